From an optimization exercise on the open Yosys and OpenROAD flow, aimed at small area; shortcuts taken in it are not production practice. RTL that was checked went through simulation tests only; none was proved equivalent to the original. The runs stand in the order in which they began. Some may have run side by side, so a run need not build on the results above it, and the first need not be the original design. Some runs may be left out. An edit can pass the tests and still lose a function that they never use. The RTL of runs 1, 8, 11 and 16 was laid out without a check of its function. Power is estimated from default activity; no workload was simulated.

### run.sh
#!/bin/bash
# synth_recipe.tcl (not shown) runs the flow's synth.tcl, then flattens the netlist and writes it again
# the make line also repeats each setting of config.mk as NAME=value (left out here)
make -C /OpenROAD-flow-scripts/flow DESIGN_CONFIG=/design/flow/config.mk WORK_HOME=/design/flow/orfs CLKGATE_MAP_FILE= SYNTH_SCRIPT=/design/flow/synth_recipe.tcl finish
### config.mk
export PLATFORM = sky130hd
export DESIGN_NAME = rs_encode_line_adapter
export DESIGN_NICKNAME = rs_encode_line_adapter
export VERILOG_FILES = /design/flow/design.v
export SDC_FILE = /design/flow/constraint.sdc
export NUM_CORES = 4
export LEC_CHECK = 0
export CAP_MARGIN = 20
export CORE_MARGIN = 2
export CORE_UTILIZATION = 40
export SLEW_MARGIN = 20
### constraint.sdc
create_clock -name core_clock -period 6.0 [get_ports {clk}]
set_input_delay 1.2000 -clock core_clock [delete_from_list [all_inputs] [get_ports {clk}]]
set_output_delay 1.2000 -clock core_clock [all_outputs]
set_load 0.01 [all_outputs]
### design.v
module rs_encode_line_adapter #(
    parameter int DATA_W    = 64,
    parameter int RS_K_MAX  = 223,
    parameter int NUM_PAR   = 32,
    parameter int OUT_DEPTH = 4,
    localparam int DATA_BYTES = DATA_W / 8,
    localparam int CFG_W      = $clog2(RS_K_MAX + 1),
    localparam int PARITY_W   = 8 * NUM_PAR
) (
    input  logic                clk,
    input  logic                rst_n,
    input  logic [CFG_W-1:0]    cfg_k,
    input  logic                src_line_val,
    input  logic [DATA_W-1:0]   src_line,
    output logic                src_line_rdy,
    output logic                enc_start,
    output logic                enc_sym_val,
    output logic [7:0]          enc_sym,
    input  logic                enc_par_val,
    input  logic [7:0]          enc_par,
    output logic                dst_line_val,
    output logic [DATA_W-1:0]   dst_line,
    output logic [PARITY_W-1:0] dst_parity,
    output logic                dst_last,
    input  logic                dst_line_rdy,
    output logic                busy,
    output logic [1:0]          dbg_state
);
    localparam int BI_W  = $clog2(DATA_BYTES);
    localparam int PTR_W = $clog2(OUT_DEPTH);
    localparam int CNT_W = $clog2(OUT_DEPTH + 1);
    localparam int PC_W  = $clog2(NUM_PAR + 1);
    localparam int ENT_W = DATA_W + PARITY_W + 1;
    localparam logic [CFG_W-1:0] K_MAX = CFG_W'(RS_K_MAX);
    typedef enum logic [1:0] {IDLE = 2'd0, SER = 2'd1, WAIT_PAR = 2'd2} state_t;
    state_t                state, state_nxt;
    logic                  blk_active;    
    logic                  first_byte;    
    logic                  last_line;     
    logic                  init_done;     
    logic [BI_W-1:0]       byte_idx;
    logic [CFG_W-1:0]      rem;           
    logic [DATA_W-1:0]     shreg;
    logic [DATA_W-1:0]     held_line;
    logic [PARITY_W-1:0]   par_sr;
    logic [PC_W-1:0]       par_cnt;
    logic [ENT_W-1:0]      mem [OUT_DEPTH];
    logic [PTR_W-1:0]      rd_ptr, wr_ptr;
    logic [CNT_W-1:0]      count;
    logic [CFG_W-1:0]      k_new, rem_in;
    logic                  next_is_last, room, line_end, ser_done;
    logic                  par_hit, par_final, accept, push, pop;
    logic [PARITY_W-1:0]   par_next;
    logic [DATA_W-1:0]     held_next;
    logic [ENT_W-1:0]      push_data, head;
    always_comb begin
        state_nxt = state;
        k_new     = (cfg_k == '0 || cfg_k > K_MAX) ? K_MAX : cfg_k;
        case (state)
            IDLE:    rem_in = blk_active ? rem : k_new;
            SER:     rem_in = rem - 1'b1;
            default: rem_in = rem;
        endcase
        next_is_last = (32'(rem_in) <= DATA_BYTES);
        room = next_is_last ? (count < CNT_W'(OUT_DEPTH)) : (count < CNT_W'(OUT_DEPTH - 1));
        line_end  = (state == SER) && (byte_idx == BI_W'(DATA_BYTES - 1)) && !last_line;
        ser_done  = (state == SER) && last_line && (rem == CFG_W'(1));
        src_line_rdy = init_done && room && ((state == IDLE) || line_end);
        accept    = src_line_val && src_line_rdy;
        par_hit   = (state == WAIT_PAR) && enc_par_val;
        par_final = par_hit && (par_cnt == PC_W'(NUM_PAR - 1));
        par_next  = PARITY_W'({par_sr, enc_par});
        held_next = src_line;
        case (state)
            IDLE:     if (accept) state_nxt = SER;
            SER:      if (ser_done) state_nxt = WAIT_PAR;
                      else if (line_end && !accept) state_nxt = IDLE;
            WAIT_PAR: if (par_final) state_nxt = IDLE;
            default:  state_nxt = IDLE;
        endcase
    end
    always_ff @(posedge clk or negedge rst_n) begin
        if (!rst_n) state <= IDLE;
        else        state <= state_nxt;
    end
    always_ff @(posedge clk or negedge rst_n) begin
        if (!rst_n) begin
            blk_active <= 1'b0;
            first_byte <= 1'b0;
            last_line  <= 1'b0;
            init_done  <= 1'b0;
            byte_idx   <= '0;
            rem        <= '0;
            shreg      <= '0;
            held_line  <= '0;
            par_sr     <= '0;
            par_cnt    <= '0;
        end else begin
            init_done <= 1'b1;
            if (state == SER) begin
                shreg      <= shreg << 8;
                byte_idx   <= byte_idx + 1'b1;
                rem        <= rem - 1'b1;
                first_byte <= 1'b0;
            end
            if (accept) begin
                shreg      <= src_line;
                byte_idx   <= '0;
                rem        <= rem_in;
                last_line  <= next_is_last;
                first_byte <= !blk_active;
                blk_active <= 1'b1;
                if (next_is_last) held_line <= held_next;
            end
            if (par_hit) begin
                par_sr  <= par_next;
                par_cnt <= par_cnt + 1'b1;
            end
            if (par_final) begin
                par_cnt    <= '0;
                blk_active <= 1'b0;
            end
        end
    end
    always_comb begin
        push      = (accept && !next_is_last) || par_final;
        push_data = par_final ? {held_line, par_next, 1'b1} : {src_line, PARITY_W'(0), 1'b0};
        pop       = dst_line_val && dst_line_rdy;
        head      = mem[rd_ptr];
    end
    always_ff @(posedge clk or negedge rst_n) begin
        if (!rst_n) begin
            rd_ptr <= '0;
            wr_ptr <= '0;
            count  <= '0;
        end else begin
            if (push) wr_ptr <= (wr_ptr == PTR_W'(OUT_DEPTH - 1)) ? '0 : wr_ptr + 1'b1;
            if (pop)  rd_ptr <= (rd_ptr == PTR_W'(OUT_DEPTH - 1)) ? '0 : rd_ptr + 1'b1;
            case ({push, pop})
                2'b10:   count <= count + 1'b1;
                2'b01:   count <= count - 1'b1;
                default: count <= count;
            endcase
        end
    end
    always_ff @(posedge clk) begin
        if (push) mem[wr_ptr] <= push_data;
    end
    assign dst_line_val = (count != '0);
    assign dst_line     = dst_line_val ? head[ENT_W-1 -: DATA_W] : '0;
    assign dst_parity   = dst_line_val ? head[PARITY_W:1] : '0;
    assign dst_last     = dst_line_val & head[0];
    assign enc_sym_val  = (state == SER);
    assign enc_start    = (state == SER) && first_byte;
    assign enc_sym      = (state == SER) ? shreg[DATA_W-1 -: 8] : 8'h00;
    assign busy         = blk_active;
    assign dbg_state    = state;
endmodule
==> results of run 1 <==
## placed cells by master (no fill, tap or decap), types with 5 or more instances in the layout
cell type,count
clkdlybuf4s50_1,419
mux2i_1,61
mux2_1,50
nand4_1,5
and2_1,587
clkbuf_8,17
nand3_1,68
buf_12,36
o21ai_0,68
o21ai_1,9
nand2b_1,7
clkbuf_1,59
nor2_1,14
mux4_2,321
a21oi_1,12
inv_1,14
edfxtp_1,1284
nor3_1,10
buf_4,34
a21o_1,5
nand2_1,971
mux2_2,17
dfrtp_1,404
ha_1,11
clkbuf_16,176
clkinv_2,27
bufinv_16,15
clkinv_1,16
## cell type report
type	count	area [µm²]
Clock buffer	252	4860
Clock inverter	77	950
Fill cell	14373	87100
Inverter	16	67.6
Multi-Input combinational cell	2292	17800
Sequential cell	1690	48700
Tap cell	2204	2760
Timing Repair Buffer	490	5180
## per-layer routing
layer | share of wire | track usage
met1 | 0.43 | 0.254
met4 | 0.022 | 0.0516
met3 | 0.040 | 0.0266
met2 | 0.51 | 0.317
met5 | 0.000062 | 0
## through the flow
| step | utilization | power (µW) | cells | hold WS [ps] |
|---|---|---|---|---|
| 6_report | 0.480 | 37100 | 7021 | 417 |
| 2_1_floorplan | - | 21200 | 4254 | 437 |
| 3_5_place_dp | 0.445 | 26800 | 6692 | 455 |
| 4_1_cts | 0.480 | 37700 | 7021 | 389 |
| 3_3_place_gp | 0.445 | 26700 | 6692 | 456 |
| 5_1_grt | 0.480 | 38900 | 7021 | 424 |
## final timing paths
| kind | slack (ps) | cells past startpoint | start | end |
|---|---|---|---|---|
| hold reg to reg | 470 | 2 | par_sr[245] | par_sr[245] |
| hold / removal | 420 | 1 | rst_n | par_sr[12] |
| setup / recovery | 870 | 6 | state[0] | enc_sym[6] |
| max in group asynchronous | 4250 | 2 | rst_n | shreg[63] |
| min in group core_clock | 470 | 2 | par_sr[245] | par_sr[245] |
| setup reg to reg | 1750 | 10 | state[0] | mem[0][138] |
## report_power, final
group / switching (µW) / total (µW) / internal, µW
Combinational: 5690 / 11200 / 5560
Sequential: 1090 / 15000 / 13900
Clock: 4520 / 10800 / 6330
Total: 11300 / 37100 / 25800
## flip-flops by register name, summed over array words and instances (netlist names)
register and cells:
byte_idx 3, state 2, held_line 64, init_done 1, last_line 1, first_byte 1
mem 1284, rd_ptr 2, shreg 64, rem 8, par_sr 248, blk_active 1
wr_ptr 2, count 3, par_cnt 6
## worst max-delay path, stage by stage, from the launching register on
cell,delay (ps)
dfrtp_1,780
nand2b_1,260
buf_4,320
inv_2,180
buf_4,760
and2_1,230
clkdlybuf4s50_1,540
## cells by family after synthesis
group,count (synthesis),synth area share
fa+ha+maj,12,0.00234
mux,449,0.127
xor+xnor,7,0.000909
compound gates,129,0.0117
flops,1690,0.722
other cells,1,0.0000556
simple gates,1694,0.120
buf+inv,272,0.0160
==> results by group, run 1 <==
Synthesis
  – Top post-synthesis cells by area: edfxtp_1, dfrtp_1, mux4_2
  – Syn Area/Cell: around 16 µm²
  – Synth unique cells: 67
  – Dominant cell type by area after synthesis: edfxtp_1
  – Syn_nets: 4351
  – Yosys Warn Count: 1
  – Yosys reg bits: 1690
  – Post-synth ARST share: 0.240
  – Cell area after synthesis: about 0.067 mm²
  – Sequential element share of the synthesized area: 0.722
  – Cells after Synth: around 4300
  – Synth top area share: 0.571
  – Top cells by count, synth: edfxtp_1, nand2_1, and2_1
  – Most frequent cell after synthesis: edfxtp_1
  – Ys flop type: edfxtp_1
  – Post-synth EDFFs: 1284

Setup path
  – CP Max Fanout: slightly above 60
  – Worst EP required: between 4000 and 5000 ps
  – Crit path launch type: register
  – Crit end category: primary output
  – Crit Path Category: register to primary output
  – Critical Path AT: about 3900 ps

Global routing
  – Gr usage total: 0.187
  – First-pass GRT wire length: 245000 µm
  – GRT overflow: 0
  – Vias in the first global route: 37185
  – Initial antenna violation count: 4
  – Largest net degree at the start of global routing: between 150 and 200

Job
  – # Max-Cap Violations: 0

Detailed routing
  – Drt drc: 0
  – DRT iter0 DRCs: about 2700
  – DRT Pass-1 Iters: 5
  – Vias per std cell: 5.14
  – ANT nets after route: 0
  – Vias: ~36000
  – Average wire per standard cell: ~23 µm
  – Final WL: ~160000 µm

Cells and area
  – Area grow syn2layout: 19.0%
  – Post-route cell area: around 0.08 mm²
  – Share of cells above drive strength 1: 0.144
  – Post-layout nets: about 4800
  – N_diodes: 0

STA
  – Final period utilization: 0.854
  – Crit path time final: 5130 ps
  – Final hold viol count: 0
  – Worst Skew: slightly above 40 ps
  – Worst setup margin: a little under 900 ps
  – Setup TNS: 0 ps
  – Slew Limit Headroom: 0.336
  – Max Slew Vio Count: 0
  – Worst Tran Pin Value: between 900 and 1000 ps
  – Unrepaired setup endpoints after global routing: false
  – Peak Freq: roughly 200 MHz
  – Setup-failing EPs final: 0

Floorplan
  – Die area: around 0.17 mm²
  – Die W: about 410 µm
  – Rows: 150
  – IO Pins: 421
  – Die height: about 410 µm
  – Starting Density: 0.403
  – Core area: roughly 0.17 mm²

Clock network
  – CTS resizes: 0
  – Worst-path clk slew: around 60 ps
  – Clk sinks: between 1500 and 2000
  – Clk buf depth: 3
  – Root buf cell: clkbuf_16
  – H-tree depth: 4
  – Clock latency on the worst-skew pair: just over 800 ps
  – CTS Buf Count: approximately 180
  – TritonCTS clock tree: built
  – Post-CTS Setup Inserts: 0
  – Post-CTS Hold Fix Bufs: 0

Place
  – IO Port Bufs: 420
  – Routability congestion estimate from global placement: a little over 0.8
  – Placed cell area: approximately 0.075 mm²
  – Dpl hpwl: about 98000 µm
  – Pre-CTS setup slack: about 1100 ps

Run status
  – Outcome: finished clean

Pwr
  – Power per Cell Area: 462 mW/mm²
  – Lkg Pwr: around 0.03 µW
  – Maximum VDD drop: ~0.00033 V

Worst hold path
  – Class of the worst hold path: primary input to async pin
==> run 2, diff against run 1 <==
--- a/design.v
+++ b/design.v
@@ -29,30 +29,28 @@
     localparam int BI_W  = $clog2(DATA_BYTES);
     localparam int PTR_W = $clog2(OUT_DEPTH);
     localparam int CNT_W = $clog2(OUT_DEPTH + 1);
-    localparam int PC_W  = $clog2(NUM_PAR + 1);
-    localparam int ENT_W = DATA_W + PARITY_W + 1;
+    localparam int PC_W  = $clog2(NUM_PAR);
     localparam logic [CFG_W-1:0] K_MAX = CFG_W'(RS_K_MAX);
-    typedef enum logic [1:0] {IDLE = 2'd0, SER = 2'd1, WAIT_PAR = 2'd2} state_t;
-    state_t                state, state_nxt;
-    logic                  blk_active;    
-    logic                  first_byte;    
-    logic                  last_line;     
-    logic                  init_done;     
+    localparam logic [1:0] IDLE = 2'd0, SER = 2'd1, WAIT_PAR = 2'd2;
+    logic [1:0]            state, state_nxt;
+    logic                  blk_active;
+    logic                  first_byte;
+    logic                  last_line;
+    logic                  init_done;
     logic [BI_W-1:0]       byte_idx;
-    logic [CFG_W-1:0]      rem;           
-    logic [DATA_W-1:0]     shreg;
-    logic [DATA_W-1:0]     held_line;
-    logic [PARITY_W-1:0]   par_sr;
+    logic [CFG_W-1:0]      rem;
     logic [PC_W-1:0]       par_cnt;
-    logic [ENT_W-1:0]      mem [OUT_DEPTH];
-    logic [PTR_W-1:0]      rd_ptr, wr_ptr;
+    logic [DATA_W-1:0]     mem_line [OUT_DEPTH];
+    logic [PARITY_W-1:0]   mem_par  [OUT_DEPTH];
+    logic [OUT_DEPTH-1:0]  mem_last;
+    logic [PTR_W-1:0]      wr_ptr, ser_ptr;
+    logic [OUT_DEPTH-1:0]  rd_oh;         
     logic [CNT_W-1:0]      count;
     logic [CFG_W-1:0]      k_new, rem_in;
     logic                  next_is_last, room, line_end, ser_done;
     logic                  par_hit, par_final, accept, push, pop;
-    logic [PARITY_W-1:0]   par_next;
     logic [DATA_W-1:0]     held_next;
-    logic [ENT_W-1:0]      push_data, head;
+    logic [DATA_W-1:0]     ser_line;
     always_comb begin
         state_nxt = state;
         k_new     = (cfg_k == '0 || cfg_k > K_MAX) ? K_MAX : cfg_k;
@@ -69,7 +67,6 @@
         accept    = src_line_val && src_line_rdy;
         par_hit   = (state == WAIT_PAR) && enc_par_val;
         par_final = par_hit && (par_cnt == PC_W'(NUM_PAR - 1));
-        par_next  = PARITY_W'({par_sr, enc_par});
         held_next = src_line;
         case (state)
             IDLE:     if (accept) state_nxt = SER;
@@ -91,51 +88,37 @@
             init_done  <= 1'b0;
             byte_idx   <= '0;
             rem        <= '0;
-            shreg      <= '0;
-            held_line  <= '0;
-            par_sr     <= '0;
             par_cnt    <= '0;
         end else begin
             init_done <= 1'b1;
             if (state == SER) begin
-                shreg      <= shreg << 8;
                 byte_idx   <= byte_idx + 1'b1;
                 rem        <= rem - 1'b1;
                 first_byte <= 1'b0;
             end
             if (accept) begin
-                shreg      <= src_line;
                 byte_idx   <= '0;
                 rem        <= rem_in;
                 last_line  <= next_is_last;
                 first_byte <= !blk_active;
                 blk_active <= 1'b1;
-                if (next_is_last) held_line <= held_next;
             end
-            if (par_hit) begin
-                par_sr  <= par_next;
-                par_cnt <= par_cnt + 1'b1;
-            end
-            if (par_final) begin
-                par_cnt    <= '0;
-                blk_active <= 1'b0;
-            end
+            if (par_hit) par_cnt <= par_cnt + 1'b1;
+            if (par_final) blk_active <= 1'b0;
         end
     end
     always_comb begin
-        push      = (accept && !next_is_last) || par_final;
-        push_data = par_final ? {held_line, par_next, 1'b1} : {src_line, PARITY_W'(0), 1'b0};
-        pop       = dst_line_val && dst_line_rdy;
-        head      = mem[rd_ptr];
+        push = (accept && !next_is_last) || par_final;
+        pop  = dst_line_val && dst_line_rdy;
     end
     always_ff @(posedge clk or negedge rst_n) begin
         if (!rst_n) begin
-            rd_ptr <= '0;
+            rd_oh  <= OUT_DEPTH'(1);
             wr_ptr <= '0;
             count  <= '0;
         end else begin
             if (push) wr_ptr <= (wr_ptr == PTR_W'(OUT_DEPTH - 1)) ? '0 : wr_ptr + 1'b1;
-            if (pop)  rd_ptr <= (rd_ptr == PTR_W'(OUT_DEPTH - 1)) ? '0 : rd_ptr + 1'b1;
+            if (pop)  rd_oh  <= {rd_oh[OUT_DEPTH-2:0], rd_oh[OUT_DEPTH-1]};
             case ({push, pop})
                 2'b10:   count <= count + 1'b1;
                 2'b01:   count <= count - 1'b1;
@@ -144,15 +127,31 @@
         end
     end
     always_ff @(posedge clk) begin
-        if (push) mem[wr_ptr] <= push_data;
+        for (int i = 0; i < OUT_DEPTH; i++) begin
+            if (accept && wr_ptr == PTR_W'(i)) begin
+                mem_line[i] <= held_next;
+                mem_last[i] <= next_is_last;
+            end
+            if (par_hit && wr_ptr == PTR_W'(i))
+                mem_par[i] <= PARITY_W'({mem_par[i], enc_par});
+        end
     end
+    assign ser_ptr  = last_line ? wr_ptr : wr_ptr - 1'b1;
+    assign ser_line = mem_line[ser_ptr];
     assign dst_line_val = (count != '0);
-    assign dst_line     = dst_line_val ? head[ENT_W-1 -: DATA_W] : '0;
-    assign dst_parity   = dst_line_val ? head[PARITY_W:1] : '0;
-    assign dst_last     = dst_line_val & head[0];
+    always_comb begin
+        dst_line   = '0;
+        dst_parity = '0;
+        dst_last   = 1'b0;
+        for (int i = 0; i < OUT_DEPTH; i++) begin
+            dst_line   = dst_line   | (mem_line[i] & {DATA_W{rd_oh[i]}});
+            dst_parity = dst_parity | (mem_par[i]  & {PARITY_W{rd_oh[i]}});
+            dst_last   = dst_last   | (mem_last[i] & rd_oh[i]);
+        end
+    end
     assign enc_sym_val  = (state == SER);
     assign enc_start    = (state == SER) && first_byte;
-    assign enc_sym      = (state == SER) ? shreg[DATA_W-1 -: 8] : 8'h00;
+    assign enc_sym      = ser_line[DATA_W-1-8*byte_idx -: 8];
     assign busy         = blk_active;
     assign dbg_state    = state;
 endmodule
==> results by group, run 2 <==
Cells and area
  – Largest registers: mem_par x1024, mem_line x256, rem x8 (was mem x1284, par_sr x248)
  – Share of cells above drive strength 1: 0.108 (was 0.144)
  – Max reg flops: 1024 (was 1284)
  – Commonest non-fill, non-tap cell in the layout: edfxtp_1 (unchanged)
  – Fillers: 10325 (was 14373)
  – Most frequent cells in the layout: edfxtp_1, a22oi_1, clkdlybuf4s50_1 (was edfxtp_1, nand2_1, and2_1)
  – Most flops, register: mem_par (was mem)
  – Area grow syn2layout: 22.2% (was 19.0%)
  – Post-route cell area: 0.0605 mm² (was 0.0803 mm²)
  – Post-layout nets: 3428 (was 4762)

Floorplan
  – IO Pins: 421 (unchanged)
  – Die W: 356 µm (was 415 µm)
  – Die height: 356 µm (was 415 µm)
  – Core area: 0.123 mm² (was 0.167 mm²)
  – Die area: 0.127 mm² (was 0.172 mm²)
  – Rows: 129 (was 150)
  – Starting Density: 0.401 (was 0.403)

Setup path
  – Worst EP required: 4800 ps (about the same)
  – Crit path launch type: register (unchanged)
  – Critical Path AT: 4390 ps (was 3930 ps)
  – CP Max Fanout: 7 (was 62)
  – Crit end category: primary output (unchanged)
  – Reg2reg end: mem_line[0][59] (was mem[0][138])
  – Reg2Reg Depth: 8 (was 10)
  – R2R setup slack: 1550 ps (was 1750 ps)
  – Crit Path Category: register to primary output (unchanged)
  – Critical Path Source: wr_ptr[0] (was state[0])
  – Setup crit end: enc_sym[1] (was enc_sym[6])
  – Reg2Reg Launch Point: state[0] (unchanged)

STA
  – Max Slew Vio Count: 0 (unchanged)
  – Setup-failing EPs final: 0 (unchanged)
  – Crit path time final: 5590 ps (was 5130 ps)
  – Final hold slack: 428 ps (was 417 ps)
  – Worst setup margin: 407 ps (was 873 ps)
  – Worst Skew: 19.2 ps (was 40.6 ps)
  – Worst Tran Pin Value: 954 ps (was 996 ps)
  – Final hold viol count: 0 (unchanged)
  – Final period utilization: 0.932 (was 0.854)
  – Slew Limit Headroom: 0.364 (was 0.336)
  – Unrepaired setup endpoints after global routing: false (unchanged)
  – Peak Freq: 179 MHz (was 195 MHz)
  – Setup TNS: 0 ps (unchanged)

Worst hold path
  – Class of the worst hold path: register to register (was primary input to async pin)

Place
  – Pre-CTS setup slack: 945 ps (was 1110 ps)
  – Placed cell area: 0.0560 mm² (was 0.0745 mm²)
  – IO Port Bufs: 420 (unchanged)
  – Dpl hpwl: 76400 µm (was 97800 µm)
  – Routability congestion estimate from global placement: 0.834 (was 0.817)

Synthesis
  – Post-synth EDFFs: 1284 (unchanged)
  – Top cells by count, synth: edfxtp_1, a22oi_1, nand2_1 (was edfxtp_1, nand2_1, and2_1)
  – Synth unique cells: 72 (was 67)
  – Syn_nets: 2968 (was 4351)
  – Dominant cell type by area after synthesis: edfxtp_1 (unchanged)
  – Syn Area/Cell: 17.2 µm² (was 15.9 µm²)
  – Yosys Warn Count: 3 (was 1)
  – Ys flop type: edfxtp_1 (unchanged)
  – Synth top area share: 0.779 (was 0.571)
  – Post-synth ARST share: 0.0236 (was 0.240)
  – Cell area after synthesis: 0.0495 mm² (was 0.0675 mm²)
  – Cells after Synth: 2870 (was 4254)
  – Yosys reg bits: 1315 (was 1690)
  – Sequential element share of the synthesized area: 0.795 (was 0.722)
  – Most frequent cell after synthesis: edfxtp_1 (unchanged)
  – Top post-synthesis cells by area: edfxtp_1, a22oi_1, nand2_1 (was edfxtp_1, dfrtp_1, mux4_2)

Detailed routing
  – Drt drc: 0 (unchanged)
  – Vias: 28191 (was 36104)
  – DRT Pass-1 Iters: 5 (unchanged)
  – DRT iter0 DRCs: 3049 (was 2733)
  – Average wire per standard cell: 24.4 µm (was 23.0 µm)
  – Final WL: 124000 µm (was 162000 µm)
  – ANT nets after route: 0 (unchanged)
  – Vias per std cell: 5.55 (was 5.14)

Job
  – # Max-Cap Violations: 0 (unchanged)

Clock network
  – CTS Buf Count: 141 (was 175)
  – Clk buf depth: 3 (unchanged)
  – Root buf cell: clkbuf_16 (unchanged)
  – Worst-path clk slew: 60 ps (about the same)
  – Clock latency on the worst-skew pair: 760 ps (was 810 ps)
  – TritonCTS clock tree: built (unchanged)
  – Post-CTS Hold Fix Bufs: 0 (unchanged)
  – H-tree depth: 4 (unchanged)
  – Clk sinks: 1315 (was 1690)

Pwr
  – NetSw: 6340 µW (was 11300 µW)
  – Share of total power in the clock network: 0.352 (was 0.292)
  – P_int: 17600 µW (was 25800 µW)
  – Sw Ratio: 0.264 (was 0.304)
  – Sequential share of power: 0.487 (was 0.404)
  – Power per Cell Area: 396 mW/mm² (was 462 mW/mm²)
  – Maximum VDD drop: 0.000376 V (was 0.000328 V)
  – Combinational share of power: 0.162 (was 0.303)
  – Lkg Pwr: 0.0201 µW (was 0.0301 µW)

Global routing
  – Initial antenna violation count: 6 (was 4)
  – Vias in the first global route: 28274 (was 37185)
  – Largest net degree at the start of global routing: 109 (was 176)
  – GRT overflow: 0 (unchanged)
  – First-pass GRT wire length: 184000 µm (was 245000 µm)
  – Gr usage total: 0.193 (was 0.187)

Run status
  – Outcome: finished clean (unchanged)
run 2: kinds of logic after synthesis:
logic type      synth area share
fa+ha+maj                0.00344
buf+inv                   0.0154
mux                       0.0279
xor+xnor                 0.00230
simple gates              0.0397
flops                      0.795
compound gates             0.116
other cells            0.0000758
run 2: power by group through the flow:
stage,combinational (µW),sequential (µW),clock [µW]
detailed placement,3840,11900,0
finish,3870,11700,8430
global route,4160,11800,8970
CTS,3870,11700,8630
floorplan,2490,11800,0
global placement,3800,11800,0
run 2: worst min path at each step:
stage | cells past startpoint | slack, ps | endpoint | startpoint
finish | 0 | 430 | mem_par[1][139] | mem_par[1][131]
global route | 0 | 440 | mem_par[1][106] | mem_par[1][98]
CTS | 0 | 430 | mem_par[1][37] | mem_par[1][29]
detailed placement | 0 | 430 | mem_par[3][14] | mem_par[3][6]
global placement | 0 | 430 | mem_par[3][244] | mem_par[3][236]
floorplan | 0 | 430 | mem_par[1][100] | mem_par[1][92]
run 2: metrics by stage:
step	power, µW	util	std cells
after CTS	24200	0.490	5077
after global routing	24900	0.490	5081
after floorplan	14300	-	2870
final	24000	0.491	5083
after global placement	15600	0.454	4824
after detailed placement	15700	0.454	4824
run 2: layer usage:
layer  share of wire  vias up  global-route usage  wire [µm]
met3           0.077      172              0.0481       9530
met5               0        -                   0          0
met4           0.024        0              0.0614       3030
met1            0.45    14363               0.280      55200
li1                -    12567                   -          -
met2            0.45     1089               0.287      56200
run 2: final cells by class:
type,instances,area (µm²),share of cell area
flip-flops and latches,1315,39300,0.651
multi-input cells,1358,9430,0.156
repair buffers,495,5080,0.0840
clock buffers,174,3780,0.0624
well taps,1637,2050,0.0339
clock inverters,79,713,0.0118
inverters,19,73.8,0.00122
diodes,6,15.0,0.000248
run 2: critical path, cell delays in order, from the launching register on:
cell	delay, ps
dfrtp_1	570
inv_1	130
ha_1	330
or2_2	320
a21oi_1	640
a22oi_1	180
o22ai_1	220
a31oi_1	70
a21oi_1	230
a2bb2oi_1	350
clkdlybuf4s50_1	610
run 2: repair_timing:
action	4_1_cts	5_1_grt
gates resized for setup	0	1
setup endpoints to repair	0	2
setup buffers	0	0
==> run 3, diff against run 2 <==
--- a/config.mk
+++ b/config.mk
@@ -8,4 +8,5 @@
 export CAP_MARGIN = 20
 export CORE_MARGIN = 2
 export CORE_UTILIZATION = 40
+export CTS_BUF_LIST = sky130_fd_sc_hd__clkbuf_4
 export SLEW_MARGIN = 20
==> results by group, run 3 <==
Synthesis
  – Top post-synthesis cells by area: edfxtp_1, a22oi_1, nand2_1 (unchanged)
  – Dominant cell type by area after synthesis: edfxtp_1 (unchanged)
  – Post-synth ARST share: 0.0236 (unchanged)
  – Synth top area share: 0.779 (unchanged)
  – Post-synth EDFFs: 1284 (unchanged)
  – Sequential element share of the synthesized area: 0.795 (unchanged)
  – Yosys Warn Count: 3 (unchanged)
  – Cell area after synthesis: 0.0495 mm² (unchanged)
  – Top cells by count, synth: edfxtp_1, a22oi_1, nand2_1 (unchanged)
  – Syn_nets: 2968 (unchanged)
  – Most frequent cell after synthesis: edfxtp_1 (unchanged)
  – Cells after Synth: 2870 (unchanged)
  – Syn Area/Cell: 17.2 µm² (unchanged)
  – Ys flop type: edfxtp_1 (unchanged)
  – Synth unique cells: 72 (unchanged)
  – Yosys reg bits: 1315 (unchanged)

Cells and area
  – Commonest non-fill, non-tap cell in the layout: edfxtp_1 (unchanged)
  – Area of the multi-input gates: 0.00945 mm² (was 0.00943 mm²)
  – Share of cells above drive strength 1: 0.194 (was 0.108)
  – Reg area: 0.0394 mm² (was 0.0393 mm²)
  – Area grow syn2layout: 22.1% (was 22.2%)
  – Post-layout nets: 3651 (was 3428)
  – Max reg flops: 1024 (unchanged)
  – Most flops, register: mem_par (unchanged)
  – Largest registers: mem_par x1024, mem_line x256, rem x8 (unchanged)
  – Fillers: 10547 (was 10325)
  – Most frequent cells in the layout: edfxtp_1, a22oi_1, clkbuf_4 (was edfxtp_1, a22oi_1, clkdlybuf4s50_1)

Floorplan
  – Core area: 0.123 mm² (unchanged)
  – IO Pins: 421 (unchanged)
  – Starting Density: 0.401 (unchanged)
  – Die area: 0.127 mm² (unchanged)
  – Die W: 356 µm (unchanged)
  – Rows: 129 (unchanged)
  – Die height: 356 µm (unchanged)

Clock network
  – Root buf cell: clkbuf_4 (was clkbuf_16)
  – Clock latency on the worst-skew pair: 1260 ps (was 760 ps)
  – Clk buf depth: 4 (was 3)
  – H-tree depth: 5 (was 4)
  – TritonCTS clock tree: built (unchanged)
  – Clk sinks: 1315 (unchanged)
  – CTS Buf Count: 358 (was 141)
  – Worst-path clk slew: 70 ps (was 60 ps)
  – Post-CTS Hold Fix Bufs: 0 (unchanged)

STA
  – Peak Freq: 174 MHz (was 179 MHz)
  – Final hold viol count: 0 (unchanged)
  – Max Slew Vio Count: 0 (unchanged)
  – Worst setup margin: 265 ps (was 407 ps)
  – Setup TNS: 0 ps (unchanged)
  – Worst Tran Pin Value: 939 ps (was 954 ps)
  – Slew Limit Headroom: 0.374 (was 0.364)
  – Unrepaired setup endpoints after global routing: true (was false)
  – Final period utilization: 0.956 (was 0.932)
  – Crit path time final: 5740 ps (was 5590 ps)
  – Worst Skew: 98.8 ps (was 19.2 ps)
  – Setup-failing EPs final: 0 (unchanged)

Worst hold path
  – Hold Crit Start: mem_par[2][40] (was mem_par[1][131])
  – WHS Endpoint: mem_par[2][48] (was mem_par[1][139])
  – Hold depth: 0 (unchanged)
  – Class of the worst hold path: register to register (unchanged)

Setup path
  – R2R setup slack: 1810 ps (was 1550 ps)
  – Critical Path AT: 4540 ps (was 4390 ps)
  – Reg2Reg Launch Point: state[1] (was state[0])
  – Crit end category: primary output (unchanged)
  – Reg2reg end: mem_line[0][59] (unchanged)
  – Crit path launch type: register (unchanged)
  – CP Max Fanout: 12 (was 7)
  – Reg2Reg Depth: 9 (was 8)
  – Worst EP required: 4800 ps (about the same)
  – Crit Path Category: register to primary output (unchanged)

Global routing
  – Initial antenna violation count: 8 (was 6)
  – Largest net degree at the start of global routing: 109 (unchanged)
  – GRT overflow: 0 (unchanged)
  – Gr usage total: 0.196 (was 0.193)
  – Vias in the first global route: 30017 (was 28274)
  – First-pass GRT wire length: 187000 µm (was 184000 µm)

Pwr
  – Power per Cell Area: 386 mW/mm² (was 396 mW/mm²)
  – Lkg Pwr: 0.0205 µW (was 0.0201 µW)
  – Maximum VDD drop: 0.000364 V (was 0.000376 V)

Detailed routing
  – DRT iter0 DRCs: 2853 (was 3049)
  – Drt drc: 0 (unchanged)
  – Vias per std cell: 5.42 (was 5.55)
  – Vias: 29431 (was 28191)
  – Final WL: 125000 µm (was 124000 µm)
  – DRT Pass-1 Iters: 8 (was 5)
  – Average wire per standard cell: 23.1 µm (was 24.4 µm)
  – ANT nets after route: 0 (unchanged)

Place
  – Pre-CTS setup slack: 945 ps (unchanged)
  – Dpl hpwl: 76400 µm (unchanged)
  – IO Port Bufs: 420 (unchanged)
  – Routability congestion estimate from global placement: 0.834 (unchanged)

Run status
  – Outcome: finished clean (unchanged)

Job
  – # Max-Cap Violations: 0 (unchanged)
[run 3: report_power, final]
part | switching (µW) | internal (µW) | total [µW] | leakage, µW
combinational | 2330 | 1640 | 3970 | 0.00597
clock | 3490 | 4200 | 7690 | 0.00262
sequential | 480 | 11200 | 11700 | 0.0120
total | 6300 | 17000 | 23300 | 0.0205
[run 3: how the worst max path moves through the flow]
| stage | start | to | slack [ps] | cells past startpoint |
|---|---|---|---|---|
| 2_1_floorplan | enc_par_val | mem_par[3][0] | 430 | 2 |
| 3_3_place_gp | cfg_k[5] | src_line_rdy | 1010 | 8 |
| 3_5_place_dp | cfg_k[5] | src_line_rdy | 950 | 8 |
| 4_1_cts | last_line | enc_sym[0] | 10 | 6 |
| 5_1_grt | wr_ptr[0] | enc_sym[0] | -50 | 11 |
| 6_report | wr_ptr[0] | enc_sym[5] | 260 | 10 |
[run 3: repair_timing]
action                     in CTS  in global routing
setup endpoints to repair       9                  3
setup buffers                   1                  4
gates resized for setup         6                  2
pin swaps                       1                  1
gates cloned                    1                  0
[run 3: stage by stage]
stage	cells	util	power (µW)	hold WS (ps)	area [µm²]
finish	5427	0.490	23300	373	60400
detailed placement	4824	0.454	15700	433	56000
CTS	5412	0.489	23500	249	60300
global route	5426	0.490	24400	296	60400
global placement	4824	0.454	15600	428	56000
floorplan	2870	-	14300	427	49500
[run 3: layout make-up]
class / instances / area share
Antenna cell: 11 / 0.000456
Clock buffer: 538 / 0.0669
Clock inverter: 48 / 0.00480
Inverter: 19 / 0.00128
Multi-Input combinational cell: 1359 / 0.156
Sequential cell: 1315 / 0.651
Tap cell: 1637 / 0.0339
Timing Repair Buffer: 500 / 0.0849
[run 3: kinds of logic after synthesis]
family / synth area share
and+or+nand+nor: 0.0397
xor gates and xnor gates: 0.00230
DFF: 0.795
other: 0.0000758
buffers and inverters: 0.0154
AOI/OAI and AO/OA: 0.116
muxes: 0.0279
adders and majority gates: 0.00344
[run 3: per-layer routing]
metal / wire length [µm] / vias to the layer above / part of all wire / global-route usage
li1: - / 13206 / - / -
met1: 54900 / 14746 / 0.44 / 0.273
met2: 56900 / 1246 / 0.45 / 0.290
met3: 10500 / 233 / 0.084 / 0.0590
met4: 3070 / 0 / 0.024 / 0.0722
met5: 0 / - / 0 / 0
[run 3: worst max-delay path, cell delays in order (launching register included)]
cell and delay (ps):
dfrtp_2 420, inv_1 90, ha_1 310, or2_2 370, and2_4 260, buf_4 230
mux4_2 280, mux2_2 280, a221o_1 350, a32o_1 280, clkdlybuf4s50_1 480
==> run 4, diff against run 3 <==
==> flow/run.sh (new file) <==
#!/bin/bash
# Standard ORFS layout with smaller port buffers and a leaner clock tree.
set -e
cat >> config.mk <<'MK'
export BUFFER_PORTS_ARGS = -buffer_cell sky130_fd_sc_hd__buf_1
export CTS_ARGS = -sink_clustering_enable -repair_clock_nets -buf_list sky130_fd_sc_hd__clkbuf_8 -sink_clustering_size 16 -sink_clustering_max_diameter 50 -dont_use_dummy_load
MK
bash standard.sh > standard.log 2>&1
==> standard.sh (new file) <==
#!/bin/bash
# synth_recipe.tcl (not shown) runs the flow's synth.tcl, then flattens the netlist and writes it again
# the make line also repeats each setting of config.mk as NAME=value (left out here)
make -C /OpenROAD-flow-scripts/flow DESIGN_CONFIG=/design/flow/config.mk WORK_HOME=/design/flow/orfs CLKGATE_MAP_FILE= SYNTH_SCRIPT=/design/flow/synth_recipe.tcl "${@:-finish}"
--- a/config.mk
+++ b/config.mk
@@ -8,5 +8,6 @@
 export CAP_MARGIN = 20
 export CORE_MARGIN = 2
 export CORE_UTILIZATION = 40
-export CTS_BUF_LIST = sky130_fd_sc_hd__clkbuf_4
 export SLEW_MARGIN = 20
+export BUFFER_PORTS_ARGS = -buffer_cell sky130_fd_sc_hd__buf_1
+export CTS_ARGS = -sink_clustering_enable -repair_clock_nets -buf_list sky130_fd_sc_hd__clkbuf_8 -sink_clustering_size 16 -sink_clustering_max_diameter 50 -dont_use_dummy_load
removed: run.sh
==> results by group, run 4 <==
Global routing
  – GRT overflow: 0 (unchanged)
  – Gr usage total: 0.187 (was 0.196)
  – First-pass GRT wire length: 178000 µm (was 187000 µm)
  – Largest net degree at the start of global routing: 125 (was 109)
  – Initial antenna violation count: 9 (was 8)
  – Vias in the first global route: 27699 (was 30017)

Floorplan
  – Rows: 129 (unchanged)
  – Core area: 0.123 mm² (unchanged)
  – Die W: 356 µm (unchanged)
  – IO Pins: 421 (unchanged)
  – Starting Density: 0.401 (unchanged)
  – Die area: 0.127 mm² (unchanged)
  – Die height: 356 µm (unchanged)

Synthesis
  – Sequential element share of the synthesized area: 0.795 (unchanged)
  – Dominant cell type by area after synthesis: edfxtp_1 (unchanged)
  – Syn_nets: 2968 (unchanged)
  – Post-synth ARST share: 0.0236 (unchanged)
  – Complex-gate fraction of the synthesized area: 0.116 (unchanged)
  – Simple-gate share of the synthesized area: 0.0397 (unchanged)
  – Post-synthesis mux area share: 0.0279 (unchanged)
  – Top cells by count, synth: edfxtp_1, a22oi_1, nand2_1 (unchanged)
  – Yosys Warn Count: 3 (unchanged)
  – Largest family of logic cells by synthesized area: compound AO/OA/AOI/OAI gates (unchanged)
  – Post-synthesis adder-cell area fraction: 0.00344 (unchanged)
  – Cell area after synthesis: 0.0495 mm² (unchanged)
  – Top post-synthesis cells by area: edfxtp_1, a22oi_1, nand2_1 (unchanged)
  – Syn Area/Cell: 17.2 µm² (unchanged)
  – Most frequent cell after synthesis: edfxtp_1 (unchanged)
  – Ys flop type: edfxtp_1 (unchanged)
  – XOR/XNOR share of the synthesized area: 0.00230 (unchanged)
  – Synth unique cells: 72 (unchanged)
  – Cells after Synth: 2870 (unchanged)
  – Yosys reg bits: 1315 (unchanged)
  – Post-synth EDFFs: 1284 (unchanged)
  – Synth top area share: 0.779 (unchanged)

Setup path
  – Crit path launch type: register (unchanged)
  – Critical Path AT: 4460 ps (was 4540 ps)
  – Critical Path Source: wr_ptr[0] (unchanged)
  – Worst EP required: 4800 ps (about the same)
  – Buffers and inverters on the worst path: 2 (was 3)
  – CP Max Fanout: 34 (was 12)
  – Worst path slowest cell: and2_2 (was clkdlybuf4s50_1)
  – Reg2Reg Launch Point: state[0] (was state[1])
  – Slowest stage delay, CP: 790 ps (was 480 ps)
  – Crit Path Category: register to primary output (unchanged)
  – Top Family by Delay on Critical Path: simple AND/OR/NAND/NOR gates (was buffers and inverters)
  – Worst-path cell chain: inv_1, ha_1, or2_2, and2_2, mux2_2, mux4_2, a221oi_1, o21a_1, a21oi_1, buf_1 (was inv_1, ha_1, or2_2, and2_4, buf_4, mux4_2, mux2_2, a221o_1, a32o_1, clkdlybuf4s50_1)
  – Crit end category: primary output (unchanged)

Clock network
  – Root buf cell: clkbuf_8 (was clkbuf_4)
  – Clk buf depth: 3 (was 4)
  – Clock latency on the worst-skew pair: 850 ps (was 1260 ps)
  – H-tree depth: 4 (was 5)
  – Clk sinks: 1315 (unchanged)
  – CTS resizes: 0 (was 6)
  – Worst-path clk slew: 80 ps (was 70 ps)
  – Post-CTS Setup Inserts: 0 (was 1)
  – CTS Buf Count: 139 (was 358)
  – Post-CTS Hold Fix Bufs: 0 (unchanged)
  – TritonCTS clock tree: built (unchanged)

STA
  – Max Slew Vio Count: 0 (unchanged)
  – Worst Tran Pin Value: 1020 ps (was 939 ps)
  – Slew Limit Headroom: 0.321 (was 0.374)
  – Final hold viol count: 0 (unchanged)
  – Setup-failing EPs final: 0 (unchanged)
  – Worst Skew: 79.1 ps (was 98.8 ps)
  – Crit path time final: 5660 ps (was 5740 ps)
  – Final period utilization: 0.943 (was 0.956)
  – Final hold slack: 378 ps (was 373 ps)
  – Unrepaired setup endpoints after global routing: false (was true)
  – Peak Freq: 177 MHz (was 174 MHz)
  – Setup TNS: 0 ps (unchanged)

Cells and area
  – Post-route cell area: 0.0553 mm² (was 0.0604 mm²)
  – Most frequent cells in the layout: edfxtp_1, a22oi_1, buf_1 (was edfxtp_1, a22oi_1, clkbuf_4)
  – Reg area: 0.0393 mm² (was 0.0394 mm²)
  – Most flops, register: mem_par (unchanged)
  – Layout Utilization: 0.448 (was 0.490)
  – Max reg flops: 1024 (unchanged)
  – Area grow syn2layout: 11.7% (was 22.1%)
  – Area of the multi-input gates: 0.00943 mm² (was 0.00945 mm²)
  – Largest registers: mem_par x1024, mem_line x256, rem x8 (unchanged)
  – Share of cells above drive strength 1: 0.0930 (was 0.194)
  – Post-layout nets: 3423 (was 3651)
  – Fillers: 10814 (was 10547)
  – Finished Layout Cells: 4972 (was 5427)
  – Commonest non-fill, non-tap cell in the layout: edfxtp_1 (unchanged)

Place
  – IO Port Bufs: 420 (unchanged)
  – Routability congestion estimate from global placement: 0.859 (was 0.834)
  – Dpl hpwl: 74400 µm (was 76400 µm)
  – Placed cell area: 0.0533 mm² (was 0.0560 mm²)
  – # placed instances: 4820 (was 4824)

Pwr
  – Lkg Pwr: 0.0179 µW (was 0.0205 µW)
  – Maximum VDD drop: 0.000265 V (was 0.000364 V)
  – Power per Cell Area: 366 mW/mm² (was 386 mW/mm²)

Detailed routing
  – Met3 WL: 10400 µm (was 10500 µm)
  – ANT nets after route: 0 (unchanged)
  – DRT Pass-1 Iters: 5 (was 8)
  – Vias: 27728 (was 29431)
  – DRT iter0 DRCs: 2945 (was 2853)
  – Final WL: 121000 µm (was 125000 µm)
  – Highest routed layer: met4 (unchanged)
  – Metal2 WL: 55100 µm (was 56900 µm)
  – Vias per std cell: 5.58 (was 5.42)
  – Drt drc: 0 (unchanged)
  – Average wire per standard cell: 24.3 µm (was 23.1 µm)
  – M1 wire length: 52400 µm (was 54900 µm)

Worst hold path
  – Hold Crit Start: mem_par[1][152] (was mem_par[2][40])
  – Class of the worst hold path: register to register (unchanged)

Job
  – # Max-Cap Violations: 0 (unchanged)

Run status
  – Outcome: finished clean (unchanged)
[run 4: final timing paths]
| check | endpoint | slack (ps) | cells after the start |
|---|---|---|---|
| max | enc_sym[7] | 340 | 10 |
| min | mem_par[1][160] | 380 | 0 |
| max reg2reg | mem_line[2][12] | 1250 | 8 |
| min reg2reg | mem_par[1][160] | 380 | 0 |
| min in group asynchronous | par_cnt[0] | 480 | 1 |
| max in group asynchronous | rd_oh[1] | 4920 | 1 |
[run 4: final cells by class]
type                    instances  area share
diodes                         12    0.000543
clock buffers                 139      0.0346
inverters                      19     0.00133
multi-input cells            1358       0.171
flip-flops and latches       1315       0.712
well taps                    1637      0.0370
repair buffers                492      0.0444
[run 4: cell families after synthesis]
group	Yosys count
xor+xnor	13
fa+ha+maj	13
mux	76
compound gates	773
simple gates	482
flops	1315
buf+inv	197
other cells	1
[run 4: per-stage QoR]
step / setup WS, ps / total power [µW]
floorplan: 429 / 14300
global placement: 1270 / 15500
detailed placement: 1190 / 15600
CTS: 246 / 20500
global route: 133 / 21200
finish: 345 / 20300
[run 4: power breakdown]
part           internal (µW)  total (µW)  switching, µW  leakage, µW
clock network           2060        4880           2820     0.000999
registers              11200       11600            483       0.0120
logic                   1430        3730           2300      0.00496
total                  14700       20300           5600       0.0179
[run 4: per-layer routing]
metal,vias to the layer above,GRT usage
li1,12408,-
met1,14113,0.266
met3,167,0.0534
met2,1040,0.281
met5,-,0
met4,0,0.0556
==> run 5, diff against run 4 <==
--- a/config.mk
+++ b/config.mk
@@ -7,7 +7,8 @@
 export LEC_CHECK = 0
 export CAP_MARGIN = 20
 export CORE_MARGIN = 2
-export CORE_UTILIZATION = 40
+export CORE_UTILIZATION = 65
+export PLACE_DENSITY = 0.75
 export SLEW_MARGIN = 20
 export BUFFER_PORTS_ARGS = -buffer_cell sky130_fd_sc_hd__buf_1
 export CTS_ARGS = -sink_clustering_enable -repair_clock_nets -buf_list sky130_fd_sc_hd__clkbuf_8 -sink_clustering_size 16 -sink_clustering_max_diameter 50 -dont_use_dummy_load
==> results by group, run 5 <==
Run status
  – Outcome: finished clean (unchanged)

Synthesis
  – Post-synth EDFFs: 1284 (unchanged)
  – Sequential element share of the synthesized area: 0.795 (unchanged)
  – Ys flop type: edfxtp_1 (unchanged)
  – Synth top area share: 0.779 (unchanged)
  – Cells after Synth: 2870 (unchanged)
  – Top cells by count, synth: edfxtp_1, a22oi_1, nand2_1 (unchanged)
  – Top post-synthesis cells by area: edfxtp_1, a22oi_1, nand2_1 (unchanged)
  – Syn_nets: 2968 (unchanged)
  – Most frequent cell after synthesis: edfxtp_1 (unchanged)
  – Yosys Warn Count: 3 (unchanged)
  – Synth unique cells: 72 (unchanged)
  – Post-synth ARST share: 0.0236 (unchanged)
  – Cell area after synthesis: 0.0495 mm² (unchanged)
  – Yosys reg bits: 1315 (unchanged)
  – Dominant cell type by area after synthesis: edfxtp_1 (unchanged)
  – Syn Area/Cell: 17.2 µm² (unchanged)

Global routing
  – First-pass GRT wire length: 173000 µm (was 178000 µm)
  – Initial antenna violation count: 13 (was 9)
  – Gr usage total: 0.292 (was 0.187)
  – Largest net degree at the start of global routing: 182 (was 125)
  – Vias in the first global route: 28108 (was 27699)
  – GRT overflow: 0 (unchanged)

STA
  – Unrepaired setup endpoints after global routing: false (unchanged)
  – Peak Freq: 183 MHz (was 177 MHz)
  – Setup-failing EPs final: 0 (unchanged)
  – Crit path time final: 5470 ps (was 5660 ps)
  – Worst Skew: 91.1 ps (was 79.1 ps)
  – Final hold viol count: 0 (unchanged)
  – Final period utilization: 0.912 (was 0.943)
  – Slew Limit Headroom: 0.198 (was 0.321)
  – Setup TNS: 0 ps (unchanged)
  – Worst Tran Pin Value: 1200 ps (was 1020 ps)
  – Max Slew Vio Count: 0 (unchanged)

Setup path
  – R2R setup slack: 1650 ps (was 1250 ps)
  – Worst EP required: 4800 ps (about the same)
  – CP Max Fanout: 25 (was 34)
  – Reg2Reg Launch Point: state[0] (unchanged)
  – Crit Path Category: register to primary output (unchanged)
  – Crit path launch type: register (unchanged)
  – Crit end category: primary output (unchanged)
  – Critical Path AT: 4270 ps (was 4460 ps)
  – Reg2reg end: mem_line[1][19] (was mem_line[2][12])
  – Reg2Reg Depth: 9 (was 8)

Detailed routing
  – ANT nets after route: 0 (unchanged)
  – Vias per std cell: 6.66 (was 5.58)
  – DRT iter0 DRCs: 3127 (was 2945)
  – DRT Pass-1 Iters: 6 (was 5)
  – Average wire per standard cell: 27.2 µm (was 24.3 µm)
  – Vias: 28372 (was 27728)
  – Final WL: 116000 µm (was 121000 µm)
  – Drt drc: 0 (unchanged)

Clock network
  – Post-CTS Hold Fix Bufs: 0 (unchanged)
  – Root buf cell: clkbuf_8 (unchanged)
  – CTS resizes: 0 (unchanged)
  – Post-CTS Setup Inserts: 0 (unchanged)
  – Clock latency on the worst-skew pair: 750 ps (was 850 ps)
  – Clk buf depth: 3 (unchanged)
  – CTS Buf Count: 113 (was 139)
  – Clk sinks: 1315 (unchanged)
  – TritonCTS clock tree: built (unchanged)
  – H-tree depth: 3 (was 4)
  – Worst-path clk slew: 90 ps (was 80 ps)

Floorplan
  – Die height: 280 µm (was 356 µm)
  – Die area: 0.0784 mm² (was 0.127 mm²)
  – IO Pins: 421 (unchanged)
  – Starting Density: 0.654 (was 0.401)
  – Core area: 0.0757 mm² (was 0.123 mm²)
  – Die W: 280 µm (was 356 µm)
  – Rows: 101 (was 129)

Cells and area
  – Most frequent cells in the layout: edfxtp_1, a22oi_1, buf_1 (unchanged)
  – Most flops, register: mem_par (unchanged)
  – Area grow syn2layout: 8.88% (was 11.7%)
  – Post-layout nets: 3371 (was 3423)
  – Commonest non-fill, non-tap cell in the layout: edfxtp_1 (unchanged)
  – Max reg flops: 1024 (unchanged)
  – Share of cells above drive strength 1: 0.0789 (was 0.0930)
  – Largest registers: mem_par x1024, mem_line x256, rem x8 (unchanged)

Worst hold path
  – WHS Endpoint: mem_par[0][171] (was mem_par[1][160])
  – Hold Crit Start: mem_par[0][163] (was mem_par[1][152])
  – Hold depth: 0 (unchanged)
  – Class of the worst hold path: register to register (unchanged)

Pwr
  – Final Power: 19600 µW (was 20300 µW)
  – Maximum VDD drop: 0.000278 V (was 0.000265 V)
  – Lkg Pwr: 0.0176 µW (was 0.0179 µW)
  – Power per Cell Area: 364 mW/mm² (was 366 mW/mm²)

Place
  – Dpl hpwl: 72400 µm (was 74400 µm)
  – Routability congestion estimate from global placement: 0.902 (was 0.859)
  – IO Port Bufs: 420 (unchanged)

Job
  – # Max-Cap Violations: 0 (unchanged)
-- run 5: changes by cell type in the layout (fill, tap and decap cells not counted), sizes merged --
| cell | change |
|---|---|
| clkbuf | -27 |
| buf | -25 |
| diode | -1 |
-- run 5: cell families (layout without fill, tap and decap cells) --
group / Yosys count / in the layout / share of synthesized area
compound gates: 773 / 773 / 0.116
xor+xnor: 13 / 13 / 0.00230
fa+ha+maj: 13 / 13 / 0.00344
buf+inv: 197 / 598 / 0.0154
flops: 1315 / 1315 / 0.795
mux: 76 / 76 / 0.0279
other cells: 1 / 12 / 0.0000758
simple gates: 482 / 482 / 0.0397
-- run 5: layout make-up --
type | instances | area, µm²
Multi-Input combinational cell | 1358 | 9450
Antenna cell | 11 | 27.5
Inverter | 19 | 73.8
Timing Repair Buffer | 466 | 2210
Clock buffer | 113 | 1560
Fill cell | 4685 | 21800
Tap cell | 978 | 1220
Sequential cell | 1315 | 39300
-- run 5: power breakdown --
group          internal, µW  switching, µW
Combinational          1380           2270
Clock                  1670           2600
Sequential            11200            527
-- run 5: worst max-delay path, cell delays in order, from the launching register on --
cell and delay (ps):
dfrtp_1 590, inv_1 130, ha_1 320, or2_2 160
and2_2 550, mux2_2 400, mux4_2 480, a221o_1 300
o21ai_0 240, a22oi_1 210, buf_1 190
-- run 5: how the worst max path moves through the flow --
stage	cells after the start	to	slack (ps)	from
finish	10	enc_sym[4]	530	wr_ptr[0]
global route	10	enc_sym[4]	430	wr_ptr[0]
CTS	10	enc_sym[4]	520	wr_ptr[0]
detailed placement	10	enc_sym[4]	1320	wr_ptr[0]
global placement	10	enc_sym[4]	1390	wr_ptr[0]
floorplan	2	mem_par[3][0]	430	enc_par_val
-- run 5: stage by stage --
stage               setup slack, ps  area (µm²)  utilization  std cells  hold slack, ps
floorplan                       429       49500            -       2870             427
global placement               1390       52300        0.691       4136             428
detailed placement             1320       52300        0.691       4136             433
CTS                             523       53900        0.711       4249             400
global route                    428       53900        0.712       4260             399
finish                          528       53900        0.712       4260             401
-- run 5: metal layers --
layer / part of all wire / vias up / global-route usage
met5: 0.00010 / - / 0
li1: - / 12302 / -
met3: 0.089 / 233 / 0.0598
met2: 0.49 / 1448 / 0.468
met1: 0.38 / 14387 / 0.400
met4: 0.038 / 2 / 0.120
==> run 6, diff against run 5 <==
==> flow/run.sh (replaced) <==
#!/bin/bash
# Standard ORFS layout with smaller port buffers and a leaner clock tree.
set -e
cat >> config.mk <<'MK'
export BUFFER_PORTS_ARGS = -buffer_cell sky130_fd_sc_hd__buf_1
export CTS_ARGS = -sink_clustering_enable -repair_clock_nets -buf_list sky130_fd_sc_hd__clkbuf_8 -sink_clustering_size 20 -sink_clustering_max_diameter 40 -dont_use_dummy_load
MK
bash standard.sh > standard.log 2>&1
==> config.mk (replaced) <==
export PLATFORM = sky130hd
export DESIGN_NAME = rs_encode_line_adapter
export DESIGN_NICKNAME = rs_encode_line_adapter
export VERILOG_FILES = /design/flow/design.v
export SDC_FILE = /design/flow/constraint.sdc
export NUM_CORES = 4
export LEC_CHECK = 0
export CAP_MARGIN = 5
export CORE_MARGIN = 2
export CORE_UTILIZATION = 65
export PLACE_DENSITY = 0.75
export SLEW_MARGIN = 5
export BUFFER_PORTS_ARGS = -buffer_cell sky130_fd_sc_hd__buf_1
export CTS_ARGS = -sink_clustering_enable -repair_clock_nets -buf_list sky130_fd_sc_hd__clkbuf_8 -sink_clustering_size 20 -sink_clustering_max_diameter 40 -dont_use_dummy_load
==> results by group, run 6 <==
Detailed routing
  – ANT nets after route: 0 (unchanged)
  – Average wire per standard cell: 27.2 µm (about the same)
  – DRT iter0 DRCs: 3205 (was 3127)
  – DRT Pass-1 Iters: 5 (was 6)
  – Final WL: 117000 µm (was 116000 µm)
  – Vias per std cell: 6.64 (was 6.66)
  – Drt drc: 0 (unchanged)
  – Vias: 28510 (was 28372)

Global routing
  – Vias in the first global route: 28395 (was 28108)
  – GRT overflow: 0 (unchanged)
  – Initial antenna violation count: 16 (was 13)
  – Gr usage total: 0.295 (was 0.292)
  – Largest net degree at the start of global routing: 182 (unchanged)
  – First-pass GRT wire length: 173000 µm (about the same)

Pwr
  – Maximum VDD drop: 0.000272 V (was 0.000278 V)
  – Combinational share of power: 0.182 (was 0.186)
  – Lkg Pwr: 0.0178 µW (was 0.0176 µW)
  – Share of total power in the clock network: 0.237 (was 0.218)
  – NetSw: 5500 µW (was 5400 µW)
  – Sw Ratio: 0.273 (was 0.275)
  – Sequential share of power: 0.581 (was 0.596)
  – P_int: 14600 µW (was 14200 µW)
  – Power per Cell Area: 371 mW/mm² (was 364 mW/mm²)

Synthesis
  – Cells after Synth: 2870 (unchanged)
  – Most frequent cell after synthesis: edfxtp_1 (unchanged)
  – Dominant cell type by area after synthesis: edfxtp_1 (unchanged)
  – Syn_nets: 2968 (unchanged)
  – Post-synth ARST share: 0.0236 (unchanged)
  – Top cells by count, synth: edfxtp_1, a22oi_1, nand2_1 (unchanged)
  – Sequential element share of the synthesized area: 0.795 (unchanged)
  – Yosys reg bits: 1315 (unchanged)
  – Cell area after synthesis: 0.0495 mm² (unchanged)
  – Syn Area/Cell: 17.2 µm² (unchanged)
  – Top post-synthesis cells by area: edfxtp_1, a22oi_1, nand2_1 (unchanged)
  – Synth top area share: 0.779 (unchanged)
  – Synth unique cells: 72 (unchanged)
  – Yosys Warn Count: 3 (unchanged)
  – Ys flop type: edfxtp_1 (unchanged)
  – Post-synth EDFFs: 1284 (unchanged)

Place
  – Pre-CTS setup slack: 1320 ps (unchanged)
  – IO Port Bufs: 420 (unchanged)
  – Routability congestion estimate from global placement: 0.902 (unchanged)
  – Dpl hpwl: 72400 µm (unchanged)

Setup path
  – Crit end category: primary output (unchanged)
  – Critical Path Source: wr_ptr[0] (unchanged)
  – Crit path launch type: register (unchanged)
  – Crit Path Category: register to primary output (unchanged)
  – CP Max Fanout: 25 (unchanged)
  – Critical Path AT: 4290 ps (was 4270 ps)
  – Reg2Reg Launch Point: state[0] (unchanged)
  – Worst EP required: 4800 ps (about the same)

Run status
  – Outcome: finished clean (unchanged)

Cells and area
  – Most flops, register: mem_par (unchanged)
  – Area grow syn2layout: 9.65% (was 8.88%)
  – Share of cells above drive strength 1: 0.0864 (was 0.0789)
  – Post-layout nets: 3398 (was 3371)
  – Commonest non-fill, non-tap cell in the layout: edfxtp_1 (unchanged)
  – Max reg flops: 1024 (unchanged)
  – Most frequent cells in the layout: edfxtp_1, a22oi_1, buf_1 (unchanged)
  – Largest registers: mem_par x1024, mem_line x256, rem x8 (unchanged)

STA
  – Worst setup margin: 511 ps (was 528 ps)
  – Unrepaired setup endpoints after global routing: false (unchanged)
  – Final hold viol count: 0 (unchanged)
  – Max Slew Vio Count: 0 (unchanged)
  – Crit path time final: 5490 ps (was 5470 ps)
  – Peak Freq: 182 MHz (was 183 MHz)
  – Setup-failing EPs final: 0 (unchanged)
  – Worst Tran Pin Value: 1100 ps (was 1200 ps)
  – Final period utilization: 0.915 (was 0.912)
  – Worst Skew: 100 ps (was 91.1 ps)
  – Setup TNS: 0 ps (unchanged)
  – Slew Limit Headroom: 0.267 (was 0.198)

Clock network
  – Worst-path clk slew: 60 ps (was 90 ps)
  – H-tree depth: 4 (was 3)
  – CTS Buf Count: 140 (was 113)
  – Post-CTS Setup Inserts: 0 (unchanged)
  – Clock latency on the worst-skew pair: 820 ps (was 750 ps)
  – Post-CTS Hold Fix Bufs: 0 (unchanged)
  – CTS resizes: 0 (unchanged)
  – Clk sinks: 1315 (unchanged)
  – TritonCTS clock tree: built (unchanged)
  – Clk buf depth: 3 (unchanged)
  – Root buf cell: clkbuf_8 (unchanged)

Worst hold path
  – Hold Crit Start: mem_par[3][139] (was mem_par[0][163])
  – Class of the worst hold path: register to register (unchanged)

Floorplan
  – Core area: 0.0757 mm² (unchanged)
  – Rows: 101 (unchanged)
  – Starting Density: 0.654 (unchanged)
  – Die W: 280 µm (unchanged)
  – Die height: 280 µm (unchanged)
  – Die area: 0.0784 mm² (unchanged)
  – IO Pins: 421 (unchanged)

Job
  – # Max-Cap Violations: 0 (unchanged)
-- run 6: area by class of cell --
cell class | instances | area, µm²
Sequential cell | 1315 | 39300
Clock buffer | 140 | 1930
Fill cell | 4697 | 21400
Antenna cell | 15 | 37.5
Tap cell | 978 | 1220
Multi-Input combinational cell | 1358 | 9450
Timing Repair Buffer | 466 | 2210
Inverter | 19 | 73.8
-- run 6: worst paths after layout --
path / end / depth (start not counted) / slack, ps
max: enc_sym[4] / 10 / 510
min: mem_par[3][147] / 0 / 400
max reg2reg: mem_line[1][28] / 9 / 1620
min reg2reg: mem_par[3][147] / 0 / 400
max in group asynchronous: rd_oh[3] / 2 / 5140
min in group asynchronous: byte_idx[1] / 2 / 500
-- run 6: cell families after synthesis --
kind of cell | after synthesis | synth area share
xor+xnor | 13 | 0.00230
fa+ha+maj | 13 | 0.00344
compound gates | 773 | 0.116
flops | 1315 | 0.795
buf+inv | 197 | 0.0154
mux | 76 | 0.0279
simple gates | 482 | 0.0397
other cells | 1 | 0.0000758
-- run 6: per-stage QoR --
stage | hold WS (ps) | total power [µW] | std cells | instance area [µm²] | util
2_1_floorplan | 427 | 14300 | 2870 | 49500 | -
3_3_place_gp | 428 | 15400 | 4136 | 52300 | 0.691
3_5_place_dp | 433 | 15500 | 4136 | 52300 | 0.691
4_1_cts | 398 | 20200 | 4276 | 54200 | 0.716
5_1_grt | 409 | 20900 | 4291 | 54300 | 0.717
6_report | 398 | 20100 | 4291 | 54300 | 0.717
-- run 6: layer usage --
layer  up-vias  wire length, µm  GRT usage
met1     14346            43600      0.394
met2      1530            57000      0.466
met3       271            10900     0.0734
met4         2             4970      0.135
met5         -               12          0
li1      12361                -          -
-- run 6: worst max-delay path, cell delays in order (launching register included) --
cell     delay [ps]
dfrtp_1         570
inv_1           130
ha_1            320
or2_2           150
and2_2          550
mux2_2          410
mux4_2          470
a221o_1         300
o21ai_0         240
a22oi_1         210
buf_1           190
-- run 6: power groups by stage --
stage               registers, µW  clock network (µW)  logic, µW
finish                      11700                4770       3660
global route                11800                5190       3920
CTS                         11700                4870       3640
detailed placement          11900                   0       3630
global placement            11800                   0       3570
floorplan                   11800                   0       2490
==> run 7, diff against run 6 <==
==> flow/run.sh (replaced) <==
#!/bin/bash
# Standard ORFS layout with smaller port buffers and a leaner clock tree.
set -e
cat >> config.mk <<'MK'
export BUFFER_PORTS_ARGS = -buffer_cell sky130_fd_sc_hd__buf_1
export CTS_ARGS = -sink_clustering_enable -repair_clock_nets -buf_list sky130_fd_sc_hd__clkbuf_16 -sink_clustering_size 30 -sink_clustering_max_diameter 60 -dont_use_dummy_load
MK
bash standard.sh > standard.log 2>&1
==> config.mk (replaced) <==
export PLATFORM = sky130hd
export DESIGN_NAME = rs_encode_line_adapter
export DESIGN_NICKNAME = rs_encode_line_adapter
export VERILOG_FILES = /design/flow/design.v
export SDC_FILE = /design/flow/constraint.sdc
export NUM_CORES = 4
export LEC_CHECK = 0
export CAP_MARGIN = 20
export CORE_MARGIN = 2
export CORE_UTILIZATION = 65
export PLACE_DENSITY = 0.75
export SLEW_MARGIN = 20
export BUFFER_PORTS_ARGS = -buffer_cell sky130_fd_sc_hd__buf_1
export CTS_ARGS = -sink_clustering_enable -repair_clock_nets -buf_list sky130_fd_sc_hd__clkbuf_16 -sink_clustering_size 30 -sink_clustering_max_diameter 60 -dont_use_dummy_load
==> results by group, run 7 <==
Run status
  – Outcome: finished clean (unchanged)

Clock network
  – Post-CTS Setup Inserts: 0 (unchanged)
  – H-tree depth: 3 (was 4)
  – Clock latency on the worst-skew pair: 650 ps (was 820 ps)
  – Clk sinks: 1315 (unchanged)
  – Clk buf depth: 3 (unchanged)
  – CTS resizes: 0 (unchanged)
  – CTS Buf Count: 73 (was 140)
  – Root buf cell: clkbuf_16 (was clkbuf_8)
  – Worst-path clk slew: 110 ps (was 60 ps)
  – Post-CTS Hold Fix Bufs: 0 (unchanged)
  – TritonCTS clock tree: built (unchanged)

Detailed routing
  – DRT iter0 DRCs: 3232 (was 3205)
  – Vias: 28366 (was 28510)
  – Average wire per standard cell: 27.5 µm (was 27.2 µm)
  – Final WL: 116000 µm (was 117000 µm)
  – Drt drc: 0 (unchanged)
  – DRT Pass-1 Iters: 8 (was 5)
  – ANT nets after route: 0 (unchanged)
  – Vias per std cell: 6.72 (was 6.64)

Cells and area
  – Most frequent cells in the layout: edfxtp_1, a22oi_1, buf_1 (unchanged)
  – Layout Utilization: 0.716 (was 0.717)
  – Most flops, register: mem_par (unchanged)
  – Post-route cell area: 0.0542 mm² (was 0.0543 mm²)
  – Largest registers: mem_par x1024, mem_line x256, rem x8 (unchanged)
  – Fillers: 4634 (was 4697)
  – Max reg flops: 1024 (unchanged)
  – Finished Layout Cells: 4223 (was 4291)
  – Share of cells above drive strength 1: 0.0675 (was 0.0864)
  – Area grow syn2layout: 9.45% (was 9.65%)
  – Post-layout nets: 3331 (was 3398)
  – Commonest non-fill, non-tap cell in the layout: edfxtp_1 (unchanged)

Worst hold path
  – Hold depth: 0 (unchanged)
  – Class of the worst hold path: register to register (unchanged)

Synthesis
  – Post-synthesis adder-cell area fraction: 0.00344 (unchanged)
  – Yosys reg bits: 1315 (unchanged)
  – Synth unique cells: 72 (unchanged)
  – Ys flop type: edfxtp_1 (unchanged)
  – Cells after Synth: 2870 (unchanged)
  – Simple-gate share of the synthesized area: 0.0397 (unchanged)
  – Post-synth ARST share: 0.0236 (unchanged)
  – Post-synth EDFFs: 1284 (unchanged)
  – XOR/XNOR share of the synthesized area: 0.00230 (unchanged)
  – Dominant cell type by area after synthesis: edfxtp_1 (unchanged)
  – Largest family of logic cells by synthesized area: compound AO/OA/AOI/OAI gates (unchanged)
  – Syn Area/Cell: 17.2 µm² (unchanged)
  – Synth top area share: 0.779 (unchanged)
  – Top post-synthesis cells by area: edfxtp_1, a22oi_1, nand2_1 (unchanged)
  – Yosys Warn Count: 3 (unchanged)
  – Cell area after synthesis: 0.0495 mm² (unchanged)
  – Sequential element share of the synthesized area: 0.795 (unchanged)
  – Syn_nets: 2968 (unchanged)
  – Top cells by count, synth: edfxtp_1, a22oi_1, nand2_1 (unchanged)
  – Complex-gate fraction of the synthesized area: 0.116 (unchanged)
  – Post-synthesis mux area share: 0.0279 (unchanged)
  – Most frequent cell after synthesis: edfxtp_1 (unchanged)

Place
  – # placed instances: 4136 (unchanged)
  – Routability congestion estimate from global placement: 0.902 (unchanged)
  – IO Port Bufs: 420 (unchanged)
  – Placed cell area: 0.0523 mm² (unchanged)
  – Dpl hpwl: 72400 µm (unchanged)

Floorplan
  – Die area: 0.0784 mm² (unchanged)
  – Die height: 280 µm (unchanged)
  – Die W: 280 µm (unchanged)
  – Core area: 0.0757 mm² (unchanged)
  – IO Pins: 421 (unchanged)
  – Starting Density: 0.654 (unchanged)
  – Rows: 101 (unchanged)

Job
  – # Max-Cap Violations: 0 (unchanged)

STA
  – Slew Limit Headroom: 0.0684 (was 0.267)
  – Final hold viol count: 0 (unchanged)
  – Worst Tran Pin Value: 1400 ps (was 1100 ps)
  – Max Slew Vio Count: 0 (unchanged)
  – Peak Freq: 187 MHz (was 182 MHz)
  – Final hold slack: 402 ps (was 398 ps)
  – Setup-failing EPs final: 0 (unchanged)
  – Crit path time final: 5350 ps (was 5490 ps)
  – Setup TNS: 0 ps (unchanged)
  – Final period utilization: 0.891 (was 0.915)
  – Worst Skew: 89.4 ps (was 100 ps)
  – Unrepaired setup endpoints after global routing: false (unchanged)

Setup path
  – Reg2Reg Depth: 9 (unchanged)
  – Crit Path Category: register to primary output (unchanged)
  – Critical Path AT: 4150 ps (was 4290 ps)
  – CP Max Fanout: 25 (unchanged)
  – Crit end category: primary output (unchanged)
  – Crit path launch type: register (unchanged)
  – Worst EP required: 4800 ps (about the same)

Global routing
  – Initial antenna violation count: 13 (was 16)
  – GRT overflow: 0 (unchanged)
  – First-pass GRT wire length: 172000 µm (was 173000 µm)
  – Vias in the first global route: 27861 (was 28395)
  – Gr usage total: 0.292 (was 0.295)
  – Largest net degree at the start of global routing: 182 (unchanged)

Pwr
  – Power per Cell Area: 372 mW/mm² (was 371 mW/mm²)
  – Maximum VDD drop: 0.000276 V (was 0.000272 V)
  – Lkg Pwr: 0.0177 µW (was 0.0178 µW)
## run 7: cell counts after synthesis
No cell type changed its count.
## run 7: final cells by class
class	count	area [µm²]	area share
flip-flops and latches	1315	39300	0.726
inverters	19	73.8	0.00136
well taps	978	1220	0.0226
clock buffers	73	1830	0.0337
repair buffers	466	2210	0.0408
multi-input cells	1358	9450	0.174
diodes	14	35.0	0.000647
## run 7: final timing paths
| kind | start | to | slack [ps] |
|---|---|---|---|
| worst max-delay path | wr_ptr[0] | enc_sym[4] | 650 |
| max in group asynchronous | rst_n | rem[2] | 4980 |
| worst min-delay path | mem_par[1][4] | mem_par[1][12] | 400 |
| worst max register to register | state[0] | mem_line[3][47] | 1640 |
| worst min register to register | mem_par[1][4] | mem_par[1][12] | 400 |
| min in group asynchronous | rst_n | wr_ptr[1] | 630 |
## run 7: per-layer routing
layer | vias to the layer above | routed length, µm | part of all wire | track usage
met1 | 14507 | 44400 | 0.38 | 0.400
met5 | - | 11 | 0.000095 | 0
met3 | 225 | 9610 | 0.083 | 0.0570
li1 | 12237 | - | - | -
met2 | 1395 | 57400 | 0.49 | 0.469
met4 | 2 | 4740 | 0.041 | 0.118
## run 7: worst max-delay path, stage by stage (launching register included)
cell and delay, ps:
dfrtp_1 570, inv_1 130, ha_1 320, or2_2 160
and2_2 540, mux2_2 400, mux4_2 480, a221o_1 300
o21ai_0 240, a22oi_1 220, buf_1 190
## run 7: cell families after synthesis
family                   Yosys count
flip-flops                      1315
AO/OA/AOI/OAI                    773
AND/OR/NAND/NOR                  482
buffers and inverters            197
multiplexers                      76
adder cells (fa/ha/maj)           13
XOR/XNOR                          13
other                              1
## run 7: through the flow
stage / setup slack [ps] / total power, µW
CTS: 675 / 20200
global route: 577 / 20900
detailed placement: 1320 / 15500
global placement: 1390 / 15400
finish: 653 / 20200
floorplan: 429 / 14300
## run 7: report_power, final
part           switching (µW)  internal (µW)  total, µW  leakage, µW
clock                    2640           2170       4810     0.000900
sequential                530          11200      11700       0.0120
combinational            2260           1380       3650      0.00481
total                    5430          14700      20200       0.0177
==> run 8, diff against run 7 <==
--- a/design.v
+++ b/design.v
@@ -83,28 +83,26 @@
     always_ff @(posedge clk or negedge rst_n) begin
         if (!rst_n) begin
             blk_active <= 1'b0;
-            first_byte <= 1'b0;
-            last_line  <= 1'b0;
             init_done  <= 1'b0;
-            byte_idx   <= '0;
-            rem        <= '0;
             par_cnt    <= '0;
         end else begin
             init_done <= 1'b1;
-            if (state == SER) begin
-                byte_idx   <= byte_idx + 1'b1;
-                rem        <= rem - 1'b1;
-                first_byte <= 1'b0;
-            end
-            if (accept) begin
-                byte_idx   <= '0;
-                rem        <= rem_in;
-                last_line  <= next_is_last;
-                first_byte <= !blk_active;
-                blk_active <= 1'b1;
-            end
+            if (accept) blk_active <= 1'b1;
             if (par_hit) par_cnt <= par_cnt + 1'b1;
             if (par_final) blk_active <= 1'b0;
+        end
+    end
+    always_ff @(posedge clk) begin
+        if (state == SER) begin
+            byte_idx   <= byte_idx + 1'b1;
+            rem        <= rem - 1'b1;
+            first_byte <= 1'b0;
+        end
+        if (accept) begin
+            byte_idx   <= '0;
+            rem        <= rem_in;
+            last_line  <= next_is_last;
+            first_byte <= !blk_active;
         end
     end
     always_comb begin
==> flow/run.sh (replaced) <==
#!/bin/bash
# Standard ORFS layout with smaller port buffers and a leaner clock tree.
set -e
cat >> config.mk <<'MK'
export BUFFER_PORTS_ARGS = -buffer_cell sky130_fd_sc_hd__buf_1
export CTS_ARGS = -sink_clustering_enable -repair_clock_nets -buf_list sky130_fd_sc_hd__clkbuf_8 -sink_clustering_size 16 -sink_clustering_max_diameter 50 -dont_use_dummy_load
MK
bash standard.sh > standard.log 2>&1
--- a/config.mk
+++ b/config.mk
@@ -11,4 +11,4 @@
 export PLACE_DENSITY = 0.75
 export SLEW_MARGIN = 20
 export BUFFER_PORTS_ARGS = -buffer_cell sky130_fd_sc_hd__buf_1
-export CTS_ARGS = -sink_clustering_enable -repair_clock_nets -buf_list sky130_fd_sc_hd__clkbuf_16 -sink_clustering_size 30 -sink_clustering_max_diameter 60 -dont_use_dummy_load
+export CTS_ARGS = -sink_clustering_enable -repair_clock_nets -buf_list sky130_fd_sc_hd__clkbuf_8 -sink_clustering_size 16 -sink_clustering_max_diameter 50 -dont_use_dummy_load
==> results by group, run 8 <==
Floorplan
  – Die area: 0.0786 mm² (was 0.0784 mm²)
  – Die height: 280 µm (about the same)
  – Die W: 280 µm (about the same)
  – Core area: 0.0757 mm² (unchanged)
  – IO Pins: 421 (unchanged)
  – Rows: 101 (unchanged)
  – Starting Density: 0.655 (was 0.654)

Global routing
  – GRT overflow: 0 (unchanged)
  – Initial antenna violation count: 13 (unchanged)
  – First-pass GRT wire length: 174000 µm (was 172000 µm)
  – Largest net degree at the start of global routing: 137 (was 182)
  – Vias in the first global route: 28360 (was 27861)
  – Gr usage total: 0.295 (was 0.292)

Place
  – Placed cell area: 0.0523 mm² (about the same)
  – IO Port Bufs: 420 (unchanged)
  – Dpl hpwl: 72600 µm (was 72400 µm)
  – Routability congestion estimate from global placement: 0.881 (was 0.902)

Setup path
  – Reg2Reg Launch Point: byte_idx[0] (was state[0])
  – Worst EP required: 4800 ps (about the same)
  – Crit Path Category: register to primary output (unchanged)
  – Critical Path AT: 4330 ps (was 4150 ps)
  – Critical Path Source: wr_ptr[0] (unchanged)
  – Crit path launch type: register (unchanged)
  – Crit end category: primary output (unchanged)
  – CP Max Fanout: 31 (was 25)

Clock network
  – Post-CTS Hold Fix Bufs: 0 (unchanged)
  – Clk sinks: 1315 (unchanged)
  – Post-CTS Setup Inserts: 0 (unchanged)
  – H-tree depth: 3 (unchanged)
  – Clock latency on the worst-skew pair: 740 ps (was 650 ps)
  – CTS resizes: 0 (unchanged)
  – Clk buf depth: 3 (unchanged)
  – Worst-path clk slew: 90 ps (was 110 ps)
  – TritonCTS clock tree: built (unchanged)
  – Root buf cell: clkbuf_8 (was clkbuf_16)
  – CTS Buf Count: 110 (was 73)

Detailed routing
  – Average wire per standard cell: 27.6 µm (was 27.5 µm)
  – DRT Pass-1 Iters: 6 (was 8)
  – Final WL: 117000 µm (was 116000 µm)
  – ANT nets after route: 0 (unchanged)
  – Vias per std cell: 6.68 (was 6.72)
  – DRT iter0 DRCs: 2994 (was 3232)
  – Drt drc: 0 (unchanged)
  – Vias: 28332 (was 28366)

Cells and area
  – Most flops, register: mem_par (unchanged)
  – Post-route cell area: 0.0539 mm² (was 0.0542 mm²)
  – Reg area: 0.0394 mm² (was 0.0393 mm²)
  – Max reg flops: 1024 (unchanged)
  – Commonest non-fill, non-tap cell in the layout: edfxtp_1 (unchanged)
  – Share of cells above drive strength 1: 0.0753 (was 0.0675)
  – Largest registers: mem_par x1024, mem_line x256, rem x8 (unchanged)
  – Area of the multi-input gates: 0.00947 mm² (was 0.00945 mm²)
  – Most frequent cells in the layout: edfxtp_1, a22oi_1, buf_1 (unchanged)
  – Area grow syn2layout: 8.54% (was 9.45%)
  – Fillers: 4814 (was 4634)
  – Post-layout nets: 3354 (was 3331)

STA
  – Crit path time final: 5530 ps (was 5350 ps)
  – Unrepaired setup endpoints after global routing: false (unchanged)
  – Slew Limit Headroom: 0.256 (was 0.0684)
  – Worst Tran Pin Value: 1120 ps (was 1400 ps)
  – Setup-failing EPs final: 0 (unchanged)
  – Worst Skew: 95.1 ps (was 89.4 ps)
  – Max Slew Vio Count: 0 (unchanged)
  – Final period utilization: 0.922 (was 0.891)
  – Final hold viol count: 0 (unchanged)
  – Peak Freq: 181 MHz (was 187 MHz)
  – Setup TNS: 0 ps (unchanged)
  – Final hold slack: 400 ps (was 402 ps)

Pwr
  – Sw Ratio: 0.253 (was 0.270)
  – Maximum VDD drop: 0.000254 V (was 0.000276 V)
  – NetSw: 4360 µW (was 5430 µW)
  – P_int: 12900 µW (was 14700 µW)
  – Final Power: 17200 µW (was 20200 µW)
  – Power per Cell Area: 320 mW/mm² (was 372 mW/mm²)
  – Combinational share of power: 0.155 (was 0.181)
  – Share of total power in the clock network: 0.246 (was 0.239)
  – Lkg Pwr: 0.0175 µW (was 0.0177 µW)
  – Sequential share of power: 0.600 (was 0.580)

Run status
  – Outcome: finished clean (unchanged)

Synthesis
  – Largest family of logic cells by synthesized area: compound AO/OA/AOI/OAI gates (unchanged)
  – Synth top area share: 0.783 (was 0.779)
  – Ys flop type: edfxtp_1 (unchanged)
  – Post-synth EDFFs: 1294 (was 1284)
  – Top post-synthesis cells by area: edfxtp_1, a22oi_1, nand2_1 (unchanged)
  – Post-synthesis mux area share: 0.0293 (was 0.0279)
  – Syn Area/Cell: 17.3 µm² (was 17.2 µm²)
  – Sequential element share of the synthesized area: 0.793 (was 0.795)
  – Dominant cell type by area after synthesis: edfxtp_1 (unchanged)
  – Cells after Synth: 2860 (was 2870)
  – Post-synth ARST share: 0.0137 (was 0.0236)
  – Yosys Warn Count: 3 (unchanged)
  – Top cells by count, synth: edfxtp_1, a22oi_1, nand2_1 (unchanged)
  – Synth unique cells: 75 (was 72)
  – Cell area after synthesis: 0.0496 mm² (was 0.0495 mm²)
  – Yosys reg bits: 1315 (unchanged)
  – Post-synthesis adder-cell area fraction: 0.00343 (was 0.00344)
  – Syn_nets: 2958 (was 2968)
  – Complex-gate fraction of the synthesized area: 0.115 (was 0.116)
  – Most frequent cell after synthesis: edfxtp_1 (unchanged)
  – XOR/XNOR share of the synthesized area: 0.00320 (was 0.00230)
  – Simple-gate share of the synthesized area: 0.0389 (was 0.0397)

Worst hold path
  – Hold Crit Start: mem_par[1][96] (was mem_par[1][4])
  – Class of the worst hold path: register to register (unchanged)

Job
  – # Max-Cap Violations: 0 (unchanged)
[run 8: changes by cell type in the layout (fill, tap and decap cells not counted), moves of 8 or more]
cell and delta:
a21oi_1 -10, a31oi_1 -12, clkbuf_16 -73, clkbuf_8 +110, dfrtp_1 -13, edfxtp_1 +10
mux2_2 -8, mux2i_1 +15, nand2_1 -17, nor2_1 -9
[run 8: power groups by stage]
stage	Clock, µW	Combinational, µW	Sequential, µW
global placement	0	2580	10500
floorplan	0	1870	10400
CTS	4310	2640	10300
detailed placement	0	2630	10500
global route	4600	2830	10300
finish	4230	2660	10300
[run 8: final timing paths]
check,end,slack (ps),cells after the start
max,enc_sym[7],470,10
min,mem_par[1][104],400,0
max reg2reg,mem_line[1][23],1980,9
min reg2reg,mem_par[1][104],400,0
max in group asynchronous,rd_oh[0],5270,2
min in group asynchronous,count[1],470,2
[run 8: through the flow]
stage	utilization	worst slack (ps)	cells
detailed placement	0.691	1160	4122
floorplan	-	117	2860
finish	0.711	467	4244
global route	0.711	247	4241
CTS	0.711	430	4232
global placement	0.691	1250	4122
[run 8: cells by family after synthesis]
kind of cell	after synthesis
other	1
flip-flops	1315
adder cells (fa/ha/maj)	13
XOR/XNOR	16
AND/OR/NAND/NOR	468
AO/OA/AOI/OAI	755
buffers and inverters	208
multiplexers	84
[run 8: layout make-up]
class	count	share of cell area
flip-flops and latches	1315	0.731
multi-input cells	1337	0.176
repair buffers	466	0.0396
diodes	12	0.000558
clock buffers	110	0.0281
well taps	978	0.0227
inverters	26	0.00181
[run 8: worst max-delay path, stage by stage, from the launching register on]
cell and delay [ps]:
dfrtp_1 560, inv_1 120, ha_1 320, nor2_1 180, nor2_4 910, buf_4 390
mux4_2 530, nor2_1 110, a211oi_1 60, o31ai_1 270, buf_1 200
[run 8: metal layers]
layer  track usage  routed length (µm)
met1         0.397               43700
met2         0.476               57600
met3        0.0639               10900
met4         0.121                4790
met5             0                  46
==> run 9, diff against run 8 <==
--- a/design.v
+++ b/design.v
@@ -83,26 +83,28 @@
     always_ff @(posedge clk or negedge rst_n) begin
         if (!rst_n) begin
             blk_active <= 1'b0;
+            first_byte <= 1'b0;
+            last_line  <= 1'b0;
             init_done  <= 1'b0;
+            byte_idx   <= '0;
+            rem        <= '0;
             par_cnt    <= '0;
         end else begin
             init_done <= 1'b1;
-            if (accept) blk_active <= 1'b1;
+            if (state == SER) begin
+                byte_idx   <= byte_idx + 1'b1;
+                rem        <= rem - 1'b1;
+                first_byte <= 1'b0;
+            end
+            if (accept) begin
+                byte_idx   <= '0;
+                rem        <= rem_in;
+                last_line  <= next_is_last;
+                first_byte <= !blk_active;
+                blk_active <= 1'b1;
+            end
             if (par_hit) par_cnt <= par_cnt + 1'b1;
             if (par_final) blk_active <= 1'b0;
-        end
-    end
-    always_ff @(posedge clk) begin
-        if (state == SER) begin
-            byte_idx   <= byte_idx + 1'b1;
-            rem        <= rem - 1'b1;
-            first_byte <= 1'b0;
-        end
-        if (accept) begin
-            byte_idx   <= '0;
-            rem        <= rem_in;
-            last_line  <= next_is_last;
-            first_byte <= !blk_active;
         end
     end
     always_comb begin
==> flow/run.sh (replaced) <==
#!/bin/bash
# Standard ORFS layout with smaller port buffers and a leaner clock tree.
set -e
cat >> config.mk <<'MK'
export BUFFER_PORTS_ARGS = -buffer_cell sky130_fd_sc_hd__buf_1
export CTS_ARGS = -sink_clustering_enable -repair_clock_nets -buf_list sky130_fd_sc_hd__clkbuf_8 -sink_clustering_size 18 -sink_clustering_max_diameter 60 -dont_use_dummy_load
MK
bash standard.sh > standard.log 2>&1
==> config.mk (replaced) <==
export PLATFORM = sky130hd
export DESIGN_NAME = rs_encode_line_adapter
export DESIGN_NICKNAME = rs_encode_line_adapter
export VERILOG_FILES = /design/flow/design.v
export SDC_FILE = /design/flow/constraint.sdc
export NUM_CORES = 4
export LEC_CHECK = 0
export CAP_MARGIN = 20
export CORE_MARGIN = 2
export CORE_UTILIZATION = 75
export PLACE_DENSITY = 0.85
export SLEW_MARGIN = 20
export BUFFER_PORTS_ARGS = -buffer_cell sky130_fd_sc_hd__buf_1
export CTS_ARGS = -sink_clustering_enable -repair_clock_nets -buf_list sky130_fd_sc_hd__clkbuf_8 -sink_clustering_size 18 -sink_clustering_max_diameter 60 -dont_use_dummy_load
==> results by group, run 9 <==
Setup path
  – Reg2Reg Depth: 8 (was 9)
  – Critical Path Source: wr_ptr[0] (unchanged)
  – Crit path launch type: register (unchanged)
  – Setup crit end: enc_sym[5] (was enc_sym[7])
  – Worst EP required: 4800 ps (about the same)
  – R2R setup slack: 1060 ps (was 1980 ps)
  – Reg2reg end: mem_line[3][6] (was mem_line[1][23])
  – Critical Path AT: 4390 ps (was 4330 ps)
  – CP Max Fanout: 39 (was 31)
  – Crit Path Category: register to primary output (unchanged)
  – Crit end category: primary output (unchanged)
  – Reg2Reg Launch Point: state[0] (was byte_idx[0])

Worst hold path
  – Class of the worst hold path: register to register (unchanged)

Global routing
  – Initial antenna violation count: 13 (unchanged)
  – GR Util met1: 0.476 (was 0.397)
  – Largest net degree at the start of global routing: 174 (was 137)
  – First-pass GRT wire length: 176000 µm (was 174000 µm)
  – Met3 global-route usage: 0.0710 (was 0.0639)
  – GRT overflow: 0 (unchanged)
  – Met2 track utilization from global routing: 0.564 (was 0.476)
  – Layer with the highest usage: met2 (unchanged)
  – Vias in the first global route: 28534 (was 28360)
  – Gr usage total: 0.349 (was 0.295)

Place
  – Placed cell area: 0.0522 mm² (was 0.0523 mm²)
  – Dpl hpwl: 75300 µm (was 72600 µm)
  – IO Port Bufs: 420 (unchanged)
  – Routability congestion estimate from global placement: 0.965 (was 0.881)
  – # placed instances: 4030 (was 4122)

STA
  – Worst Skew: 81.7 ps (was 95.1 ps)
  – Crit path time final: 5590 ps (was 5530 ps)
  – Worst Tran Pin Value: 1110 ps (was 1120 ps)
  – Setup-failing EPs final: 0 (unchanged)
  – Peak Freq: 179 MHz (was 181 MHz)
  – Max Slew Vio Count: 0 (unchanged)
  – Unrepaired setup endpoints after global routing: false (unchanged)
  – Final hold viol count: 0 (unchanged)
  – Slew Limit Headroom: 0.262 (was 0.256)
  – Final period utilization: 0.931 (was 0.922)
  – Setup TNS: 0 ps (unchanged)

Synthesis
  – Yosys Warn Count: 3 (unchanged)
  – Yosys reg bits: 1315 (unchanged)
  – Cell area after synthesis: 0.0495 mm² (was 0.0496 mm²)
  – Post-synth EDFFs: 1284 (was 1294)
  – Most frequent cell after synthesis: edfxtp_1 (unchanged)
  – Complex-gate fraction of the synthesized area: 0.116 (was 0.115)
  – Dominant cell type by area after synthesis: edfxtp_1 (unchanged)
  – XOR/XNOR share of the synthesized area: 0.00230 (was 0.00320)
  – Simple-gate share of the synthesized area: 0.0397 (was 0.0389)
  – Post-synthesis mux area share: 0.0279 (was 0.0293)
  – Sequential element share of the synthesized area: 0.795 (was 0.793)
  – Ys flop type: edfxtp_1 (unchanged)
  – Top post-synthesis cells by area: edfxtp_1, a22oi_1, nand2_1 (unchanged)
  – Synth top area share: 0.779 (was 0.783)
  – Post-synthesis adder-cell area fraction: 0.00344 (was 0.00343)
  – Cells after Synth: 2870 (was 2860)
  – Syn_nets: 2968 (was 2958)
  – Post-synth ARST share: 0.0236 (was 0.0137)
  – Syn Area/Cell: 17.2 µm² (was 17.3 µm²)
  – Top cells by count, synth: edfxtp_1, a22oi_1, nand2_1 (unchanged)
  – Largest family of logic cells by synthesized area: compound AO/OA/AOI/OAI gates (unchanged)
  – Synth unique cells: 72 (was 75)

Clock network
  – Clock latency on the worst-skew pair: 690 ps (was 740 ps)
  – Clk sinks: 1315 (unchanged)
  – Worst-path clk slew: 110 ps (was 90 ps)
  – CTS Buf Count: 84 (was 110)
  – TritonCTS clock tree: built (unchanged)
  – Post-CTS Setup Inserts: 0 (unchanged)
  – Clk buf depth: 3 (unchanged)
  – Root buf cell: clkbuf_8 (unchanged)
  – CTS resizes: 0 (unchanged)
  – Post-CTS Hold Fix Bufs: 0 (unchanged)
  – H-tree depth: 3 (unchanged)

Floorplan
  – Die W: 261 µm (was 280 µm)
  – IO Pins: 421 (unchanged)
  – Rows: 94 (was 101)
  – Starting Density: 0.755 (was 0.655)
  – Die area: 0.0681 mm² (was 0.0786 mm²)
  – Die height: 261 µm (was 280 µm)
  – Core area: 0.0655 mm² (was 0.0757 mm²)

Cells and area
  – Share of cells above drive strength 1: 0.0723 (was 0.0753)
  – Commonest non-fill, non-tap cell in the layout: edfxtp_1 (unchanged)
  – Area grow syn2layout: 7.86% (was 8.54%)
  – Post-route cell area: 0.0534 mm² (was 0.0539 mm²)
  – Finished Layout Cells: 4126 (was 4244)
  – Max reg flops: 1024 (unchanged)
  – Post-layout nets: 3350 (was 3354)
  – Largest registers: mem_par x1024, mem_line x256, rem x8 (unchanged)
  – Most flops, register: mem_par (unchanged)
  – Most frequent cells in the layout: edfxtp_1, a22oi_1, buf_1 (unchanged)

Run status
  – Outcome: finished clean (unchanged)

Pwr
  – Maximum VDD drop: 0.000392 V (was 0.000254 V)
  – Lkg Pwr: 0.0174 µW (was 0.0175 µW)
  – Power per Cell Area: 360 mW/mm² (was 320 mW/mm²)

Detailed routing
  – ANT nets after route: 0 (unchanged)
  – Final WL: 120000 µm (was 117000 µm)
  – Vias per std cell: 7.09 (was 6.68)
  – Average wire per standard cell: 29.0 µm (was 27.6 µm)
  – Vias: 29250 (was 28332)
  – DRT Pass-1 Iters: 6 (unchanged)
  – Drt drc: 0 (unchanged)
  – DRT iter0 DRCs: 4668 (was 2994)

Job
  – # Max-Cap Violations: 0 (unchanged)
[run 9: worst min path at each step]
stage	from	endpoint	depth (start not counted)
finish	mem_par[1][175]	mem_par[1][183]	0
global route	mem_par[1][199]	mem_par[1][207]	0
CTS	mem_par[1][199]	mem_par[1][207]	0
detailed placement	mem_par[1][203]	mem_par[1][211]	0
global placement	mem_par[3][20]	mem_par[3][28]	0
floorplan	mem_par[1][92]	mem_par[1][100]	0
[run 9: kinds of logic after synthesis]
logic type      after synthesis
simple gates                482
fa+ha+maj                    13
compound gates              773
flops                      1315
other cells                   1
xor+xnor                     13
buf+inv                     197
mux                          76
[run 9: per-stage QoR]
step / hold slack (ps) / power (µW) / worst slack (ps) / utilization
after floorplan: 427 / 14300 / 429 / -
after global placement: 428 / 15400 / 1350 / 0.797
after detailed placement: 433 / 15600 / 1190 / 0.797
after CTS: 400 / 19200 / 464 / 0.814
after global routing: 416 / 19800 / 290 / 0.815
final: 400 / 19200 / 414 / 0.815
[run 9: power by group]
| group | total (µW) | leakage (µW) | switching [µW] | internal [µW] |
|---|---|---|---|---|
| combinational | 3720 | 0.00484 | 2330 | 1390 |
| clock | 3770 | 0.000604 | 2510 | 1260 |
| sequential | 11700 | 0.0120 | 562 | 11200 |
| total | 19200 | 0.0174 | 5400 | 13800 |
[run 9: cell type report]
cell class | instances | area, µm²
Antenna cell | 12 | 30.0
Clock buffer | 84 | 1160
Fill cell | 3260 | 12100
Inverter | 19 | 73.8
Multi-Input combinational cell | 1358 | 9430
Sequential cell | 1315 | 39300
Tap cell | 864 | 1080
Timing Repair Buffer | 474 | 2260
[run 9: worst max-delay path, stage by stage, from the launching register on]
cell      delay [ps]
dfrtp_1          610
inv_1            150
ha_1             320
or2_2            120
and2_2           400
buf_4            520
nand2_1          360
nand2b_1         230
a211oi_1          60
o21ai_0          360
a32o_1           330
buf_1            200
[run 9: per-layer routing]
layer  part of all wire  up-vias
li1                   -    12257
met1               0.35    14612
met2               0.50     2059
met3               0.11      318
met4              0.043        4
met5            0.00022        -
==> run 10, diff against run 9 <==
==> flow/run.sh (replaced) <==
#!/bin/bash
# Standard ORFS layout with smaller port buffers and a leaner clock tree.
set -e
cat >> config.mk <<'MK'
export BUFFER_PORTS_ARGS = -buffer_cell sky130_fd_sc_hd__buf_1
export CTS_ARGS = -sink_clustering_enable -repair_clock_nets -buf_list "sky130_fd_sc_hd__clkbuf_4 sky130_fd_sc_hd__clkbuf_8" -sink_clustering_size 12 -sink_clustering_max_diameter 40 -dont_use_dummy_load
MK
bash standard.sh > standard.log 2>&1
--- a/config.mk
+++ b/config.mk
@@ -8,7 +8,8 @@
 export CAP_MARGIN = 20
 export CORE_MARGIN = 2
 export CORE_UTILIZATION = 75
+export GPL_TIMING_DRIVEN = 0
 export PLACE_DENSITY = 0.85
 export SLEW_MARGIN = 20
 export BUFFER_PORTS_ARGS = -buffer_cell sky130_fd_sc_hd__buf_1
-export CTS_ARGS = -sink_clustering_enable -repair_clock_nets -buf_list sky130_fd_sc_hd__clkbuf_8 -sink_clustering_size 18 -sink_clustering_max_diameter 60 -dont_use_dummy_load
+export CTS_ARGS = -sink_clustering_enable -repair_clock_nets -buf_list "sky130_fd_sc_hd__clkbuf_4 sky130_fd_sc_hd__clkbuf_8" -sink_clustering_size 12 -sink_clustering_max_diameter 40 -dont_use_dummy_load
==> results by group, run 10 <==
Run status
  – Outcome: finished clean (unchanged)

Clock network
  – Clk sinks: 1315 (unchanged)
  – TritonCTS clock tree: built (unchanged)
  – H-tree depth: 4 (was 3)
  – CTS Buf Count: 142 (was 84)
  – Root buf cell: clkbuf_8 (unchanged)
  – Worst-path clk slew: 80 ps (was 110 ps)
  – Post-CTS Hold Fix Bufs: 0 (unchanged)
  – Clock latency on the worst-skew pair: 810 ps (was 690 ps)
  – Clk buf depth: 3 (unchanged)

Detailed routing
  – DRT Pass-1 Iters: 7 (was 6)
  – Vias per std cell: 7.19 (was 7.09)
  – Final WL: 133000 µm (was 120000 µm)
  – DRT iter0 DRCs: 4684 (was 4668)
  – Drt drc: 0 (unchanged)
  – Average wire per standard cell: 30.6 µm (was 29.0 µm)
  – Vias: 31186 (was 29250)
  – ANT nets after route: 0 (unchanged)

Global routing
  – Initial antenna violation count: 21 (was 13)
  – Largest net degree at the start of global routing: 59 (was 174)
  – Vias in the first global route: 31075 (was 28534)
  – First-pass GRT wire length: 193000 µm (was 176000 µm)
  – GRT overflow: 0 (unchanged)
  – Gr usage total: 0.393 (was 0.349)

Place
  – # placed instances: 4180 (was 4030)
  – IO Port Bufs: 420 (unchanged)
  – Routability congestion estimate from global placement: 0.928 (was 0.965)
  – Pre-CTS setup slack: -643 ps (was 1190 ps)
  – Dpl hpwl: 90600 µm (was 75300 µm)

Setup path
  – CP Max Fanout: 10 (was 39)
  – R2R setup slack: 1670 ps (was 1060 ps)
  – Critical Path AT: 4690 ps (was 4390 ps)
  – Reg2Reg Depth: 10 (was 8)
  – Top Family by Delay on Critical Path: buffers and inverters (was simple AND/OR/NAND/NOR gates)
  – Crit end category: primary output (unchanged)
  – Reg2Reg Launch Point: rem[1] (was state[0])
  – Slowest stage delay, CP: 620 ps (was 610 ps)
  – Worst-path cell chain: inv_1, ha_1, or2_2, and2_1, buf_2, buf_2, buf_1, a22oi_1, o22ai_1, a31oi_1, a21oi_1, a2bb2oi_1, buf_1 (was inv_1, ha_1, or2_2, and2_2, buf_4, nand2_1, nand2b_1, a211oi_1, o21ai_0, a32o_1, buf_1)
  – Buffers and inverters on the worst path: 5 (was 3)
  – Worst EP required: 4800 ps (about the same)
  – Reg2reg end: mem_line[0][54] (was mem_line[3][6])
  – Crit path launch type: register (unchanged)
  – Worst path slowest cell: buf_1 (was dfrtp_1)
  – Crit Path Category: register to primary output (unchanged)

Pwr
  – Sequential share of power: 0.566 (was 0.610)
  – Power per Cell Area: 378 mW/mm² (was 360 mW/mm²)
  – NetSw: 5990 µW (was 5400 µW)
  – Share of total power in the clock network: 0.235 (was 0.196)
  – Maximum VDD drop: 0.000284 V (was 0.000392 V)
  – Lkg Pwr: 0.0180 µW (was 0.0174 µW)
  – P_int: 14700 µW (was 13800 µW)
  – Combinational share of power: 0.199 (was 0.194)
  – Sw Ratio: 0.289 (was 0.281)

Floorplan
  – Die area: 0.0681 mm² (unchanged)
  – Rows: 94 (unchanged)
  – IO Pins: 421 (unchanged)
  – Die height: 261 µm (unchanged)
  – Core area: 0.0655 mm² (unchanged)
  – Die W: 261 µm (unchanged)
  – Starting Density: 0.755 (unchanged)

STA
  – Worst Tran Pin Value: 1050 ps (was 1110 ps)
  – Final period utilization: 0.981 (was 0.931)
  – Final hold slack: 189 ps (was 400 ps)
  – Max Slew Vio Count: 0 (unchanged)
  – Unrepaired setup endpoints after global routing: false (unchanged)
  – Crit path time final: 5890 ps (was 5590 ps)
  – Worst Skew: 80.0 ps (was 81.7 ps)
  – Slew Limit Headroom: 0.298 (was 0.262)
  – Final hold viol count: 0 (unchanged)
  – Worst setup margin: 113 ps (was 414 ps)
  – Peak Freq: 170 MHz (was 179 MHz)
  – Setup-failing EPs final: 0 (unchanged)

Cells and area
  – Post-layout nets: 3557 (was 3350)
  – Largest registers: mem_par x1024, mem_line x256, rem x8 (unchanged)
  – Most flops, register: mem_par (unchanged)
  – Area grow syn2layout: 10.8% (was 7.86%)
  – Max reg flops: 1024 (unchanged)
  – Fillers: 2949 (was 3260)
  – Share of cells above drive strength 1: 0.0807 (was 0.0723)
  – Most frequent cells in the layout: edfxtp_1, a22oi_1, buf_1 (unchanged)
  – Layout Utilization: 0.837 (was 0.815)
  – Commonest non-fill, non-tap cell in the layout: edfxtp_1 (unchanged)
  – Finished Layout Cells: 4338 (was 4126)

Job
  – # Max-Cap Violations: 0 (unchanged)

Synthesis
  – Post-synth ARST share: 0.0236 (unchanged)
  – Top post-synthesis cells by area: edfxtp_1, a22oi_1, nand2_1 (unchanged)
  – Yosys reg bits: 1315 (unchanged)
  – Cell area after synthesis: 0.0495 mm² (unchanged)
  – Syn_nets: 2968 (unchanged)
  – Synth top area share: 0.779 (unchanged)
  – Top cells by count, synth: edfxtp_1, a22oi_1, nand2_1 (unchanged)
  – Cells after Synth: 2870 (unchanged)
  – Post-synth EDFFs: 1284 (unchanged)
  – Ys flop type: edfxtp_1 (unchanged)
  – Synth unique cells: 72 (unchanged)
  – Yosys Warn Count: 3 (unchanged)
  – Sequential element share of the synthesized area: 0.795 (unchanged)
  – Most frequent cell after synthesis: edfxtp_1 (unchanged)
  – Syn Area/Cell: 17.2 µm² (unchanged)
  – Dominant cell type by area after synthesis: edfxtp_1 (unchanged)

Worst hold path
  – Class of the worst hold path: primary input to async pin (was register to register)
## run 10: cell counts after synthesis
Identical to the previous run, type by type.
## run 10: how the worst max path moves through the flow
stage / slack, ps / cells past startpoint / start / to
global route: 9 / 13 / wr_ptr[0] / enc_sym[6]
detailed placement: -640 / 10 / byte_idx[0] / enc_sym[4]
CTS: 120 / 9 / byte_idx[0] / enc_sym[4]
finish: 110 / 13 / wr_ptr[0] / enc_sym[6]
floorplan: 430 / 2 / enc_par_val / mem_par[3][0]
global placement: -1940 / 3 / enc_par_val / mem_par[1][74]
## run 10: cell families after synthesis
| logic type | Yosys count | synth area share |
|---|---|---|
| AO/OA/AOI/OAI | 773 | 0.116 |
| XOR/XNOR | 13 | 0.00230 |
| AND/OR/NAND/NOR | 482 | 0.0397 |
| flip-flops | 1315 | 0.795 |
| buffers and inverters | 197 | 0.0154 |
| multiplexers | 76 | 0.0279 |
| adder cells (fa/ha/maj) | 13 | 0.00344 |
| other | 1 | 0.0000758 |
## run 10: power groups by stage
stage               Sequential [µW]  Combinational (µW)  Clock [µW]
floorplan                     11800                2490           0
global placement              12000                3760           0
detailed placement            11900                3970           0
CTS                           11700                4020        4860
global route                  11800                4300        5170
finish                        11700                4120        4880
## run 10: final cells by class
cell class	instances	area [µm²]	area share
flip-flops and latches	1315	39300	0.717
multi-input cells	1358	9430	0.172
repair buffers	446	2240	0.0408
clock buffers	142	1950	0.0356
well taps	864	1080	0.0197
plain buffers	177	693	0.0126
inverters	19	75.1	0.00137
diodes	17	42.5	0.000776
## run 10: worst register-to-register path, stage by stage, from the launching register on
cell	delay, ps
dfrtp_1	440
inv_1	170
ha_1	320
or3b_2	530
o32ai_1	360
o22a_1	250
o2111ai_4	200
a21oi_4	390
buf_2	310
and2_4	670
buf_12	320
## run 10: timing repair
action                                  CTS  global route
endpoints found under the setup margin    8             5
setup buffers                             0             0
gates resized for setup                   8             5
## run 10: per-layer routing
metal  routed length (µm)  up-vias  global-route usage
li1                     -    12703                   -
met1                43600    15473               0.493
met2                65500     2525               0.637
met3                16600      473               0.113
met4                 7150       12               0.199
met5                   70        -                   0
## run 10: per-stage QoR
| step | instance area, µm² | power, µW | TNS [ps] |
|---|---|---|---|
| 2_1_floorplan | 49500 | 14300 | 0 |
| 3_3_place_gp | 52200 | 15700 | -2082220 |
| 3_5_place_dp | 52800 | 15900 | -3080 |
| 4_1_cts | 54800 | 20600 | 0 |
| 5_1_grt | 54800 | 21300 | 0 |
| 6_report | 54800 | 20700 | 0 |
==> run 11, diff against run 10 <==
--- a/design.v
+++ b/design.v
@@ -29,7 +29,6 @@
     localparam int BI_W  = $clog2(DATA_BYTES);
     localparam int PTR_W = $clog2(OUT_DEPTH);
     localparam int CNT_W = $clog2(OUT_DEPTH + 1);
-    localparam int PC_W  = $clog2(NUM_PAR);
     localparam logic [CFG_W-1:0] K_MAX = CFG_W'(RS_K_MAX);
     localparam logic [1:0] IDLE = 2'd0, SER = 2'd1, WAIT_PAR = 2'd2;
     logic [1:0]            state, state_nxt;
@@ -39,7 +38,6 @@
     logic                  init_done;
     logic [BI_W-1:0]       byte_idx;
     logic [CFG_W-1:0]      rem;
-    logic [PC_W-1:0]       par_cnt;
     logic [DATA_W-1:0]     mem_line [OUT_DEPTH];
     logic [PARITY_W-1:0]   mem_par  [OUT_DEPTH];
     logic [OUT_DEPTH-1:0]  mem_last;
@@ -66,7 +64,7 @@
         src_line_rdy = init_done && room && ((state == IDLE) || line_end);
         accept    = src_line_val && src_line_rdy;
         par_hit   = (state == WAIT_PAR) && enc_par_val;
-        par_final = par_hit && (par_cnt == PC_W'(NUM_PAR - 1));
+        par_final = par_hit && (rem == CFG_W'(-(NUM_PAR - 1)));
         held_next = src_line;
         case (state)
             IDLE:     if (accept) state_nxt = SER;
@@ -83,28 +81,24 @@
     always_ff @(posedge clk or negedge rst_n) begin
         if (!rst_n) begin
             blk_active <= 1'b0;
-            first_byte <= 1'b0;
-            last_line  <= 1'b0;
             init_done  <= 1'b0;
-            byte_idx   <= '0;
-            rem        <= '0;
-            par_cnt    <= '0;
         end else begin
             init_done <= 1'b1;
-            if (state == SER) begin
-                byte_idx   <= byte_idx + 1'b1;
-                rem        <= rem - 1'b1;
-                first_byte <= 1'b0;
-            end
-            if (accept) begin
-                byte_idx   <= '0;
-                rem        <= rem_in;
-                last_line  <= next_is_last;
-                first_byte <= !blk_active;
-                blk_active <= 1'b1;
-            end
-            if (par_hit) par_cnt <= par_cnt + 1'b1;
+            if (accept) blk_active <= 1'b1;
             if (par_final) blk_active <= 1'b0;
+        end
+    end
+    always_ff @(posedge clk) begin
+        if (state == SER || par_hit) rem <= rem - 1'b1;
+        if (state == SER) begin
+            byte_idx   <= byte_idx + 1'b1;
+            first_byte <= 1'b0;
+        end
+        if (accept) begin
+            byte_idx   <= '0;
+            rem        <= rem_in;
+            last_line  <= next_is_last;
+            first_byte <= !blk_active;
         end
     end
     always_comb begin
==> flow/run.sh (replaced) <==
#!/bin/bash
# Standard ORFS layout with smaller port buffers and a leaner clock tree.
set -e
cat >> config.mk <<'MK'
export BUFFER_PORTS_ARGS = -buffer_cell sky130_fd_sc_hd__buf_1
export CTS_ARGS = -sink_clustering_enable -repair_clock_nets -buf_list sky130_fd_sc_hd__clkbuf_8 -sink_clustering_size 18 -sink_clustering_max_diameter 60 -dont_use_dummy_load
MK
bash standard.sh > standard.log 2>&1
==> config.mk (replaced) <==
export PLATFORM = sky130hd
export DESIGN_NAME = rs_encode_line_adapter
export DESIGN_NICKNAME = rs_encode_line_adapter
export VERILOG_FILES = /design/flow/design.v
export SDC_FILE = /design/flow/constraint.sdc
export NUM_CORES = 4
export LEC_CHECK = 0
export CAP_MARGIN = 20
export CORE_MARGIN = 2
export CORE_UTILIZATION = 75
export PLACE_DENSITY = 0.85
export SLEW_MARGIN = 20
export BUFFER_PORTS_ARGS = -buffer_cell sky130_fd_sc_hd__buf_1
export CTS_ARGS = -sink_clustering_enable -repair_clock_nets -buf_list sky130_fd_sc_hd__clkbuf_8 -sink_clustering_size 18 -sink_clustering_max_diameter 60 -dont_use_dummy_load
==> results by group, run 11 <==
Run status
  – Outcome: finished clean (unchanged)

STA
  – Setup TNS: 0 ps (unchanged)
  – Final hold viol count: 0 (unchanged)
  – Worst Tran Pin Value: 1120 ps (was 1050 ps)
  – Worst Skew: 67.6 ps (was 80.0 ps)
  – Final period utilization: 0.888 (was 0.981)
  – Crit path time final: 5330 ps (was 5890 ps)
  – Setup-failing EPs final: 0 (unchanged)
  – Slew Limit Headroom: 0.252 (was 0.298)
  – Peak Freq: 188 MHz (was 170 MHz)
  – Final hold slack: 426 ps (was 189 ps)
  – Unrepaired setup endpoints after global routing: false (unchanged)
  – Max Slew Vio Count: 0 (unchanged)

Clock network
  – Root buf cell: clkbuf_8 (unchanged)
  – H-tree depth: 3 (was 4)
  – TritonCTS clock tree: built (unchanged)
  – CTS Buf Count: 85 (was 142)
  – Worst-path clk slew: 100 ps (was 80 ps)
  – Clock latency on the worst-skew pair: 700 ps (was 810 ps)
  – Post-CTS Hold Fix Bufs: 0 (unchanged)
  – Clk buf depth: 3 (unchanged)
  – CTS resizes: 0 (was 8)
  – Clk sinks: 1310 (was 1315)
  – Post-CTS Setup Inserts: 0 (unchanged)

Setup path
  – Critical Path Source: wr_ptr[0] (unchanged)
  – Crit end category: primary output (unchanged)
  – Crit path launch type: register (unchanged)
  – CP Max Fanout: 22 (was 10)
  – Reg2Reg Launch Point: state[1] (was rem[1])
  – Crit Path Category: register to primary output (unchanged)
  – Worst EP required: 4800 ps (about the same)
  – Critical Path AT: 4130 ps (was 4690 ps)

Place
  – # placed instances: 3957 (was 4180)
  – Dpl hpwl: 75000 µm (was 90600 µm)
  – IO Port Bufs: 420 (unchanged)
  – Routability congestion estimate from global placement: 0.925 (was 0.928)

Synthesis
  – Syn Area/Cell: 17.5 µm² (was 17.2 µm²)
  – Post-synth ARST share: 0.00992 (was 0.0236)
  – Most frequent cell after synthesis: edfxtp_1 (unchanged)
  – Top cells by count, synth: edfxtp_1, a22oi_1, nand2_1 (unchanged)
  – Post-synth EDFFs: 1294 (was 1284)
  – Syn_nets: 2913 (was 2968)
  – Sequential element share of the synthesized area: 0.798 (was 0.795)
  – Top post-synthesis cells by area: edfxtp_1, a22oi_1, nand2_1 (unchanged)
  – Ys flop type: edfxtp_1 (unchanged)
  – Dominant cell type by area after synthesis: edfxtp_1 (unchanged)
  – Cell area after synthesis: 0.0492 mm² (was 0.0495 mm²)
  – Cells after Synth: 2817 (was 2870)
  – Synth unique cells: 64 (was 72)
  – Yosys reg bits: 1310 (was 1315)
  – Yosys Warn Count: 3 (unchanged)
  – Synth top area share: 0.790 (was 0.779)

Detailed routing
  – Final WL: 119000 µm (was 133000 µm)
  – Vias per std cell: 7.09 (was 7.19)
  – Average wire per standard cell: 29.2 µm (was 30.6 µm)
  – DRT iter0 DRCs: 4170 (was 4684)
  – Vias: 28798 (was 31186)
  – DRT Pass-1 Iters: 6 (was 7)
  – ANT nets after route: 0 (unchanged)
  – Drt drc: 0 (unchanged)

Floorplan
  – Starting Density: 0.761 (was 0.755)
  – Die height: 260 µm (was 261 µm)
  – IO Pins: 421 (unchanged)
  – Die W: 260 µm (was 261 µm)
  – Die area: 0.0676 mm² (was 0.0681 mm²)
  – Rows: 93 (was 94)
  – Core area: 0.0646 mm² (was 0.0655 mm²)

Global routing
  – First-pass GRT wire length: 174000 µm (was 193000 µm)
  – Largest net degree at the start of global routing: 137 (was 59)
  – Initial antenna violation count: 16 (was 21)
  – GRT overflow: 0 (unchanged)
  – Gr usage total: 0.347 (was 0.393)
  – Vias in the first global route: 28444 (was 31075)

Pwr
  – Power per Cell Area: 329 mW/mm² (was 378 mW/mm²)
  – Lkg Pwr: 0.0172 µW (was 0.0180 µW)
  – Maximum VDD drop: 0.000243 V (was 0.000284 V)

Cells and area
  – Commonest non-fill, non-tap cell in the layout: edfxtp_1 (unchanged)
  – Most frequent cells in the layout: edfxtp_1, a22oi_1, buf_1 (unchanged)
  – Post-layout nets: 3288 (was 3557)
  – Fillers: 3094 (was 2949)
  – Area grow syn2layout: 7.87% (was 10.8%)
  – Share of cells above drive strength 1: 0.0680 (was 0.0807)
  – Largest registers: mem_par x1024, mem_line x256, rem x8 (unchanged)
  – Max reg flops: 1024 (unchanged)
  – Finished Layout Cells: 4061 (was 4338)
  – Most flops, register: mem_par (unchanged)
  – Layout Utilization: 0.821 (was 0.837)

Worst hold path
  – Hold Crit Start: mem_par[3][1]
  – Class of the worst hold path: register to register (was primary input to async pin)

Job
  – # Max-Cap Violations: 0 (unchanged)
-- run 11: final cells by class --
class,count,area (µm²),share of cell area
tap,855,1070,0.0202
multi-input combinational,1308,9170,0.173
inverter,20,75.1,0.00142
antenna,16,40.0,0.000755
sequential,1310,39300,0.740
clock buffer,85,1170,0.0221
timing repair buffer,467,2260,0.0426
-- run 11: final timing paths --
kind / cells after the start / end / slack, ps
worst max-delay path: 10 / enc_sym[5] / 670
worst min-delay path: 0 / mem_par[3][9] / 430
worst max register to register: 9 / mem_line[0][59] / 2050
worst min register to register: 0 / mem_par[3][9] / 430
max in group asynchronous: 1 / rd_oh[3] / 4770
min in group asynchronous: 1 / wr_ptr[0] / 610
-- run 11: cell families (layout without fill, tap and decap cells) --
family / after synthesis / count (layout) / synth area share
multiplexers: 70 / 70 / 0.0279
other: 1 / 17 / 0.0000763
adder cells (fa/ha/maj): 11 / 11 / 0.00295
AO/OA/AOI/OAI: 752 / 752 / 0.113
AND/OR/NAND/NOR: 462 / 462 / 0.0391
buffers and inverters: 199 / 572 / 0.0165
flip-flops: 1310 / 1310 / 0.798
XOR/XNOR: 12 / 12 / 0.00214
-- run 11: critical path: stages (launching register included) --
cell	delay, ps
dfrtp_1	600
inv_1	130
ha_1	340
nor2_1	550
or2_2	550
nand2_1	100
a311oi_1	300
o311ai_0	170
a211oi_1	320
o22a_1	170
buf_1	240
-- run 11: report_power, final --
| part | internal, µW | total (µW) | switching (µW) | leakage [µW] |
|---|---|---|---|---|
| logic | 1030 | 2670 | 1640 | 0.00474 |
| clock network | 1280 | 3790 | 2510 | 0.000611 |
| registers | 10600 | 11000 | 377 | 0.0118 |
| total | 12900 | 17500 | 4530 | 0.0172 |
-- run 11: metrics by stage --
stage | worst slack (ps) | total power (µW) | area, µm²
after floorplan | 986 | 12900 | 49200
after global placement | 1480 | 13700 | 51800
after detailed placement | 1300 | 13800 | 51800
after CTS | 519 | 17400 | 52900
after global routing | 487 | 18000 | 53000
final | 670 | 17500 | 53000
-- run 11: metal layers --
layer	vias to the layer above	track usage	part of all wire
met5	-	0	0.00023
li1	12070	-	-
met3	314	0.0749	0.11
met4	4	0.160	0.051
met2	2023	0.568	0.50
met1	14387	0.455	0.34
==> run 12, diff against run 11 <==
--- a/design.v
+++ b/design.v
@@ -41,7 +41,7 @@
     logic [DATA_W-1:0]     mem_line [OUT_DEPTH];
     logic [PARITY_W-1:0]   mem_par  [OUT_DEPTH];
     logic [OUT_DEPTH-1:0]  mem_last;
-    logic [PTR_W-1:0]      wr_ptr, ser_ptr;
+    logic [OUT_DEPTH-1:0]  wr_oh, ser_oh;
     logic [OUT_DEPTH-1:0]  rd_oh;         
     logic [CNT_W-1:0]      count;
     logic [CFG_W-1:0]      k_new, rem_in;
@@ -108,10 +108,10 @@
     always_ff @(posedge clk or negedge rst_n) begin
         if (!rst_n) begin
             rd_oh  <= OUT_DEPTH'(1);
-            wr_ptr <= '0;
+            wr_oh  <= OUT_DEPTH'(1);
             count  <= '0;
         end else begin
-            if (push) wr_ptr <= (wr_ptr == PTR_W'(OUT_DEPTH - 1)) ? '0 : wr_ptr + 1'b1;
+            if (push) wr_oh  <= {wr_oh[OUT_DEPTH-2:0], wr_oh[OUT_DEPTH-1]};
             if (pop)  rd_oh  <= {rd_oh[OUT_DEPTH-2:0], rd_oh[OUT_DEPTH-1]};
             case ({push, pop})
                 2'b10:   count <= count + 1'b1;
@@ -122,16 +122,20 @@
     end
     always_ff @(posedge clk) begin
         for (int i = 0; i < OUT_DEPTH; i++) begin
-            if (accept && wr_ptr == PTR_W'(i)) begin
+            if (accept && wr_oh[i]) begin
                 mem_line[i] <= held_next;
                 mem_last[i] <= next_is_last;
             end
-            if (par_hit && wr_ptr == PTR_W'(i))
+            if (par_hit && wr_oh[i])
                 mem_par[i] <= PARITY_W'({mem_par[i], enc_par});
         end
     end
-    assign ser_ptr  = last_line ? wr_ptr : wr_ptr - 1'b1;
-    assign ser_line = mem_line[ser_ptr];
+    assign ser_oh = last_line ? wr_oh : {wr_oh[0], wr_oh[OUT_DEPTH-1:1]};
+    always_comb begin
+        ser_line = '0;
+        for (int i = 0; i < OUT_DEPTH; i++)
+            ser_line = ser_line | (mem_line[i] & {DATA_W{ser_oh[i]}});
+    end
     assign dst_line_val = (count != '0);
     always_comb begin
         dst_line   = '0;
==> flow/run.sh (replaced) <==
#!/bin/bash
# Standard ORFS layout with smaller port buffers and a leaner clock tree.
set -e
cat >> config.mk <<'MK'
export BUFFER_PORTS_ARGS = -buffer_cell sky130_fd_sc_hd__buf_1
export CTS_ARGS = -sink_clustering_enable -repair_clock_nets -buf_list sky130_fd_sc_hd__clkbuf_8 -sink_clustering_size 16 -sink_clustering_max_diameter 50 -dont_use_dummy_load
MK
bash standard.sh > standard.log 2>&1
--- a/config.mk
+++ b/config.mk
@@ -11,4 +11,4 @@
 export PLACE_DENSITY = 0.85
 export SLEW_MARGIN = 20
 export BUFFER_PORTS_ARGS = -buffer_cell sky130_fd_sc_hd__buf_1
-export CTS_ARGS = -sink_clustering_enable -repair_clock_nets -buf_list sky130_fd_sc_hd__clkbuf_8 -sink_clustering_size 18 -sink_clustering_max_diameter 60 -dont_use_dummy_load
+export CTS_ARGS = -sink_clustering_enable -repair_clock_nets -buf_list sky130_fd_sc_hd__clkbuf_8 -sink_clustering_size 16 -sink_clustering_max_diameter 50 -dont_use_dummy_load
==> results by group, run 12 <==
Job
  – # Max-Cap Violations: 0 (unchanged)

Detailed routing
  – Final WL: 123000 µm (was 119000 µm)
  – Average wire per standard cell: 30.1 µm (was 29.2 µm)
  – DRT iter0 DRCs: 4828 (was 4170)
  – ANT nets after route: 0 (unchanged)
  – Vias: 29683 (was 28798)
  – Vias per std cell: 7.25 (was 7.09)
  – Drt drc: 0 (unchanged)
  – DRT Pass-1 Iters: 7 (was 6)

Cells and area
  – Post-layout nets: 3310 (was 3288)
  – Most flops, register: mem_par (unchanged)
  – Finished Layout Cells: 4093 (was 4061)
  – Fillers: 3017 (was 3094)
  – Area of the multi-input gates: 0.00868 mm² (was 0.00917 mm²)
  – Area grow syn2layout: 8.25% (was 7.87%)
  – Commonest non-fill, non-tap cell in the layout: edfxtp_1 (unchanged)
  – Reg area: 0.0393 mm² (about the same)
  – Largest registers: mem_par x1024, mem_line x256, rem x8 (unchanged)
  – Share of cells above drive strength 1: 0.0566 (was 0.0680)
  – Max reg flops: 1024 (unchanged)
  – Most frequent cells in the layout: edfxtp_1, a22oi_1, buf_1 (unchanged)

Floorplan
  – Core area: 0.0643 mm² (was 0.0646 mm²)
  – IO Pins: 421 (unchanged)
  – Die W: 259 µm (was 260 µm)
  – Starting Density: 0.757 (was 0.761)
  – Die height: 259 µm (was 260 µm)
  – Rows: 93 (unchanged)
  – Die area: 0.0670 mm² (was 0.0676 mm²)

STA
  – Setup-failing EPs final: 0 (unchanged)
  – Worst Tran Pin Value: 1090 ps (was 1120 ps)
  – Final period utilization: 0.833 (was 0.888)
  – Peak Freq: 200 MHz (was 188 MHz)
  – Unrepaired setup endpoints after global routing: false (unchanged)
  – Worst Skew: 95.7 ps (was 67.6 ps)
  – Final hold viol count: 0 (unchanged)
  – Crit path time final: 5000 ps (was 5330 ps)
  – Setup TNS: 0 ps (unchanged)
  – Max Slew Vio Count: 0 (unchanged)
  – Worst setup margin: 1000 ps (was 670 ps)
  – Slew Limit Headroom: 0.275 (was 0.252)

Synthesis
  – Cells after Synth: 2843 (was 2817)
  – Top cells by count, synth: edfxtp_1, a22oi_1, nand2_1 (unchanged)
  – Top post-synthesis cells by area: edfxtp_1, a22oi_1, nand2_1 (unchanged)
  – Most frequent cell after synthesis: edfxtp_1 (unchanged)
  – Post-synth EDFFs: 1294 (unchanged)
  – Ys flop type: edfxtp_1 (unchanged)
  – Dominant cell type by area after synthesis: edfxtp_1 (unchanged)
  – Syn_nets: 2935 (was 2913)
  – Sequential element share of the synthesized area: 0.806 (was 0.798)
  – Cell area after synthesis: 0.0487 mm² (was 0.0492 mm²)
  – Yosys Warn Count: 3 (unchanged)
  – Post-synth ARST share: 0.0114 (was 0.00992)
  – Synth unique cells: 66 (was 64)
  – Yosys reg bits: 1312 (was 1310)
  – Synth top area share: 0.797 (was 0.790)
  – Syn Area/Cell: 17.1 µm² (was 17.5 µm²)

Setup path
  – Worst-path cell chain: mux2_2, buf_4, a22o_1, a221oi_1, o22ai_1, a311oi_1, o32ai_1, buf_1 (was inv_1, ha_1, nor2_1, or2_2, nand2_1, a311oi_1, o311ai_0, a211oi_1, o22a_1, buf_1)
  – Crit path launch type: register (unchanged)
  – CP Max Fanout: 33 (was 22)
  – Crit end category: primary output (unchanged)
  – Worst path depth: 8 (was 10)
  – Critical Path AT: 3800 ps (was 4130 ps)
  – Worst EP required: 4800 ps (about the same)
  – Crit Path Category: register to primary output (unchanged)
  – Buffers and inverters on the worst path: 2 (unchanged)
  – R2R setup slack: 1800 ps (was 2050 ps)
  – Worst path slowest cell: mux2_2 (was dfrtp_1)
  – Slowest stage delay, CP: 810 ps (was 600 ps)
  – Reg2Reg Depth: 11 (was 9)
  – Top Family by Delay on Critical Path: compound AO/OA/AOI/OAI gates (was simple AND/OR/NAND/NOR gates)

Place
  – Dpl hpwl: 76000 µm (was 75000 µm)
  – # placed instances: 3970 (was 3957)
  – IO Port Bufs: 420 (unchanged)
  – Routability congestion estimate from global placement: 0.902 (was 0.925)
  – Pre-CTS setup slack: 1520 ps (was 1300 ps)

Global routing
  – GRT overflow: 0 (unchanged)
  – First-pass GRT wire length: 182000 µm (was 174000 µm)
  – Gr usage total: 0.366 (was 0.347)
  – Vias in the first global route: 28912 (was 28444)
  – Initial antenna violation count: 19 (was 16)
  – Largest net degree at the start of global routing: 114 (was 137)

Pwr
  – Lkg Pwr: 0.0174 µW (was 0.0172 µW)
  – Power per Cell Area: 387 mW/mm² (was 329 mW/mm²)
  – Maximum VDD drop: 0.000330 V (was 0.000243 V)

Clock network
  – Post-CTS Hold Fix Bufs: 0 (unchanged)
  – Clock latency on the worst-skew pair: 760 ps (was 700 ps)
  – Root buf cell: clkbuf_8 (unchanged)
  – Clk sinks: 1312 (was 1310)
  – Post-CTS Setup Inserts: 0 (unchanged)
  – TritonCTS clock tree: built (unchanged)
  – H-tree depth: 3 (unchanged)
  – Clk buf depth: 3 (unchanged)
  – CTS resizes: 0 (unchanged)
  – Worst-path clk slew: 90 ps (was 100 ps)
  – CTS Buf Count: 101 (was 85)

Worst hold path
  – Class of the worst hold path: register to register (unchanged)
  – Hold depth: 0 (unchanged)

Run status
  – Outcome: finished clean (unchanged)
==> run 12: final cells by class <==
class | instances | area share
flip-flops and latches | 1312 | 0.745
inverters | 21 | 0.00154
clock buffers | 101 | 0.0263
diodes | 22 | 0.00104
well taps | 855 | 0.0203
multi-input cells | 1321 | 0.165
repair buffers | 461 | 0.0412
==> run 12: power breakdown <==
| part | leakage (µW) | switching, µW | internal [µW] |
|---|---|---|---|
| logic | 0.00453 | 1940 | 615 |
| registers | 0.0121 | 1100 | 12700 |
| clock network | 0.000726 | 2580 | 1500 |
| total | 0.0174 | 5610 | 14800 |
==> run 12: per-layer routing <==
metal | part of all wire | global-route usage | up-vias
li1 | - | - | 12254
met1 | 0.34 | 0.496 | 14816
met2 | 0.50 | 0.598 | 2280
met3 | 0.12 | 0.0780 | 329
met4 | 0.043 | 0.142 | 4
met5 | 0.00016 | 0 | -
==> run 12: kinds of logic (layout without fill, tap and decap cells) <==
kind of cell               Yosys count  in the layout  synth area share
AOI/OAI and AO/OA                  853            853             0.133
and+or+nand+nor                    432            432            0.0362
other                                1             23         0.0000769
buffers and inverters              210            583            0.0167
adders and majority gates            7              7           0.00195
DFF                               1312           1312             0.806
xor gates and xnor gates             9              9           0.00162
muxes                               19             19           0.00436
==> run 12: through the flow <==
step                      cell area, µm²   util  power (µW)  hold WS, ps
after global placement             51300  0.797       16200          428
final                              52800  0.820       20400          409
after global routing               52700  0.820       21000          425
after detailed placement           51300  0.797       16400          433
after CTS                          52700  0.819       20400          405
after floorplan                    48700      -       15200          427
==> run 12: final timing paths <==
kind                                      start         endpoint
min in group asynchronous                 rst_n         wr_oh[2]
worst min register to register  mem_par[1][155]  mem_par[1][163]
max in group asynchronous                 rst_n         rd_oh[1]
worst max-delay path                  last_line       enc_sym[2]
worst max register to register           rem[0]  mem_line[0][11]
worst min-delay path            mem_par[1][155]  mem_par[1][163]
==> run 12: worst register-to-register path, cell delays in order, from the launching register on <==
cell and delay [ps]:
edfxtp_1 520, inv_1 130, ha_1 240, or3b_4 440
o31ai_2 250, a21oi_2 90, a2111oi_2 410, o2111ai_2 230
inv_2 210, o21ai_4 190, nor2_4 750, buf_12 360
==> run 13, diff against run 12 <==
--- a/config.mk
+++ b/config.mk
@@ -7,8 +7,8 @@
 export LEC_CHECK = 0
 export CAP_MARGIN = 20
 export CORE_MARGIN = 2
-export CORE_UTILIZATION = 75
-export PLACE_DENSITY = 0.85
+export CORE_UTILIZATION = 80
+export PLACE_DENSITY = 0.88
 export SLEW_MARGIN = 20
 export BUFFER_PORTS_ARGS = -buffer_cell sky130_fd_sc_hd__buf_1
 export CTS_ARGS = -sink_clustering_enable -repair_clock_nets -buf_list sky130_fd_sc_hd__clkbuf_8 -sink_clustering_size 16 -sink_clustering_max_diameter 50 -dont_use_dummy_load
==> results by group, run 13 <==
Place
  – IO Port Bufs: 420 (unchanged)
  – Pre-CTS setup slack: 1620 ps (was 1520 ps)
  – # placed instances: 3893 (was 3970)
  – Dpl hpwl: 74700 µm (was 76000 µm)
  – Placed cell area: 0.0511 mm² (was 0.0513 mm²)
  – Routability congestion estimate from global placement: 0.914 (was 0.902)

Synthesis
  – Cell area after synthesis: 0.0487 mm² (unchanged)
  – Dominant cell type by area after synthesis: edfxtp_1 (unchanged)
  – Synth unique cells: 66 (unchanged)
  – Syn Area/Cell: 17.1 µm² (unchanged)
  – Yosys Warn Count: 3 (unchanged)
  – Most frequent cell after synthesis: edfxtp_1 (unchanged)
  – Ys flop type: edfxtp_1 (unchanged)
  – Yosys reg bits: 1312 (unchanged)
  – Sequential element share of the synthesized area: 0.806 (unchanged)
  – Synth top area share: 0.797 (unchanged)
  – Top post-synthesis cells by area: edfxtp_1, a22oi_1, nand2_1 (unchanged)
  – Top cells by count, synth: edfxtp_1, a22oi_1, nand2_1 (unchanged)
  – Cells after Synth: 2843 (unchanged)
  – Syn_nets: 2935 (unchanged)
  – Post-synth ARST share: 0.0114 (unchanged)
  – Post-synth EDFFs: 1294 (unchanged)

Cells and area
  – Finished Layout Cells: 4013 (was 4093)
  – Max reg flops: 1024 (unchanged)
  – Area grow syn2layout: 7.87% (was 8.25%)
  – Share of cells above drive strength 1: 0.0560 (was 0.0566)
  – Commonest non-fill, non-tap cell in the layout: edfxtp_1 (unchanged)
  – Most frequent cells in the layout: edfxtp_1, a22oi_1, buf_1 (unchanged)
  – Area of the multi-input gates: 0.00868 mm² (unchanged)
  – Post-route cell area: 0.0526 mm² (was 0.0528 mm²)
  – Fillers: 2222 (was 3017)
  – Most flops, register: mem_par (unchanged)
  – Largest registers: mem_par x1024, mem_line x256, rem x8 (unchanged)
  – Post-layout nets: 3308 (was 3310)
  – Reg area: 0.0393 mm² (unchanged)

Detailed routing
  – DRT iter0 DRCs: 5437 (was 4828)
  – Vias per std cell: 7.52 (was 7.25)
  – Final WL: 127000 µm (was 123000 µm)
  – Drt drc: 0 (unchanged)
  – ANT nets after route: 0 (unchanged)
  – DRT Pass-1 Iters: 7 (unchanged)
  – Average wire per standard cell: 31.6 µm (was 30.1 µm)
  – Vias: 30192 (was 29683)

STA
  – Crit path time final: 5100 ps (was 5000 ps)
  – Final period utilization: 0.850 (was 0.833)
  – Setup TNS: 0 ps (unchanged)
  – Worst Tran Pin Value: 1120 ps (was 1090 ps)
  – Worst Skew: 103 ps (was 95.7 ps)
  – Unrepaired setup endpoints after global routing: false (unchanged)
  – Max Slew Vio Count: 0 (unchanged)
  – Slew Limit Headroom: 0.252 (was 0.275)
  – Final hold viol count: 0 (unchanged)
  – Worst setup margin: 902 ps (was 1000 ps)
  – Setup-failing EPs final: 0 (unchanged)
  – Peak Freq: 196 MHz (was 200 MHz)

Run status
  – Outcome: finished clean (unchanged)

Setup path
  – Top Family by Delay on Critical Path: multiplexers (was compound AO/OA/AOI/OAI gates)
  – Crit end category: primary output (unchanged)
  – Critical Path Source: last_line (unchanged)
  – Reg2Reg Launch Point: state[1] (was rem[0])
  – Crit path launch type: register (unchanged)
  – Reg2Reg Depth: 10 (was 11)
  – Worst path slowest cell: mux2_2 (unchanged)
  – Slowest stage delay, CP: 960 ps (was 810 ps)
  – Worst EP required: 4800 ps (about the same)
  – Buffers and inverters on the worst path: 2 (unchanged)
  – Worst path depth: 9 (was 8)
  – Crit Path Category: register to primary output (unchanged)
  – Critical Path AT: 3900 ps (was 3800 ps)
  – CP Max Fanout: 40 (was 33)
  – Worst-path cell chain: mux2_2, buf_4, a22o_1, a221oi_1, mux4_2, nor2_1, a21oi_1, o22ai_1, buf_1 (was mux2_2, buf_4, a22o_1, a221oi_1, o22ai_1, a311oi_1, o32ai_1, buf_1)

Global routing
  – First-pass GRT wire length: 186000 µm (was 182000 µm)
  – Gr usage total: 0.401 (was 0.366)
  – Initial antenna violation count: 22 (was 19)
  – Vias in the first global route: 29442 (was 28912)
  – Largest net degree at the start of global routing: 120 (was 114)
  – GRT overflow: 0 (unchanged)

Pwr
  – Power per Cell Area: 392 mW/mm² (was 387 mW/mm²)
  – Maximum VDD drop: 0.000335 V (was 0.000330 V)
  – Lkg Pwr: 0.0173 µW (was 0.0174 µW)

Clock network
  – H-tree depth: 3 (unchanged)
  – Post-CTS Hold Fix Bufs: 0 (unchanged)
  – Clock latency on the worst-skew pair: 750 ps (was 760 ps)
  – Clk sinks: 1312 (unchanged)
  – Root buf cell: clkbuf_8 (unchanged)
  – Worst-path clk slew: 90 ps (about the same)
  – CTS resizes: 0 (unchanged)
  – TritonCTS clock tree: built (unchanged)
  – Clk buf depth: 3 (unchanged)
  – CTS Buf Count: 103 (was 101)
  – Post-CTS Setup Inserts: 0 (unchanged)

Job
  – # Max-Cap Violations: 0 (unchanged)

Floorplan
  – Core area: 0.0602 mm² (was 0.0643 mm²)
  – Die area: 0.0629 mm² (was 0.0670 mm²)
  – Starting Density: 0.809 (was 0.757)
  – Rows: 90 (was 93)
  – Die height: 251 µm (was 259 µm)
  – Die W: 251 µm (was 259 µm)
  – IO Pins: 421 (unchanged)

Worst hold path
  – Hold depth: 0 (unchanged)
  – Class of the worst hold path: register to register (unchanged)
  – Hold Crit Start: mem_par[3][139] (was mem_par[1][155])
==> run 13: cell counts after synthesis <==
Identical to the previous run, type by type.
==> run 13: path summary, 6_finish.rpt <==
| kind | end | slack, ps |
|---|---|---|
| min reg2reg | mem_par[3][147] | 410 |
| max | enc_sym[0] | 900 |
| max reg2reg | rem[1] | 1920 |
| min | mem_par[3][147] | 410 |
| max in group asynchronous | rd_oh[1] | 4710 |
| min in group asynchronous | rd_oh[3] | 600 |
==> run 13: cell type report <==
type                    count  share of cell area
multi-input cells        1321               0.165
flip-flops and latches   1312               0.748
inverters                  21             0.00155
clock buffers             103              0.0270
diodes                     17            0.000809
well taps                 782              0.0186
repair buffers            457              0.0393
==> run 13: stage by stage <==
step	hold slack, ps	power [µW]	utilization
after global placement	428	16200	0.848
after floorplan	427	15200	-
after CTS	407	20500	0.872
final	407	20600	0.873
after global routing	412	21100	0.872
after detailed placement	434	16500	0.848
==> run 13: kinds of logic after synthesis <==
kind of cell	synth area share
flops	0.806
compound gates	0.133
simple gates	0.0362
buf+inv	0.0167
mux	0.00436
xor+xnor	0.00162
fa+ha+maj	0.00195
other cells	0.0000769
==> run 13: per-layer routing <==
metal  GRT usage  routed length, µm  up-vias
li1            -                  -    12236
met1       0.525              40100    14639
met2       0.650              62500     2847
met3       0.101              17300      454
met4       0.186               6660       16
met5           0                 92        -
==> run 13: where the power goes <==
group | internal (µW) | leakage, µW | total, µW | switching, µW
Clock | 1530 | 0.000741 | 4130 | 2590
Sequential | 12700 | 0.0121 | 13900 | 1170
Combinational | 596 | 0.00449 | 2590 | 2000
Total | 14800 | 0.0173 | 20600 | 5770
==> run 13: worst reg2reg max path: stages, from the launching register on <==
cell	delay [ps]
dfrtp_1	740
nand2b_1	520
inv_1	320
nand2_1	140
o221ai_1	140
and3_1	210
o2111ai_2	280
inv_2	160
o21ai_4	520
inv_4	160
or3_1	540
==> run 14, diff against run 13 <==
--- a/design.v
+++ b/design.v
@@ -39,7 +39,13 @@
     logic [BI_W-1:0]       byte_idx;
     logic [CFG_W-1:0]      rem;
     logic [DATA_W-1:0]     mem_line [OUT_DEPTH];
-    logic [PARITY_W-1:0]   mem_par  [OUT_DEPTH];
+    localparam int NQ = OUT_DEPTH - 1;
+    logic [PARITY_W-1:0]   par_q [NQ];    
+    logic [PARITY_W-1:0]   par_head;      
+    logic [NQ-1:0]         qw_oh, qr_oh;  
+    logic [2:0]            n_par;         
+    logic                  pop_last, head_from_q, head_from_col;
+    logic [PARITY_W-1:0]   q_head;
     logic [OUT_DEPTH-1:0]  mem_last;
     logic [OUT_DEPTH-1:0]  wr_oh, ser_oh;
     logic [OUT_DEPTH-1:0]  rd_oh;         
@@ -126,8 +132,39 @@
                 mem_line[i] <= held_next;
                 mem_last[i] <= next_is_last;
             end
-            if (par_hit && wr_oh[i])
-                mem_par[i] <= PARITY_W'({mem_par[i], enc_par});
+        end
+    end
+    always_comb begin
+        pop_last      = pop && dst_last;
+        head_from_q   = pop_last && (n_par >= 3'd2);
+        head_from_col = par_final && ((n_par == 3'd0) || (n_par == 3'd1 && pop_last));
+        q_head        = '0;
+        for (int i = 0; i < NQ; i++)
+            q_head = q_head | (par_q[i] & {PARITY_W{qr_oh[i]}});
+    end
+    always_ff @(posedge clk) begin
+        for (int i = 0; i < NQ; i++) begin
+            if (par_hit && !par_final && qw_oh[i])
+                par_q[i][PARITY_W-9:0] <= {par_q[i][PARITY_W-17:0], enc_par};
+            if (par_final && qw_oh[i])
+                par_q[i][PARITY_W-1 -: 8] <= enc_par;
+        end
+        if (head_from_q || head_from_col)
+            par_head <= {q_head[PARITY_W-9:0], head_from_q ? q_head[PARITY_W-1 -: 8] : enc_par};
+    end
+    always_ff @(posedge clk or negedge rst_n) begin
+        if (!rst_n) begin
+            qw_oh <= NQ'(1);
+            qr_oh <= NQ'(1);
+            n_par <= '0;
+        end else begin
+            if (par_final && !head_from_col) qw_oh <= {qw_oh[NQ-2:0], qw_oh[NQ-1]};
+            if (head_from_q)                 qr_oh <= {qr_oh[NQ-2:0], qr_oh[NQ-1]};
+            case ({par_final, pop_last})
+                2'b10:   n_par <= n_par + 1'b1;
+                2'b01:   n_par <= n_par - 1'b1;
+                default: n_par <= n_par;
+            endcase
         end
     end
     assign ser_oh = last_line ? wr_oh : {wr_oh[0], wr_oh[OUT_DEPTH-1:1]};
@@ -137,13 +174,12 @@
             ser_line = ser_line | (mem_line[i] & {DATA_W{ser_oh[i]}});
     end
     assign dst_line_val = (count != '0);
+    assign dst_parity   = par_head;
     always_comb begin
         dst_line   = '0;
-        dst_parity = '0;
         dst_last   = 1'b0;
         for (int i = 0; i < OUT_DEPTH; i++) begin
             dst_line   = dst_line   | (mem_line[i] & {DATA_W{rd_oh[i]}});
-            dst_parity = dst_parity | (mem_par[i]  & {PARITY_W{rd_oh[i]}});
             dst_last   = dst_last   | (mem_last[i] & rd_oh[i]);
         end
     end
--- a/config.mk
+++ b/config.mk
@@ -7,8 +7,8 @@
 export LEC_CHECK = 0
 export CAP_MARGIN = 20
 export CORE_MARGIN = 2
-export CORE_UTILIZATION = 80
-export PLACE_DENSITY = 0.88
+export CORE_UTILIZATION = 75
+export PLACE_DENSITY = 0.85
 export SLEW_MARGIN = 20
 export BUFFER_PORTS_ARGS = -buffer_cell sky130_fd_sc_hd__buf_1
 export CTS_ARGS = -sink_clustering_enable -repair_clock_nets -buf_list sky130_fd_sc_hd__clkbuf_8 -sink_clustering_size 16 -sink_clustering_max_diameter 50 -dont_use_dummy_load
==> results by group, run 14 <==
Cells and area
  – Share of cells above drive strength 1: 0.0654 (was 0.0560)
  – Reg area: 0.0395 mm² (was 0.0393 mm²)
  – Commonest non-fill, non-tap cell in the layout: edfxtp_1 (unchanged)
  – Post-layout nets: 3099 (was 3308)
  – Most frequent cells in the layout: edfxtp_1, buf_1, inv_1 (was edfxtp_1, a22oi_1, buf_1)
  – Max reg flops: 768 (was 1024)
  – Largest registers: par_q x768, mem_line x256, par_head x256 (was mem_par x1024, mem_line x256, rem x8)
  – Most flops, register: par_q (was mem_par)
  – Area of the multi-input gates: 0.00688 mm² (was 0.00868 mm²)
  – Fillers: 2910 (was 2222)
  – Area grow syn2layout: 8.26% (was 7.87%)

Synthesis
  – Yosys reg bits: 1321 (was 1312)
  – Syn Area/Cell: 18.5 µm² (was 17.1 µm²)
  – Post-synth ARST share: 0.0182 (was 0.0114)
  – Ys flop type: edfxtp_1 (unchanged)
  – Synth unique cells: 70 (was 66)
  – Sequential element share of the synthesized area: 0.823 (was 0.806)
  – Dominant cell type by area after synthesis: edfxtp_1 (unchanged)
  – Most frequent cell after synthesis: edfxtp_1 (unchanged)
  – Post-synth EDFFs: 1294 (unchanged)
  – Top cells by count, synth: edfxtp_1, inv_1, a222oi_1 (was edfxtp_1, a22oi_1, nand2_1)
  – Synth top area share: 0.809 (was 0.797)
  – Cells after Synth: 2595 (was 2843)
  – Top post-synthesis cells by area: edfxtp_1, a222oi_1, a22oi_1 (was edfxtp_1, a22oi_1, nand2_1)
  – Yosys Warn Count: 3 (unchanged)
  – Syn_nets: 2693 (was 2935)
  – Cell area after synthesis: 0.0480 mm² (was 0.0487 mm²)

STA
  – Unrepaired setup endpoints after global routing: false (unchanged)
  – Final period utilization: 0.884 (was 0.850)
  – Setup-failing EPs final: 0 (unchanged)
  – Worst Skew: 76.8 ps (was 103 ps)
  – Worst Tran Pin Value: 1120 ps (about the same)
  – Crit path time final: 5300 ps (was 5100 ps)
  – Peak Freq: 189 MHz (was 196 MHz)
  – Slew Limit Headroom: 0.252 (about the same)
  – Setup TNS: 0 ps (unchanged)
  – Worst setup margin: 698 ps (was 902 ps)
  – Final hold viol count: 0 (unchanged)
  – Max Slew Vio Count: 0 (unchanged)

Detailed routing
  – Vias: 27044 (was 30192)
  – Final WL: 108000 µm (was 127000 µm)
  – Vias per std cell: 7.02 (was 7.52)
  – DRT iter0 DRCs: 5028 (was 5437)
  – DRT Pass-1 Iters: 8 (was 7)
  – ANT nets after route: 0 (unchanged)
  – Average wire per standard cell: 27.9 µm (was 31.6 µm)
  – Drt drc: 0 (unchanged)

Global routing
  – Initial antenna violation count: 11 (was 22)
  – Gr usage total: 0.322 (was 0.401)
  – Largest net degree at the start of global routing: 187 (was 120)
  – Vias in the first global route: 26421 (was 29442)
  – First-pass GRT wire length: 160000 µm (was 186000 µm)
  – GRT overflow: 0 (unchanged)

Floorplan
  – Starting Density: 0.760 (was 0.809)
  – Core area: 0.0632 mm² (was 0.0602 mm²)
  – Rows: 92 (was 90)
  – Die W: 257 µm (was 251 µm)
  – Die area: 0.0661 mm² (was 0.0629 mm²)
  – Die height: 257 µm (was 251 µm)
  – IO Pins: 421 (unchanged)

Clock network
  – Worst-path clk slew: 90 ps (about the same)
  – H-tree depth: 3 (unchanged)
  – Post-CTS Setup Inserts: 0 (unchanged)
  – Clk sinks: 1321 (was 1312)
  – Clock latency on the worst-skew pair: 750 ps (about the same)
  – CTS Buf Count: 104 (was 103)
  – TritonCTS clock tree: built (unchanged)
  – Root buf cell: clkbuf_8 (unchanged)
  – Clk buf depth: 3 (unchanged)
  – Post-CTS Hold Fix Bufs: 0 (unchanged)
  – CTS resizes: 0 (unchanged)

Setup path
  – Reg2Reg Depth: 10 (unchanged)
  – CP Max Fanout: 40 (unchanged)
  – Critical Path AT: 4100 ps (was 3900 ps)
  – Setup crit end: enc_sym[7] (was enc_sym[0])
  – Crit end category: primary output (unchanged)
  – R2R setup slack: 1510 ps (was 1920 ps)
  – Critical Path Source: last_line (unchanged)
  – Worst EP required: 4800 ps (about the same)
  – Reg2Reg Launch Point: state[1] (unchanged)
  – Reg2reg end: mem_line[3][10] (was rem[1])
  – Crit path launch type: register (unchanged)
  – Crit Path Category: register to primary output (unchanged)

Place
  – IO Port Bufs: 420 (unchanged)
  – Dpl hpwl: 65500 µm (was 74700 µm)
  – Routability congestion estimate from global placement: 0.867 (was 0.914)
  – Pre-CTS setup slack: 1260 ps (was 1620 ps)

Pwr
  – Maximum VDD drop: 0.000247 V (was 0.000335 V)
  – Lkg Pwr: 0.0185 µW (was 0.0173 µW)
  – Power per Cell Area: 297 mW/mm² (was 392 mW/mm²)

Job
  – # Max-Cap Violations: 0 (unchanged)

Worst hold path
  – Class of the worst hold path: register to register (unchanged)

Run status
  – Outcome: finished clean (unchanged)
-- run 14: cell types whose count changed in the layout (fill, tap and decap cells not counted), moves of 8 or more --
cell,before,now
mux2_2,8,17
a22oi_1,678,177
a222oi_1,14,256
inv_1,18,266
a221oi_1,33,47
diode_2,17,8
nor2_1,11,27
nand3_1,17,4
a22o_1,34,42
nand2_1,359,93
-- run 14: worst min path at each step --
| stage | startpoint | to | slack [ps] | cells after the start |
|---|---|---|---|---|
| final | par_q[2][47] | par_q[2][55] | 410 | 0 |
| after global routing | rst_n | wr_oh[2] | 430 | 2 |
| after CTS | rst_n | wr_oh[2] | 410 | 2 |
| after detailed placement | par_q[2][87] | par_q[2][95] | 430 | 0 |
| after global placement | par_q[0][175] | par_q[0][183] | 430 | 0 |
| after floorplan | par_q[1][92] | par_q[1][100] | 430 | 0 |
-- run 14: power breakdown --
group / switching [µW] / internal [µW] / total [µW]
Combinational: 742 / 407 / 1150
Clock: 2560 / 1540 / 4110
Sequential: 114 / 10100 / 10200
-- run 14: cells by family (layout without fill, tap and decap cells) --
family / after synthesis / after routing / share of synthesized area
AO/OA/AOI/OAI: 604 / 604 / 0.109
adder cells (fa/ha/maj): 13 / 13 / 0.00354
flip-flops: 1321 / 1321 / 0.823
multiplexers: 33 / 33 / 0.00946
buffers and inverters: 426 / 830 / 0.0338
XOR/XNOR: 13 / 13 / 0.00237
AND/OR/NAND/NOR: 184 / 184 / 0.0180
other: 1 / 9 / 0.0000781
-- run 14: area by class of cell --
cell class	count	area share
sequential	1321	0.761
multi-input combinational	848	0.132
timing repair buffer	459	0.0393
clock buffer	104	0.0275
tap	846	0.0204
inverter	267	0.0193
antenna	8	0.000385
-- run 14: through the flow --
| stage | total power, µW | instances | cell area (µm²) | util | hold WS (ps) |
|---|---|---|---|---|---|
| floorplan | 11100 | 2595 | 48000 | - | 426 |
| global placement | 11500 | 3741 | 50500 | 0.800 | 428 |
| detailed placement | 11500 | 3741 | 50500 | 0.800 | 432 |
| CTS | 15500 | 3845 | 52000 | 0.822 | 406 |
| global route | 15900 | 3851 | 52000 | 0.822 | 430 |
| finish | 15500 | 3853 | 52000 | 0.822 | 414 |
-- run 14: worst max-delay path, cell delays in order, from the launching register on --
cell and delay, ps:
edfxtp_1 520, mux2_2 940, buf_4 440, a22o_1 200, a221oi_1 60, mux4_2 560
a211o_1 300, o21ai_0 140, buf_1 190
-- run 14: metal layers --
| metal | share of wire | routed length, µm | track usage | vias to the layer above |
|---|---|---|---|---|
| met5 | 0.00046 | 49 | 0 | - |
| met4 | 0.038 | 4110 | 0.112 | 8 |
| met3 | 0.11 | 12300 | 0.0676 | 233 |
| met2 | 0.49 | 53000 | 0.517 | 2037 |
| met1 | 0.35 | 38100 | 0.452 | 13413 |
| li1 | - | - | - | 11353 |
==> run 15, diff against run 14 <==
==> flow/run.sh (replaced) <==
#!/bin/bash
# Standard ORFS layout with smaller port buffers and a leaner clock tree.
set -e
cat >> config.mk <<'MK'
export BUFFER_PORTS_ARGS = -buffer_cell sky130_fd_sc_hd__buf_1
export CTS_ARGS = -sink_clustering_enable -repair_clock_nets -buf_list sky130_fd_sc_hd__clkbuf_16 -sink_clustering_size 40 -sink_clustering_max_diameter 50 -dont_use_dummy_load
MK
bash standard.sh > standard.log 2>&1
--- a/config.mk
+++ b/config.mk
@@ -11,4 +11,4 @@
 export PLACE_DENSITY = 0.85
 export SLEW_MARGIN = 20
 export BUFFER_PORTS_ARGS = -buffer_cell sky130_fd_sc_hd__buf_1
-export CTS_ARGS = -sink_clustering_enable -repair_clock_nets -buf_list sky130_fd_sc_hd__clkbuf_8 -sink_clustering_size 16 -sink_clustering_max_diameter 50 -dont_use_dummy_load
+export CTS_ARGS = -sink_clustering_enable -repair_clock_nets -buf_list sky130_fd_sc_hd__clkbuf_16 -sink_clustering_size 40 -sink_clustering_max_diameter 50 -dont_use_dummy_load
==> results by group, run 15 <==
Run status
  – Outcome: finished clean (unchanged)

Cells and area
  – Most frequent cells in the layout: edfxtp_1, buf_1, inv_1 (unchanged)
  – Area grow syn2layout: 9.92% (was 8.26%)
  – Max reg flops: 768 (unchanged)
  – Fillers: 2695 (was 2910)
  – Largest registers: par_q x768, mem_line x256, par_head x256 (unchanged)
  – Most flops, register: par_q (unchanged)
  – Post-layout nets: 3084 (was 3099)
  – Commonest non-fill, non-tap cell in the layout: edfxtp_1 (unchanged)
  – Share of cells above drive strength 1: 0.0607 (was 0.0654)
  – Post-route cell area: 0.0528 mm² (was 0.0520 mm²)

Global routing
  – Initial antenna violation count: 10 (was 11)
  – Largest net degree at the start of global routing: 187 (unchanged)
  – Met2 track utilization from global routing: 0.573 (was 0.517)
  – GRT overflow: 0 (unchanged)
  – First-pass GRT wire length: 172000 µm (was 160000 µm)
  – Gr usage total: 0.350 (was 0.322)
  – GR Util met1: 0.484 (was 0.452)
  – Layer with the highest usage: met2 (unchanged)
  – Met3 global-route usage: 0.0630 (was 0.0676)
  – Vias in the first global route: 27153 (was 26421)

Floorplan
  – Starting Density: 0.760 (unchanged)
  – Core area: 0.0632 mm² (unchanged)
  – Die W: 257 µm (unchanged)
  – Rows: 92 (unchanged)
  – Die area: 0.0661 mm² (unchanged)
  – Die height: 257 µm (unchanged)
  – IO Pins: 421 (unchanged)

Detailed routing
  – Vias: 27815 (was 27044)
  – Average wire per standard cell: 30.4 µm (was 27.9 µm)
  – DRT iter0 DRCs: 5369 (was 5028)
  – Drt drc: 0 (unchanged)
  – Vias per std cell: 7.25 (was 7.02)
  – ANT nets after route: 0 (unchanged)
  – Final WL: 117000 µm (was 108000 µm)
  – DRT Pass-1 Iters: 14 (was 8)

STA
  – Final period utilization: 0.866 (was 0.884)
  – Setup-failing EPs final: 0 (unchanged)
  – Setup TNS: 0 ps (unchanged)
  – Peak Freq: 192 MHz (was 189 MHz)
  – Crit path time final: 5200 ps (was 5300 ps)
  – Worst Skew: 65.6 ps (was 76.8 ps)
  – Worst setup margin: 805 ps (was 698 ps)
  – Unrepaired setup endpoints after global routing: false (unchanged)
  – Final hold viol count: 0 (unchanged)
  – Worst Tran Pin Value: 1040 ps (was 1120 ps)
  – Max Slew Vio Count: 0 (unchanged)
  – Slew Limit Headroom: 0.305 (was 0.252)

Place
  – Dpl hpwl: 65500 µm (unchanged)
  – Routability congestion estimate from global placement: 0.867 (unchanged)
  – IO Port Bufs: 420 (unchanged)
  – Placed cell area: 0.0505 mm² (unchanged)
  – Pre-CTS setup slack: 1260 ps (unchanged)

Synthesis
  – Cell area after synthesis: 0.0480 mm² (unchanged)
  – Syn_nets: 2693 (unchanged)
  – Ys flop type: edfxtp_1 (unchanged)
  – Sequential element share of the synthesized area: 0.823 (unchanged)
  – Post-synth ARST share: 0.0182 (unchanged)
  – Syn Area/Cell: 18.5 µm² (unchanged)
  – Post-synth EDFFs: 1294 (unchanged)
  – Yosys reg bits: 1321 (unchanged)
  – Top post-synthesis cells by area: edfxtp_1, a222oi_1, a22oi_1 (unchanged)
  – Synth unique cells: 70 (unchanged)
  – Top cells by count, synth: edfxtp_1, inv_1, a222oi_1 (unchanged)
  – Dominant cell type by area after synthesis: edfxtp_1 (unchanged)
  – Yosys Warn Count: 3 (unchanged)
  – Cells after Synth: 2595 (unchanged)
  – Synth top area share: 0.809 (unchanged)
  – Most frequent cell after synthesis: edfxtp_1 (unchanged)

Setup path
  – Critical Path AT: 4000 ps (was 4100 ps)
  – Crit path launch type: register (unchanged)
  – Worst EP required: 4800 ps (about the same)
  – Crit end category: primary output (unchanged)
  – CP Max Fanout: 40 (unchanged)
  – R2R setup slack: 1420 ps (was 1510 ps)
  – Reg2Reg Launch Point: state[1] (unchanged)
  – Crit Path Category: register to primary output (unchanged)
  – Critical Path Source: last_line (unchanged)

Job
  – # Max-Cap Violations: 0 (unchanged)

Clock network
  – CTS Buf Count: 89 (was 104)
  – TritonCTS clock tree: built (unchanged)
  – Worst-path clk slew: 80 ps (was 90 ps)
  – Post-CTS Setup Inserts: 0 (unchanged)
  – Clk buf depth: 3 (unchanged)
  – Root buf cell: clkbuf_16 (was clkbuf_8)
  – CTS resizes: 0 (unchanged)
  – Clock latency on the worst-skew pair: 670 ps (was 750 ps)
  – Clk sinks: 1321 (unchanged)
  – H-tree depth: 3 (unchanged)
  – Post-CTS Hold Fix Bufs: 0 (unchanged)

Worst hold path
  – Hold Crit Start: par_q[1][175] (was par_q[2][47])
  – Class of the worst hold path: register to register (unchanged)

Pwr
  – Power per Cell Area: 317 mW/mm² (was 297 mW/mm²)
  – Lkg Pwr: 0.0189 µW (was 0.0185 µW)
  – Maximum VDD drop: 0.000263 V (was 0.000247 V)
run 15: cell counts after synthesis:
No cell type changed its count.
run 15: routing by layer:
layer | vias to the layer above | part of all wire
met5 | - | 0.00027
met3 | 264 | 0.12
met1 | 13818 | 0.34
met2 | 2390 | 0.50
li1 | 11339 | -
met4 | 4 | 0.038
run 15: path summary, 6_finish.rpt:
check                      depth (start not counted)         endpoint
hold / removal                                     0    par_q[1][183]
min in group asynchronous                          2         wr_oh[2]
max in group asynchronous                          2         qw_oh[0]
setup reg to reg                                  10  mem_line[3][10]
setup / recovery                                   8       enc_sym[7]
hold reg to reg                                    0    par_q[1][183]
run 15: final cells by class:
type | instances | area (µm²) | share of cell area
Clock buffer | 89 | 2230 | 0.0422
Sequential cell | 1321 | 39500 | 0.749
Timing Repair Buffer | 459 | 2040 | 0.0387
Tap cell | 846 | 1060 | 0.0201
Inverter | 267 | 1000 | 0.0190
Antenna cell | 8 | 20.0 | 0.000379
Multi-Input combinational cell | 848 | 6880 | 0.130
run 15: cells by family after synthesis:
group | Yosys count | synth area share
xor gates and xnor gates | 13 | 0.00237
adders and majority gates | 13 | 0.00354
and+or+nand+nor | 184 | 0.0180
DFF | 1321 | 0.823
muxes | 33 | 0.00946
AOI/OAI and AO/OA | 604 | 0.109
buffers and inverters | 426 | 0.0338
other | 1 | 0.0000781
run 15: metrics by stage:
stage / hold WS [ps] / instances / util / total power [µW]
after detailed placement: 432 / 3741 / 0.800 / 11500
final: 402 / 3838 / 0.835 / 16700
after floorplan: 426 / 2595 / - / 11100
after global placement: 428 / 3741 / 0.800 / 11500
after global routing: 417 / 3836 / 0.835 / 17100
after CTS: 412 / 3830 / 0.835 / 16800
run 15: power by group:
| group | total, µW | leakage [µW] | internal [µW] | switching, µW |
|---|---|---|---|---|
| clock | 5390 | 0.00110 | 2620 | 2770 |
| combinational | 1150 | 0.00527 | 407 | 739 |
| sequential | 10200 | 0.0125 | 10100 | 114 |
run 15: worst max-delay path, stage by stage, from the launching register on:
cell      delay, ps
edfxtp_1        510
mux2_2          940
buf_4           440
a22o_1          190
a221oi_1         60
mux4_2          560
a211o_1         300
o21ai_0         140
buf_1           190
==> run 16, diff against run 15 <==
--- a/design.v
+++ b/design.v
@@ -27,7 +27,6 @@
     output logic [1:0]          dbg_state
 );
     localparam int BI_W  = $clog2(DATA_BYTES);
-    localparam int PTR_W = $clog2(OUT_DEPTH);
     localparam int CNT_W = $clog2(OUT_DEPTH + 1);
     localparam logic [CFG_W-1:0] K_MAX = CFG_W'(RS_K_MAX);
     localparam logic [1:0] IDLE = 2'd0, SER = 2'd1, WAIT_PAR = 2'd2;
@@ -47,8 +46,9 @@
     logic                  pop_last, head_from_q, head_from_col;
     logic [PARITY_W-1:0]   q_head;
     logic [OUT_DEPTH-1:0]  mem_last;
-    logic [OUT_DEPTH-1:0]  wr_oh, ser_oh;
-    logic [OUT_DEPTH-1:0]  rd_oh;         
+    logic [OUT_DEPTH-1:0]  wr_oh;         
+    logic [OUT_DEPTH-1:0]  ser_oh;        
+    logic [OUT_DEPTH-1:0]  rd_oc;         
     logic [CNT_W-1:0]      count;
     logic [CFG_W-1:0]      k_new, rem_in;
     logic                  next_is_last, room, line_end, ser_done;
@@ -113,12 +113,12 @@
     end
     always_ff @(posedge clk or negedge rst_n) begin
         if (!rst_n) begin
-            rd_oh  <= OUT_DEPTH'(1);
+            rd_oc  <= ~OUT_DEPTH'(1);
             wr_oh  <= OUT_DEPTH'(1);
             count  <= '0;
         end else begin
             if (push) wr_oh  <= {wr_oh[OUT_DEPTH-2:0], wr_oh[OUT_DEPTH-1]};
-            if (pop)  rd_oh  <= {rd_oh[OUT_DEPTH-2:0], rd_oh[OUT_DEPTH-1]};
+            if (pop)  rd_oc  <= {rd_oc[OUT_DEPTH-2:0], rd_oc[OUT_DEPTH-1]};
             case ({push, pop})
                 2'b10:   count <= count + 1'b1;
                 2'b01:   count <= count - 1'b1;
@@ -141,13 +141,14 @@
         q_head        = '0;
         for (int i = 0; i < NQ; i++)
             q_head = q_head | (par_q[i] & {PARITY_W{qr_oh[i]}});
+        q_head        = ~q_head;
     end
     always_ff @(posedge clk) begin
         for (int i = 0; i < NQ; i++) begin
             if (par_hit && !par_final && qw_oh[i])
-                par_q[i][PARITY_W-9:0] <= {par_q[i][PARITY_W-17:0], enc_par};
+                par_q[i][PARITY_W-9:0] <= {par_q[i][PARITY_W-17:0], ~enc_par};
             if (par_final && qw_oh[i])
-                par_q[i][PARITY_W-1 -: 8] <= enc_par;
+                par_q[i][PARITY_W-1 -: 8] <= ~enc_par;
         end
         if (head_from_q || head_from_col)
             par_head <= {q_head[PARITY_W-9:0], head_from_q ? q_head[PARITY_W-1 -: 8] : enc_par};
@@ -167,20 +168,22 @@
             endcase
         end
     end
-    assign ser_oh = last_line ? wr_oh : {wr_oh[0], wr_oh[OUT_DEPTH-1:1]};
+    always_ff @(posedge clk) begin
+        if (accept) ser_oh <= ~wr_oh;    
+    end
     always_comb begin
-        ser_line = '0;
+        ser_line = '1;
         for (int i = 0; i < OUT_DEPTH; i++)
-            ser_line = ser_line | (mem_line[i] & {DATA_W{ser_oh[i]}});
+            ser_line = ser_line & (mem_line[i] | {DATA_W{ser_oh[i]}});
     end
     assign dst_line_val = (count != '0);
     assign dst_parity   = par_head;
     always_comb begin
-        dst_line   = '0;
-        dst_last   = 1'b0;
+        dst_line   = '1;
+        dst_last   = 1'b1;
         for (int i = 0; i < OUT_DEPTH; i++) begin
-            dst_line   = dst_line   | (mem_line[i] & {DATA_W{rd_oh[i]}});
-            dst_last   = dst_last   | (mem_last[i] & rd_oh[i]);
+            dst_line   = dst_line   & (mem_line[i] | {DATA_W{rd_oc[i]}});
+            dst_last   = dst_last   & (mem_last[i] | rd_oc[i]);
         end
     end
     assign enc_sym_val  = (state == SER);
==> flow/run.sh (replaced) <==
#!/bin/bash
# Standard ORFS layout with smaller port buffers and a leaner clock tree.
set -e
cat >> config.mk <<'MK'
export BUFFER_PORTS_ARGS = -buffer_cell sky130_fd_sc_hd__buf_1
export CTS_ARGS = -sink_clustering_enable -repair_clock_nets -buf_list sky130_fd_sc_hd__clkbuf_8 -sink_clustering_size 18 -sink_clustering_max_diameter 60 -dont_use_dummy_load
MK
bash standard.sh > standard.log 2>&1
--- a/config.mk
+++ b/config.mk
@@ -11,4 +11,4 @@
 export PLACE_DENSITY = 0.85
 export SLEW_MARGIN = 20
 export BUFFER_PORTS_ARGS = -buffer_cell sky130_fd_sc_hd__buf_1
-export CTS_ARGS = -sink_clustering_enable -repair_clock_nets -buf_list sky130_fd_sc_hd__clkbuf_16 -sink_clustering_size 40 -sink_clustering_max_diameter 50 -dont_use_dummy_load
+export CTS_ARGS = -sink_clustering_enable -repair_clock_nets -buf_list sky130_fd_sc_hd__clkbuf_8 -sink_clustering_size 18 -sink_clustering_max_diameter 60 -dont_use_dummy_load
==> results by group, run 16 <==
Run status
  – Outcome: finished clean (unchanged)

Floorplan
  – Die area: 0.0643 mm² (was 0.0661 mm²)
  – Rows: 91 (was 92)
  – Die height: 254 µm (was 257 µm)
  – Core area: 0.0617 mm² (was 0.0632 mm²)
  – Starting Density: 0.757 (was 0.760)
  – IO Pins: 421 (unchanged)
  – Die W: 254 µm (was 257 µm)

Cells and area
  – Commonest non-fill, non-tap cell in the layout: edfxtp_1 (unchanged)
  – Layout Utilization: 0.816 (was 0.835)
  – Finished Layout Cells: 3614 (was 3838)
  – Most frequent cells in the layout: edfxtp_1, buf_1, o22ai_1 (was edfxtp_1, buf_1, inv_1)
  – Post-layout nets: 2868 (was 3084)
  – Largest registers: par_q x768, mem_line x256, par_head x256 (unchanged)
  – Reg area: 0.0397 mm² (was 0.0395 mm²)
  – Fillers: 2926 (was 2695)
  – Area grow syn2layout: 7.80% (was 9.92%)
  – Max reg flops: 768 (unchanged)
  – Most flops, register: par_q (unchanged)
  – Share of cells above drive strength 1: 0.0574 (was 0.0607)
  – Area of the multi-input gates: 0.00640 mm² (was 0.00688 mm²)

Synthesis
  – Dominant cell type by area after synthesis: edfxtp_1 (unchanged)
  – Synth top area share: 0.834 (was 0.809)
  – Cells after Synth: 2391 (was 2595)
  – Top post-synthesis cells by area: edfxtp_1, a222oi_1, o22ai_1 (was edfxtp_1, a222oi_1, a22oi_1)
  – Cell area after synthesis: 0.0467 mm² (was 0.0480 mm²)
  – Yosys Warn Count: 3 (unchanged)
  – Syn_nets: 2489 (was 2693)
  – Post-synth ARST share: 0.0181 (was 0.0182)
  – Sequential element share of the synthesized area: 0.848 (was 0.823)
  – Ys flop type: edfxtp_1 (unchanged)
  – Most frequent cell after synthesis: edfxtp_1 (unchanged)
  – Syn Area/Cell: 19.5 µm² (was 18.5 µm²)
  – Post-synth EDFFs: 1298 (was 1294)
  – Top cells by count, synth: edfxtp_1, o22ai_1, a222oi_1 (was edfxtp_1, inv_1, a222oi_1)
  – Yosys reg bits: 1325 (was 1321)
  – Synth unique cells: 60 (was 70)

Global routing
  – Gr usage total: 0.330 (was 0.350)
  – Largest net degree at the start of global routing: 153 (was 187)
  – Initial antenna violation count: 8 (was 10)
  – GRT overflow: 0 (unchanged)
  – First-pass GRT wire length: 155000 µm (was 172000 µm)
  – Vias in the first global route: 25368 (was 27153)

Setup path
  – Worst EP required: 4800 ps (about the same)
  – Critical Path AT: 4130 ps (was 4000 ps)
  – Crit end category: primary output (unchanged)
  – R2R setup slack: 1650 ps (was 1420 ps)
  – Crit Path Category: register to primary output (unchanged)
  – Reg2Reg Launch Point: rem[0] (was state[1])
  – Reg2reg end: mem_line[3][29] (was mem_line[3][10])
  – Reg2Reg Depth: 10 (unchanged)
  – Crit path launch type: register (unchanged)
  – CP Max Fanout: 29 (was 40)

Detailed routing
  – Final WL: 108000 µm (was 117000 µm)
  – Average wire per standard cell: 29.8 µm (was 30.4 µm)
  – DRT iter0 DRCs: 5056 (was 5369)
  – ANT nets after route: 0 (unchanged)
  – DRT Pass-1 Iters: 12 (was 14)
  – Vias: 26338 (was 27815)
  – Vias per std cell: 7.29 (was 7.25)
  – Drt drc: 0 (unchanged)

Clock network
  – Post-CTS Hold Fix Bufs: 0 (unchanged)
  – TritonCTS clock tree: built (unchanged)
  – Clk sinks: 1325 (was 1321)
  – H-tree depth: 3 (unchanged)
  – Root buf cell: clkbuf_8 (was clkbuf_16)
  – Post-CTS Setup Inserts: 0 (unchanged)
  – CTS resizes: 0 (unchanged)
  – Clock latency on the worst-skew pair: 720 ps (was 670 ps)
  – Clk buf depth: 3 (unchanged)
  – Worst-path clk slew: 100 ps (was 80 ps)
  – CTS Buf Count: 83 (was 89)

STA
  – Setup-failing EPs final: 0 (unchanged)
  – Crit path time final: 5330 ps (was 5200 ps)
  – Worst Tran Pin Value: 1070 ps (was 1040 ps)
  – Slew Limit Headroom: 0.289 (was 0.305)
  – Worst setup margin: 671 ps (was 805 ps)
  – Peak Freq: 188 MHz (was 192 MHz)
  – Max Slew Vio Count: 0 (unchanged)
  – Final period utilization: 0.888 (was 0.866)
  – Worst Skew: 63.6 ps (was 65.6 ps)
  – Unrepaired setup endpoints after global routing: false (unchanged)
  – Final hold viol count: 0 (unchanged)

Place
  – IO Port Bufs: 420 (unchanged)
  – Pre-CTS setup slack: 1400 ps (was 1260 ps)
  – Routability congestion estimate from global placement: 0.896 (was 0.867)
  – Dpl hpwl: 67300 µm (was 65500 µm)
  – # placed instances: 3522 (was 3741)

Job
  – # Max-Cap Violations: 0 (unchanged)

Worst hold path
  – Hold Crit Start: par_q[0][102] (was par_q[1][175])
  – WHS Endpoint: par_q[0][110] (was par_q[1][183])
  – Hold depth: 0 (unchanged)
  – Class of the worst hold path: register to register (unchanged)

Pwr
  – Maximum VDD drop: 0.000341 V (was 0.000263 V)
  – Lkg Pwr: 0.0140 µW (was 0.0189 µW)
  – Final Power: 15900 µW (was 16700 µW)
  – Power per Cell Area: 316 mW/mm² (was 317 mW/mm²)
==> run 16: routing by layer <==
layer,up-vias,wire length (µm),track usage
li1,10915,-,-
met1,13004,35800,0.432
met2,2111,54900,0.558
met3,302,12300,0.0699
met4,6,4390,0.117
met5,-,41,0
==> run 16: kinds of logic after synthesis <==
logic type | Yosys count | synth area share
mux | 22 | 0.00514
compound gates | 626 | 0.105
buf+inv | 191 | 0.0158
other cells | 1 | 0.0000802
flops | 1325 | 0.848
simple gates | 198 | 0.0196
fa+ha+maj | 13 | 0.00364
xor+xnor | 15 | 0.00281
==> run 16: area by class of cell <==
cell class | count | area share
clock buffer | 83 | 0.0227
sequential | 1325 | 0.787
timing repair buffer | 457 | 0.0398
inverter | 28 | 0.00211
antenna | 9 | 0.000447
tap | 837 | 0.0208
multi-input combinational | 875 | 0.127
==> run 16: where the power goes <==
part	total, µW	switching, µW	leakage [µW]	internal, µW
registers	10500	211	0.0111	10300
logic	1670	1110	0.00230	559
clock network	3730	2480	0.000597	1250
total	15900	3800	0.0140	12100
==> run 16: metrics by stage <==
step	cell area, µm²	TNS, ps	hold slack, ps
final	50400	0	427
after detailed placement	49200	0	433
after floorplan	46700	-4050	426
after global placement	49200	0	428
after CTS	50400	0	429
after global routing	50400	0	421
==> run 16: worst max-delay path by stage <==
stage | from | end | slack (ps)
after floorplan | cfg_k[6] | mem_last[0] | -20
after global placement | cfg_k[6] | mem_line[3][41] | 1500
after detailed placement | cfg_k[6] | mem_line[3][41] | 1400
after CTS | byte_idx[0] | enc_sym[7] | 810
after global routing | byte_idx[0] | enc_sym[5] | 540
final | byte_idx[0] | enc_sym[0] | 670
==> run 16: critical path, stage by stage, from the launching register on <==
cell	delay [ps]
dfxtp_1	320
buf_4	330
clkinv_1	380
ha_1	330
xor2_1	740
nand3b_1	470
o32ai_1	620
buf_1	200
==> run 17, diff against run 16 <==
--- a/design.v
+++ b/design.v
@@ -113,7 +113,7 @@
     end
     always_ff @(posedge clk or negedge rst_n) begin
         if (!rst_n) begin
-            rd_oc  <= ~OUT_DEPTH'(1);
+            rd_oc  <= {{(OUT_DEPTH-1){1'b1}}, 1'b0};
             wr_oh  <= OUT_DEPTH'(1);
             count  <= '0;
         end else begin
==> results by group, run 17 <==
Run status
  – Outcome: finished clean (unchanged)

Cells and area
  – Most flops, register: par_q (unchanged)
  – Post-layout nets: 2870 (was 2868)
  – Fillers: 2966 (was 2926)
  – Max reg flops: 768 (unchanged)
  – Area grow syn2layout: 7.83% (was 7.80%)
  – Most frequent cells in the layout: edfxtp_1, buf_1, o22ai_1 (unchanged)
  – Post-route cell area: 0.0504 mm² (about the same)
  – Share of cells above drive strength 1: 0.0581 (was 0.0574)
  – Largest registers: par_q x768, mem_line x256, par_head x256 (unchanged)
  – Commonest non-fill, non-tap cell in the layout: edfxtp_1 (unchanged)

Synthesis
  – Syn Area/Cell: 19.5 µm² (about the same)
  – Most frequent cell after synthesis: edfxtp_1 (unchanged)
  – Dominant cell type by area after synthesis: edfxtp_1 (unchanged)
  – Post-synth ARST share: 0.0181 (unchanged)
  – Top post-synthesis cells by area: edfxtp_1, a222oi_1, o22ai_1 (unchanged)
  – Cells after Synth: 2391 (unchanged)
  – Ys flop type: edfxtp_1 (unchanged)
  – Post-synth EDFFs: 1298 (unchanged)
  – Syn_nets: 2489 (unchanged)
  – Yosys Warn Count: 3 (unchanged)
  – Synth unique cells: 60 (unchanged)
  – Cell area after synthesis: 0.0467 mm² (about the same)
  – Top cells by count, synth: edfxtp_1, o22ai_1, a222oi_1 (unchanged)
  – Sequential element share of the synthesized area: 0.848 (about the same)
  – Yosys reg bits: 1325 (unchanged)
  – Synth top area share: 0.834 (about the same)

STA
  – Final period utilization: 0.866 (was 0.888)
  – Final hold viol count: 0 (unchanged)
  – Worst Skew: 52.2 ps (was 63.6 ps)
  – Crit path time final: 5200 ps (was 5330 ps)
  – Peak Freq: 192 MHz (was 188 MHz)
  – Slew Limit Headroom: 0.221 (was 0.289)
  – Setup-failing EPs final: 0 (unchanged)
  – Worst Tran Pin Value: 1170 ps (was 1070 ps)
  – Setup TNS: 0 ps (unchanged)
  – Max Slew Vio Count: 0 (unchanged)
  – Unrepaired setup endpoints after global routing: false (unchanged)

Global routing
  – First-pass GRT wire length: 158000 µm (was 155000 µm)
  – Gr usage total: 0.334 (was 0.330)
  – Largest net degree at the start of global routing: 158 (was 153)
  – Vias in the first global route: 25374 (was 25368)
  – Initial antenna violation count: 13 (was 8)
  – GRT overflow: 0 (unchanged)

Pwr
  – Maximum VDD drop: 0.000272 V (was 0.000341 V)
  – Power per Cell Area: 317 mW/mm² (was 316 mW/mm²)
  – Final Power: 16000 µW (was 15900 µW)
  – Lkg Pwr: 0.0141 µW (was 0.0140 µW)

Floorplan
  – Core area: 0.0617 mm² (unchanged)
  – IO Pins: 421 (unchanged)
  – Die height: 254 µm (about the same)
  – Die W: 254 µm (about the same)
  – Rows: 91 (unchanged)
  – Starting Density: 0.757 (about the same)
  – Die area: 0.0643 mm² (about the same)

Setup path
  – CP Max Fanout: 29 (unchanged)
  – Reg2Reg Depth: 8 (was 10)
  – Worst EP required: 4800 ps (about the same)
  – Critical Path AT: 4000 ps (was 4130 ps)
  – Crit end category: primary output (unchanged)
  – Reg2reg end: mem_line[3][31] (was mem_line[3][29])
  – Reg2Reg Launch Point: state[1] (was rem[0])
  – Crit path launch type: register (unchanged)
  – Crit Path Category: register to primary output (unchanged)
  – R2R setup slack: 1660 ps (was 1650 ps)

Worst hold path
  – Class of the worst hold path: register to register (unchanged)
  – Hold depth: 0 (unchanged)
  – WHS Endpoint: par_q[1][84] (was par_q[0][110])
  – Hold Crit Start: par_q[1][76] (was par_q[0][102])

Job
  – # Max-Cap Violations: 0 (unchanged)

Detailed routing
  – Vias per std cell: 7.27 (was 7.29)
  – Average wire per standard cell: 30.3 µm (was 29.8 µm)
  – Drt drc: 0 (unchanged)
  – Vias: 26263 (was 26338)
  – ANT nets after route: 0 (unchanged)
  – DRT iter0 DRCs: 4584 (was 5056)
  – Final WL: 109000 µm (was 108000 µm)
  – DRT Pass-1 Iters: 11 (was 12)

Clock network
  – Post-CTS Setup Inserts: 0 (unchanged)
  – Worst-path clk slew: 110 ps (was 100 ps)
  – Clk sinks: 1325 (unchanged)
  – Post-CTS Hold Fix Bufs: 0 (unchanged)
  – H-tree depth: 3 (unchanged)
  – TritonCTS clock tree: built (unchanged)
  – Clock latency on the worst-skew pair: 750 ps (was 720 ps)
  – CTS Buf Count: 83 (unchanged)
  – CTS resizes: 0 (unchanged)
  – Clk buf depth: 3 (unchanged)
  – Root buf cell: clkbuf_8 (unchanged)

Place
  – IO Port Bufs: 420 (unchanged)
  – Placed cell area: 0.0492 mm² (about the same)
  – Dpl hpwl: 68100 µm (was 67300 µm)
  – Routability congestion estimate from global placement: 0.961 (was 0.896)
==> run 17: changes by cell type in the layout (fill, tap and decap cells not counted), sizes merged <==
cell	previous run	this run
buf	457	459
dfrtp	20	18
dfstp	4	6
diode	9	5
==> run 17: cell families after synthesis <==
logic type,synth area share
xor gates and xnor gates,0.00281
other,0.0000802
adders and majority gates,0.00364
buffers and inverters,0.0158
and+or+nand+nor,0.0196
AOI/OAI and AO/OA,0.105
DFF,0.848
muxes,0.00514
==> run 17: where the power goes <==
| group | switching [µW] | total (µW) | internal, µW |
|---|---|---|---|
| registers | 209 | 10500 | 10300 |
| logic | 1120 | 1680 | 559 |
| clock network | 2490 | 3740 | 1250 |
==> run 17: worst max-delay path, cell delays in order (launching register included) <==
cell      delay (ps)
dfxtp_1          330
buf_4            310
clkinv_1         380
ha_2             310
xor2_1           730
nand3b_1         440
o32ai_1          590
buf_1            200
==> run 17: cell type report <==
type / count / area, µm² / share of cell area
Sequential cell: 1325 / 39700 / 0.787
Multi-Input combinational cell: 875 / 6400 / 0.127
Clock buffer: 83 / 1140 / 0.0227
Timing Repair Buffer: 459 / 2030 / 0.0403
Inverter: 28 / 106 / 0.00211
Antenna cell: 5 / 12.5 / 0.000248
Tap cell: 837 / 1050 / 0.0208
==> run 17: worst max path at each step <==
stage	start	endpoint	cells past startpoint	slack [ps]
finish	byte_idx[0]	enc_sym[6]	7	800
global route	byte_idx[0]	enc_sym[0]	7	610
floorplan	cfg_k[6]	mem_last[0]	9	-20
global placement	cfg_k[0]	rem[0]	9	1490
CTS	byte_idx[0]	enc_sym[6]	8	700
detailed placement	cfg_k[0]	rem[0]	9	1330
==> run 17: through the flow <==
| step | std cells | setup WS [ps] | hold slack (ps) | util |
|---|---|---|---|---|
| floorplan | 2391 | -15.6 | 426 | - |
| global placement | 3524 | 1490 | 429 | 0.798 |
| detailed placement | 3524 | 1330 | 432 | 0.798 |
| CTS | 3607 | 705 | 431 | 0.816 |
| global route | 3612 | 613 | 438 | 0.817 |
| finish | 3612 | 802 | 433 | 0.817 |
==> run 17: per-layer routing <==
layer / global-route usage / part of all wire / routed length, µm / up-vias
li1: - / - / - / 10906
met1: 0.458 / 0.34 / 37500 / 13007
met2: 0.548 / 0.50 / 55000 / 2079
met3: 0.0759 / 0.12 / 13200 / 255
met4: 0.106 / 0.033 / 3610 / 16
met5: 0 / 0.00073 / 80 / -
==> run 18, diff against run 17 <==
--- a/design.v
+++ b/design.v
@@ -44,7 +44,6 @@
     logic [NQ-1:0]         qw_oh, qr_oh;  
     logic [2:0]            n_par;         
     logic                  pop_last, head_from_q, head_from_col;
-    logic [PARITY_W-1:0]   q_head;
     logic [OUT_DEPTH-1:0]  mem_last;
     logic [OUT_DEPTH-1:0]  wr_oh;         
     logic [OUT_DEPTH-1:0]  ser_oh;        
@@ -134,24 +133,39 @@
             end
         end
     end
+    logic [NQ-1:0]         oc_q, oc_qlo;
+    logic                  oc_hold, oc_col;
+    logic [PARITY_W-1:0]   head_next;
     always_comb begin
         pop_last      = pop && dst_last;
         head_from_q   = pop_last && (n_par >= 3'd2);
         head_from_col = par_final && ((n_par == 3'd0) || (n_par == 3'd1 && pop_last));
-        q_head        = '0;
-        for (int i = 0; i < NQ; i++)
-            q_head = q_head | (par_q[i] & {PARITY_W{qr_oh[i]}});
-        q_head        = ~q_head;
+        oc_hold       = head_from_q || head_from_col;
+        oc_col        = !head_from_col;
+        for (int i = 0; i < NQ; i++) begin
+            oc_q[i]   = !(oc_hold && qr_oh[i]);
+            oc_qlo[i] = !(head_from_q && qr_oh[i]);
+        end
+    end
+    for (genvar b = 0; b < PARITY_W; b++) begin : g_head
+        if (b >= 8) begin : g_hi
+            rs_sel4oc u_sel (.oc({oc_hold, oc_q}),
+                             .d({par_head[b], par_q[2][b-8], par_q[1][b-8], par_q[0][b-8]}),
+                             .y(head_next[b]));
+        end else begin : g_lo
+            rs_sel5oc u_sel (.oc({oc_col, oc_hold, oc_qlo}),
+                             .d({enc_par[b], par_head[b], par_q[2][PARITY_W-8+b], par_q[1][PARITY_W-8+b], par_q[0][PARITY_W-8+b]}),
+                             .y(head_next[b]));
+        end
     end
     always_ff @(posedge clk) begin
         for (int i = 0; i < NQ; i++) begin
             if (par_hit && !par_final && qw_oh[i])
-                par_q[i][PARITY_W-9:0] <= {par_q[i][PARITY_W-17:0], ~enc_par};
+                par_q[i][PARITY_W-9:0] <= {par_q[i][PARITY_W-17:0], enc_par};
             if (par_final && qw_oh[i])
-                par_q[i][PARITY_W-1 -: 8] <= ~enc_par;
-        end
-        if (head_from_q || head_from_col)
-            par_head <= {q_head[PARITY_W-9:0], head_from_q ? q_head[PARITY_W-1 -: 8] : enc_par};
+                par_q[i][PARITY_W-1 -: 8] <= enc_par;
+        end
+        par_head <= head_next;
     end
     always_ff @(posedge clk or negedge rst_n) begin
         if (!rst_n) begin
@@ -192,3 +206,17 @@
     assign busy         = blk_active;
     assign dbg_state    = state;
 endmodule
+module rs_sel4oc (
+    input  logic [3:0] oc,
+    input  logic [3:0] d,
+    output logic       y
+);
+    assign y = &(oc | d);
+endmodule
+module rs_sel5oc (
+    input  logic [4:0] oc,
+    input  logic [4:0] d,
+    output logic       y
+);
+    assign y = &(oc | d);
+endmodule
--- a/config.mk
+++ b/config.mk
@@ -10,5 +10,6 @@
 export CORE_UTILIZATION = 75
 export PLACE_DENSITY = 0.85
 export SLEW_MARGIN = 20
+export SYNTH_HIERARCHICAL = 1
 export BUFFER_PORTS_ARGS = -buffer_cell sky130_fd_sc_hd__buf_1
 export CTS_ARGS = -sink_clustering_enable -repair_clock_nets -buf_list sky130_fd_sc_hd__clkbuf_8 -sink_clustering_size 18 -sink_clustering_max_diameter 60 -dont_use_dummy_load
==> results by group, run 18 <==
Worst hold path
  – Class of the worst hold path: register to register (unchanged)

Cells and area
  – Share of cells above drive strength 1: 0.0550 (was 0.0581)
  – Layout Utilization: 0.823 (was 0.817)
  – Max reg flops: 768 (unchanged)
  – Post-layout nets: 3393 (was 2870)
  – Largest registers: par_q x768, mem_line x256, par_head x256 (unchanged)
  – Most frequent cells in the layout: edfxtp_1, o22ai_1, buf_1 (was edfxtp_1, buf_1, o22ai_1)
  – Commonest non-fill, non-tap cell in the layout: edfxtp_1 (unchanged)
  – Fillers: 3053 (was 2966)
  – Most flops, register: par_q (unchanged)
  – Area grow syn2layout: 8.66% (was 7.83%)
  – Finished Layout Cells: 4085 (was 3612)

STA
  – Max Slew Vio Count: 0 (unchanged)
  – Peak Freq: 193 MHz (was 192 MHz)
  – Final period utilization: 0.863 (was 0.866)
  – Slew Limit Headroom: 0.219 (was 0.221)
  – Unrepaired setup endpoints after global routing: false (unchanged)
  – Final hold viol count: 0 (unchanged)
  – Setup-failing EPs final: 0 (unchanged)
  – Crit path time final: 5180 ps (was 5200 ps)
  – Worst Skew: 53.4 ps (was 52.2 ps)
  – Setup TNS: 0 ps (unchanged)
  – Final hold slack: 417 ps (was 433 ps)
  – Worst Tran Pin Value: 1170 ps (about the same)

Synthesis
  – Synth unique cells: 71 (was 60)
  – Simple-gate share of the synthesized area: 0.0444 (was 0.0196)
  – Cells after Synth: 2821 (was 2391)
  – Top cells by count, synth: edfxtp_1, o22ai_1, nor2_1 (was edfxtp_1, o22ai_1, a222oi_1)
  – Most frequent cell after synthesis: edfxtp_1 (unchanged)
  – XOR/XNOR share of the synthesized area: 0.00288 (was 0.00281)
  – Syn_nets: 2919 (was 2489)
  – Post-synthesis adder-cell area fraction: 0.00373 (was 0.00364)
  – Largest family of logic cells by synthesized area: compound AO/OA/AOI/OAI gates (unchanged)
  – Ys flop type: edfxtp_1 (unchanged)
  – Post-synth ARST share: 0.0181 (unchanged)
  – Top post-synthesis cells by area: edfxtp_1, dfxtp_1, o22ai_1 (was edfxtp_1, a222oi_1, o22ai_1)
  – Sequential element share of the synthesized area: 0.813 (was 0.848)
  – Syn Area/Cell: 16.2 µm² (was 19.5 µm²)
  – Complex-gate fraction of the synthesized area: 0.123 (was 0.105)
  – Dominant cell type by area after synthesis: edfxtp_1 (unchanged)
  – Post-synth EDFFs: 1042 (was 1298)
  – Yosys reg bits: 1325 (unchanged)
  – Synth top area share: 0.686 (was 0.834)
  – Cell area after synthesis: 0.0456 mm² (was 0.0467 mm²)
  – Yosys Warn Count: 9 (was 3)
  – Post-synthesis mux area share: 0.00469 (was 0.00514)

Floorplan
  – Die W: 251 µm (was 254 µm)
  – IO Pins: 421 (unchanged)
  – Core area: 0.0602 mm² (was 0.0617 mm²)
  – Starting Density: 0.757 (about the same)
  – Rows: 90 (was 91)
  – Die area: 0.0628 mm² (was 0.0643 mm²)
  – Die height: 251 µm (was 254 µm)

Pwr
  – Sw Ratio: 0.304 (was 0.239)
  – Power per Cell Area: 394 mW/mm² (was 317 mW/mm²)
  – Lkg Pwr: 0.0156 µW (was 0.0141 µW)
  – Sequential share of power: 0.599 (was 0.660)
  – Share of total power in the clock network: 0.192 (was 0.234)
  – NetSw: 5940 µW (was 3820 µW)
  – Maximum VDD drop: 0.000265 V (was 0.000272 V)
  – P_int: 13600 µW (was 12100 µW)
  – Combinational share of power: 0.209 (was 0.105)

Clock network
  – Post-CTS Setup Inserts: 0 (unchanged)
  – Clk buf depth: 3 (unchanged)
  – TritonCTS clock tree: built (unchanged)
  – Root buf cell: clkbuf_8 (unchanged)
  – Post-CTS Hold Fix Bufs: 0 (unchanged)
  – H-tree depth: 3 (unchanged)
  – CTS Buf Count: 84 (was 83)
  – Clk sinks: 1325 (unchanged)
  – Clock latency on the worst-skew pair: 720 ps (was 750 ps)
  – CTS resizes: 0 (unchanged)
  – Worst-path clk slew: 100 ps (was 110 ps)

Detailed routing
  – Average wire per standard cell: 26.0 µm (was 30.3 µm)
  – DRT iter0 DRCs: 3619 (was 4584)
  – Final WL: 106000 µm (was 109000 µm)
  – Drt drc: 0 (unchanged)
  – DRT Pass-1 Iters: 8 (was 11)
  – ANT nets after route: 0 (unchanged)
  – Vias: 28312 (was 26263)
  – Vias per std cell: 6.93 (was 7.27)

Setup path
  – Critical Path AT: 3980 ps (was 4000 ps)
  – Crit end category: primary output (unchanged)
  – Crit Path Category: register to primary output (unchanged)
  – Worst EP required: 4800 ps (about the same)
  – CP Max Fanout: 20 (was 29)
  – Crit path launch type: register (unchanged)

Place
  – # placed instances: 3991 (was 3524)
  – IO Port Bufs: 420 (unchanged)
  – Dpl hpwl: 65200 µm (was 68100 µm)
  – Routability congestion estimate from global placement: 0.868 (was 0.961)

Global routing
  – Vias in the first global route: 28155 (was 25374)
  – Initial antenna violation count: 7 (was 13)
  – Gr usage total: 0.332 (was 0.334)
  – Largest net degree at the start of global routing: 138 (was 158)
  – GRT overflow: 0 (unchanged)
  – First-pass GRT wire length: 160000 µm (was 158000 µm)

Run status
  – Outcome: finished clean (unchanged)

Job
  – # Max-Cap Violations: 0 (unchanged)
-- run 18: metrics by stage --
step | cell area, µm² | worst slack [ps] | power [µW]
floorplan | 45700 | -2330 | 14000
global placement | 48400 | 978 | 15600
detailed placement | 48400 | 993 | 15900
CTS | 49500 | 878 | 19500
global route | 49600 | 635 | 20200
finish | 49600 | 819 | 19500
-- run 18: logic make-up after synthesis --
kind of cell    count (synthesis)
compound gates                876
other cells                     1
xor+xnor                       15
buf+inv                       100
simple gates                  472
fa+ha+maj                      13
flops                        1325
mux                            19
-- run 18: worst paths after layout --
check / start / end / slack, ps / cells past startpoint
worst max register to register: rem[1] / par_head[111] / 1240 / 12
worst max-delay path: state[1] / src_line_rdy / 820 / 9
min in group asynchronous: rst_n / state[0] / 480 / 2
max in group asynchronous: rst_n / rd_oc[2] / 5190 / 2
worst min register to register: par_q[0][15] / par_q[0][23] / 420 / 0
worst min-delay path: par_q[0][15] / par_q[0][23] / 420 / 0
-- run 18: layout make-up --
type                            instances  area, µm²  share of cell area
Antenna cell                           10       25.0            0.000505
Clock buffer                           84       1160              0.0233
Inverter                               27        101             0.00204
Multi-Input combinational cell       1396       8220               0.166
Sequential cell                      1325      37100               0.748
Tap cell                              782        978              0.0197
Timing Repair Buffer                  461       2010              0.0406
-- run 18: per-module statistics from Yosys, one instance, submodules excluded --
module	cell area (µm²)	flops+latches	copies in the design	cells
rs_encode_line_adapter	41400	1325	1	2045
rs_sel4oc	16.3	0	248	3
rs_sel5oc	26.3	0	8	4
-- run 18: per-layer routing --
metal	wire, µm	up-vias	GRT usage
li1	-	12303	-
met1	39600	14048	0.459
met2	51400	1720	0.526
met3	10600	239	0.0657
met4	4440	2	0.148
met5	13	-	0
-- run 18: power by group through the flow --
stage / sequential (µW) / combinational (µW) / clock, µW
after floorplan: 12000 / 2010 / 0
after global placement: 11800 / 3860 / 0
after detailed placement: 11900 / 4000 / 0
after CTS: 11700 / 4020 / 3800
after global routing: 11800 / 4340 / 4080
final: 11700 / 4070 / 3750
-- run 18: critical path: stages, from the launching register on --
cell	delay [ps]
dfrtp_1	890
nand2b_1	540
inv_1	120
a221oi_1	290
o21ai_0	210
o32ai_1	530
nand3_4	180
inv_1	180
o21a_1	170
buf_1	180
==> run 19, diff against run 18 <==
--- a/design.v
+++ b/design.v
@@ -125,12 +125,24 @@
             endcase
         end
     end
+    logic [OUT_DEPTH-1:0]  ld_line;
+    logic [DATA_W-1:0]     line_next [OUT_DEPTH];
+    logic [OUT_DEPTH-1:0]  last_next;
+    for (genvar i = 0; i < OUT_DEPTH; i++) begin : g_slot
+        assign ld_line[i] = accept && wr_oh[i];
+        rs_sel2oc #(.W(DATA_W)) u_line (
+            .oc_a(ld_line[i]), .a(mem_line[i]),
+            .oc_b(!ld_line[i]), .b(held_next),
+            .y(line_next[i]));
+        rs_sel2oc #(.W(1)) u_last (
+            .oc_a(ld_line[i]), .a(mem_last[i]),
+            .oc_b(!ld_line[i]), .b(next_is_last),
+            .y(last_next[i]));
+    end
     always_ff @(posedge clk) begin
         for (int i = 0; i < OUT_DEPTH; i++) begin
-            if (accept && wr_oh[i]) begin
-                mem_line[i] <= held_next;
-                mem_last[i] <= next_is_last;
-            end
+            mem_line[i] <= line_next[i];
+            mem_last[i] <= last_next[i];
         end
     end
     logic [NQ-1:0]         oc_q, oc_qlo;
@@ -158,13 +170,23 @@
                              .y(head_next[b]));
         end
     end
-    always_ff @(posedge clk) begin
-        for (int i = 0; i < NQ; i++) begin
-            if (par_hit && !par_final && qw_oh[i])
-                par_q[i][PARITY_W-9:0] <= {par_q[i][PARITY_W-17:0], enc_par};
-            if (par_final && qw_oh[i])
-                par_q[i][PARITY_W-1 -: 8] <= enc_par;
-        end
+    logic [NQ-1:0]         ld_qsh, ld_qtop;
+    logic [PARITY_W-1:0]   q_next [NQ];
+    for (genvar i = 0; i < NQ; i++) begin : g_q
+        assign ld_qsh[i]  = par_hit && !par_final && qw_oh[i];
+        assign ld_qtop[i] = par_final && qw_oh[i];
+        rs_sel2oc #(.W(PARITY_W - 8)) u_sh (
+            .oc_a(ld_qsh[i]), .a(par_q[i][PARITY_W-9:0]),
+            .oc_b(!ld_qsh[i]), .b({par_q[i][PARITY_W-17:0], enc_par}),
+            .y(q_next[i][PARITY_W-9:0]));
+        rs_sel2oc #(.W(8)) u_top (
+            .oc_a(ld_qtop[i]), .a(par_q[i][PARITY_W-1 -: 8]),
+            .oc_b(!ld_qtop[i]), .b(enc_par),
+            .y(q_next[i][PARITY_W-1 -: 8]));
+    end
+    always_ff @(posedge clk) begin
+        for (int i = 0; i < NQ; i++)
+            par_q[i] <= q_next[i];
         par_head <= head_next;
     end
     always_ff @(posedge clk or negedge rst_n) begin
@@ -220,3 +242,14 @@
 );
     assign y = &(oc | d);
 endmodule
+module rs_sel2oc #(
+    parameter int W = 1
+) (
+    input  logic         oc_a,
+    input  logic [W-1:0] a,
+    input  logic         oc_b,
+    input  logic [W-1:0] b,
+    output logic [W-1:0] y
+);
+    assign y = ({W{oc_a}} | a) & ({W{oc_b}} | b);
+endmodule
==> results by group, run 19 <==
Setup path
  – Worst path slowest cell: ha_1 (was dfrtp_1)
  – Reg2Reg Launch Point: rem[1] (unchanged)
  – Slowest stage delay, CP: 540 ps (was 890 ps)
  – Crit end category: primary output (unchanged)
  – Critical Path AT: 3820 ps (was 3980 ps)
  – R2R setup slack: 1490 ps (was 1240 ps)
  – Crit path launch type: register (unchanged)
  – Worst EP required: 4800 ps (about the same)
  – Crit Path Category: register to primary output (unchanged)
  – Reg2reg end: mem_line[1][37] (was par_head[111])
  – Reg2Reg Depth: 11 (was 12)
  – Worst-path cell chain: clkinv_1, ha_1, buf_4, nor3_1, a211oi_1, a21oi_1, o21ai_0, o32ai_1, buf_1 (was nand2b_1, inv_1, a221oi_1, o21ai_0, o32ai_1, nand3_4, inv_1, o21a_1, buf_1)
  – CP Max Fanout: 29 (was 20)

Detailed routing
  – Drt drc: 0 (unchanged)
  – Vias per std cell: 7.23 (was 6.93)
  – Final WL: 125000 µm (was 106000 µm)
  – DRT Pass-1 Iters: 8 (unchanged)
  – Average wire per standard cell: 24.4 µm (was 26.0 µm)
  – DRT iter0 DRCs: 4256 (was 3619)
  – ANT nets after route: 0 (unchanged)
  – Vias: 37105 (was 28312)

Synthesis
  – Sequential element share of the synthesized area: 0.577 (was 0.813)
  – Yosys Warn Count: 13 (was 9)
  – Largest family of logic cells by synthesized area: compound AO/OA/AOI/OAI gates (unchanged)
  – Ys flop type: dfxtp_1 (was edfxtp_1)
  – XOR/XNOR share of the synthesized area: 0.00264 (was 0.00288)
  – Cell area after synthesis: 0.0465 mm² (was 0.0456 mm²)
  – Post-synthesis adder-cell area fraction: 0.00366 (was 0.00373)
  – Cells after Synth: 4080 (was 2821)
  – Syn Area/Cell: 11.4 µm² (was 16.2 µm²)
  – Synth top area share: 0.555 (was 0.686)
  – Syn_nets: 4178 (was 2919)
  – Yosys reg bits: 1325 (unchanged)
  – Post-synthesis mux area share: 0.00409 (was 0.00469)
  – Synth unique cells: 75 (was 71)
  – Dominant cell type by area after synthesis: dfxtp_1 (was edfxtp_1)
  – Post-synth ARST share: 0.0181 (unchanged)
  – Simple-gate share of the synthesized area: 0.0443 (was 0.0444)
  – Post-synth EDFFs: 14 (was 1042)
  – Complex-gate fraction of the synthesized area: 0.313 (was 0.123)
  – Top post-synthesis cells by area: dfxtp_1, o22a_1, o22ai_1 (was edfxtp_1, dfxtp_1, o22ai_1)
  – Top cells by count, synth: dfxtp_1, o22a_1, o22ai_1 (was edfxtp_1, o22ai_1, nor2_1)
  – Most frequent cell after synthesis: dfxtp_1 (was edfxtp_1)

Pwr
  – Lkg Pwr: 0.0181 µW (was 0.0156 µW)
  – Maximum VDD drop: 0.000421 V (was 0.000265 V)
  – Power per Cell Area: 418 mW/mm² (was 394 mW/mm²)
  – Final Power: 20300 µW (was 19500 µW)

STA
  – Crit path time final: 5020 ps (was 5180 ps)
  – Worst Skew: 34.8 ps (was 53.4 ps)
  – Final period utilization: 0.836 (was 0.863)
  – Setup-failing EPs final: 0 (unchanged)
  – Unrepaired setup endpoints after global routing: false (unchanged)
  – Final hold viol count: 0 (unchanged)
  – Worst Tran Pin Value: 1230 ps (was 1170 ps)
  – Max Slew Vio Count: 0 (unchanged)
  – Peak Freq: 199 MHz (was 193 MHz)
  – Slew Limit Headroom: 0.178 (was 0.219)

Job
  – # Max-Cap Violations: 0 (unchanged)

Cells and area
  – Share of cells above drive strength 1: 0.0448 (was 0.0550)
  – Finished Layout Cells: 5135 (was 4085)
  – Commonest non-fill, non-tap cell in the layout: dfxtp_1 (was edfxtp_1)
  – Largest registers: par_q x768, mem_line x256, par_head x256 (unchanged)
  – Most frequent cells in the layout: dfxtp_1, o22a_1, o22ai_1 (was edfxtp_1, o22ai_1, buf_1)
  – Max reg flops: 768 (unchanged)
  – Post-layout nets: 4435 (was 3393)
  – Most flops, register: par_q (unchanged)
  – Area grow syn2layout: 4.32% (was 8.66%)

Clock network
  – H-tree depth: 3 (unchanged)
  – Worst-path clk slew: 110 ps (was 100 ps)
  – TritonCTS clock tree: built (unchanged)
  – Clk sinks: 1325 (unchanged)
  – CTS Buf Count: 83 (was 84)
  – Root buf cell: clkbuf_8 (unchanged)
  – Post-CTS Setup Inserts: 0 (unchanged)
  – Post-CTS Hold Fix Bufs: 0 (unchanged)
  – Clock latency on the worst-skew pair: 730 ps (was 720 ps)
  – CTS resizes: 0 (unchanged)
  – Clk buf depth: 3 (unchanged)

Worst hold path
  – Class of the worst hold path: primary input to async pin (was register to register)

Floorplan
  – Die height: 253 µm (was 251 µm)
  – Rows: 91 (was 90)
  – Die area: 0.0639 mm² (was 0.0628 mm²)
  – Die W: 253 µm (was 251 µm)
  – Starting Density: 0.756 (was 0.757)
  – IO Pins: 421 (unchanged)
  – Core area: 0.0615 mm² (was 0.0602 mm²)

Global routing
  – Gr usage total: 0.376 (was 0.332)
  – First-pass GRT wire length: 193000 µm (was 160000 µm)
  – GRT overflow: 0 (unchanged)
  – Initial antenna violation count: 12 (was 7)
  – Largest net degree at the start of global routing: 214 (was 138)
  – Vias in the first global route: 34808 (was 28155)

Place
  – Routability congestion estimate from global placement: 0.907 (was 0.868)
  – IO Port Bufs: 420 (unchanged)
  – # placed instances: 5042 (was 3991)
  – Dpl hpwl: 76200 µm (was 65200 µm)

Run status
  – Outcome: finished clean (unchanged)
run 19: cell count changes after synthesis, moves of 4 or more:
cell	before	now
nand3_1	1	6
nand2_1	29	38
buf_4	3	49
buf_2	5	45
dfxtp_1	259	1287
a211oi_1	10	5
nor2_1	356	352
edfxtp_1	1042	14
buf_8	0	6
o22a_1	0	1028
inv_1	26	31
buf_6	1	136
and2_1	13	9
run 19: critical path: cells and delay by family, from the launching register on:
family	cells	cell delay [ps]
compound gates	4	880
fa+ha+maj	1	540
buf+inv	3	810
flops	1	350
simple gates	1	510
run 19: through the flow:
stage	hold WS [ps]	setup WS (ps)	util	setup TNS, ps	instance area [µm²]
final	449	981	0.788	0	48500
after global routing	453	921	0.788	0	48500
after CTS	423	1120	0.788	0	48400
after detailed placement	461	1280	0.769	0	47300
after floorplan	448	-2380	-	-589400	46500
after global placement	454	1420	0.769	0	47300
run 19: logic make-up after synthesis:
family                   count (synthesis)
XOR/XNOR                                14
buffers and inverters                  334
AND/OR/NAND/NOR                        477
flip-flops                            1325
multiplexers                            18
adder cells (fa/ha/maj)                 13
AO/OA/AOI/OAI                         1898
other                                    1
run 19: where the power goes:
part / total [µW] / switching, µW / internal, µW
clock network: 3830 / 2580 / 1250
registers: 11400 / 1150 / 10300
logic: 5020 / 2830 / 2190
run 19: area by class of cell:
type / count / area, µm²
clock buffer: 83 / 1140
timing repair buffer: 472 / 2190
multi-input combinational: 2421 / 17200
inverter: 34 / 150
tap: 790 / 988
antenna: 10 / 25.0
fill: 4097 / 13000
sequential: 1325 / 26800
run 19: modules after synthesis, one instance, submodules excluded, a selection:
module	flip-flops and latches	area [µm²]	cells inside	copies in the design
rs_encode_line_adapter	1325	31000	2046	1
rs_sel5oc	0	26.3	4	8
rs_sel4oc	0	16.3	3	248
run 19: how the worst max path moves through the flow:
| stage | start | to | slack [ps] | cells after the start |
|---|---|---|---|---|
| after floorplan | enc_par_val | par_head[100] | -2380 | 9 |
| after global placement | cfg_k[7] | mem_line[1][37] | 1420 | 10 |
| after detailed placement | cfg_k[6] | mem_line[1][7] | 1280 | 10 |
| after CTS | byte_idx[0] | enc_sym[6] | 1120 | 9 |
| after global routing | byte_idx[0] | enc_sym[6] | 920 | 9 |
| final | byte_idx[0] | enc_sym[6] | 980 | 9 |
run 19: layer usage:
layer	wire length, µm	share of wire	GRT usage	vias up
met5	13	0.00010	0	-
met4	6050	0.048	0.173	2
met3	11300	0.090	0.0678	379
met2	58500	0.47	0.598	1950
met1	49500	0.39	0.501	18231
li1	-	-	-	16543
==> run 20, diff against run 19 <==
--- a/config.mk
+++ b/config.mk
@@ -7,8 +7,8 @@
 export LEC_CHECK = 0
 export CAP_MARGIN = 20
 export CORE_MARGIN = 2
-export CORE_UTILIZATION = 75
-export PLACE_DENSITY = 0.85
+export CORE_UTILIZATION = 80
+export PLACE_DENSITY = 0.88
 export SLEW_MARGIN = 20
 export SYNTH_HIERARCHICAL = 1
 export BUFFER_PORTS_ARGS = -buffer_cell sky130_fd_sc_hd__buf_1
==> results by group, run 20 <==
Setup path
  – Critical Path AT: 3760 ps (was 3820 ps)
  – Slowest stage delay, CP: 680 ps (was 540 ps)
  – CP Max Fanout: 9 (was 29)
  – Most numerous cell on the critical path: nor4_1
  – Crit Path Category: register to primary output (unchanged)
  – Crit path launch type: register (unchanged)
  – Crit end category: primary output (unchanged)
  – Worst EP required: 4800 ps (about the same)
  – Worst path slowest cell: nor4_1 (was ha_1)
  – Top Family by Delay on Critical Path: simple AND/OR/NAND/NOR gates (was compound AO/OA/AOI/OAI gates)
  – Worst-path cell chain: clkinv_1, ha_1, nand2_1, nor4_1, nor4_1, a211o_1, o31ai_1, buf_1 (was clkinv_1, ha_1, buf_4, nor3_1, a211oi_1, a21oi_1, o21ai_0, o32ai_1, buf_1)
  – Buffers and inverters on the worst path: 2 (was 3)

Synthesis
  – Cell area after synthesis: 0.0465 mm² (unchanged)
  – Cells after Synth: 4080 (unchanged)
  – Dominant cell type by area after synthesis: dfxtp_1 (unchanged)
  – Yosys reg bits: 1325 (unchanged)
  – Post-synth EDFFs: 14 (unchanged)
  – Synth top area share: 0.555 (unchanged)
  – Top cells by count, synth: dfxtp_1, o22a_1, o22ai_1 (unchanged)
  – Post-synth ARST share: 0.0181 (unchanged)
  – Sequential element share of the synthesized area: 0.577 (unchanged)
  – Syn Area/Cell: 11.4 µm² (unchanged)
  – Top post-synthesis cells by area: dfxtp_1, o22a_1, o22ai_1 (unchanged)
  – Yosys Warn Count: 13 (unchanged)
  – Syn_nets: 4178 (unchanged)
  – Ys flop type: dfxtp_1 (unchanged)
  – Most frequent cell after synthesis: dfxtp_1 (unchanged)
  – Synth unique cells: 75 (unchanged)

Pwr
  – Maximum VDD drop: 0.000416 V (was 0.000421 V)
  – Power per Cell Area: 420 mW/mm² (was 418 mW/mm²)
  – Share of total power in the clock network: 0.188 (was 0.189)
  – NetSw: 6600 µW (was 6560 µW)
  – Lkg Pwr: 0.0180 µW (was 0.0181 µW)
  – Sw Ratio: 0.325 (was 0.324)
  – Sequential share of power: 0.561 (was 0.563)
  – Combinational share of power: 0.251 (was 0.248)
  – P_int: 13700 µW (about the same)

Clock network
  – TritonCTS clock tree: built (unchanged)
  – Post-CTS Setup Inserts: 0 (unchanged)
  – Clk buf depth: 3 (unchanged)
  – CTS Buf Count: 83 (unchanged)
  – Worst-path clk slew: 110 ps (about the same)
  – Clk sinks: 1325 (unchanged)
  – Post-CTS Hold Fix Bufs: 0 (unchanged)
  – H-tree depth: 3 (unchanged)
  – Root buf cell: clkbuf_8 (unchanged)
  – CTS resizes: 0 (unchanged)
  – Clock latency on the worst-skew pair: 740 ps (was 730 ps)

Detailed routing
  – Average wire per standard cell: 24.9 µm (was 24.4 µm)
  – DRT iter0 DRCs: 4656 (was 4256)
  – Vias per std cell: 7.37 (was 7.23)
  – Final WL: 127000 µm (was 125000 µm)
  – ANT nets after route: 0 (unchanged)
  – DRT Pass-1 Iters: 6 (was 8)
  – Vias: 37609 (was 37105)
  – Drt drc: 0 (unchanged)

Floorplan
  – IO Pins: 421 (unchanged)
  – Die W: 245 µm (was 253 µm)
  – Die area: 0.0600 mm² (was 0.0639 mm²)
  – Rows: 88 (was 91)
  – Core area: 0.0576 mm² (was 0.0615 mm²)
  – Die height: 245 µm (was 253 µm)
  – Starting Density: 0.807 (was 0.756)

STA
  – Max Slew Vio Count: 0 (unchanged)
  – Worst Skew: 45.0 ps (was 34.8 ps)
  – Slew Limit Headroom: 0.240 (was 0.178)
  – Worst Tran Pin Value: 1140 ps (was 1230 ps)
  – Final hold viol count: 0 (unchanged)
  – Peak Freq: 202 MHz (was 199 MHz)
  – Setup TNS: 0 ps (unchanged)
  – Crit path time final: 4960 ps (was 5020 ps)
  – Setup-failing EPs final: 0 (unchanged)
  – Unrepaired setup endpoints after global routing: false (unchanged)
  – Final period utilization: 0.827 (was 0.836)

Global routing
  – Largest net degree at the start of global routing: 205 (was 214)
  – GRT overflow: 0 (unchanged)
  – First-pass GRT wire length: 195000 µm (was 193000 µm)
  – Vias in the first global route: 35004 (was 34808)
  – Met3 global-route usage: 0.0776 (was 0.0678)
  – Met2 track utilization from global routing: 0.634 (was 0.598)
  – Initial antenna violation count: 11 (was 12)
  – Layer with the highest usage: met2 (unchanged)
  – Gr usage total: 0.403 (was 0.376)
  – GR Util met1: 0.541 (was 0.501)

Cells and area
  – Most frequent cells in the layout: dfxtp_1, o22a_1, o22ai_1 (unchanged)
  – Share of cells above drive strength 1: 0.0430 (was 0.0448)
  – Max reg flops: 768 (unchanged)
  – Area grow syn2layout: 3.94% (was 4.32%)
  – Most flops, register: par_q (unchanged)
  – Reg area: 0.0268 mm² (unchanged)
  – Post-layout nets: 4427 (was 4435)
  – Area of the multi-input gates: 0.0172 mm² (about the same)
  – Fillers: 3468 (was 4097)
  – Layout Utilization: 0.838 (was 0.788)
  – Commonest non-fill, non-tap cell in the layout: dfxtp_1 (unchanged)
  – Largest registers: par_q x768, mem_line x256, par_head x256 (unchanged)

Place
  – Dpl hpwl: 74900 µm (was 76200 µm)
  – Routability congestion estimate from global placement: 0.899 (was 0.907)
  – IO Port Bufs: 420 (unchanged)

Run status
  – Outcome: finished clean (unchanged)

Job
  – # Max-Cap Violations: 0 (unchanged)

Worst hold path
  – Class of the worst hold path: primary input to async pin (unchanged)
run 20: power by group through the flow:
stage	sequential (µW)	combinational, µW	clock, µW
after detailed placement	11500	4920	0
after global routing	11500	5420	4140
after CTS	11300	4950	3810
after global placement	11500	4760	0
after floorplan	11400	3300	0
final	11400	5090	3820
run 20: metal layers:
metal  part of all wire  vias to the layer above
li1                   -                    16533
met1               0.38                    18493
met2               0.46                     2168
met3               0.10                      411
met4              0.052                        4
met5            0.00018                        -
run 20: final timing paths:
check	slack [ps]	start	end	cells after the start
worst max register to register	1800	rem[0]	mem_line[2][51]	10
max in group asynchronous	5260	rst_n	rd_oc[1]	2
min in group core_clock	480	par_q[2][240]	par_q[2][240]	1
worst min-delay path	430	rst_n	blk_active	2
worst min register to register	480	par_q[2][240]	par_q[2][240]	1
worst max-delay path	1040	byte_idx[0]	enc_sym[3]	8
run 20: per-stage QoR:
stage               power, µW  cells  cell area (µm²)  hold WS, ps  setup slack, ps
floorplan               14700   4080            46500          448            -2380
global placement        16200   5009            47100          454             1670
detailed placement      16500   5009            47100          462             1580
CTS                     20100   5092            48300          413             1150
global route            21100   5098            48300          446              829
finish                  20300   5103            48300          434             1040
run 20: kinds of logic after synthesis:
kind of cell	share of synthesized area
flops	0.577
buf+inv	0.0556
compound gates	0.313
mux	0.00409
fa+ha+maj	0.00366
xor+xnor	0.00264
other cells	0.0000807
simple gates	0.0443
run 20: modules after synthesis, one instance, submodules excluded, excerpt:
module,cells inside,times used,cell area [µm²]
rs_sel4oc,3,248,16.3
rs_sel5oc,4,8,26.3
rs_encode_line_adapter,2046,1,31000
run 20: final cells by class:
type	count	area share
Sequential cell	1325	0.555
Timing Repair Buffer	464	0.0418
Antenna cell	11	0.000570
Tap cell	765	0.0198
Multi-Input combinational cell	2421	0.356
Inverter	34	0.00311
Clock buffer	83	0.0237
run 20: worst reg2reg max path: stages (launching register included):
cell and delay, ps:
edfxtp_1 550, inv_1 120, ha_1 230, nor3b_1 480, nand3_1 170, xnor2_1 180
a221oi_2 410, nand4b_4 220, a21oi_4 550, and2_4 850, o22a_1 380

==> what the ideal ports hide <==
The results above use ideal ports. As a check the final layouts listed here were re-extracted and re-timed, cells and wires unchanged.
Step 1 sets driving cells, clkbuf_16 on the clock port and buf_2 on the other inputs (assumed; they add their load-dependent delay and slew).
Step 2 moves the port delays by t, midway between the first and last clock arrival at a register: inputs arrive t later, outputs are due t later. That takes back most of the time a late clock gives input paths.
a / b / c = ideal ports / drivers / drivers and shift; a / b = the first two.
run | t, ns | setup slack, ns | worst register clock-pin slew, ns
run 1 | 0.859 | 0.873 / 0.802 / 1.051 | 0.06 / 0.06
run 2 | 0.814 | 0.407 / 0.337 / 0.945 | 0.07 / 0.07
run 3 | 1.254 | 0.265 / 0.201 / 0.948 | 0.07 / 0.07
run 4 | 0.881 | 0.345 / 0.271 / 1.152 | 0.10 / 0.10
run 5 | 0.769 | 0.528 / 0.464 / 1.233 | 0.10 / 0.10
run 6 | 0.829 | 0.511 / 0.444 / 1.273 | 0.11 / 0.11
run 7 | 0.672 | 0.653 / 0.588 / 1.261 | 0.11 / 0.11
run 8 | 0.763 | 0.467 / 0.403 / 1.166 | 0.10 / 0.10
run 9 | 0.730 | 0.414 / 0.350 / 1.060 | 0.11 / 0.11
run 10 | 0.836 | 0.113 / 0.048 / 0.884 | 0.09 / 0.09
run 11 | 0.745 | 0.670 / 0.607 / 1.352 | 0.12 / 0.12
run 12 | 0.773 | 1.003 / 0.940 / 1.416 | 0.10 / 0.10
run 13 | 0.762 | 0.902 / 0.837 / 1.528 | 0.11 / 0.11
run 14 | 0.775 | 0.698 / 0.631 / 1.265 | 0.11 / 0.11
run 15 | 0.699 | 0.805 / 0.739 / 1.220 | 0.11 / 0.11
run 16 | 0.748 | 0.671 / 0.607 / 1.356 | 0.11 / 0.11
run 17 | 0.778 | 0.802 / 0.739 / 1.287 | 0.11 / 0.11
run 18 | 0.750 | 0.819 / 0.763 / 0.950 | 0.11 / 0.11
run 19 | 0.770 | 0.981 / 0.919 / 1.224 | 0.11 / 0.11
run 20 | 0.781 | 1.038 / 0.977 / 1.451 | 0.11 / 0.11
After both steps every run listed still meets setup and hold.
